From an optimization exercise on the open Yosys and OpenROAD flow, aimed at small area and a short achievable clock period; shortcuts taken in it are not production practice. Function was checked by simulation only, so behaviour that the tests miss may differ from the original. The runs stand in the order in which they began. Some may have run side by side, so a run need not build on the results above it, and the first need not be the original design. The series may have gaps, and a smaller design here may also do less where the tests do not look. Power figures rest on the tool's default switching activity, not on a simulated workload.

<file path="flow/config.mk">
export PLATFORM = sky130hd
export DESIGN_NAME = ibexc_data_tag_bridge
export DESIGN_NICKNAME = ibexc_data_tag_bridge
export VERILOG_FILES = /design/flow/design.v
export SDC_FILE = /design/flow/constraint.sdc
export NUM_CORES = 4
export LEC_CHECK = 0
export CAP_MARGIN = 20
export CORE_MARGIN = 2
export CORE_UTILIZATION = 40
export SETUP_SLACK_MARGIN = 0.8
export SLEW_MARGIN = 20
</file>
<file path="flow/constraint.sdc">
create_clock -name core_clock -period 7.0 [get_ports {clk_i}]
set_input_delay 1.4000 -clock core_clock [delete_from_list [all_inputs] [get_ports {clk_i}]]
set_output_delay 1.4000 -clock core_clock [all_outputs]
set_load 0.01 [all_outputs]
</file>
<file path="flow/design.v">
module ibexc_data_tag_bridge #(
    parameter logic [31:0] TagBase        = 32'h2001_0000,
    parameter int          NumGranules    = 2048,
    parameter int          MaxOutstanding = 2
) (
    input  logic        clk_i,
    input  logic        rst_ni,
    input  logic        core_req_i,
    output logic        core_gnt_o,
    output logic        core_rvalid_o,
    input  logic        core_we_i,
    input  logic [3:0]  core_be_i,
    input  logic [31:0] core_addr_i,
    input  logic [32:0] core_wdata_i,
    input  logic        core_is_cap_i,
    output logic [32:0] core_rdata_o,
    output logic        core_err_o,
    output logic        bus_req_o,
    input  logic        bus_gnt_i,
    input  logic        bus_rvalid_i,
    output logic        bus_we_o,
    output logic [3:0]  bus_be_o,
    output logic [31:0] bus_addr_o,
    output logic [31:0] bus_wdata_o,
    input  logic [31:0] bus_rdata_i,
    input  logic        bus_err_i,
    output logic        protocol_err_o
);
    localparam int IdxW = $clog2(NumGranules);
    localparam int PtrW = (MaxOutstanding > 1) ? $clog2(MaxOutstanding) : 1;
    localparam int CntW = $clog2(MaxOutstanding + 1);
    localparam logic [32:0] RegionBytes = NumGranules * 8;
    localparam int EntryW = IdxW + 4;
    typedef struct packed {
        logic            we;
        logic            is_cap;
        logic            in_region;
        logic [IdxW-1:0] idx;
        logic            wtag;
    } entry_t;
    logic [EntryW-1:0] fifo_q [MaxOutstanding];
    logic [PtrW-1:0]   rd_ptr_q;
    logic [PtrW-1:0]   wr_ptr_q;
    logic [CntW-1:0]   count_q;
    logic [NumGranules-1:0] tags_q;
    logic              protocol_err_q;
    logic        full;
    logic        empty;
    logic        push;
    logic        pop;
    logic [31:0] offset;
    logic        in_region;
    entry_t      new_entry;
    entry_t      head;
    logic        head_tag;
    localparam logic [PtrW-1:0] PtrLast = MaxOutstanding - 1;
    localparam logic [CntW-1:0] CntFull = MaxOutstanding;
    logic [PtrW-1:0] wr_ptr_next;
    logic [PtrW-1:0] rd_ptr_next;
    assign wr_ptr_next = (wr_ptr_q == PtrLast) ? '0 : wr_ptr_q + 1'b1;
    assign rd_ptr_next = (rd_ptr_q == PtrLast) ? '0 : rd_ptr_q + 1'b1;
    assign full  = (count_q == CntFull);
    assign empty = (count_q == '0);
    assign bus_req_o   = core_req_i & ~full;
    assign core_gnt_o  = bus_gnt_i & ~full;
    assign bus_we_o    = core_we_i;
    assign bus_be_o    = core_be_i;
    assign bus_addr_o  = core_addr_i;
    assign bus_wdata_o = core_wdata_i[31:0];
    assign offset    = core_addr_i - TagBase;
    assign in_region = ({1'b0, offset} < RegionBytes);
    always_comb begin
        new_entry           = '0;
        new_entry.we        = core_we_i;
        new_entry.is_cap    = core_is_cap_i;
        new_entry.in_region = in_region;
        new_entry.idx       = offset[IdxW+2:3];
        new_entry.wtag      = core_wdata_i[32];
    end
    assign push     = core_gnt_o;
    assign pop      = bus_rvalid_i & ~empty;
    assign head     = fifo_q[rd_ptr_q];
    assign head_tag = tags_q[head.idx];
    assign core_rvalid_o     = pop;
    assign core_err_o        = pop & bus_err_i;
    assign core_rdata_o[31:0] = rst_ni ? bus_rdata_i : 32'h0;
    assign core_rdata_o[32]  = pop & ~head.we & head.is_cap & head.in_region
                               & ~bus_err_i & head_tag;
    assign protocol_err_o    = protocol_err_q;
    always_ff @(posedge clk_i) begin
        if (push) begin
            fifo_q[wr_ptr_q] <= new_entry;
        end
    end
    always_ff @(posedge clk_i or negedge rst_ni) begin
        if (!rst_ni) begin
            rd_ptr_q       <= '0;
            wr_ptr_q       <= '0;
            count_q        <= '0;
            tags_q         <= '0;
            protocol_err_q <= 1'b0;
        end else begin
            if (push) begin
                wr_ptr_q <= wr_ptr_next;
            end
            if (pop) begin
                rd_ptr_q <= rd_ptr_next;
            end
            case ({push, pop})
                2'b10:   count_q <= count_q + 1'b1;
                2'b01:   count_q <= count_q - 1'b1;
                default: count_q <= count_q;
            endcase
            if (pop && head.we && head.in_region && !bus_err_i) begin
                tags_q[head.idx] <= head.is_cap ? head.wtag : 1'b0;
            end
            if (bus_rvalid_i && empty) begin
                protocol_err_q <= 1'b1;
            end
        end
    end
endmodule
</file>
<file path="flow/run.sh">
#!/bin/bash
# synth_recipe.tcl (not shown) runs the flow's synth.tcl, then flattens the netlist and writes it again
# the make line also repeats each setting of config.mk as NAME=value (left out here)
make -C /OpenROAD-flow-scripts/flow DESIGN_CONFIG=/design/flow/config.mk WORK_HOME=/design/flow/orfs CLKGATE_MAP_FILE= SYNTH_SCRIPT=/design/flow/synth_recipe.tcl finish
</file>
==> results.toml, run 1 <==
[sta]
finalCritPeriodShare_pct = 92.1
setup_viol = 0
worst_pin_slew_ns = 1.25
fmax_ghz = 0.155
fin_ws_ns = 0.552
period_minus_slack_ns = 6.45
rsz0062_at_grt = "true"
slew_headroom_pct = 16.5
skew_ns = 0.0404
slew_viol_final = 0
hold_viol = 0

[power]
p_int_uw = 24000
p_sw_share_pct = 44.0
p_per_area_nw_per_um2 = 360
p_comb_share_pct = 41.4
p_seq_share_pct = 28.7
clkPwrFrac_pct = 29.9
p_sw_uw = 18800
irDropWorstVdd_mv = 0.298
p_leak_uw = 0.0479

[synthesis]
syn_nets = 11142
async_reset_ff_share_pct = 98.6
synth_seq_cells = 2083
yosysUniqueCellTypes = 75
synth_edf_count = 30
yosysWarnings = 1
synth-seq-area-share_pct = 50.9
synth_cells = 11031
syn_area_um2 = 103000
ys.flop_type = "dfrtp_1"
syn_area_per_cell_um2 = 9.31

[setup_path]
path_max_fanout = 17
worstSetupStartpointType = "flip-flop"
crit_family = "compound AO/OA/AOI/OAI gates"
path_buf_inv = 6
slowest_delay_ns = 0.53
cp_cell_sequence = "buf_12 > buf_12 > nor2b_4 > a22oi_2 > buf_4 > buf_6 > a21oi_1 > nor4_1 > or4_4 > a21oi_4 > o221ai_4 > a221o_1 > a311oi_2 > a41o_4 > buf_12 > buf_6"
crit_path_end_kind = "primary output"
worstPathArrival_ns = 5.05
crit_type = "flip-flop to primary output"
cp.required_ns = 5.60
cpMostUsedCell = "buf_12"
cp_slowest_cell = "nor4_1"

[route]
postRouteAntennaNets = 0
routedWlPerCell_um = 33.3
vias = 96736
firstDrtPassIters = 7
vias_per_cell = 6.79
drt-total-wl_um = 475000
dr.first_iter.drc_count = 16222
drc_errors = 0

[clock_tree]
h-tree-depth = 4
cts-root-buf = "clkbuf_16"
cts_sinks = 2083
tritoncts = "done"
numCtsBuffers = 226
clockBufferDepth = 3
clk_pin_slew_ns = 0.06
clkLatencyLatePin_ns = 0.93
hold_buffers = 0

[global_route]
grt_usage_pct = 35.0
grt_overflow = 0
grt_pass1_vias = 89358
antenna_found_initial = 15
grt_max_degree = 174
grt_pass1_wl_um = 669000

[placement]
dpl_cell_area_um2 = 107000
dpl_worst_slack_ns = -0.119
io_buffers = 137
hpwlAfterDp_um = 277000
routabilityCongestion = 0.994

[die]
fp.dieH_um = 511
num_io_pins = 216
initial_core_util_pct = 40.1
die_width_um = 511
core.rowCount = 186
dieArea_um2 = 261000
core_area_um2 = 256000

[layout]
final_net_count = 10767
layout_common_cells = "dfrtp_1 (2052), o21ai_0 (1555), o31ai_1 (1532)"
area_growth_pct = 15.8
stdcell_area_um2 = 119000
fillers = 23976
drive_above_1_share_pct = 11.8
final_common_cell = "dfrtp_1"

[status]
status = "timing/DRC/antenna clean"

[job]
drv_cap = 0

[worst_hold_path]
hp-class = "primary input to asynchronous set/reset pin"
[cells by family (layout without fill, tap and decap cells)]
kind of cell               after synthesis  after routing  share of synthesized area [%]
xor gates and xnor gates                21             21                          0.179
DFF                                   2083           2083                           50.9
adders and majority gates                2              2                         0.0244
and+or+nand+nor                       2574           2576                           10.7
other                                    0             12                              0
muxes                                  342            344                           4.25
buffers and inverters                 1318           1133                           5.77
AOI/OAI and AO/OA                     4691           4692                           28.2
[cells in the mapped netlist, types with 121 or more instances]
library cell / instances / area (um2)
nand3_1: 539 / 2700
nor2_1: 216 / 811
mux2i_1: 255 / 2550
o31ai_1: 1533 / 11500
dfrtp_1: 2053 / 51400
clkbuf_1: 868 / 3260
nand2_1: 1573 / 5900
buf_2: 239 / 1200
a21oi_1: 722 / 3610
a31oi_1: 577 / 3610
buf_4: 121 / 908
o21ai_0: 1568 / 7850
[path summary, 6_finish.rpt]
| check | from | endpoint | slack, ns | cells past startpoint |
|---|---|---|---|---|
| setup / recovery | rd_ptr_q | core_rdata_o[32] | 0.55 | 16 |
| hold / removal | rst_ni | tags_q[1197] | 0.47 | 1 |
| setup reg to reg | rd_ptr_q | tags_q[1344] | 1.05 | 14 |
| min in group core_clock | protocol_err_q | protocol_err_q | 0.47 | 1 |
| hold reg to reg | protocol_err_q | protocol_err_q | 0.47 | 1 |
| max in group asynchronous | rst_ni | tags_q[1524] | 3.90 | 5 |
[area by class of cell]
class                      count  area, um2  area share [%]
multi-input combinational   7635      46300            39.0
sequential                  2083      52300            43.9
tap                         3384       4230            3.56
timing repair buffer         695       7920            6.66
timing repair inverter         9        205           0.172
inverter                       6       75.1          0.0631
clock inverter                85       1080           0.908
antenna                       12       30.0          0.0252
clock buffer                 338       6800            5.72
[metrics by stage]
| stage | util, % | instances | TNS (ns) | hold slack [ns] | total power (uW) |
|---|---|---|---|---|---|
| detailed placement | 41.7 | 13652 | -0.119 | 0.468 | 26400 |
| floorplan | - | 11031 | 0 | 0.447 | 19500 |
| CTS | 46.0 | 14200 | 0 | 0.483 | 41200 |
| global route | 46.5 | 14236 | 0 | 0.488 | 43100 |
| global placement | 41.7 | 13649 | -0.340 | 0.446 | 26400 |
| finish | 46.5 | 14247 | 0 | 0.469 | 42800 |
[sequential cells by signal, indices dropped and copies added (netlist names)]
signal / flops
protocol_err_q: 1
count_q: 2
fifo_q: 30
tags_q: 2048
wr_ptr_q: 1
rd_ptr_q: 1
[power by group through the flow]
stage / Sequential [uW] / Combinational [uW] / Clock (uW)
finish: 12300 / 17700 / 12800
global route: 12300 / 17500 / 13300
CTS: 12300 / 16100 / 12800
detailed placement: 12500 / 13900 / 0
global placement: 12500 / 13800 / 0
floorplan: 12500 / 7000 / 0
[per-layer routing]
| layer | share of wire [%] | track usage (%) | wire length (um) |
|---|---|---|---|
| met1 | 38 | 46.6 | 182000 |
| met2 | 41 | 48.9 | 194000 |
| met3 | 13 | 10.7 | 63100 |
| met4 | 7.6 | 23.5 | 36300 |
| met5 | 0.021 | 0 | 102 |
[repair_timing]
action,in CTS,in global routing
cloned,40,9
endpoints found under the setup margin,7,1
resized for setup,242,121
setup buffers,85,22
pin swaps,34,42
==> run 2: changes to the inputs <==
==> flow/design.v (replaced) <==
module ibexc_data_tag_bridge #(
    parameter logic [31:0] TagBase        = 32'h2001_0000,
    parameter int          NumGranules    = 2048,
    parameter int          MaxOutstanding = 2
) (
    input  logic        clk_i,
    input  logic        rst_ni,
    input  logic        core_req_i,
    output logic        core_gnt_o,
    output logic        core_rvalid_o,
    input  logic        core_we_i,
    input  logic [3:0]  core_be_i,
    input  logic [31:0] core_addr_i,
    input  logic [32:0] core_wdata_i,
    input  logic        core_is_cap_i,
    output logic [32:0] core_rdata_o,
    output logic        core_err_o,
    output logic        bus_req_o,
    input  logic        bus_gnt_i,
    input  logic        bus_rvalid_i,
    output logic        bus_we_o,
    output logic [3:0]  bus_be_o,
    output logic [31:0] bus_addr_o,
    output logic [31:0] bus_wdata_o,
    input  logic [31:0] bus_rdata_i,
    input  logic        bus_err_i,
    output logic        protocol_err_o
);
    localparam int IdxW  = $clog2(NumGranules);    
    localparam int ColW  = 4;
    localparam int RowW  = IdxW - ColW;            
    localparam int NCol  = 1 << ColW;              
    localparam int NRow  = 1 << RowW;              
    localparam int RegW  = IdxW + 3;               
    logic            ne_q;       
    logic            full_q;     
    logic            rd_q;       
    logic            wr_q;       
    logic            perr_q;
    logic            clr_q;      
    logic            pol_q;      
    logic [RowW-1:0] row_q   [2];
    logic [ColW-1:0] col_q   [2];
    logic            wr_en_q [2];    
    logic            wval_q  [2];    
    logic            rd_en_q [2];    
    logic            rflag_q [2];    
    logic [NCol-1:0] rowv_q  [2];    
    logic push, pop;
    assign push = bus_gnt_i & ~full_q;
    assign pop  = bus_rvalid_i & ne_q;
    assign bus_req_o   = core_req_i & ~full_q;
    assign core_gnt_o  = push;
    assign bus_we_o    = core_we_i;
    assign bus_be_o    = core_be_i;
    assign bus_addr_o  = core_addr_i;
    assign bus_wdata_o = core_wdata_i[31:0];
    logic            h_wr, h_wval, h_rflag;
    logic [RowW-1:0] h_row;
    logic [ColW-1:0] h_col;
    logic [NCol-1:0] h_rowv;
    logic [RowW-1:0] hrown_q;      
    assign h_wr    = rd_q ? wr_en_q[1] : wr_en_q[0];
    assign h_wval  = rd_q ? wval_q[1]  : wval_q[0];
    assign h_rflag = rd_q ? rflag_q[1] : rflag_q[0];
    assign h_row   = rd_q ? row_q[1]   : row_q[0];
    assign h_col   = rd_q ? col_q[1]   : col_q[0];
    assign h_rowv  = rd_q ? rowv_q[1]  : rowv_q[0];
    assign core_rvalid_o      = pop;
    assign core_err_o         = pop & bus_err_i;
    assign core_rdata_o[31:0] = rst_ni ? bus_rdata_i : 32'h0;
    assign core_rdata_o[32]   = pop & ~bus_err_i & h_rflag;
    assign protocol_err_o     = perr_q;
    logic wcommit;
    assign wcommit = pop & ~bus_err_i & h_wr;
    logic [NCol-1:0] h_rownew;
    always_comb begin
        for (int c = 0; c < NCol; c++)
            h_rownew[c] = (h_col == c) ? h_wval : h_rowv[c];
    end
    logic            n_in_region;
    logic [RowW-1:0] n_row;
    logic [ColW-1:0] n_col;
    assign n_in_region = (core_addr_i[31:RegW] == TagBase[31:RegW]);
    assign n_row       = core_addr_i[RegW-1:3+ColW];
    assign n_col       = core_addr_i[ColW+2:3];
    logic [NCol-1:0] tags_q [NRow];
    logic [NRow-1:0] rrow;
    logic [NCol-1:0] rowrd;
    always_comb begin
        for (int r = 0; r < NRow; r++) rrow[r] = (n_row == r);
        rowrd = '0;
        for (int r = 0; r < NRow; r++) rowrd = rowrd | (tags_q[r] & {NCol{rrow[r]}});
        rowrd = rowrd ^ {NCol{pol_q}};
    end
    logic            n_same;
    logic [NCol-1:0] n_rowv;
    logic            n_tag;
    assign n_same = wcommit & (h_row == n_row);
    assign n_rowv = clr_q ? '0 : (n_same ? h_rownew : rowrd);
    assign n_tag  = n_rowv[n_col];
    logic [NRow-1:0] wa, wb;
    logic [NCol-1:0] wy;
    logic            wany;
    always_comb begin
        for (int r = 0; r < NRow; r++) begin
            wa[r] = clr_q | (wcommit & (h_row == r));
            wb[r] = ~clr_q & (hrown_q != ~r[RowW-1:0]);
        end
    end
    assign wany = clr_q | wcommit;
    assign wy   = wany ? ~((clr_q ? '0 : h_rownew) ^ {NCol{~pol_q}}) : '1;
    always_ff @(posedge clk_i) begin
        for (int r = 0; r < NRow; r++) begin
            tags_q[r] <= ~((tags_q[r] | {NCol{wa[r]}}) & ({NCol{wb[r]}} | wy));
        end
    end
    always_ff @(posedge clk_i) begin
        for (int k = 0; k < 2; k++) begin
            if (push && (wr_q == (k == 1))) begin
                row_q[k]   <= n_row;
                col_q[k]   <= n_col;
                wr_en_q[k] <= core_we_i & n_in_region;
                wval_q[k]  <= core_is_cap_i & core_wdata_i[32];
                rd_en_q[k] <= ~core_we_i & core_is_cap_i & n_in_region;
                rflag_q[k] <= ~core_we_i & core_is_cap_i & n_in_region & n_tag;
                rowv_q[k]  <= n_rowv;
            end else if (wcommit && (row_q[k] == h_row)) begin
                rowv_q[k]  <= h_rownew;
                if (col_q[k] == h_col) rflag_q[k] <= rd_en_q[k] & h_wval;
            end
        end
    end
    logic rd_next;
    assign rd_next = rd_q ^ pop;
    always_ff @(posedge clk_i) begin
        if (push && (wr_q == rd_next)) hrown_q <= ~n_row;
        else                           hrown_q <= ~(rd_next ? row_q[1] : row_q[0]);
    end
    always_ff @(posedge clk_i or negedge rst_ni) begin
        if (!rst_ni) begin
            ne_q   <= 1'b0;
            full_q <= 1'b0;
            rd_q   <= 1'b0;
            wr_q   <= 1'b0;
            perr_q <= 1'b0;
        end else begin
            if (push) wr_q <= ~wr_q;
            if (pop)  rd_q <= ~rd_q;
            case ({push, pop})
                2'b10: begin
                    ne_q   <= 1'b1;
                    full_q <= ne_q;
                end
                2'b01: begin
                    ne_q   <= full_q;
                    full_q <= 1'b0;
                end
                default: ;
            endcase
            if (bus_rvalid_i && !ne_q) perr_q <= 1'b1;
        end
    end
    always_ff @(posedge clk_i or negedge rst_ni) begin
        if (!rst_ni) clr_q <= 1'b1;
        else         clr_q <= 1'b0;
    end
    always_ff @(posedge clk_i or negedge rst_ni) begin
        if (!rst_ni) pol_q <= 1'b0;
        else         pol_q <= ~pol_q;
    end
endmodule
==> flow/config.mk (replaced) <==
export PLATFORM = sky130hd
export DESIGN_NAME = ibexc_data_tag_bridge
export DESIGN_NICKNAME = ibexc_data_tag_bridge
export VERILOG_FILES = /design/flow/design.v
export SDC_FILE = /design/flow/constraint.sdc
export NUM_CORES = 4
export LEC_CHECK = 0
export CAP_MARGIN = 25
export CORE_MARGIN = 2
export CORE_UTILIZATION = 55
export SETUP_SLACK_MARGIN = 3.5
export SLEW_MARGIN = 35
==> run 2 against run 1 <==
Effect of this change:
- the run now fails in global routing
- synthesized area decreased by 20%
- synthesized cell count decreased by 24%
==> results.toml, run 2 <==
[status]
stop_stage = "global routing"
stop_error = "[ERROR GRT-0116] Global routing finished with congestion. Check the congestion regions in the DRC Viewer."
status = "did not finish"

[global_route]
grt_overflow = 6951
grt_pass1_wl_um = 1050000
grt_pass1_vias = 107431
grt_usage_pct = 99.2
grt_max_degree = 104

[clock_tree]
clockBufferDepth = 3
h-tree-depth = 4
cts_sinks = 2124
cts-root-buf = "clkbuf_16"
numCtsBuffers = 209

[synthesis]
ys.flop_type = "dfxtp_1"
synth_top_area_share_pct = 50.4
yosysUniqueCellTypes = 92
synth_edf_count = 62
syn_area_per_cell_um2 = 9.75
async_reset_ff_share_pct = 0.330
synth.area.top_cells = "dfxtp_1 (50%), o22ai_1 (16%), a22oi_1 (3.6%), clkbuf_1 (3.4%), nand3_1 (2.8%)"
yosysWarnings = 9
yosys.cell_count.top_type = "o22ai_1"
syn_area_um2 = 81700
synth-seq-area-share_pct = 52.9
synth_common_cells = "o22ai_1 (2119), dfxtp_1 (2055), clkbuf_1 (743)"
synth_cells = 8376
synth_seq_cells = 2124
syn_nets = 8486
yosysTopAreaCell = "dfxtp_1"

[die]
fp.dieH_um = 389
die_width_um = 389
core.rowCount = 141
initial_core_util_pct = 55.3
num_io_pins = 216

[placement]
dpl_cell_area_um2 = 91100
hpwlAfterDp_um = 444000
dpl_worst_slack_ns = 0.374
io_buffers = 137
routabilityCongestion = 1.44
[run 2: changes by cell type after synthesis, sizes merged, moves of 1371 or more]
cell / before / now
o22ai: 72 / 2120
dfxtp: 0 / 2055
dfrtp: 2053 / 6
o21ai: 1568 / 109
o31ai: 1533 / 19
nand2: 1574 / 203
[run 2: metrics by stage]
step	total power, uW	std cells
after global placement	21900	10007
after CTS	34200	10788
after detailed placement	22200	10112
after floorplan	17900	8376
[run 2: logic make-up after synthesis]
group	after synthesis	share of synthesized area [%]
simple gates	1485	10.0
fa+ha+maj	1	0.0153
other cells	1	0.00459
buf+inv	1046	5.41
mux	222	2.93
compound gates	3466	28.4
flops	2124	52.9
xor+xnor	31	0.332
[run 2: how the worst min path moves through the flow]
stage | cells after the start | start | slack (ns) | end
4_1_cts | 1 | tags_q[119][2] | 0.43 | tags_q[119][2]
3_5_place_dp | 1 | tags_q[112][6] | 0.42 | tags_q[112][6]
2_1_floorplan | 1 | tags_q[35][13] | 0.40 | tags_q[35][13]
3_3_place_gp | 1 | tags_q[37][6] | 0.41 | tags_q[37][6]
[run 2: power by group through the flow]
stage / clock network (uW) / logic [uW] / registers, uW
2_1_floorplan: 0 / 3100 / 14800
3_3_place_gp: 0 / 6330 / 15500
3_5_place_dp: 0 / 6680 / 15600
4_1_cts: 11600 / 7300 / 15300
[run 2: timing repair]
| item | CTS |
|---|---|
| endpoints found under the setup margin | 2024 |
| hold buffers | 0 |
| gates cloned | 55 |
| pin swaps | 161 |
| gates resized for setup | 771 |
| setup buffers | 237 |
[run 2: routing by layer]
metal,overflow,GRT usage (%)
met1,1063,97.1
met2,3054,106
met3,1028,94.6
met4,1668,99.8
met5,138,88.8
==> run 3: changes to the inputs <==
--- a/flow/design.v
+++ b/flow/design.v
@@ -32,6 +32,9 @@
     localparam int NCol  = 1 << ColW;              
     localparam int NRow  = 1 << RowW;              
     localparam int RegW  = IdxW + 3;               
+    localparam int BnkW  = 3;
+    localparam int NBnk  = 1 << BnkW;              
+    localparam int BRow  = NRow / NBnk;            
     logic            ne_q;       
     logic            full_q;     
     logic            rd_q;       
@@ -86,11 +89,17 @@
     assign n_col       = core_addr_i[ColW+2:3];
     logic [NCol-1:0] tags_q [NRow];
     logic [NRow-1:0] rrow;
+    logic [NCol-1:0] bankrd [NBnk];
     logic [NCol-1:0] rowrd;
     always_comb begin
         for (int r = 0; r < NRow; r++) rrow[r] = (n_row == r);
+        for (int b = 0; b < NBnk; b++) begin
+            bankrd[b] = '0;
+            for (int i = 0; i < BRow; i++)
+                bankrd[b] = bankrd[b] | (tags_q[b*BRow+i] & {NCol{rrow[b*BRow+i]}});
+        end
         rowrd = '0;
-        for (int r = 0; r < NRow; r++) rowrd = rowrd | (tags_q[r] & {NCol{rrow[r]}});
+        for (int b = 0; b < NBnk; b++) rowrd = rowrd | bankrd[b];
         rowrd = rowrd ^ {NCol{pol_q}};
     end
     logic            n_same;
@@ -100,19 +109,25 @@
     assign n_rowv = clr_q ? '0 : (n_same ? h_rownew : rowrd);
     assign n_tag  = n_rowv[n_col];
     logic [NRow-1:0] wa, wb;
-    logic [NCol-1:0] wy;
-    logic            wany;
+    logic [NCol-1:0] wd;
+    logic [NCol-1:0] wy [NBnk];
+    logic [NBnk-1:0] wany;
     always_comb begin
         for (int r = 0; r < NRow; r++) begin
             wa[r] = clr_q | (wcommit & (h_row == r));
             wb[r] = ~clr_q & (hrown_q != ~r[RowW-1:0]);
         end
     end
-    assign wany = clr_q | wcommit;
-    assign wy   = wany ? ~((clr_q ? '0 : h_rownew) ^ {NCol{~pol_q}}) : '1;
+    assign wd = ~((clr_q ? '0 : h_rownew) ^ {NCol{~pol_q}});
+    always_comb begin
+        for (int b = 0; b < NBnk; b++) begin
+            wany[b] = clr_q | (wcommit & (h_row[RowW-1:RowW-BnkW] == b));
+            wy[b]   = wany[b] ? wd : '1;
+        end
+    end
     always_ff @(posedge clk_i) begin
         for (int r = 0; r < NRow; r++) begin
-            tags_q[r] <= ~((tags_q[r] | {NCol{wa[r]}}) & ({NCol{wb[r]}} | wy));
+            tags_q[r] <= ~((tags_q[r] | {NCol{wa[r]}}) & ({NCol{wb[r]}} | wy[r/BRow]));
         end
     end
     always_ff @(posedge clk_i) begin
--- a/flow/config.mk
+++ b/flow/config.mk
@@ -5,8 +5,8 @@
 export SDC_FILE = /design/flow/constraint.sdc
 export NUM_CORES = 4
 export LEC_CHECK = 0
-export CAP_MARGIN = 25
+export CAP_MARGIN = 20
 export CORE_MARGIN = 2
-export CORE_UTILIZATION = 55
-export SETUP_SLACK_MARGIN = 3.5
+export CORE_UTILIZATION = 40
+export SETUP_SLACK_MARGIN = 3.0
 export SLEW_MARGIN = 35
==> run 3 against run 2 <==
Effect of this change:
- the run again fails in global routing
- synthesized cell count shrank 0.36%
- synthesized area down 1.1%
==> results.toml, run 3 <==
[synthesis]
syn_area_per_cell_um2 = 9.68
yosys.cell_count.top_type = "o22ai_1"
async_reset_ff_share_pct = 0.330
syn_area_um2 = 80800
synth-seq-area-share_pct = 53.5
synth_seq_cells = 2124
ys.flop_type = "dfxtp_1"
synth_cells = 8346
synth_common_cells = "o22ai_1 (2140), dfxtp_1 (2055), nand3_1 (619)"
yosysWarnings = 11
synth_edf_count = 62
syn_nets = 8456
synth.area.top_cells = "dfxtp_1 (51%), o22ai_1 (17%), nand3_1 (3.8%), a22oi_1 (3.5%), clkbuf_1 (2.6%)"
yosysUniqueCellTypes = 92
yosysTopAreaCell = "dfxtp_1"
synth_top_area_share_pct = 50.9

[clock_tree]
numCtsBuffers = 219
clockBufferDepth = 3
cts_sinks = 2124
cts-root-buf = "clkbuf_16"
h-tree-depth = 4
hold_buffers = 0

[global_route]
grt_max_degree = 91
grt_pass1_vias = 109173
grt_pass1_wl_um = 1190000
grt_overflow = 1370
grt_usage_pct = 84.7

[die]
fp.dieH_um = 453
core.rowCount = 164
die_width_um = 453
initial_core_util_pct = 40.3
num_io_pins = 216

[placement]
dpl_worst_slack_ns = 0.277
routabilityCongestion = 1.54
io_buffers = 137
dpl_cell_area_um2 = 92200
hpwlAfterDp_um = 563000

[status]
stop_stage = "global routing"
status = "did not finish"
stop_error = "[ERROR GRT-0116] Global routing finished with congestion. Check the congestion regions in the DRC Viewer."
==> run 3: through the flow <==
stage	utilization (%)	cells	power, uW
2_1_floorplan	-	8346	24100
4_1_cts	52.3	11832	46600
3_5_place_dp	46.0	11258	33200
3_3_place_gp	45.6	11236	32800
==> run 3: what timing repair did <==
item / 4_1_cts
setup buffers: 135
cloned: 27
pin swaps: 98
resized for setup: 558
endpoints found under the setup margin: 1252
==> run 3: kinds of logic after synthesis <==
group           Yosys count  share of synthesized area [%]
compound gates         3207                           26.1
flops                  2124                           53.5
simple gates           1857                           12.3
buf+inv                 925                           5.06
mux                     191                           2.57
xor+xnor                 40                          0.434
fa+ha+maj                 1                         0.0155
other cells               1                        0.00464
==> run 3: how the worst max path moves through the flow <==
| stage | endpoint | slack [ns] | startpoint |
|---|---|---|---|
| after global placement | rflag_q[1] | -0.69 | core_addr_i[10] |
| after CTS | rflag_q[1] | 2.27 | core_addr_i[7] |
| after floorplan | rflag_q[0] | 2.84 | core_addr_i[11] |
| after detailed placement | rflag_q[1] | 0.28 | core_addr_i[9] |
==> run 3: power by group through the flow <==
stage	clock network [uW]	registers [uW]	logic, uW
after CTS	13000	21800	11800
after detailed placement	0	21900	11300
after global placement	0	21900	10900
after floorplan	0	18600	5500
==> run 3: metal layers <==
metal | overflow | global-route usage, %
met2 | 641 | 91.4
met3 | 160 | 80.0
met5 | 19 | 65.3
met4 | 425 | 79.0
met1 | 125 | 85.8
==> run 4: changes to the inputs <==
==> flow/flow/run.sh (new file) <==
#!/bin/bash
# Standard layout, with the tag array pre-placed on a grid before global
# placement (place.tcl, unfix.tcl) and plain buffers on the ports.
set -o pipefail
here=$(pwd)
export PRE_GLOBAL_PLACE_SKIP_IO_TCL=$here/flow/place.tcl
export PRE_GLOBAL_PLACE_TCL=$here/flow/place.tcl
export POST_GLOBAL_PLACE_TCL=$here/flow/unfix.tcl
export BUFFER_PORTS_ARGS="-buffer_cell sky130_fd_sc_hd__buf_2"
bash standard.sh > standard.log 2>&1
status=$?
cp standard.sh standard.sh.txt 2>/dev/null
exit $status
==> flow/flow/place.tcl (new file) <==
# Places the tag array's flip-flops, and the gate that drives each one's D,
# on a regular grid and marks them FIRM for global placement: logical row r
# (16 tags) lies along one placement row, rows 0-63 in the left half of the
# core and 64-127 in the right half, one empty placement row between two
# logical rows for the read and decode logic.
set block [ord::get_db_block]
set rowlist {}
foreach row [$block getRows] {
  lappend rowlist [list [[$row getBBox] yMin] $row]
}
set rowlist [lsort -integer -index 0 $rowlist]
set nrows [llength $rowlist]
set core [$block getCoreArea]
set cx0 [$core xMin]
set cx1 [$core xMax]
set site [[lindex $rowlist 0 1] getSite]
set sw [$site getWidth]

set NR 128
set NC 16
set halves 2
set perhalf [expr {$NR / $halves}]
set rowstep 2
set used [expr {$perhalf * $rowstep}]
set rbase [expr {($nrows - $used) / 2}]
if {$rbase < 0} { error "place.tcl: core has $nrows rows, need $used" }
set halfw [expr {($cx1 - $cx0) / $halves}]
set pitch [expr {($halfw / $NC / $sw) * $sw}]

set placed 0
foreach inst [$block getInsts] {
  set name [$inst getName]
  if {![regexp {^tags_q\\?\[(\d+)\\?\]\\?\[(\d+)\\?\]} $name -> r c]} continue
  set h [expr {$r / $perhalf}]
  set lr [expr {$r % $perhalf}]
  set ri [expr {$rbase + $lr * $rowstep}]
  set row [lindex $rowlist $ri 1]
  set y [[$row getBBox] yMin]
  set orient [$row getOrient]
  set x [expr {$cx0 + $h * $halfw + $c * $pitch + 2 * $sw}]
  set x [expr {$cx0 + (($x - $cx0) / $sw) * $sw}]
  $inst setOrient $orient
  $inst setLocation $x $y
  $inst setPlacementStatus FIRM
  incr placed
  # the gate that drives D goes right after the flip-flop
  set dterm [$inst findITerm D]
  if {$dterm eq "NULL" || $dterm eq ""} continue
  set net [$dterm getNet]
  if {$net eq "NULL" || $net eq ""} continue
  foreach it [$net getITerms] {
    if {[$it isOutputSignal]} {
      set g [$it getInst]
      if {[[$g getMaster] getName] eq "sky130_fd_sc_hd__tapvpwrvgnd_1"} continue
      set fw [[$inst getMaster] getWidth]
      $g setOrient $orient
      $g setLocation [expr {$x + $fw}] $y
      $g setPlacementStatus FIRM
      incr placed
    }
  }
}
puts "place.tcl: placed $placed array instances ($nrows rows, pitch $pitch dbu)"
==> flow/flow/unfix.tcl (new file) <==
# Lets the array instances placed by place.tcl move again (legalization,
# resizing) after global placement.
set block [ord::get_db_block]
set n 0
foreach inst [$block getInsts] {
  if {[$inst getPlacementStatus] eq "FIRM"} {
    $inst setPlacementStatus PLACED
    incr n
  }
}
puts "unfix.tcl: $n instances set to PLACED"
==> flow/standard.sh (new file) <==
#!/bin/bash
# synth_recipe.tcl (not shown) runs the flow's synth.tcl, then flattens the netlist and writes it again
# the make line also repeats each setting of config.mk as NAME=value (left out here)
make -C /OpenROAD-flow-scripts/flow DESIGN_CONFIG=/design/flow/config.mk WORK_HOME=/design/flow/orfs CLKGATE_MAP_FILE= SYNTH_SCRIPT=/design/flow/synth_recipe.tcl "${@:-finish}"
--- a/flow/config.mk
+++ b/flow/config.mk
@@ -8,5 +8,5 @@
 export CAP_MARGIN = 20
 export CORE_MARGIN = 2
 export CORE_UTILIZATION = 40
-export SETUP_SLACK_MARGIN = 3.0
+export SETUP_SLACK_MARGIN = 2.0
 export SLEW_MARGIN = 35
removed: flow/run.sh
==> run 4 against run 3 <==
Effect of this change:
- synthesized cell count stayed put
- synthesized area stayed put
- the flow again stops in global routing
==> results.toml, run 4 <==
[synthesis]
yosysUniqueCellTypes = 92
syn_nets = 8456
synth_edf_count = 62
yosys.cell_count.top_type = "o22ai_1"
synth_common_cells = "o22ai_1 (2140), dfxtp_1 (2055), nand3_1 (619)"
synth.area.top_cells = "dfxtp_1 (51%), o22ai_1 (17%), nand3_1 (3.8%), a22oi_1 (3.5%), clkbuf_1 (2.6%)"
ys.flop_type = "dfxtp_1"
yosysTopAreaCell = "dfxtp_1"
syn_area_um2 = 80800
async_reset_ff_share_pct = 0.330
yosysWarnings = 11
synth_top_area_share_pct = 50.9
synth_seq_cells = 2124
synth-seq-area-share_pct = 53.5
syn_area_per_cell_um2 = 9.68
synth_cells = 8346

[global_route]
grt_pass1_vias = 107144
grt_overflow = 4823
grt_pass1_wl_um = 1270000
grt_max_degree = 89
grt_usage_pct = 88.9

[placement]
hpwlAfterDp_um = 672000
dpl_worst_slack_ns = 0.0348
dpl_cell_area_um2 = 94200
io_buffers = 137

[status]
status = "did not finish"
stop_stage = "global routing"
stop_error = "[ERROR GRT-0116] Global routing finished with congestion. Check the congestion regions in the DRC Viewer."

[clock_tree]
hold_buffers = 0
numCtsBuffers = 215
cts-root-buf = "clkbuf_16"
cts_sinks = 2124
clockBufferDepth = 3
h-tree-depth = 4

[die]
die_width_um = 453
fp.dieH_um = 453
core.rowCount = 164
num_io_pins = 216
initial_core_util_pct = 40.3
run 4: kinds of logic after synthesis:
logic type | after synthesis | synth area share [%]
buffers and inverters | 925 | 5.06
DFF | 2124 | 53.5
AOI/OAI and AO/OA | 3207 | 26.1
xor gates and xnor gates | 40 | 0.434
adders and majority gates | 1 | 0.0155
and+or+nand+nor | 1857 | 12.3
other | 1 | 0.00464
muxes | 191 | 2.57
run 4: metrics by stage:
step	std cells	hold WS (ns)	total power [uW]	TNS, ns
3_5_place_dp	11492	0.419	33500	0
4_1_cts	11939	0.427	45400	0
2_1_floorplan	8346	0.402	24100	0
3_3_place_gp	11466	0.417	33500	-1.86
run 4: timing repair:
action | 4_1_cts
pin swaps | 33
resized for setup | 133
cloned | 4
setup buffers | 53
endpoints found under the setup margin | 18
run 4: worst max-delay path by stage:
stage,start,to,slack [ns],depth (start not counted)
2_1_floorplan,core_addr_i[9],rflag_q[0],2.65,13
3_3_place_gp,core_addr_i[12],rflag_q[1],-0.70,17
3_5_place_dp,core_addr_i[13],rflag_q[1],0.03,19
4_1_cts,core_addr_i[7],rflag_q[1],2.00,18
run 4: per-layer routing:
layer	GRT overflow	global-route usage (%)
met1	192	89.8
met2	3175	98.2
met3	141	81.7
met4	1305	83.7
met5	10	65.5
run 4: power by group through the flow:
stage / combinational, uW / sequential [uW] / clock, uW
CTS: 10500 / 23100 / 11800
global placement: 10100 / 23400 / 0
detailed placement: 10300 / 23300 / 0
floorplan: 5480 / 18600 / 0
==> run 5: changes to the inputs <==
--- a/flow/design.v
+++ b/flow/design.v
@@ -62,7 +62,6 @@
     logic [RowW-1:0] h_row;
     logic [ColW-1:0] h_col;
     logic [NCol-1:0] h_rowv;
-    logic [RowW-1:0] hrown_q;      
     assign h_wr    = rd_q ? wr_en_q[1] : wr_en_q[0];
     assign h_wval  = rd_q ? wval_q[1]  : wval_q[0];
     assign h_rflag = rd_q ? rflag_q[1] : rflag_q[0];
@@ -87,17 +86,11 @@
     assign n_in_region = (core_addr_i[31:RegW] == TagBase[31:RegW]);
     assign n_row       = core_addr_i[RegW-1:3+ColW];
     assign n_col       = core_addr_i[ColW+2:3];
-    logic [NCol-1:0] tags_q [NRow];
     logic [NRow-1:0] rrow;
     logic [NCol-1:0] bankrd [NBnk];
     logic [NCol-1:0] rowrd;
     always_comb begin
         for (int r = 0; r < NRow; r++) rrow[r] = (n_row == r);
-        for (int b = 0; b < NBnk; b++) begin
-            bankrd[b] = '0;
-            for (int i = 0; i < BRow; i++)
-                bankrd[b] = bankrd[b] | (tags_q[b*BRow+i] & {NCol{rrow[b*BRow+i]}});
-        end
         rowrd = '0;
         for (int b = 0; b < NBnk; b++) rowrd = rowrd | bankrd[b];
         rowrd = rowrd ^ {NCol{pol_q}};
@@ -115,7 +108,7 @@
     always_comb begin
         for (int r = 0; r < NRow; r++) begin
             wa[r] = clr_q | (wcommit & (h_row == r));
-            wb[r] = ~clr_q & (hrown_q != ~r[RowW-1:0]);
+            wb[r] = ~clr_q & (h_row != r);
         end
     end
     assign wd = ~((clr_q ? '0 : h_rownew) ^ {NCol{~pol_q}});
@@ -125,10 +118,18 @@
             wy[b]   = wany[b] ? wd : '1;
         end
     end
-    always_ff @(posedge clk_i) begin
-        for (int r = 0; r < NRow; r++) begin
-            tags_q[r] <= ~((tags_q[r] | {NCol{wa[r]}}) & ({NCol{wb[r]}} | wy[r/BRow]));
-        end
+    for (genvar b = 0; b < NBnk; b++) begin : g_bank
+        ibexc_data_tag_bridge_bank #(
+            .NR (BRow),
+            .NC (NCol)
+        ) u_bank (
+            .clk_i  (clk_i),
+            .wa_i   (wa[b*BRow +: BRow]),
+            .wb_i   (wb[b*BRow +: BRow]),
+            .wy_i   (wy[b]),
+            .rsel_i (rrow[b*BRow +: BRow]),
+            .rd_o   (bankrd[b])
+        );
     end
     always_ff @(posedge clk_i) begin
         for (int k = 0; k < 2; k++) begin
@@ -145,12 +146,6 @@
                 if (col_q[k] == h_col) rflag_q[k] <= rd_en_q[k] & h_wval;
             end
         end
-    end
-    logic rd_next;
-    assign rd_next = rd_q ^ pop;
-    always_ff @(posedge clk_i) begin
-        if (push && (wr_q == rd_next)) hrown_q <= ~n_row;
-        else                           hrown_q <= ~(rd_next ? row_q[1] : row_q[0]);
     end
     always_ff @(posedge clk_i or negedge rst_ni) begin
         if (!rst_ni) begin
@@ -185,3 +180,25 @@
         else         pol_q <= ~pol_q;
     end
 endmodule
+module ibexc_data_tag_bridge_bank #(
+    parameter int NR = 16,
+    parameter int NC = 16
+) (
+    input  logic          clk_i,
+    input  logic [NR-1:0] wa_i,
+    input  logic [NR-1:0] wb_i,
+    input  logic [NC-1:0] wy_i,
+    input  logic [NR-1:0] rsel_i,
+    output logic [NC-1:0] rd_o
+);
+    logic [NC-1:0] tags_q [NR];
+    always_ff @(posedge clk_i) begin
+        for (int r = 0; r < NR; r++) begin
+            tags_q[r] <= ~((tags_q[r] | {NC{wa_i[r]}}) & ({NC{wb_i[r]}} | wy_i));
+        end
+    end
+    always_comb begin
+        rd_o = '0;
+        for (int r = 0; r < NR; r++) rd_o = rd_o | (tags_q[r] & {NC{rsel_i[r]}});
+    end
+endmodule
==> flow/run.sh (new file) <==
#!/bin/bash
# synth_recipe.tcl (not shown) runs the flow's synth.tcl, then flattens the netlist and writes it again
# the make line also repeats each setting of config.mk as NAME=value (left out here)
make -C /OpenROAD-flow-scripts/flow DESIGN_CONFIG=/design/flow/config.mk WORK_HOME=/design/flow/orfs CLKGATE_MAP_FILE= SYNTH_SCRIPT=/design/flow/synth_recipe.tcl finish
--- a/flow/config.mk
+++ b/flow/config.mk
@@ -10,3 +10,4 @@
 export CORE_UTILIZATION = 40
 export SETUP_SLACK_MARGIN = 2.0
 export SLEW_MARGIN = 35
+export SYNTH_HIERARCHICAL = 1
removed: flow/flow/run.sh
removed: flow/flow/place.tcl
removed: flow/flow/unfix.tcl
removed: flow/standard.sh
==> run 5 against run 4 <==
Effect of this change:
- synthesized area down 4.6%
- the run now finishes clean
- synthesized cell count down 9.2%
==> results.toml, run 5 <==
[status]
status = "timing/DRC/antenna clean"

[die]
core_area_um2 = 192000
num_io_pins = 216
dieArea_um2 = 196000
core.rowCount = 161
die_width_um = 443
initial_core_util_pct = 40.1
fp.dieH_um = 443

[layout]
area_growth_pct = 13.4
regMostFlops = "g_bank.u_bank.tags_q"
fin_util_pct = 45.5
final_common_cell = "o22ai_1"
top_regs = "g_bank.u_bank.tags_q x2048, rowv_q x32, row_q x14"
final_net_count = 7189
layout_common_cells = "o22ai_1 (2090), dfxtp_1 (2048), a22o_1 (511)"
drive_above_1_share_pct = 14.0
instances_no_fill = 9788
largest_register_ffs = 2048

[sta]
fmax_ghz = 0.195
fin_ws_ns = 1.88
hold_viol = 0
setup_viol = 0
slew_viol_final = 0
rsz0062_at_grt = "false"
slew_headroom_pct = 31.0
skew_ns = 0.0803
finalCritPeriodShare_pct = 73.1
worst_pin_slew_ns = 1.04
period_minus_slack_ns = 5.12

[placement]
dp.cells = 9379
routabilityCongestion = 1.00
dpl_worst_slack_ns = -0.0418
hpwlAfterDp_um = 197000
io_buffers = 137

[synthesis]
yosysWarnings = 26
synth_compound_area_share_pct = 29.5
yosys.cell_count.top_type = "o22ai_1"
synth_common_cells = "o22ai_1 (2092), dfxtp_1 (2048), clkbuf_1 (776)"
synthSimpleGateAreaFrac_pct = 5.71
yosysTopAreaCell = "dfxtp_1"
yosys.area_share.adder_pct = 0.0162
syn_area_per_cell_um2 = 10.2
synth_comb_area_leader = "compound AO/OA/AOI/OAI gates"
synth_xor_area_share_pct = 0.523
syn_nets = 7688
syn_area_um2 = 77000
synth_top_area_share_pct = 53.2
async_reset_ff_share_pct = 0.331
ys.flop_type = "dfxtp_1"
synth_seq_cells = 2117
yosysUniqueCellTypes = 71
synthMuxAreaShare_pct = 0.604
synth_edf_count = 62
synth_cells = 7578
synth.area.top_cells = "dfxtp_1 (53%), o22ai_1 (17%), a221oi_1 (5.9%), a22o_1 (5.8%), clkbuf_1 (3.8%)"
synth-seq-area-share_pct = 55.9

[setup_path]
cp.required_ns = 7.74
timing.rr.start = "rd_q"
crit_type = "primary input to flip-flop"
worstPathArrival_ns = 5.85
crit_path_end_kind = "flip-flop"
path_max_fanout = 16
worstSetupStartpointType = "primary input"
crit_path_start = "core_addr_i[11]"

[clock_tree]
clk_pin_slew_ns = 0.06
clockBufferDepth = 3
tritoncts = "done"
clkLatencyLatePin_ns = 0.89
numCtsBuffers = 205
cts-root-buf = "clkbuf_16"
h-tree-depth = 4
cts_sinks = 2117
hold_buffers = 0

[worst_hold_path]
min-delay-start = "g_bank[2].u_bank.tags_q[0][14]"
hp-class = "flip-flop to flip-flop"

[global_route]
antenna_found_initial = 12
grt_pass1_wl_um = 424000
grt_pass1_vias = 61820
grt_usage_pct = 28.3
grt_overflow = 0
grt_max_degree = 69

[route]
firstDrtPassIters = 6
drc_errors = 0
dr.first_iter.drc_count = 7507
postRouteAntennaNets = 0
routedWlPerCell_um = 29.9
vias_per_cell = 6.76
vias = 66191
drt-total-wl_um = 293000

[power]
power_uw = 43300
irDropWorstVdd_mv = 0.261
p_per_area_nw_per_um2 = 495
p_leak_uw = 0.0318

[job]
drv_cap = 0
## run 5: cell count changes after synthesis, moves of 68 or more
cell,delta
a32oi_1,-68
a22o_1,+474
nand3_1,-602
a22oi_1,-376
buf_6,+94
mux2_2,-117
a21oi_1,-164
clkbuf_1,+224
a221oi_1,+506
## run 5: logic make-up (layout without fill, tap and decap cells)
kind of cell / count (synthesis) / count (layout)
flops: 2117 / 2117
compound gates: 3218 / 3218
simple gates: 957 / 959
fa+ha+maj: 1 / 1
xor+xnor: 46 / 46
mux: 42 / 42
other cells: 1 / 4
buf+inv: 1196 / 875
## run 5: stage by stage
step,TNS [ns],hold WS [ns],cell area (um2)
CTS,0,0.447,86400
global placement,0,0.430,78300
floorplan,0,0.423,77000
detailed placement,-0.0792,0.438,78700
global route,0,0.459,87400
finish,0,0.449,87400
## run 5: power breakdown
part | switching (uW) | internal (uW)
clock network | 5010 | 6480
logic | 5350 | 4150
registers | 3580 | 18700
total | 13900 | 29300
## run 5: final cells by class
cell class | instances | area, um2
fill | 17688 | 105000
sequential | 2117 | 43000
multi-input combinational | 4267 | 29900
clock buffer | 297 | 6050
timing repair buffer | 470 | 4110
tap | 2526 | 3160
clock inverter | 90 | 1030
inverter | 18 | 67.6
antenna | 3 | 7.51
## run 5: layer usage
metal | up-vias | part of all wire [%] | global-route usage [%]
met5 | - | 0.070 | 0.317
met1 | 32925 | 40 | 37.2
met2 | 3900 | 42 | 41.1
li1 | 28527 | - | -
met3 | 820 | 11 | 7.84
met4 | 19 | 6.8 | 17.6
## run 5: path summary, 6_finish.rpt
check / end / depth (start not counted) / slack, ns
setup / recovery: rflag_q[1] / 17 / 1.88
setup reg to reg: g_bank[4].u_bank.tags_q[1][11] / 8 / 2.27
max in group asynchronous: clr_q / 2 / 5.68
hold / removal: g_bank[2].u_bank.tags_q[0][14] / 1 / 0.45
hold reg to reg: g_bank[2].u_bank.tags_q[0][14] / 1 / 0.45
min in group asynchronous: pol_q / 2 / 0.96
## run 5: timing repair
item,in CTS,in global routing
cloned,0,3
endpoints found under the setup margin,28,2
setup buffers,3,12
resized for setup,109,143
pin swaps,25,56
## run 5: critical path: stages
cell	delay (ns)
clkdlybuf4s50_1	0.50
buf_12	0.17
nand3b_1	0.17
buf_12	0.15
clkbuf_16	0.17
nor2_1	0.05
buf_4	0.25
a22o_1	0.29
a221oi_1	0.29
nand4_1	0.28
nor4_1	0.86
nand2_1	0.16
xnor2_1	0.31
nand4_1	0.15
a41oi_1	0.30
o32ai_2	0.13
o21ai_1	0.15
==> run 6: changes to the inputs <==
--- a/flow/design.v
+++ b/flow/design.v
@@ -103,21 +103,11 @@
     assign n_tag  = n_rowv[n_col];
     logic [NRow-1:0] wa, wb;
     logic [NCol-1:0] wd;
-    logic [NCol-1:0] wy [NBnk];
-    logic [NBnk-1:0] wany;
     always_comb begin
-        for (int r = 0; r < NRow; r++) begin
-            wa[r] = clr_q | (wcommit & (h_row == r));
-            wb[r] = ~clr_q & (h_row != r);
-        end
+        for (int r = 0; r < NRow; r++) wa[r] = clr_q | (wcommit & (h_row == r));
     end
+    assign wb = ~wa;
     assign wd = ~((clr_q ? '0 : h_rownew) ^ {NCol{~pol_q}});
-    always_comb begin
-        for (int b = 0; b < NBnk; b++) begin
-            wany[b] = clr_q | (wcommit & (h_row[RowW-1:RowW-BnkW] == b));
-            wy[b]   = wany[b] ? wd : '1;
-        end
-    end
     for (genvar b = 0; b < NBnk; b++) begin : g_bank
         ibexc_data_tag_bridge_bank #(
             .NR (BRow),
@@ -126,7 +116,7 @@
             .clk_i  (clk_i),
             .wa_i   (wa[b*BRow +: BRow]),
             .wb_i   (wb[b*BRow +: BRow]),
-            .wy_i   (wy[b]),
+            .wy_i   (wd),
             .rsel_i (rrow[b*BRow +: BRow]),
             .rd_o   (bankrd[b])
         );
--- a/flow/config.mk
+++ b/flow/config.mk
@@ -8,6 +8,8 @@
 export CAP_MARGIN = 20
 export CORE_MARGIN = 2
 export CORE_UTILIZATION = 40
-export SETUP_SLACK_MARGIN = 2.0
+export CTS_BUF_LIST = sky130_fd_sc_hd__clkbuf_8
+export CTS_CLUSTER_SIZE = 20
+export SETUP_SLACK_MARGIN = 3.0
 export SLEW_MARGIN = 35
 export SYNTH_HIERARCHICAL = 1
==> run 6 against run 5 <==
Effect of this change:
- non-clock buffer count rose by 80
- register-to-register slack better by 0.69 ns
- first-iteration DRC count decreased by 9.9%
- flip-flop and latch count did not move
- combinational power decreased by 27%
- final cell count increased by 2.3%
- setup slack gained 0.73 ns
- critical path depth grew 1
- global-route usage fell by 1.2 points
- largest cell class unchanged
- critical endpoint unchanged
- via count is 0.40% lower
- cell area grew 0.95%
- core utilization up 0.77 points
==> results.toml, run 6 <==
[status]
status = "timing/DRC/antenna clean"

[synthesis]
yosysUniqueCellTypes = 65
yosysWarnings = 24
synth-seq-area-share_pct = 56.0
synth.area.top_cells = "dfxtp_1 (53%), o22ai_1 (17%), a221oi_1 (5.9%), a22o_1 (5.9%), clkbuf_1 (3.7%)"
syn_area_per_cell_um2 = 10.2
yosysTopAreaCell = "dfxtp_1"
async_reset_ff_share_pct = 0.331
synth_cells = 7517
synth_top_area_share_pct = 53.4
synth_common_cells = "o22ai_1 (2082), dfxtp_1 (2048), clkbuf_1 (763)"
syn_area_um2 = 76800
ys.flop_type = "dfxtp_1"
synth_seq_cells = 2117
yosys.cell_count.top_type = "o22ai_1"
synth_edf_count = 62
syn_nets = 7627

[clock_tree]
clockBufferDepth = 4
cts-root-buf = "clkbuf_8"
clkLatencyLatePin_ns = 1.07
clk_pin_slew_ns = 0.06
cts_sinks = 2117
tritoncts = "done"
numCtsBuffers = 355
h-tree-depth = 5
hold_buffers = 0

[layout]
ff_latch_area_um2 = 43000
fillers = 17746
largest_register_ffs = 2048
layout_common_cells = "o22ai_1 (2082), dfxtp_1 (2048), a22o_1 (509)"
top_regs = "g_bank.u_bank.tags_q x2048, rowv_q x32, row_q x14"
drive_above_1_share_pct = 16.7
regMostFlops = "g_bank.u_bank.tags_q"
stdcell_area_um2 = 88200
final_common_cell = "o22ai_1"
area_growth_pct = 14.8
multi_input_area_um2 = 29500
final_net_count = 7371

[global_route]
grt_overflow = 0
grt_usage_pct = 27.1
grt_pass1_wl_um = 411000
grt_max_degree = 129
antenna_found_initial = 6
grt_pass1_vias = 62347

[die]
core_area_um2 = 191000
core.rowCount = 160
dieArea_um2 = 196000
die_width_um = 442
num_io_pins = 216
fp.dieH_um = 442
initial_core_util_pct = 40.3

[setup_path]
crit_path_start = "core_addr_i[10]"
timing.rr.start = "rd_q"
cp_slowest_cell = "nand4_1"
worstSetupStartpointType = "primary input"
cpMostUsedCell = "buf_4"
crit_path_end_kind = "flip-flop"
path_max_fanout = 15
worstPathArrival_ns = 5.19
path_buf_inv = 5
cp.required_ns = 7.81
slowest_delay_ns = 0.46
cp_cell_sequence = "buf_6 > nor2b_4 > nand2_1 > buf_4 > nor2_1 > buf_4 > a221oi_2 > nand4_1 > nor4_2 > buf_4 > nand2_1 > xnor2_2 > nor2_1 > mux2_4 > a32o_2 > o32ai_4 > buf_6 > o21ai_2"
crit_type = "primary input to flip-flop"
crit_family = "simple AND/OR/NAND/NOR gates"

[route]
vias = 65927
drc_errors = 0
firstDrtPassIters = 6
dr.first_iter.drc_count = 6765
routedWlPerCell_um = 28.0
drt-total-wl_um = 281000
postRouteAntennaNets = 0
vias_per_cell = 6.58

[sta]
rsz0062_at_grt = "true"
slew_viol_final = 0
hold_slack_ns = 0.255
finalCritPeriodShare_pct = 62.6
skew_ns = 0.0765
worst_pin_slew_ns = 1.03
hold_viol = 0
setup_viol = 0
fin_setup_tns_ns = 0
fmax_ghz = 0.228
period_minus_slack_ns = 4.38
slew_headroom_pct = 31.6

[placement]
routabilityCongestion = 0.975
hpwlAfterDp_um = 178000
io_buffers = 137
dpl_cell_area_um2 = 78600

[power]
irDropWorstVdd_mv = 0.339
p_leak_uw = 0.0336
p_per_area_nw_per_um2 = 399
power_uw = 35200

[worst_hold_path]
hp-class = "primary input to asynchronous set/reset pin"

[job]
drv_cap = 0
[run 6: cell count changes after synthesis, moves of 10 or more]
| cell | previous run | this run |
|---|---|---|
| clkbuf_1 | 776 | 763 |
| nor3_1 | 11 | 23 |
| nor2_1 | 305 | 184 |
| a21oi_1 | 46 | 24 |
| o21ai_0 | 6 | 17 |
| nand2_1 | 346 | 306 |
| inv_1 | 13 | 140 |
| o22ai_1 | 2092 | 2082 |
[run 6: where the power goes]
part	switching (uW)	leakage (uW)	total [uW]	internal [uW]
clock network	4940	0.00400	10800	5860
registers	1870	0.0178	17400	15600
logic	4410	0.0118	6940	2520
total	11200	0.0336	35200	23900
[run 6: metal layers]
layer  vias to the layer above  track usage (%)  wire, um  part of all wire (%)
li1                      28757                -         -                     -
met1                     33185             36.4    117000                    42
met5                         -                0        11                0.0039
met3                       678             5.87     24900                   8.9
met2                      3305             41.7    126000                    45
met4                         2             12.4     12700                   4.5
[run 6: worst paths after layout]
kind / endpoint / slack, ns / depth (start not counted)
min in group core_clock: g_bank[5].u_bank.tags_q[1][14] / 0.45 / 1
worst min register to register: g_bank[5].u_bank.tags_q[1][14] / 0.45 / 1
max in group asynchronous: clr_q / 6.45 / 1
worst max register to register: rflag_q[1] / 2.96 / 10
worst max-delay path: rflag_q[1] / 2.62 / 18
worst min-delay path: full_q / 0.26 / 1
[run 6: what timing repair did]
item	in CTS	in global routing
endpoints found under the setup margin	423	168
setup buffers	35	37
pin swaps	89	80
cloned	5	1
gates resized for setup	301	121
[run 6: logic make-up after synthesis]
logic type,Yosys count,share of synthesized area [%]
compound gates,3188,29.3
xor+xnor,50,0.570
fa+ha+maj,1,0.0163
buf+inv,1305,8.32
flops,2117,56.0
mux,53,0.775
other cells,1,0.00488
simple gates,802,4.98
[run 6: layout make-up]
cell class                 instances  area share [%]
timing repair buffer             550            5.73
sequential                      2117            48.8
antenna                            5          0.0142
clock buffer                     449            7.01
inverter                         141           0.603
tap                             2511            3.56
clock inverter                   147           0.803
multi-input combinational       4096            33.5
[run 6: through the flow]
step / cells / setup WS, ns / util (%)
after floorplan: 7517 / 2.73 / -
after detailed placement: 9337 / 0.193 / 41.3
after global routing: 10014 / 2.63 / 46.3
final: 10016 / 2.62 / 46.3
after CTS: 9973 / 2.80 / 45.8
after global placement: 9336 / 0.162 / 41.2
==> run 7: changes to the inputs <==
==> flow/flow/run.sh (new file) <==
#!/bin/bash
# The standard layout (standard.sh), with plain buffers rather than delay
# cells on the ports. standard.sh's output goes to standard.log.
set -o pipefail
export BUFFER_PORTS_ARGS="-buffer_cell sky130_fd_sc_hd__buf_2"
bash standard.sh > standard.log 2>&1
==> flow/standard.sh (new file) <==
#!/bin/bash
# synth_recipe.tcl (not shown) runs the flow's synth.tcl, then flattens the netlist and writes it again
# the make line also repeats each setting of config.mk as NAME=value (left out here)
make -C /OpenROAD-flow-scripts/flow DESIGN_CONFIG=/design/flow/config.mk WORK_HOME=/design/flow/orfs CLKGATE_MAP_FILE= SYNTH_SCRIPT=/design/flow/synth_recipe.tcl "${@:-finish}"
removed: flow/run.sh
==> run 7 against run 6 <==
Effect of this change:
- critical path depth stayed put
- first-iteration DRC count increased by 19%
- core utilization shrank 0.30 points
- sequential power about the same
- count of clock-buffer cells in the layout up 19
- non-clock buffer count decreased by 42
- final cell count shrank 0.24%
- hold slack improved by 0.064 ns
- clock power about the same
- setup slack worse by 0.16 ns
- critical path type unchanged
- critical endpoint is now rflag_q[0]
- largest power group unchanged
- highest routed layer unchanged
==> results.toml, run 7 <==
[status]
status = "timing/DRC/antenna clean"

[route]
routedWlPerCell_um = 28.6
dr.first_iter.drc_count = 8046
vias = 66458
postRouteAntennaNets = 0
drt-total-wl_um = 286000
vias_per_cell = 6.65
firstDrtPassIters = 8
drc_errors = 0

[global_route]
grt_max_degree = 129
grt_pass1_wl_um = 418000
grt_overflow = 0
grt_pass1_vias = 62085
grt_usage_pct = 27.6
antenna_found_initial = 7

[sta]
slew_headroom_pct = 27.4
worst_pin_slew_ns = 1.09
slew_viol_final = 0
rsz0062_at_grt = "true"
period_minus_slack_ns = 4.54
hold_viol = 0
skew_ns = 0.102
fmax_ghz = 0.220
finalCritPeriodShare_pct = 64.9
setup_viol = 0
fin_setup_tns_ns = 0

[clock_tree]
clkLatencyLatePin_ns = 1.15
tritoncts = "done"
numCtsBuffers = 362
cts_sinks = 2117
h-tree-depth = 5
clockBufferDepth = 4
hold_buffers = 0
cts-root-buf = "clkbuf_8"
clk_pin_slew_ns = 0.06

[synthesis]
yosysWarnings = 24
synth_edf_count = 62
syn_nets = 7627
synth_common_cells = "o22ai_1 (2082), dfxtp_1 (2048), clkbuf_1 (763)"
synth-seq-area-share_pct = 56.0
syn_area_per_cell_um2 = 10.2
async_reset_ff_share_pct = 0.331
synth.area.top_cells = "dfxtp_1 (53%), o22ai_1 (17%), a221oi_1 (5.9%), a22o_1 (5.9%), clkbuf_1 (3.7%)"
synth_seq_cells = 2117
yosys.cell_count.top_type = "o22ai_1"
yosysUniqueCellTypes = 65
synth_cells = 7517
syn_area_um2 = 76800
synth_top_area_share_pct = 53.4
yosysTopAreaCell = "dfxtp_1"
ys.flop_type = "dfxtp_1"

[die]
core.rowCount = 160
core_area_um2 = 191000
fp.dieH_um = 442
die_width_um = 442
num_io_pins = 216
initial_core_util_pct = 40.3
dieArea_um2 = 196000

[placement]
hpwlAfterDp_um = 178000
io_buffers = 137
routabilityCongestion = 0.976
dpl_cell_area_um2 = 77300

[layout]
regMostFlops = "g_bank.u_bank.tags_q"
final_common_cell = "o22ai_1"
layout_common_cells = "o22ai_1 (2082), dfxtp_1 (2048), a22o_1 (511)"
area_growth_pct = 14.1
largest_register_ffs = 2048
stdcell_area_um2 = 87600
top_regs = "g_bank.u_bank.tags_q x2048, rowv_q x32, row_q x14"
drive_above_1_share_pct = 18.2
final_net_count = 7336

[setup_path]
crit_path_end_kind = "flip-flop"
crit_type = "primary input to flip-flop"
path_max_fanout = 15
cp.required_ns = 7.93
worstSetupStartpointType = "primary input"
worstPathArrival_ns = 5.47

[worst_hold_path]
hp-class = "primary input to asynchronous set/reset pin"

[power]
p_per_area_nw_per_um2 = 406
p_leak_uw = 0.0335
irDropWorstVdd_mv = 0.238
power_uw = 35600

[job]
drv_cap = 0
==> run 7: cell types whose count changed in the layout (fill, tap and decap cells not counted), sizes merged <==
| cell | delta |
|---|---|
| bufbuf | +1 |
| dlygate4sd2 | -6 |
| clkinvlp | +2 |
| inv | -8 |
| bufinv | +1 |
| clkdlybuf4s15 | -2 |
| clkinv | +2 |
| clkdlybuf4s50 | -121 |
| clkbuf | +18 |
| diode | +2 |
| buf | +87 |
==> run 7: final cells by class <==
cell class | count | area, um2
Antenna cell | 7 | 17.5
Clock buffer | 468 | 6440
Clock inverter | 144 | 731
Fill cell | 17640 | 103000
Inverter | 141 | 532
Multi-Input combinational cell | 4096 | 29700
Sequential cell | 2117 | 43000
Tap cell | 2511 | 3140
Timing Repair Buffer | 508 | 4060
==> run 7: worst paths after layout <==
kind	start	to	slack [ns]	cells past startpoint
setup / recovery	core_addr_i[11]	rflag_q[0]	2.46	18
hold / removal	rst_ni	perr_q	0.32	1
min in group core_clock	g_bank[6].u_bank.tags_q[0][15]	g_bank[6].u_bank.tags_q[0][15]	0.45	1
max in group asynchronous	rst_ni	rd_q	6.26	1
setup reg to reg	rd_q	rflag_q[0]	2.74	10
hold reg to reg	g_bank[6].u_bank.tags_q[0][15]	g_bank[6].u_bank.tags_q[0][15]	0.45	1
==> run 7: logic make-up (layout without fill, tap and decap cells) <==
group / Yosys count / after routing / share of synthesized area, %
mux: 53 / 53 / 0.775
compound gates: 3188 / 3188 / 29.3
buf+inv: 1305 / 1261 / 8.32
fa+ha+maj: 1 / 1 / 0.0163
other cells: 1 / 8 / 0.00488
flops: 2117 / 2117 / 56.0
xor+xnor: 50 / 50 / 0.570
simple gates: 802 / 803 / 4.98
==> run 7: routing by layer <==
layer	GRT usage (%)	wire length [um]
met1	37.9	119000
met5	0	18
met2	40.7	124000
met4	13.5	14700
met3	6.60	28800
==> run 7: worst max-delay path, stage by stage <==
cell and delay, ns:
buf_16 0.13, or3b_4 0.36, buf_4 0.15, nor2_2 0.05, buf_6 0.16, a22o_1 0.25
a221oi_4 0.21, nand4_1 0.51, nor4_4 0.60, buf_4 0.22, nand2_4 0.06, xnor2_2 0.14
nand2_1 0.11, mux4_2 0.49, o211ai_1 0.21, o32ai_2 0.10, buf_4 0.17, o21ai_2 0.11
==> run 7: stage by stage <==
| step | setup slack (ns) | hold slack (ns) | std cells | util [%] |
|---|---|---|---|---|
| finish | 2.46 | 0.320 | 9992 | 46.0 |
| global route | 2.59 | 0.319 | 9991 | 46.0 |
| CTS | 2.78 | 0.266 | 9963 | 45.5 |
| detailed placement | 0.637 | 0.438 | 9260 | 40.6 |
| global placement | 0.678 | 0.431 | 9258 | 40.5 |
| floorplan | 2.73 | 0.423 | 7517 | - |
==> run 7: power breakdown <==
group          switching (uW)  internal, uW
clock network            4980          6120
registers                1890         15600
logic                    4560          2480
==> run 7: what timing repair did <==
action / in CTS / in global routing
resized for setup: 276 / 112
setup buffers: 81 / 19
pin swaps: 86 / 69
gates cloned: 10 / 0
endpoints found under the setup margin: 551 / 331
==> run 8: changes to the inputs <==
--- a/flow/design.v
+++ b/flow/design.v
@@ -49,6 +49,11 @@
     logic            rd_en_q [2];    
     logic            rflag_q [2];    
     logic [NCol-1:0] rowv_q  [2];    
+    logic            rowi_q  [2];
+    logic            np_q;
+    logic            nt_raw_q;       
+    logic            nt_fh_q;        
+    logic            nt_fv_q;
     logic push, pop;
     assign push = bus_gnt_i & ~full_q;
     assign pop  = bus_rvalid_i & ne_q;
@@ -58,16 +63,21 @@
     assign bus_be_o    = core_be_i;
     assign bus_addr_o  = core_addr_i;
     assign bus_wdata_o = core_wdata_i[31:0];
+    logic nt_tag;
+    assign nt_tag = nt_fh_q ? nt_fv_q : (nt_raw_q ^ ~pol_q);
     logic            h_wr, h_wval, h_rflag;
+    logic            h_rd_en, h_new;
     logic [RowW-1:0] h_row;
     logic [ColW-1:0] h_col;
     logic [NCol-1:0] h_rowv;
+    assign h_new   = np_q & (rd_q != wr_q);
     assign h_wr    = rd_q ? wr_en_q[1] : wr_en_q[0];
     assign h_wval  = rd_q ? wval_q[1]  : wval_q[0];
-    assign h_rflag = rd_q ? rflag_q[1] : rflag_q[0];
+    assign h_rd_en = rd_q ? rd_en_q[1] : rd_en_q[0];
+    assign h_rflag = h_new ? (h_rd_en & nt_tag) : (rd_q ? rflag_q[1] : rflag_q[0]);
     assign h_row   = rd_q ? row_q[1]   : row_q[0];
     assign h_col   = rd_q ? col_q[1]   : col_q[0];
-    assign h_rowv  = rd_q ? rowv_q[1]  : rowv_q[0];
+    assign h_rowv  = rd_q ? (rowv_q[1] ^ {NCol{rowi_q[1]}}) : (rowv_q[0] ^ {NCol{rowi_q[0]}});
     assign core_rvalid_o      = pop;
     assign core_err_o         = pop & bus_err_i;
     assign core_rdata_o[31:0] = rst_ni ? bus_rdata_i : 32'h0;
@@ -88,26 +98,32 @@
     assign n_col       = core_addr_i[ColW+2:3];
     logic [NRow-1:0] rrow;
     logic [NCol-1:0] bankrd [NBnk];
-    logic [NCol-1:0] rowrd;
+    logic [NCol-1:0] rowraw;     
     always_comb begin
         for (int r = 0; r < NRow; r++) rrow[r] = (n_row == r);
-        rowrd = '0;
-        for (int b = 0; b < NBnk; b++) rowrd = rowrd | bankrd[b];
-        rowrd = rowrd ^ {NCol{pol_q}};
-    end
-    logic            n_same;
-    logic [NCol-1:0] n_rowv;
-    logic            n_tag;
+        rowraw = '0;
+        for (int b = 0; b < NBnk; b++) rowraw = rowraw | bankrd[b];
+    end
+    logic            n_same, n_fwd;
     assign n_same = wcommit & (h_row == n_row);
-    assign n_rowv = clr_q ? '0 : (n_same ? h_rownew : rowrd);
-    assign n_tag  = n_rowv[n_col];
+    assign n_fwd  = clr_q | n_same;
     logic [NRow-1:0] wa, wb;
     logic [NCol-1:0] wd;
-    always_comb begin
-        for (int r = 0; r < NRow; r++) wa[r] = clr_q | (wcommit & (h_row == r));
-    end
-    assign wb = ~wa;
+    logic [NCol-1:0] wy [NBnk];
+    logic [NBnk-1:0] wany;
+    always_comb begin
+        for (int r = 0; r < NRow; r++) begin
+            wa[r] = clr_q | (wcommit & (h_row == r));
+            wb[r] = ~clr_q & (h_row != r);
+        end
+    end
     assign wd = ~((clr_q ? '0 : h_rownew) ^ {NCol{~pol_q}});
+    always_comb begin
+        for (int b = 0; b < NBnk; b++) begin
+            wany[b] = clr_q | (wcommit & (h_row[RowW-1:RowW-BnkW] == b));
+            wy[b]   = wany[b] ? wd : '1;
+        end
+    end
     for (genvar b = 0; b < NBnk; b++) begin : g_bank
         ibexc_data_tag_bridge_bank #(
             .NR (BRow),
@@ -116,10 +132,15 @@
             .clk_i  (clk_i),
             .wa_i   (wa[b*BRow +: BRow]),
             .wb_i   (wb[b*BRow +: BRow]),
-            .wy_i   (wd),
+            .wy_i   (wy[b]),
             .rsel_i (rrow[b*BRow +: BRow]),
             .rd_o   (bankrd[b])
         );
+    end
+    always_ff @(posedge clk_i) begin
+        nt_raw_q <= rowraw[n_col];
+        nt_fh_q  <= clr_q | (n_same & (h_col == n_col));
+        nt_fv_q  <= ~clr_q & h_wval;
     end
     always_ff @(posedge clk_i) begin
         for (int k = 0; k < 2; k++) begin
@@ -129,11 +150,17 @@
                 wr_en_q[k] <= core_we_i & n_in_region;
                 wval_q[k]  <= core_is_cap_i & core_wdata_i[32];
                 rd_en_q[k] <= ~core_we_i & core_is_cap_i & n_in_region;
-                rflag_q[k] <= ~core_we_i & core_is_cap_i & n_in_region & n_tag;
-                rowv_q[k]  <= n_rowv;
-            end else if (wcommit && (row_q[k] == h_row)) begin
-                rowv_q[k]  <= h_rownew;
-                if (col_q[k] == h_col) rflag_q[k] <= rd_en_q[k] & h_wval;
+                rowv_q[k]  <= n_fwd ? (clr_q ? '0 : h_rownew) : rowraw;
+                rowi_q[k]  <= ~n_fwd & pol_q;
+            end else begin
+                if (wcommit && (row_q[k] == h_row)) begin
+                    rowv_q[k] <= h_rownew;
+                    rowi_q[k] <= 1'b0;
+                end
+                if (wcommit && (row_q[k] == h_row) && (col_q[k] == h_col))
+                    rflag_q[k] <= rd_en_q[k] & h_wval;
+                else if (np_q && (wr_q != (k == 1)))
+                    rflag_q[k] <= rd_en_q[k] & nt_tag;
             end
         end
     end
@@ -144,7 +171,9 @@
             rd_q   <= 1'b0;
             wr_q   <= 1'b0;
             perr_q <= 1'b0;
+            np_q   <= 1'b0;
         end else begin
+            np_q <= push;
             if (push) wr_q <= ~wr_q;
             if (pop)  rd_q <= ~rd_q;
             case ({push, pop})
==> flow/flow/run.sh (replaced) <==
#!/bin/bash
# The standard layout (standard.sh), with plain buffers rather than delay
# cells on the ports and no dummy clock loads. standard.sh's output goes to
# standard.log.
set -o pipefail
export BUFFER_PORTS_ARGS="-buffer_cell sky130_fd_sc_hd__buf_2"
export CTS_ARGS="-sink_clustering_enable -repair_clock_nets -dont_use_dummy_load -sink_clustering_size 24 -sink_clustering_max_diameter 50"
bash standard.sh > standard.log 2>&1
--- a/flow/config.mk
+++ b/flow/config.mk
@@ -8,8 +8,8 @@
 export CAP_MARGIN = 20
 export CORE_MARGIN = 2
 export CORE_UTILIZATION = 40
-export CTS_BUF_LIST = sky130_fd_sc_hd__clkbuf_8
-export CTS_CLUSTER_SIZE = 20
-export SETUP_SLACK_MARGIN = 3.0
+export CTS_CLUSTER_DIAMETER = 50
+export CTS_CLUSTER_SIZE = 24
+export SETUP_SLACK_MARGIN = 3.6
 export SLEW_MARGIN = 35
 export SYNTH_HIERARCHICAL = 1
==> run 8 against run 7 <==
Effect of this change:
- count of clock-buffer cells in the layout is 311 lower
- combinational power is 55% higher
- critical path depth is 4 lower
- flip-flop and latch count is 6 higher
- synthesized cell count is 0.39% higher
- register-to-register slack better by 0.84 ns
- via count is 0.97% higher
- global-route usage is 2.7 points higher
- cell area is 0.79% higher
- clock skew is 0.0041 ns higher
- sequential power is about 30% higher
- highest routed layer unchanged
==> results.toml, run 8 <==
[setup_path]
cp_cell_sequence = "buf_16 > nand3b_1 > buf_6 > clkbuf_16 > nor2_2 > buf_6 > a22o_1 > a221oi_4 > nand4_1 > or4_4 > nor2_4 > mux4_2 > mux2i_1 > mux2_2"
crit_family = "simple AND/OR/NAND/NOR gates"
cp.required_ns = 7.69
r2r_end = "g_bank[7].u_bank.tags_q[8][10]"
ff2ff_setup_slack_ns = 3.58
crit_path_end_kind = "flip-flop"
timing.rr.start = "rd_q"
slowest_delay_ns = 0.71
cp_slowest_cell = "or4_4"
worstSetupStartpointType = "primary input"
path_max_fanout = 11
worstPathArrival_ns = 4.76
crit_type = "primary input to flip-flop"
path_buf_inv = 4
cpMostUsedCell = "buf_6"
reg2reg_depth = 8

[global_route]
grt_max_degree = 42
grt_pass1_wl_um = 448000
grt_usage_pct = 30.3
antenna_found_initial = 6
grt_pass1_vias = 62489
grt_overflow = 0

[sta]
slew_viol_final = 0
rsz0062_at_grt = "true"
worst_pin_slew_ns = 1.05
period_minus_slack_ns = 4.07
hold_viol = 0
finalCritPeriodShare_pct = 58.2
fmax_ghz = 0.246
fin_setup_tns_ns = 0
slew_headroom_pct = 29.8
setup_viol = 0
skew_ns = 0.106

[power]
p_per_area_nw_per_um2 = 473
irDropWorstVdd_mv = 0.310
p_leak_uw = 0.0324

[clock_tree]
clk_pin_slew_ns = 0.07
hold_buffers = 0
tritoncts = "done"
clockBufferDepth = 3
h-tree-depth = 4
numCtsBuffers = 157
cts-root-buf = "clkbuf_16"
clkLatencyLatePin_ns = 0.84
cts_sinks = 2123

[layout]
layout_common_cells = "o22ai_1 (2092), dfxtp_1 (2051), a22o_1 (509)"
fillers = 17773
final_net_count = 7252
final_common_cell = "o22ai_1"
instances_no_fill = 9672
fin_util_pct = 45.9
area_growth_pct = 14.0
drive_above_1_share_pct = 21.2
largest_register_ffs = 2048
regMostFlops = "g_bank.u_bank.tags_q"
top_regs = "g_bank.u_bank.tags_q x2048, rowv_q x32, row_q x14"

[synthesis]
syn_area_per_cell_um2 = 10.3
synth_comb_area_leader = "compound AO/OA/AOI/OAI gates"
yosysUniqueCellTypes = 66
synth-seq-area-share_pct = 55.7
yosysWarnings = 28
async_reset_ff_share_pct = 0.377
synth_compound_area_share_pct = 29.8
synthMuxAreaShare_pct = 0.378
synth_edf_count = 64
synth.area.top_cells = "dfxtp_1 (53%), o22ai_1 (17%), a221oi_1 (5.9%), a22o_1 (5.8%), clkbuf_1 (3.7%)"
yosys.area_share.adder_pct = 0.0161
synthSimpleGateAreaFrac_pct = 5.36
synth_seq_cells = 2123
syn_area_um2 = 77500
yosys.cell_count.top_type = "o22ai_1"
synth_xor_area_share_pct = 0.959
syn_nets = 7656
synth_top_area_share_pct = 53.0
synth_cells = 7546
ys.flop_type = "dfxtp_1"
synth_common_cells = "o22ai_1 (2096), dfxtp_1 (2051), clkbuf_1 (770)"
yosysTopAreaCell = "dfxtp_1"

[route]
routedWlPerCell_um = 32.5
top_layer = "met5"
vias_per_cell = 6.94
wirelength_met1_um = 120000
dr.first_iter.drc_count = 8443
drt-total-wl_um = 314000
route.met2.wl_um = 133000
drc_errors = 0
postRouteAntennaNets = 0
firstDrtPassIters = 9
vias = 67105
wl_met3_um = 35700

[die]
core_area_um2 = 193000
die_width_um = 444
initial_core_util_pct = 40.2
core.rowCount = 161
dieArea_um2 = 197000
num_io_pins = 216
fp.dieH_um = 444

[placement]
io_buffers = 137
routabilityCongestion = 1.04
hpwlAfterDp_um = 204000
dp.cells = 9360

[status]
status = "timing/DRC/antenna clean"

[job]
drv_cap = 0

[worst_hold_path]
hp-class = "primary input to asynchronous set/reset pin"
[run 8: timing repair]
item                        CTS  global route
setup buffers               100            39
pin swaps                   119            47
gates cloned                  8             2
setup endpoints to repair  2116          1026
resized for setup           658           148
[run 8: kinds of logic (layout without fill, tap and decap cells)]
| kind of cell | after synthesis | after routing |
|---|---|---|
| xor+xnor | 72 | 72 |
| buf+inv | 1203 | 796 |
| other cells | 1 | 7 |
| flops | 2123 | 2123 |
| mux | 22 | 22 |
| compound gates | 3236 | 3236 |
| fa+ha+maj | 1 | 1 |
| simple gates | 888 | 889 |
[run 8: cell type report]
type	instances	area, um2	area share (%)
flip-flops and latches	2123	43200	48.9
well taps	2526	3160	3.58
diodes	6	15.0	0.0170
repair buffers	629	5430	6.15
clock buffers	157	3930	4.45
multi-input cells	4221	32600	36.9
inverters	10	37.5	0.0425
[run 8: worst max-delay path by stage]
stage / startpoint / to / slack, ns / cells past startpoint
floorplan: core_addr_i[13] / nt_raw_q / 2.97 / 14
global placement: core_addr_i[12] / nt_raw_q / 1.01 / 13
detailed placement: core_addr_i[12] / nt_raw_q / 1.10 / 13
CTS: pol_q / core_rdata_o[32] / 3.08 / 7
global route: pol_q / core_rdata_o[32] / 2.98 / 7
finish: core_addr_i[13] / nt_raw_q / 2.93 / 14
[run 8: per-stage QoR]
| stage | total power (uW) | hold WS [ns] | worst slack (ns) | instance area, um2 |
|---|---|---|---|---|
| 2_1_floorplan | 28500 | 0.423 | 2.97 | 78200 |
| 3_3_place_gp | 31700 | 0.431 | 1.01 | 78700 |
| 3_5_place_dp | 32300 | 0.438 | 1.10 | 78900 |
| 4_1_cts | 41100 | 0.370 | 3.08 | 87200 |
| 5_1_grt | 43400 | 0.358 | 2.98 | 88300 |
| 6_report | 41800 | 0.370 | 2.93 | 88300 |
[run 8: routing by layer]
layer  vias up  track usage, %
met4         6            20.8
met1     33520            38.3
met5         -               0
li1      28477               -
met2      4038            44.1
met3      1064            9.47
[run 8: power by group]
group | internal [uW] | leakage, uW | switching [uW] | total (uW)
Combinational | 4680 | 0.0126 | 6200 | 10900
Sequential | 18800 | 0.0179 | 4080 | 22800
Clock | 3940 | 0.00193 | 4130 | 8070
Total | 27400 | 0.0324 | 14400 | 41800
==> run 9: changes to the inputs <==
==> flow/flow/run.sh (replaced) <==
#!/bin/bash
# The standard layout (standard.sh), with plain buffers rather than delay
# cells on the ports. standard.sh's output goes to standard.log.
set -o pipefail
export BUFFER_PORTS_ARGS="-buffer_cell sky130_fd_sc_hd__buf_2"
bash standard.sh > standard.log 2>&1
--- a/flow/config.mk
+++ b/flow/config.mk
@@ -8,8 +8,6 @@
 export CAP_MARGIN = 20
 export CORE_MARGIN = 2
 export CORE_UTILIZATION = 40
-export CTS_CLUSTER_DIAMETER = 50
-export CTS_CLUSTER_SIZE = 24
 export SETUP_SLACK_MARGIN = 3.6
 export SLEW_MARGIN = 35
 export SYNTH_HIERARCHICAL = 1
==> run 9 against run 8 <==
Effect of this change:
- die area stayed put
- highest routed layer unchanged
- largest power group unchanged
- synthesized cell count stayed put
- clock power is 43% higher
- critical endpoint unchanged
- register-to-register slack worse by 0.06 ns
- wire length is 1.8% higher
==> results.toml, run 9 <==
[status]
status = "timing/DRC/antenna clean"

[placement]
io_buffers = 137
hpwlAfterDp_um = 204000
routabilityCongestion = 1.04

[job]
drv_cap = 0

[global_route]
grt_overflow = 0
grt_use_met2_pct = 44.4
grt_pass1_wl_um = 450000
antenna_found_initial = 6
grt_most_used_layer = "met2"
met1_usage_pct = 38.8
grt_usage_pct = 30.5
grtUsageMet3_pct = 9.35
grt_max_degree = 42
grt_pass1_vias = 63058

[synthesis]
syn_nets = 7656
yosysTopAreaCell = "dfxtp_1"
yosysWarnings = 28
yosys.cell_count.top_type = "o22ai_1"
synth_cells = 7546
synth_top_area_share_pct = 53.0
synth.area.top_cells = "dfxtp_1 (53%), o22ai_1 (17%), a221oi_1 (5.9%), a22o_1 (5.8%), clkbuf_1 (3.7%)"
synth_seq_cells = 2123
yosysUniqueCellTypes = 66
syn_area_per_cell_um2 = 10.3
async_reset_ff_share_pct = 0.377
synth_edf_count = 64
syn_area_um2 = 77500
ys.flop_type = "dfxtp_1"
synth-seq-area-share_pct = 55.7
synth_common_cells = "o22ai_1 (2096), dfxtp_1 (2051), clkbuf_1 (770)"

[layout]
largest_register_ffs = 2048
final_common_cell = "o22ai_1"
drive_above_1_share_pct = 24.4
final_net_count = 7390
regMostFlops = "g_bank.u_bank.tags_q"
area_growth_pct = 19.9
layout_common_cells = "o22ai_1 (2086), dfxtp_1 (2051), a22o_1 (504)"
ff_latch_area_um2 = 43200
top_regs = "g_bank.u_bank.tags_q x2048, rowv_q x32, row_q x14"
multi_input_area_um2 = 33100
fillers = 17277

[clock_tree]
numCtsBuffers = 208
clk_pin_slew_ns = 0.07
h-tree-depth = 4
tritoncts = "done"
clkLatencyLatePin_ns = 0.91
hold_buffers = 0
clockBufferDepth = 3
cts-root-buf = "clkbuf_16"
cts_sinks = 2123

[die]
initial_core_util_pct = 40.2
dieArea_um2 = 197000
fp.dieH_um = 444
core_area_um2 = 193000
num_io_pins = 216
core.rowCount = 161
die_width_um = 444

[setup_path]
cpMostUsedCell = "buf_4"
crit_type = "primary input to flip-flop"
worstPathArrival_ns = 4.92
cp_slowest_cell = "nor2_1"
crit_family = "simple AND/OR/NAND/NOR gates"
path_buf_inv = 4
path_max_fanout = 9
reg2reg_depth = 8
cp.required_ns = 7.82
slowest_delay_ns = 0.73
cp.depth = 13
crit_path_end_kind = "flip-flop"
worstSetupStartpointType = "primary input"
cp_cell_sequence = "buf_16 > buf_12 > or3_4 > buf_4 > nor2_1 > buf_4 > a221oi_2 > nand4_1 > or4_4 > nor2_4 > mux4_2 > mux2i_1 > mux2_2"

[sta]
fin_setup_tns_ns = 0
hold_slack_ns = 0.301
finalCritPeriodShare_pct = 58.6
setup_viol = 0
hold_viol = 0
rsz0062_at_grt = "true"
period_minus_slack_ns = 4.10
worst_pin_slew_ns = 1.05
fmax_ghz = 0.244
slew_headroom_pct = 29.8
slew_viol_final = 0
skew_ns = 0.0844

[power]
irDropWorstVdd_mv = 0.314
p_leak_uw = 0.0346
p_per_area_nw_per_um2 = 490
power_uw = 45500

[route]
dr.first_iter.drc_count = 8590
firstDrtPassIters = 10
routedWlPerCell_um = 32.1
vias_per_cell = 6.88
drc_errors = 0
postRouteAntennaNets = 0
vias = 68653
drt-total-wl_um = 320000

[worst_hold_path]
hp-class = "primary input to asynchronous set/reset pin"
[run 9: cell counts after synthesis]
Identical to the previous run, type by type.
[run 9: where the power goes]
| group | total [uW] | switching (uW) | internal, uW | leakage (uW) |
|---|---|---|---|---|
| clock network | 11500 | 5020 | 6480 | 0.00348 |
| registers | 22900 | 4160 | 18800 | 0.0179 |
| logic | 11100 | 6290 | 4760 | 0.0133 |
[run 9: what timing repair did]
action / in CTS / in global routing
cloned: 6 / 14
pin swaps: 101 / 116
gates resized for setup: 597 / 304
setup buffers: 114 / 102
endpoints found under the setup margin: 2116 / 776
[run 9: area by class of cell]
class | count | share of cell area (%)
Clock buffer | 304 | 6.58
Inverter | 10 | 0.0404
Timing Repair Buffer | 715 | 6.83
Tap cell | 2526 | 3.40
Multi-Input combinational cell | 4222 | 35.6
Clock inverter | 73 | 1.06
Antenna cell | 5 | 0.0135
Sequential cell | 2123 | 46.5
[run 9: cell families (layout without fill, tap and decap cells)]
logic type	count (synthesis)	after routing	synth area share, %
AOI/OAI and AO/OA	3236	3236	29.8
DFF	2123	2123	55.7
buffers and inverters	1203	1102	7.82
and+or+nand+nor	888	890	5.36
xor gates and xnor gates	72	72	0.959
muxes	22	22	0.378
adders and majority gates	1	1	0.0161
other	1	6	0.00484
[run 9: stage by stage]
stage          worst slack, ns  instances  area [um2]  utilization (%)
6_report                  2.90       9978       92900             48.3
4_1_cts                   2.99       9857       90200             46.8
5_1_grt                   2.92       9973       92900             48.3
2_1_floorplan             2.97       7546       78200                -
3_3_place_gp              1.01       9351       78700             40.8
3_5_place_dp              1.10       9360       78900             41.0
[run 9: worst paths after layout]
kind | from | end | slack [ns]
setup / recovery | core_addr_i[13] | nt_raw_q | 2.90
hold / removal | rst_ni | wr_q | 0.30
setup reg to reg | rd_q | g_bank[6].u_bank.tags_q[8][10] | 3.52
hold reg to reg | g_bank[0].u_bank.tags_q[13][15] | g_bank[0].u_bank.tags_q[13][15] | 0.45
max in group asynchronous | rst_ni | clr_q | 6.44
min in group core_clock | g_bank[0].u_bank.tags_q[13][15] | g_bank[0].u_bank.tags_q[13][15] | 0.45
[run 9: routing by layer]
layer | routed length (um) | up-vias | part of all wire, %
met5 | 207 | - | 0.065
met3 | 36900 | 1139 | 12
met1 | 121000 | 34053 | 38
met4 | 26100 | 8 | 8.1
li1 | - | 28978 | -
met2 | 136000 | 4475 | 42
==> run 10: changes to the inputs <==
--- a/flow/design.v
+++ b/flow/design.v
@@ -51,9 +51,10 @@
     logic [NCol-1:0] rowv_q  [2];    
     logic            rowi_q  [2];
     logic            np_q;
+    logic            hnew_q;
     logic            nt_raw_q;       
-    logic            nt_fh_q;        
-    logic            nt_fv_q;
+    logic            nt_c1_q;        
+    logic            nt_c0_q;        
     logic push, pop;
     assign push = bus_gnt_i & ~full_q;
     assign pop  = bus_rvalid_i & ne_q;
@@ -63,18 +64,17 @@
     assign bus_be_o    = core_be_i;
     assign bus_addr_o  = core_addr_i;
     assign bus_wdata_o = core_wdata_i[31:0];
-    logic nt_tag;
-    assign nt_tag = nt_fh_q ? nt_fv_q : (nt_raw_q ^ ~pol_q);
+    logic nt_flag;
+    assign nt_flag = nt_c0_q | (nt_c1_q & (nt_raw_q ^ ~pol_q));
     logic            h_wr, h_wval, h_rflag;
-    logic            h_rd_en, h_new;
+    logic            h_rd_en;
     logic [RowW-1:0] h_row;
     logic [ColW-1:0] h_col;
     logic [NCol-1:0] h_rowv;
-    assign h_new   = np_q & (rd_q != wr_q);
     assign h_wr    = rd_q ? wr_en_q[1] : wr_en_q[0];
     assign h_wval  = rd_q ? wval_q[1]  : wval_q[0];
     assign h_rd_en = rd_q ? rd_en_q[1] : rd_en_q[0];
-    assign h_rflag = h_new ? (h_rd_en & nt_tag) : (rd_q ? rflag_q[1] : rflag_q[0]);
+    assign h_rflag = hnew_q ? nt_flag : (rd_q ? rflag_q[1] : rflag_q[0]);
     assign h_row   = rd_q ? row_q[1]   : row_q[0];
     assign h_col   = rd_q ? col_q[1]   : col_q[0];
     assign h_rowv  = rd_q ? (rowv_q[1] ^ {NCol{rowi_q[1]}}) : (rowv_q[0] ^ {NCol{rowi_q[0]}});
@@ -107,6 +107,8 @@
     logic            n_same, n_fwd;
     assign n_same = wcommit & (h_row == n_row);
     assign n_fwd  = clr_q | n_same;
+    logic n_rd_en;
+    assign n_rd_en = ~core_we_i & core_is_cap_i & n_in_region;
     logic [NRow-1:0] wa, wb;
     logic [NCol-1:0] wd;
     logic [NCol-1:0] wy [NBnk];
@@ -139,8 +141,8 @@
     end
     always_ff @(posedge clk_i) begin
         nt_raw_q <= rowraw[n_col];
-        nt_fh_q  <= clr_q | (n_same & (h_col == n_col));
-        nt_fv_q  <= ~clr_q & h_wval;
+        nt_c1_q  <= n_rd_en & ~(clr_q | (n_same & (h_col == n_col)));
+        nt_c0_q  <= n_rd_en & ~clr_q & n_same & (h_col == n_col) & h_wval;
     end
     always_ff @(posedge clk_i) begin
         for (int k = 0; k < 2; k++) begin
@@ -149,7 +151,7 @@
                 col_q[k]   <= n_col;
                 wr_en_q[k] <= core_we_i & n_in_region;
                 wval_q[k]  <= core_is_cap_i & core_wdata_i[32];
-                rd_en_q[k] <= ~core_we_i & core_is_cap_i & n_in_region;
+                rd_en_q[k] <= n_rd_en;
                 rowv_q[k]  <= n_fwd ? (clr_q ? '0 : h_rownew) : rowraw;
                 rowi_q[k]  <= ~n_fwd & pol_q;
             end else begin
@@ -160,7 +162,7 @@
                 if (wcommit && (row_q[k] == h_row) && (col_q[k] == h_col))
                     rflag_q[k] <= rd_en_q[k] & h_wval;
                 else if (np_q && (wr_q != (k == 1)))
-                    rflag_q[k] <= rd_en_q[k] & nt_tag;
+                    rflag_q[k] <= nt_flag;
             end
         end
     end
@@ -172,8 +174,10 @@
             wr_q   <= 1'b0;
             perr_q <= 1'b0;
             np_q   <= 1'b0;
+            hnew_q <= 1'b0;
         end else begin
-            np_q <= push;
+            np_q   <= push;
+            hnew_q <= push & ((rd_q ^ pop) == wr_q);
             if (push) wr_q <= ~wr_q;
             if (pop)  rd_q <= ~rd_q;
             case ({push, pop})
==> flow/flow/run.sh (replaced) <==
#!/bin/bash
# The standard layout (standard.sh), with plain buffers rather than delay
# cells on the ports and no dummy clock loads. standard.sh's output goes to
# standard.log.
set -o pipefail
export BUFFER_PORTS_ARGS="-buffer_cell sky130_fd_sc_hd__buf_2"
export CTS_ARGS="-sink_clustering_enable -repair_clock_nets -dont_use_dummy_load -sink_clustering_size 24 -sink_clustering_max_diameter 50"
bash standard.sh > standard.log 2>&1
--- a/flow/config.mk
+++ b/flow/config.mk
@@ -8,6 +8,8 @@
 export CAP_MARGIN = 20
 export CORE_MARGIN = 2
 export CORE_UTILIZATION = 40
+export CTS_CLUSTER_DIAMETER = 50
+export CTS_CLUSTER_SIZE = 24
 export SETUP_SLACK_MARGIN = 3.6
 export SLEW_MARGIN = 35
 export SYNTH_HIERARCHICAL = 1
==> run 10 against run 9 <==
Effect of this change:
- still clean on timing, DRC and antenna
- final cell count decreased by 2.3%
- count of clock-buffer cells in the layout shrank 142
- first-iteration DRC count grew 2.1%
- sequential power about the same
- core utilization is 1.3 points lower
- clock power down 28%
- synthesized cell count about the same
- non-clock buffer count is 19 lower
- critical path type unchanged
- highest routed layer unchanged
==> results.toml, run 10 <==
[route]
vias_per_cell = 7.00
dr.first_iter.drc_count = 8774
routedWlPerCell_um = 32.4
vias = 68229
postRouteAntennaNets = 0
drt-total-wl_um = 316000
firstDrtPassIters = 7
drc_errors = 0

[global_route]
grtUsageMet3_pct = 7.88
grt_overflow = 0
grt_max_degree = 52
grt_pass1_vias = 63035
grt_use_met2_pct = 44.3
grt_usage_pct = 30.3
grt_pass1_wl_um = 450000
antenna_found_initial = 7
met1_usage_pct = 39.7
grt_most_used_layer = "met2"

[clock_tree]
numCtsBuffers = 162
cts_sinks = 2124
hold_buffers = 0
clkLatencyLatePin_ns = 0.87
h-tree-depth = 4
tritoncts = "done"
clk_pin_slew_ns = 0.08
cts-root-buf = "clkbuf_16"
clockBufferDepth = 3

[synthesis]
synthSimpleGateAreaFrac_pct = 5.33
ys.flop_type = "dfxtp_1"
synth_compound_area_share_pct = 29.8
synth_top_area_share_pct = 53.1
synth_xor_area_share_pct = 0.793
yosysWarnings = 28
yosys.area_share.adder_pct = 0.0162
synthMuxAreaShare_pct = 0.372
synth-seq-area-share_pct = 55.9
syn_area_per_cell_um2 = 10.2
syn_area_um2 = 77300
syn_nets = 7655
synth_seq_cells = 2124
yosysTopAreaCell = "dfxtp_1"
synth_cells = 7545
synth_edf_count = 64
synth_comb_area_leader = "compound AO/OA/AOI/OAI gates"
synth.area.top_cells = "dfxtp_1 (53%), o22ai_1 (17%), a221oi_1 (6.0%), a22o_1 (5.8%), clkbuf_1 (3.8%)"
yosys.cell_count.top_type = "o22ai_1"
synth_common_cells = "o22ai_1 (2079), dfxtp_1 (2051), clkbuf_1 (779)"
yosysUniqueCellTypes = 63
async_reset_ff_share_pct = 0.424

[sta]
fin_ws_ns = 2.79
rsz0062_at_grt = "true"
fmax_ghz = 0.238
finalCritPeriodShare_pct = 60.1
slew_viol_final = 0
period_minus_slack_ns = 4.21
slew_headroom_pct = 33.2
fin_setup_tns_ns = 0
hold_viol = 0
skew_ns = 0.0834
worst_pin_slew_ns = 1.00
setup_viol = 0

[setup_path]
slowest_delay_ns = 0.77
cp.required_ns = 7.70
cp.depth = 14
cp_cell_sequence = "buf_16 > buf_4 > nand3_4 > buf_12 > nor2_1 > buf_4 > a221oi_2 > buf_4 > nand4_1 > or4_4 > nor2_4 > mux4_2 > mux2i_1 > mux2_4"
cp_slowest_cell = "or4_4"
path_buf_inv = 5
cpMostUsedCell = "buf_4"
path_max_fanout = 16
crit_family = "simple AND/OR/NAND/NOR gates"
reg2reg_depth = 9
crit_type = "primary input to flip-flop"
worstPathArrival_ns = 4.90
crit_path_end_kind = "flip-flop"
worstSetupStartpointType = "primary input"

[placement]
hpwlAfterDp_um = 203000
routabilityCongestion = 0.969
dpl_worst_slack_ns = 1.02
io_buffers = 137

[layout]
drive_above_1_share_pct = 23.8
regMostFlops = "g_bank.u_bank.tags_q"
top_regs = "g_bank.u_bank.tags_q x2048, rowv_q x32, row_q x14"
fin_util_pct = 47.0
final_net_count = 7330
final_common_cell = "o22ai_1"
layout_common_cells = "o22ai_1 (2071), dfxtp_1 (2051), a22o_1 (508)"
largest_register_ffs = 2048
fillers = 17344
area_growth_pct = 16.9

[die]
initial_core_util_pct = 40.2
core.rowCount = 161
num_io_pins = 216
fp.dieH_um = 444
die_width_um = 444
core_area_um2 = 192000
dieArea_um2 = 197000

[status]
status = "timing/DRC/antenna clean"

[job]
drv_cap = 0

[power]
p_per_area_nw_per_um2 = 467
p_leak_uw = 0.0332
irDropWorstVdd_mv = 0.238

[worst_hold_path]
hp-class = "primary input to asynchronous set/reset pin"
==> run 10: cell types whose count changed after synthesis, moves of 6 or more <==
cell,before,now
clkbuf_1,770,779
o32ai_1,0,20
xnor2_2,15,0
o22ai_1,2096,2079
a21o_1,23,17
nand2_1,318,329
xnor2_1,11,25
buf_2,140,131
a311oi_1,8,16
a311oi_2,8,0
==> run 10: kinds of logic after synthesis <==
kind of cell | after synthesis
simple gates | 890
flops | 2124
mux | 23
other cells | 1
xor+xnor | 70
fa+ha+maj | 1
compound gates | 3236
buf+inv | 1200
==> run 10: power by group <==
group / internal, uW / leakage, uW / switching, uW / total [uW]
Sequential: 18700 / 0.0179 / 3990 / 22700
Clock: 4070 / 0.00200 / 4200 / 8260
Combinational: 4800 / 0.0133 / 6420 / 11200
==> run 10: layer usage <==
layer / part of all wire (%) / up-vias
li1: - / 28716
met2: 42 / 4384
met3: 11 / 981
met4: 7.6 / 10
met5: 0.025 / -
met1: 39 / 34138
==> run 10: final timing paths <==
check | from | slack, ns | endpoint
min | rst_ni | 0.41 | np_q
max reg2reg | rd_q | 3.49 | g_bank[3].u_bank.tags_q[9][7]
max | core_addr_i[7] | 2.79 | nt_raw_q
max in group asynchronous | rst_ni | 6.32 | clr_q
min reg2reg | g_bank[3].u_bank.tags_q[0][14] | 0.45 | g_bank[3].u_bank.tags_q[0][14]
min in group core_clock | g_bank[3].u_bank.tags_q[0][14] | 0.45 | g_bank[3].u_bank.tags_q[0][14]
==> run 10: metrics by stage <==
step / instances / instance area, um2 / total power, uW / hold slack, ns
floorplan: 7545 / 78200 / 28400 / 0.423
global placement: 9301 / 78200 / 31500 / 0.430
detailed placement: 9318 / 78700 / 32100 / 0.438
CTS: 9608 / 87900 / 41200 / 0.388
global route: 9745 / 90400 / 43800 / 0.416
finish: 9750 / 90400 / 42200 / 0.411
==> run 10: final cells by class <==
| class | count | area, um2 | area share (%) |
|---|---|---|---|
| multi-input cells | 4224 | 33700 | 37.3 |
| repair buffers | 696 | 6170 | 6.83 |
| flip-flops and latches | 2124 | 43200 | 47.8 |
| clock buffers | 162 | 4050 | 4.49 |
| inverters | 12 | 50.0 | 0.0554 |
| diodes | 6 | 15.0 | 0.0166 |
| well taps | 2526 | 3160 | 3.50 |
==> run 10: what timing repair did <==
item,4_1_cts,5_1_grt
pin swaps,152,102
gates resized for setup,806,237
setup buffers,121,126
gates cloned,7,10
setup endpoints to repair,2124,1444
==> run 11: changes to the inputs <==
==> flow/design.v: back to that of run 8 <==
--- a/flow/config.mk
+++ b/flow/config.mk
@@ -7,9 +7,10 @@
 export LEC_CHECK = 0
 export CAP_MARGIN = 20
 export CORE_MARGIN = 2
-export CORE_UTILIZATION = 40
+export CORE_UTILIZATION = 55
 export CTS_CLUSTER_DIAMETER = 50
 export CTS_CLUSTER_SIZE = 24
-export SETUP_SLACK_MARGIN = 3.6
+export PLACE_DENSITY = 0.72
+export SETUP_SLACK_MARGIN = 4.2
 export SLEW_MARGIN = 35
 export SYNTH_HIERARCHICAL = 1
==> run 11 against run 10 <==
Effect of this change:
- the flow now stops in global routing
- synthesized area is 0.26% higher
- synthesized cell count hardly changed
==> results.toml, run 11 <==
[die]
fp.dieH_um = 379
core.rowCount = 137
initial_core_util_pct = 55.5
die_width_um = 379
num_io_pins = 216

[placement]
hpwlAfterDp_um = 196000
routabilityCongestion = 1.06
io_buffers = 137
dpl_cell_area_um2 = 78000

[clock_tree]
numCtsBuffers = 156
hold_buffers = 0
cts-root-buf = "clkbuf_16"
h-tree-depth = 4
clockBufferDepth = 3
cts_sinks = 2123

[synthesis]
synth_seq_cells = 2123
synth_cells = 7546
syn_nets = 7656
ys.flop_type = "dfxtp_1"
syn_area_um2 = 77500
yosys.cell_count.top_type = "o22ai_1"
synth-seq-area-share_pct = 55.7
syn_area_per_cell_um2 = 10.3
synth_common_cells = "o22ai_1 (2096), dfxtp_1 (2051), clkbuf_1 (770)"
synth_top_area_share_pct = 53.0
yosysTopAreaCell = "dfxtp_1"
yosysWarnings = 28
yosysUniqueCellTypes = 66
async_reset_ff_share_pct = 0.377
synth_edf_count = 64
synth.area.top_cells = "dfxtp_1 (53%), o22ai_1 (17%), a221oi_1 (5.9%), a22o_1 (5.8%), clkbuf_1 (3.7%)"

[status]
stop_stage = "global routing"
status = "did not finish"
stop_error = "[ERROR GRT-0232] Routing congestion too high. Check the congestion heatmap in the GUI."

[global_route]
grt_max_degree = 50
grt_overflow = 92
grt_usage_pct = 68.3

[sta]
worst-ep-kind = "sequential cell input"
worst_endpoint = "nt_raw_q$_DFF_P_/D"
-- run 11: changes by cell type after synthesis, sizes merged, moves of 3 or more --
cell and change:
o32ai -18, buf +13, o22ai +13, nand2 -11, clkbuf -8, a21o +6, a31oi +4, and2 +3
nand3 -3, nor2 +3
-- run 11: what timing repair did --
item | CTS
pin swaps | 178
gates resized for setup | 984
endpoints found under the setup margin | 2209
setup buffers | 231
cloned | 24
-- run 11: power by group through the flow --
stage | clock network (uW) | logic, uW | registers [uW]
3_5_place_dp | 0 | 9790 | 22500
4_1_cts | 7990 | 11200 | 22500
2_1_floorplan | 0 | 7850 | 21400
3_3_place_gp | 0 | 9270 | 22300
-- run 11: kinds of logic after synthesis --
group,Yosys count,share of synthesized area [%]
multiplexers,22,0.378
AO/OA/AOI/OAI,3236,29.8
other,1,0.00484
buffers and inverters,1203,7.82
AND/OR/NAND/NOR,888,5.36
flip-flops,2123,55.7
adder cells (fa/ha/maj),1,0.0161
XOR/XNOR,72,0.959
-- run 11: worst min-delay path by stage --
stage / end / slack, ns
2_1_floorplan: g_bank[0].u_bank.tags_q[6][10] / 0.42
4_1_cts: g_bank[5].u_bank.tags_q[0][15] / 0.45
3_5_place_dp: g_bank[5].u_bank.tags_q[0][15] / 0.44
3_3_place_gp: g_bank[7].u_bank.tags_q[0][15] / 0.43
-- run 11: metrics by stage --
| stage | utilization, % | total power (uW) | instances | setup WS [ns] | hold slack (ns) |
|---|---|---|---|---|---|
| CTS | 64.1 | 41700 | 9021 | 3.05 | 0.446 |
| detailed placement | 55.8 | 32300 | 8610 | 1.22 | 0.438 |
| global placement | 55.5 | 31500 | 8599 | 1.27 | 0.431 |
| floorplan | - | 29300 | 7546 | 2.97 | 0.422 |
-- run 11: metal layers --
layer,global-route usage [%],overflow
met1,67.7,1
met3,57.5,2
met5,32.2,0
met4,66.4,40
met2,81.7,49
==> run 12: changes to the inputs <==
--- a/flow/config.mk
+++ b/flow/config.mk
@@ -11,6 +11,6 @@
 export CTS_CLUSTER_DIAMETER = 50
 export CTS_CLUSTER_SIZE = 24
 export PLACE_DENSITY = 0.72
-export SETUP_SLACK_MARGIN = 4.2
+export SETUP_SLACK_MARGIN = 3.6
 export SLEW_MARGIN = 35
 export SYNTH_HIERARCHICAL = 1
==> run 12 against run 11 <==
Effect of this change:
- now clean on timing, DRC and antenna
- synthesized cell count stayed put
- synthesized area stayed put
==> results.toml, run 12 <==
[status]
status = "timing/DRC/antenna clean"

[synthesis]
synth_seq_cells = 2123
syn_nets = 7656
synth_top_area_share_pct = 53.0
synth.area.top_cells = "dfxtp_1 (53%), o22ai_1 (17%), a221oi_1 (5.9%), a22o_1 (5.8%), clkbuf_1 (3.7%)"
yosysUniqueCellTypes = 66
synth_edf_count = 64
ys.flop_type = "dfxtp_1"
syn_area_um2 = 77500
synth_cells = 7546
syn_area_per_cell_um2 = 10.3
yosysWarnings = 28
synth_common_cells = "o22ai_1 (2096), dfxtp_1 (2051), clkbuf_1 (770)"
synth-seq-area-share_pct = 55.7
yosysTopAreaCell = "dfxtp_1"
async_reset_ff_share_pct = 0.377
yosys.cell_count.top_type = "o22ai_1"

[route]
postRouteAntennaNets = 0
routedWlPerCell_um = 33.3
vias_per_cell = 7.58
drt-total-wl_um = 302000
firstDrtPassIters = 9
vias = 68728
dr.first_iter.drc_count = 9909
drc_errors = 0

[layout]
regMostFlops = "g_bank.u_bank.tags_q"
fillers = 10683
drive_above_1_share_pct = 22.8
fin_util_pct = 63.7
area_growth_pct = 14.8
largest_register_ffs = 2048
ff_latch_area_um2 = 43200
multi_input_area_um2 = 33400
top_regs = "g_bank.u_bank.tags_q x2048, rowv_q x32, row_q x14"
final_common_cell = "o22ai_1"
final_net_count = 7292
layout_common_cells = "o22ai_1 (2086), dfxtp_1 (2051), a22o_1 (501)"

[global_route]
grt_usage_pct = 39.9
grt_overflow = 0
grt_max_degree = 43
antenna_found_initial = 7
grt_pass1_vias = 62846
grt_pass1_wl_um = 429000

[power]
p_sw_uw = 14500
p_leak_uw = 0.0330
p_per_area_nw_per_um2 = 473
irDropWorstVdd_mv = 0.310
clkPwrFrac_pct = 19.3
p_comb_share_pct = 26.4
p_int_uw = 27600
p_seq_share_pct = 54.3
p_sw_share_pct = 34.5

[setup_path]
path_max_fanout = 16
crit_type = "primary input to flip-flop"
worstSetupStartpointType = "primary input"
cp.required_ns = 7.70
crit_path_end_kind = "flip-flop"
worstPathArrival_ns = 4.74

[placement]
hpwlAfterDp_um = 190000
io_buffers = 137
routabilityCongestion = 1.06

[die]
dieArea_um2 = 144000
core_area_um2 = 140000
fp.dieH_um = 379
die_width_um = 379
num_io_pins = 216
initial_core_util_pct = 55.5
core.rowCount = 137

[sta]
fin_setup_tns_ns = 0
fmax_ghz = 0.247
worst_pin_slew_ns = 1.11
rsz0062_at_grt = "true"
finalCritPeriodShare_pct = 57.8
period_minus_slack_ns = 4.04
slew_viol_final = 0
setup_viol = 0
skew_ns = 0.0955
hold_viol = 0
slew_headroom_pct = 25.7

[job]
drv_cap = 0

[clock_tree]
clkLatencyLatePin_ns = 0.87
clockBufferDepth = 3
h-tree-depth = 4
tritoncts = "done"
numCtsBuffers = 159
cts-root-buf = "clkbuf_16"
cts_sinks = 2123
clk_pin_slew_ns = 0.07

[worst_hold_path]
hp-class = "primary input to asynchronous set/reset pin"
-- run 12: cell counts after synthesis --
Identical to the previous run, type by type.
-- run 12: kinds of logic after synthesis --
| family | after synthesis | synth area share, % |
|---|---|---|
| compound gates | 3236 | 29.8 |
| xor+xnor | 72 | 0.959 |
| fa+ha+maj | 1 | 0.0161 |
| buf+inv | 1203 | 7.82 |
| flops | 2123 | 55.7 |
| mux | 22 | 0.378 |
| other cells | 1 | 0.00484 |
| simple gates | 888 | 5.36 |
-- run 12: path summary, 6_finish.rpt --
kind / startpoint / end / slack, ns / cells past startpoint
worst max-delay path: core_addr_i[7] / nt_raw_q / 2.96 / 13
worst min-delay path: rst_ni / rd_q / 0.42 / 1
worst max register to register: rd_q / g_bank[1].u_bank.tags_q[5][7] / 3.51 / 6
worst min register to register: g_bank[3].u_bank.tags_q[0][14] / g_bank[3].u_bank.tags_q[0][14] / 0.45 / 1
max in group asynchronous: rst_ni / clr_q / 6.32 / 1
min in group core_clock: g_bank[3].u_bank.tags_q[0][14] / g_bank[3].u_bank.tags_q[0][14] / 0.45 / 1
-- run 12: layer usage --
layer / track usage, % / vias up / routed length (um)
met5: 0.617 / - / 49
met4: 26.1 / 8 / 24500
met3: 13.5 / 1193 / 41400
met2: 56.5 / 5071 / 125000
met1: 51.5 / 33815 / 112000
li1: - / 28641 / -
-- run 12: per-stage QoR --
step           area (um2)  hold slack, ns  instances  worst slack, ns  power (uW)
2_1_floorplan       78200           0.423       7546             2.97       28500
3_3_place_gp        77400           0.431       8647            0.916       31200
3_5_place_dp        77500           0.438       8652            0.882       31900
4_1_cts             86700           0.396       8961             3.10       40800
5_1_grt             88900           0.417       9058             3.04       43500
6_report            89000           0.424       9069             2.96       42000
-- run 12: final cells by class --
type	count	share of cell area [%]
multi-input combinational	4220	37.6
tap	1876	2.64
antenna	13	0.0366
sequential	2123	48.6
inverter	10	0.0436
clock buffer	159	4.47
timing repair buffer	668	6.69
-- run 12: power by group through the flow --
stage | Combinational (uW) | Clock, uW | Sequential, uW
after floorplan | 7110 | 0 | 21400
after global placement | 9100 | 0 | 22100
after detailed placement | 9540 | 0 | 22400
after CTS | 10200 | 8070 | 22500
after global routing | 11500 | 8530 | 23500
final | 11100 | 8110 | 22800
-- run 12: worst max-delay path, stage by stage --
cell      delay [ns]
buf_16          0.13
buf_4           0.16
nand3_4         0.16
buf_6           0.22
nor2_1          0.08
buf_4           0.24
a221oi_1        0.65
nand4_1         0.32
or4_4           0.63
nor2_4          0.14
mux4_2          0.24
mux2i_1         0.07
mux2_4          0.26
-- run 12: repair_timing --
item | 4_1_cts | 5_1_grt
gates resized for setup | 731 | 224
endpoints found under the hold margin | 0 | 0
gates cloned | 8 | 6
pin swaps | 129 | 98
setup buffers | 142 | 83
hold buffers | 0 | 0
endpoints found under the setup margin | 2119 | 1913
==> run 13: changes to the inputs <==
==> flow/design.v: back to that of run 10 <==
==> run 13 against run 12 <==
Effect of this change:
- clock skew grew 0.00089 ns
- register-to-register slack got worse by 0.18 ns
- via count grew 0.53%
- first-iteration DRC count grew 3.9%
- setup slack worse by 0.10 ns
- critical path depth is 2 higher
- synthesized cell count hardly changed
- non-clock buffer count fell by 53
- largest cell class unchanged
- largest power group unchanged
==> results.toml, run 13 <==
[layout]
area_growth_pct = 14.4
final_net_count = 7245
final_common_cell = "o22ai_1"
drive_above_1_share_pct = 22.4
largest_register_ffs = 2048
stdcell_area_um2 = 88500
layout_common_cells = "o22ai_1 (2072), dfxtp_1 (2051), a22o_1 (505)"
top_regs = "g_bank.u_bank.tags_q x2048, rowv_q x32, row_q x14"
regMostFlops = "g_bank.u_bank.tags_q"

[synthesis]
synth.area.top_cells = "dfxtp_1 (53%), o22ai_1 (17%), a221oi_1 (6.0%), a22o_1 (5.8%), clkbuf_1 (3.8%)"
synth_edf_count = 64
yosysTopAreaCell = "dfxtp_1"
yosysWarnings = 28
synth_common_cells = "o22ai_1 (2079), dfxtp_1 (2051), clkbuf_1 (779)"
yosys.cell_count.top_type = "o22ai_1"
yosysUniqueCellTypes = 63
ys.flop_type = "dfxtp_1"
synthSimpleGateAreaFrac_pct = 5.33
synth_compound_area_share_pct = 29.8
synthMuxAreaShare_pct = 0.372
syn_nets = 7655
synth-seq-area-share_pct = 55.9
yosys.area_share.adder_pct = 0.0162
synth_top_area_share_pct = 53.1
syn_area_um2 = 77300
async_reset_ff_share_pct = 0.424
synth_comb_area_leader = "compound AO/OA/AOI/OAI gates"
syn_area_per_cell_um2 = 10.2
synth_xor_area_share_pct = 0.793
synth_seq_cells = 2124
synth_cells = 7545

[route]
wl_met3_um = 44600
drt-total-wl_um = 302000
vias = 69091
wirelength_met1_um = 109000
top_layer = "met5"
routedWlPerCell_um = 33.5
dr.first_iter.drc_count = 10293
drc_errors = 0
postRouteAntennaNets = 0
route.met2.wl_um = 123000
firstDrtPassIters = 7
vias_per_cell = 7.66

[sta]
fmax_ghz = 0.241
period_minus_slack_ns = 4.15
fin_setup_tns_ns = 0
skew_ns = 0.0964
worst_pin_slew_ns = 1.26
hold_viol = 0
setup_viol = 0
rsz0062_at_grt = "true"
slew_headroom_pct = 16.3
slew_viol_final = 0
finalCritPeriodShare_pct = 59.2

[power]
power_uw = 41900
p_per_area_nw_per_um2 = 474
p_leak_uw = 0.0326
irDropWorstVdd_mv = 0.327

[global_route]
grt_pass1_wl_um = 426000
grt_max_degree = 52
grt_overflow = 0
grt_pass1_vias = 62916
antenna_found_initial = 25
grt_usage_pct = 39.6

[clock_tree]
clockBufferDepth = 3
clk_pin_slew_ns = 0.08
hold_buffers = 0
tritoncts = "done"
cts_sinks = 2124
h-tree-depth = 4
cts-root-buf = "clkbuf_16"
clkLatencyLatePin_ns = 0.83
numCtsBuffers = 158

[setup_path]
ff2ff_setup_slack_ns = 3.33
crit_type = "primary input to flip-flop"
path_max_fanout = 7
worstPathArrival_ns = 4.85
cp.required_ns = 7.70
worstSetupStartpointType = "primary input"
timing.rr.start = "rd_q"
crit_path_end_kind = "flip-flop"
crit_path_start = "core_addr_i[11]"

[worst_hold_path]
hp-class = "primary input to asynchronous set/reset pin"

[die]
num_io_pins = 216
dieArea_um2 = 144000
die_width_um = 379
fp.dieH_um = 379
core_area_um2 = 140000
core.rowCount = 137
initial_core_util_pct = 55.4

[job]
drv_cap = 0

[placement]
hpwlAfterDp_um = 191000
dpl_cell_area_um2 = 77400
routabilityCongestion = 1.04
io_buffers = 137

[status]
status = "timing/DRC/antenna clean"
[run 13: cell types whose count changed after synthesis, sizes merged, moves of 3 or more]
cell	change
o32ai	+18
nand2	+11
nand3	+3
buf	-13
nor2	-3
o22ai	-13
clkbuf	+8
a21o	-6
a31oi	-4
and2	-3
[run 13: cell type report]
| type | instances | area [um2] |
|---|---|---|
| antenna | 12 | 30.0 |
| clock buffer | 158 | 3950 |
| fill | 10702 | 51100 |
| inverter | 12 | 52.6 |
| multi-input combinational | 4224 | 33500 |
| sequential | 2124 | 43200 |
| tap | 1876 | 2350 |
| timing repair buffer | 615 | 5360 |
[run 13: through the flow]
stage                     std cells  hold slack (ns)  setup slack [ns]  utilization (%)
after floorplan                7545            0.423              2.96                -
after global placement         8615            0.430              1.24             55.2
after detailed placement       8624            0.438              1.14             55.5
after CTS                      8891            0.394              3.07             61.3
after global routing           9010            0.410              2.95             63.4
final                          9021            0.411              2.85             63.4
[run 13: layer usage]
metal  global-route usage (%)  up-vias
met2                     55.6     5343
met3                     15.6     1390
li1                         -    28542
met5                    0.652        -
met1                     50.0    33778
met4                     26.2       38
[run 13: kinds of logic (layout without fill, tap and decap cells)]
kind of cell,after synthesis,count (layout)
fa+ha+maj,1,1
compound gates,3236,3236
other cells,1,13
buf+inv,1200,785
flops,2124,2124
xor+xnor,70,70
mux,23,23
simple gates,890,893
[run 13: repair_timing]
action	CTS	global route
gates cloned	3	15
setup buffers	106	101
pin swaps	132	131
resized for setup	574	383
endpoints found under the setup margin	2118	1577
[run 13: worst paths after layout]
| path | endpoint | depth (start not counted) |
|---|---|---|
| max reg2reg | g_bank[5].u_bank.tags_q[5][10] | 10 |
| min in group core_clock | g_bank[1].u_bank.tags_q[0][15] | 1 |
| max in group asynchronous | clr_q | 1 |
| max | nt_raw_q | 15 |
| min | hnew_q | 1 |
| min reg2reg | g_bank[1].u_bank.tags_q[0][15] | 1 |
[run 13: power breakdown]
group	internal (uW)	total [uW]	switching [uW]	leakage, uW
logic	4720	11100	6390	0.0128
clock network	3970	8090	4120	0.00195
registers	18700	22700	4000	0.0179
total	27400	41900	14500	0.0326
[run 13: worst max-delay path, cell delays in order]
cell and delay [ns]:
buf_12 0.13, buf_8 0.14, nor2_2 0.10, nand2_4 0.16
buf_4 0.20, buf_4 0.13, nor2_4 0.04, buf_4 0.18
a221oi_4 0.38, nand4_1 0.47, or4_4 0.72, nor2_4 0.18
mux4_2 0.24, mux2i_1 0.07, mux2_4 0.27
==> run 14: changes to the inputs <==
--- a/flow/design.v
+++ b/flow/design.v
@@ -101,8 +101,9 @@
     logic [NCol-1:0] rowraw;     
     always_comb begin
         for (int r = 0; r < NRow; r++) rrow[r] = (n_row == r);
-        rowraw = '0;
-        for (int b = 0; b < NBnk; b++) rowraw = rowraw | bankrd[b];
+        rowraw = '1;
+        for (int b = 0; b < NBnk; b++) rowraw = rowraw & bankrd[b];
+        rowraw = ~rowraw;
     end
     logic            n_same, n_fwd;
     assign n_same = wcommit & (h_row == n_row);
@@ -136,7 +137,7 @@
             .wb_i   (wb[b*BRow +: BRow]),
             .wy_i   (wy[b]),
             .rsel_i (rrow[b*BRow +: BRow]),
-            .rd_o   (bankrd[b])
+            .rdn_o  (bankrd[b])
         );
     end
     always_ff @(posedge clk_i) begin
@@ -212,7 +213,7 @@
     input  logic [NR-1:0] wb_i,
     input  logic [NC-1:0] wy_i,
     input  logic [NR-1:0] rsel_i,
-    output logic [NC-1:0] rd_o
+    output logic [NC-1:0] rdn_o
 );
     logic [NC-1:0] tags_q [NR];
     always_ff @(posedge clk_i) begin
@@ -220,8 +221,10 @@
             tags_q[r] <= ~((tags_q[r] | {NC{wa_i[r]}}) & ({NC{wb_i[r]}} | wy_i));
         end
     end
-    always_comb begin
-        rd_o = '0;
-        for (int r = 0; r < NR; r++) rd_o = rd_o | (tags_q[r] & {NC{rsel_i[r]}});
-    end
+    logic [NC-1:0] rd;
+    always_comb begin
+        rd = '0;
+        for (int r = 0; r < NR; r++) rd = rd | (tags_q[r] & {NC{rsel_i[r]}});
+    end
+    assign rdn_o = ~rd;
 endmodule
--- a/flow/config.mk
+++ b/flow/config.mk
@@ -7,10 +7,9 @@
 export LEC_CHECK = 0
 export CAP_MARGIN = 20
 export CORE_MARGIN = 2
-export CORE_UTILIZATION = 55
+export CORE_UTILIZATION = 40
 export CTS_CLUSTER_DIAMETER = 50
 export CTS_CLUSTER_SIZE = 24
-export PLACE_DENSITY = 0.72
 export SETUP_SLACK_MARGIN = 3.6
 export SLEW_MARGIN = 35
 export SYNTH_HIERARCHICAL = 1
==> run 14 against run 13 <==
Effect of this change:
- final cell count rose by 7.9%
- hold slack better by 0.0046 ns
- count of clock-buffer cells in the layout did not move
- maximum frequency rose by 9.5%
- clock power hardly changed
- non-clock buffer count grew 55
- sequential share of layout area is 1.1 points lower
- cell area grew 2.3%
- register-to-register slack better by 0.21 ns
- core utilization decreased by 17 points
- flip-flop and latch count is the same
- via count decreased by 2.2%
- largest cell class unchanged
- largest power group unchanged
- highest routed layer unchanged
==> results.toml, run 14 <==
[synthesis]
synth.area.top_cells = "dfxtp_1 (53%), o22ai_1 (17%), a221oi_1 (5.4%), a22o_1 (5.0%), clkbuf_1 (3.9%)"
synth_cells = 7546
yosysWarnings = 28
syn_area_um2 = 78100
yosysTopAreaCell = "dfxtp_1"
synth_common_cells = "o22ai_1 (2100), dfxtp_1 (2051), clkbuf_1 (821)"
yosys.cell_count.top_type = "o22ai_1"
synth-seq-area-share_pct = 55.3
synth_top_area_share_pct = 52.6
async_reset_ff_share_pct = 0.424
syn_area_per_cell_um2 = 10.4
syn_nets = 7656
synth_edf_count = 64
ys.flop_type = "dfxtp_1"
synth_seq_cells = 2124
yosysUniqueCellTypes = 65

[placement]
hpwlAfterDp_um = 206000
io_buffers = 137
dp.cells = 9321
routabilityCongestion = 0.956

[die]
dieArea_um2 = 199000
core_area_um2 = 195000
fp.dieH_um = 446
num_io_pins = 216
die_width_um = 446
core.rowCount = 162
initial_core_util_pct = 40.2

[setup_path]
cpMostUsedCell = "buf_6"
crit_path_end_kind = "flip-flop"
cp.required_ns = 7.68
slowest_delay_ns = 0.42
worstPathArrival_ns = 4.47
path_max_fanout = 7
crit_family = "simple AND/OR/NAND/NOR gates"
crit_type = "primary input to flip-flop"
cp_slowest_cell = "nand4_1"
cp_cell_sequence = "buf_16 > nor2b_4 > nand3_4 > buf_6 > nor2_4 > buf_6 > buf_12 > a221oi_4 > and4_4 > nand4_1 > nor2_2 > mux4_2 > mux2i_2 > mux2_4"
path_buf_inv = 4
worstSetupStartpointType = "primary input"

[layout]
largest_register_ffs = 2048
drive_above_1_share_pct = 24.4
final_common_cell = "o22ai_1"
final_net_count = 7299
instances_no_fill = 9733
fillers = 17648
regMostFlops = "g_bank.u_bank.tags_q"
layout_common_cells = "o22ai_1 (2090), dfxtp_1 (2051), a22o_1 (443)"
area_growth_pct = 15.8
top_regs = "g_bank.u_bank.tags_q x2048, rowv_q x32, row_q x14"
fin_util_pct = 46.5

[power]
p_per_area_nw_per_um2 = 465
p_leak_uw = 0.0328
power_uw = 42000
irDropWorstVdd_mv = 0.203

[global_route]
grt_usage_pct = 30.4
grt_overflow = 0
antenna_found_initial = 10
grt_pass1_wl_um = 450000
grt_max_degree = 61
grt_pass1_vias = 63285

[clock_tree]
h-tree-depth = 4
clockBufferDepth = 3
clkLatencyLatePin_ns = 0.87
clk_pin_slew_ns = 0.07
numCtsBuffers = 158
tritoncts = "done"
cts_sinks = 2124
cts-root-buf = "clkbuf_16"
hold_buffers = 0

[sta]
hold_slack_ns = 0.416
slew_headroom_pct = 37.3
slew_viol_final = 0
period_minus_slack_ns = 3.79
fin_setup_tns_ns = 0
setup_viol = 0
worst_pin_slew_ns = 0.938
hold_viol = 0
rsz0062_at_grt = "true"
finalCritPeriodShare_pct = 54.1
fmax_ghz = 0.264
skew_ns = 0.0963

[route]
vias = 67595
firstDrtPassIters = 6
routedWlPerCell_um = 32.6
drt-total-wl_um = 317000
vias_per_cell = 6.94
dr.first_iter.drc_count = 8051
drc_errors = 0
postRouteAntennaNets = 0

[status]
status = "timing/DRC/antenna clean"

[worst_hold_path]
hp-class = "primary input to asynchronous set/reset pin"

[job]
drv_cap = 0
[run 14: cell type report]
cell class	instances	area, um2	share of cell area (%)
repair buffers	670	6270	6.93
diodes	4	10.0	0.0111
flip-flops and latches	2124	43200	47.7
clock buffers	158	3950	4.37
inverters	12	46.3	0.0511
well taps	2542	3180	3.51
multi-input cells	4223	33800	37.4
[run 14: what timing repair did]
action / CTS / global route
hold endpoints to repair: 0 / 0
endpoints found under the setup margin: 2119 / 1705
gates resized for setup: 763 / 320
setup buffers: 151 / 71
pin swaps: 104 / 75
gates cloned: 16 / 9
[run 14: cells by family (layout without fill, tap and decap cells)]
kind of cell               after synthesis  after routing  synth area share [%]
DFF                                   2124           2124                  55.3
muxes                                   24             24                 0.383
buffers and inverters                 1200            840                  7.66
other                                    1              5               0.00480
AOI/OAI and AO/OA                     3238           3238                  30.0
adders and majority gates                1              1                0.0160
and+or+nand+nor                        886            887                  5.65
xor gates and xnor gates                72             72                 0.951
[run 14: power breakdown]
group	switching [uW]	internal [uW]	leakage, uW
combinational	6390	4890	0.0129
sequential	3900	18800	0.0179
clock	4140	3970	0.00195
total	14400	27600	0.0328
[run 14: stage by stage]
step / cell area, um2 / setup WS [ns]
after floorplan: 78600 / 3.21
after global placement: 78400 / 1.02
after detailed placement: 79100 / 1.36
after CTS: 88200 / 3.37
after global routing: 90500 / 3.26
final: 90500 / 3.21
[run 14: worst paths after layout]
kind,from,to,slack [ns],cells after the start
setup / recovery,core_addr_i[9],nt_raw_q,3.21,14
hold reg to reg,g_bank[7].u_bank.tags_q[0][14],g_bank[7].u_bank.tags_q[0][14],0.45,1
hold / removal,rst_ni,rd_q,0.42,1
min in group core_clock,g_bank[7].u_bank.tags_q[0][14],g_bank[7].u_bank.tags_q[0][14],0.45,1
setup reg to reg,rd_q,g_bank[2].u_bank.tags_q[2][15],3.54,6
max in group asynchronous,rst_ni,clr_q,6.35,1
[run 14: worst reg2reg max path, stage by stage (launching register included)]
cell	delay, ns
dfrtp_4	0.51
buf_4	0.16
buf_4	0.17
o32ai_4	0.62
a21o_2	0.82
nand2_1	0.75
o22ai_1	0.36
[run 14: routing by layer]
metal  vias up  global-route usage, %  share of wire, %
met1     34134                   39.0                39
met5         -                      0             0.066
met4        14                   20.0               7.8
li1      28655                      -                 -
met3       945                   8.18                11
met2      3847                   44.7                43
==> run 15: changes to the inputs <==
--- a/flow/design.v
+++ b/flow/design.v
@@ -99,15 +99,28 @@
     logic [NRow-1:0] rrow;
     logic [NCol-1:0] bankrd [NBnk];
     logic [NCol-1:0] rowraw;     
+    logic [NCol-1:0] rowrawn;
     always_comb begin
         for (int r = 0; r < NRow; r++) rrow[r] = (n_row == r);
-        rowraw = '1;
-        for (int b = 0; b < NBnk; b++) rowraw = rowraw & bankrd[b];
-        rowraw = ~rowraw;
+        rowrawn = '1;
+        for (int b = 0; b < NBnk; b++) rowrawn = rowrawn & bankrd[b];
+        rowraw = ~rowrawn;
     end
     logic            n_same, n_fwd;
     assign n_same = wcommit & (h_row == n_row);
     assign n_fwd  = clr_q | n_same;
+    logic [NCol-1:0] rcol;
+    logic            n_raw;
+    always_comb begin
+        for (int c = 0; c < NCol; c++) rcol[c] = (n_col == c);
+    end
+    ibexc_data_tag_bridge_csel #(
+        .NC (NCol)
+    ) u_csel (
+        .rown_i (rowrawn),
+        .sel_i  (rcol),
+        .bit_o  (n_raw)
+    );
     logic n_rd_en;
     assign n_rd_en = ~core_we_i & core_is_cap_i & n_in_region;
     logic [NRow-1:0] wa, wb;
@@ -141,7 +154,7 @@
         );
     end
     always_ff @(posedge clk_i) begin
-        nt_raw_q <= rowraw[n_col];
+        nt_raw_q <= n_raw;
         nt_c1_q  <= n_rd_en & ~(clr_q | (n_same & (h_col == n_col)));
         nt_c0_q  <= n_rd_en & ~clr_q & n_same & (h_col == n_col) & h_wval;
     end
@@ -228,3 +241,12 @@
     end
     assign rdn_o = ~rd;
 endmodule
+module ibexc_data_tag_bridge_csel #(
+    parameter int NC = 16
+) (
+    input  logic [NC-1:0] rown_i,
+    input  logic [NC-1:0] sel_i,
+    output logic          bit_o
+);
+    assign bit_o = |(~rown_i & sel_i);
+endmodule
==> run 15 against run 14 <==
Effect of this change:
- largest cell class unchanged
- non-clock buffer count fell by 176
- via count decreased by 1.6%
- clock skew increased by 0.016 ns
- hold slack lost 0.027 ns
- cell area fell by 3.4%
- highest routed layer unchanged
- combinational power decreased by 18%
- wire length shrank 3.8%
- synthesized area about the same
- core utilization fell by 1.6 points
- power is 10% lower
- synthesized cell count grew 0.46%
- critical path depth down 1
==> results.toml, run 15 <==
[die]
fp.dieH_um = 446
num_io_pins = 216
initial_core_util_pct = 40.2
core_area_um2 = 195000
core.rowCount = 162
dieArea_um2 = 199000
die_width_um = 446

[layout]
drive_above_1_share_pct = 20.8
top_regs = "g_bank.u_bank.tags_q x2048, rowv_q x32, row_q x14"
regMostFlops = "g_bank.u_bank.tags_q"
final_net_count = 7181
largest_register_ffs = 2048
layout_common_cells = "o22ai_1 (2096), dfxtp_1 (2051), a22o_1 (448)"
fillers = 17961
area_growth_pct = 11.8
ff_latch_area_um2 = 43200
final_common_cell = "o22ai_1"
instances_no_fill = 9617
multi_input_area_um2 = 32600

[sta]
fin_ws_ns = 3.37
worst_pin_slew_ns = 1.02
setup_viol = 0
fin_setup_tns_ns = 0
hold_slack_ns = 0.389
rsz0062_at_grt = "true"
fmax_ghz = 0.275
finalCritPeriodShare_pct = 51.9
slew_headroom_pct = 31.8
skew_ns = 0.112
hold_viol = 0
period_minus_slack_ns = 3.63
slew_viol_final = 0

[synthesis]
synth_cells = 7581
synth_common_cells = "o22ai_1 (2100), dfxtp_1 (2051), clkbuf_1 (824)"
ys.flop_type = "dfxtp_1"
synth_seq_cells = 2124
yosysWarnings = 28
yosys.cell_count.top_type = "o22ai_1"
syn_area_um2 = 78200
yosysUniqueCellTypes = 64
synth.area.top_cells = "dfxtp_1 (53%), o22ai_1 (17%), a221oi_1 (5.4%), a22o_1 (5.0%), clkbuf_1 (4.0%)"
yosysTopAreaCell = "dfxtp_1"
synth_top_area_share_pct = 52.5
syn_area_per_cell_um2 = 10.3
syn_nets = 7691
synth_edf_count = 64
synth-seq-area-share_pct = 55.3
async_reset_ff_share_pct = 0.424

[clock_tree]
numCtsBuffers = 170
cts_sinks = 2124
hold_buffers = 0
clockBufferDepth = 3
clk_pin_slew_ns = 0.06
tritoncts = "done"
clkLatencyLatePin_ns = 0.88
cts-root-buf = "clkbuf_16"
h-tree-depth = 4

[placement]
io_buffers = 137
dpl_worst_slack_ns = 1.49
dp.cells = 9329
hpwlAfterDp_um = 202000
routabilityCongestion = 0.991

[setup_path]
cpMostUsedCell = "nand4_1"
crit_family = "simple AND/OR/NAND/NOR gates"
cp.required_ns = 7.68
cp_cell_sequence = "buf_8 > nor2b_4 > nand2_2 > buf_12 > nor2_1 > buf_4 > a221oi_1 > and4_4 > nand4_1 > nor2_2 > nor2b_1 > a2111oi_4 > nand4_1"
slowest_delay_ns = 0.47
path_max_fanout = 16
worstPathArrival_ns = 4.32
path_buf_inv = 3
crit_type = "primary input to flip-flop"
cp_slowest_cell = "a221oi_1"
worstSetupStartpointType = "primary input"
crit_path_end_kind = "flip-flop"

[global_route]
antenna_found_initial = 18
grt_max_degree = 47
grt_pass1_vias = 61954
grt_overflow = 0
grt_usage_pct = 29.3
grt_pass1_wl_um = 437000

[power]
p_per_area_nw_per_um2 = 432
p_leak_uw = 0.0312
power_uw = 37800
irDropWorstVdd_mv = 0.218

[route]
dr.first_iter.drc_count = 8910
postRouteAntennaNets = 0
drt-total-wl_um = 305000
drc_errors = 0
vias_per_cell = 6.92
routedWlPerCell_um = 31.7
firstDrtPassIters = 9
vias = 66528

[job]
drv_cap = 0

[worst_hold_path]
hp-class = "primary input to asynchronous set/reset pin"

[status]
status = "timing/DRC/antenna clean"
## run 15: changes by cell type after synthesis, sizes merged, moves of 8 or more
cell   delta
nor2b    +12
a21oi     +8
nor2      +9
and2     -10
xor2     -17
nor3      +8
buf      -12
a21o     +10
xnor2    +18
## run 15: routing by layer
layer	wire length (um)	global-route usage (%)	vias up
met5	175	0	-
met4	20700	17.3	20
met3	33900	8.30	847
met2	130000	43.0	3858
met1	121000	38.3	33351
li1	-	-	28452
## run 15: logic make-up (layout without fill, tap and decap cells)
logic type | Yosys count | count (layout) | share of synthesized area (%)
and+or+nand+nor | 912 | 915 | 5.84
buffers and inverters | 1197 | 682 | 7.62
AOI/OAI and AO/OA | 3257 | 3257 | 30.1
xor gates and xnor gates | 73 | 73 | 0.943
DFF | 2124 | 2124 | 55.3
adders and majority gates | 1 | 1 | 0.0160
other | 1 | 7 | 0.00480
muxes | 16 | 16 | 0.224
## run 15: stage by stage
step | util, % | area, um2
global placement | 40.2 | 78200
CTS | 44.2 | 85900
finish | 44.9 | 87400
global route | 44.9 | 87400
floorplan | - | 78400
detailed placement | 40.4 | 78700
## run 15: final timing paths
kind / from / endpoint / slack [ns] / cells after the start
setup / recovery: core_addr_i[10] / nt_raw_q / 3.37 / 13
hold reg to reg: g_bank[3].u_bank.tags_q[0][14] / g_bank[3].u_bank.tags_q[0][14] / 0.44 / 1
min in group core_clock: g_bank[3].u_bank.tags_q[0][14] / g_bank[3].u_bank.tags_q[0][14] / 0.44 / 1
max in group asynchronous: rst_ni / pol_q / 6.33 / 1
hold / removal: rst_ni / wr_q / 0.39 / 1
setup reg to reg: rd_q / g_bank[4].u_bank.tags_q[2][11] / 3.59 / 7
## run 15: what timing repair did
item	CTS	global route
gates cloned	3	2
pin swaps	43	38
setup endpoints to repair	2116	1632
setup buffers	74	32
resized for setup	509	257
## run 15: power breakdown
part | internal, uW | switching (uW)
sequential | 17100 | 2920
combinational | 3600 | 5690
clock | 4260 | 4190
## run 15: layout make-up
type | count | share of cell area [%]
antenna | 6 | 0.0172
clock buffer | 170 | 4.87
inverter | 18 | 0.0816
multi-input combinational | 4263 | 37.3
sequential | 2124 | 49.5
tap | 2542 | 3.64
timing repair buffer | 494 | 4.65
==> run 16: changes to the inputs <==
--- a/flow/config.mk
+++ b/flow/config.mk
@@ -10,6 +10,6 @@
 export CORE_UTILIZATION = 40
 export CTS_CLUSTER_DIAMETER = 50
 export CTS_CLUSTER_SIZE = 24
-export SETUP_SLACK_MARGIN = 3.6
+export SETUP_SLACK_MARGIN = 3.8
 export SLEW_MARGIN = 35
 export SYNTH_HIERARCHICAL = 1
==> run 16 against run 15 <==
Effect of this change:
- power grew 0.77%
- register-to-register slack better by 0.19 ns
- critical endpoint unchanged
- maximum frequency fell by 0.84%
- die area is the same
- sequential power about the same
- core utilization rose by 1.8 points
- critical path type unchanged
- global-route usage is 0.14 points higher
- flip-flop and latch count stayed put
- still clean
- setup slack worse by 0.031 ns
==> results.toml, run 16 <==
[status]
status = "timing/DRC/antenna clean"

[clock_tree]
h-tree-depth = 4
numCtsBuffers = 155
cts-root-buf = "clkbuf_16"
cts_sinks = 2124
clockBufferDepth = 3
clkLatencyLatePin_ns = 0.83
hold_buffers = 0
tritoncts = "done"
clk_pin_slew_ns = 0.06

[synthesis]
synthMuxAreaShare_pct = 0.224
yosysTopAreaCell = "dfxtp_1"
yosys.area_share.adder_pct = 0.0160
synth.area.top_cells = "dfxtp_1 (53%), o22ai_1 (17%), a221oi_1 (5.4%), a22o_1 (5.0%), clkbuf_1 (4.0%)"
syn_area_per_cell_um2 = 10.3
synth_edf_count = 64
synth_cells = 7581
synth_common_cells = "o22ai_1 (2100), dfxtp_1 (2051), clkbuf_1 (824)"
synth_compound_area_share_pct = 30.1
async_reset_ff_share_pct = 0.424
synth_comb_area_leader = "compound AO/OA/AOI/OAI gates"
synth_seq_cells = 2124
synthSimpleGateAreaFrac_pct = 5.84
synth_xor_area_share_pct = 0.943
yosys.cell_count.top_type = "o22ai_1"
syn_area_um2 = 78200
synth_top_area_share_pct = 52.5
yosysWarnings = 28
synth-seq-area-share_pct = 55.3
syn_nets = 7691
ys.flop_type = "dfxtp_1"
yosysUniqueCellTypes = 64

[sta]
fin_ws_ns = 3.34
setup_viol = 0
worst_pin_slew_ns = 1.13
fin_setup_tns_ns = 0
finalCritPeriodShare_pct = 52.3
slew_viol_final = 0
hold_viol = 0
fmax_ghz = 0.273
slew_headroom_pct = 24.6
skew_ns = 0.0847
period_minus_slack_ns = 3.66
rsz0062_at_grt = "true"

[layout]
instances_no_fill = 9741
fillers = 17605
largest_register_ffs = 2048
area_growth_pct = 16.3
drive_above_1_share_pct = 25.1
multi_input_area_um2 = 34600
top_regs = "g_bank.u_bank.tags_q x2048, rowv_q x32, row_q x14"
final_net_count = 7307
final_common_cell = "o22ai_1"
fin_util_pct = 46.7
regMostFlops = "g_bank.u_bank.tags_q"
ff_latch_area_um2 = 43200
layout_common_cells = "o22ai_1 (2090), dfxtp_1 (2051), a22o_1 (448)"

[route]
firstDrtPassIters = 8
drc_errors = 0
dr.first_iter.drc_count = 8786
vias_per_cell = 6.97
drt-total-wl_um = 309000
postRouteAntennaNets = 0
vias = 67859
routedWlPerCell_um = 31.7

[job]
drv_cap = 0

[worst_hold_path]
hp-class = "flip-flop to flip-flop"

[power]
irDropWorstVdd_mv = 0.234
p_seq_share_pct = 52.7
p_comb_share_pct = 26.2
p_leak_uw = 0.0330
p_per_area_nw_per_um2 = 419
p_sw_share_pct = 34.4
p_int_uw = 25000
clkPwrFrac_pct = 21.0
p_sw_uw = 13100
power_uw = 38100

[global_route]
antenna_found_initial = 12
grt_max_degree = 53
grt_pass1_wl_um = 440000
grt_usage_pct = 29.5
grt_overflow = 0
grt_pass1_vias = 63030

[setup_path]
crit_path_end_kind = "flip-flop"
path_max_fanout = 14
worstSetupStartpointType = "primary input"
crit_type = "primary input to flip-flop"
cp.required_ns = 7.65
worstPathArrival_ns = 4.32

[placement]
routabilityCongestion = 1.00
dp.cells = 9343
io_buffers = 137
dpl_worst_slack_ns = 1.51
hpwlAfterDp_um = 197000

[die]
dieArea_um2 = 199000
fp.dieH_um = 446
core_area_um2 = 195000
initial_core_util_pct = 40.2
die_width_um = 446
num_io_pins = 216
core.rowCount = 162
[run 16: cell counts after synthesis]
Identical to the previous run, type by type.
[run 16: path summary, 6_finish.rpt]
check	start	endpoint	slack (ns)	cells past startpoint
max	core_addr_i[11]	nt_raw_q	3.34	15
min	g_bank[7].u_bank.tags_q[0][14]	g_bank[7].u_bank.tags_q[0][14]	0.44	1
max reg2reg	rd_q	g_bank[3].u_bank.tags_q[2][1]	3.78	7
min reg2reg	g_bank[7].u_bank.tags_q[0][14]	g_bank[7].u_bank.tags_q[0][14]	0.44	1
max in group asynchronous	rst_ni	clr_q	6.04	3
min in group asynchronous	rst_ni	rd_q	0.69	3
[run 16: critical path, stage by stage]
cell       delay (ns)
buf_12           0.11
nand3b_1         0.16
buf_4            0.16
clkbuf_16        0.14
buf_4            0.10
nor2_2           0.06
buf_6            0.16
a22o_1           0.23
a221oi_4         0.30
and4_4           0.34
nand4_1          0.28
nor2_2           0.26
inv_1            0.10
a2111oi_4        0.34
nand4_1          0.13
[run 16: stage by stage]
stage	cell area, um2	hold WS, ns
after floorplan	78600	0.423
after global placement	78500	0.430
after detailed placement	78900	0.437
after CTS	88600	0.447
after global routing	90900	0.461
final	90900	0.444
[run 16: final cells by class]
type | instances | share of cell area (%)
inverters | 18 | 0.0798
well taps | 2542 | 3.50
diodes | 4 | 0.0110
flip-flops and latches | 2124 | 47.5
clock buffers | 155 | 4.27
multi-input cells | 4265 | 38.0
repair buffers | 633 | 6.62
[run 16: kinds of logic after synthesis]
family / count (synthesis)
xor gates and xnor gates: 73
and+or+nand+nor: 912
other: 1
muxes: 16
buffers and inverters: 1197
adders and majority gates: 1
DFF: 2124
AOI/OAI and AO/OA: 3257
[run 16: what timing repair did]
item                       in CTS  in global routing
cloned                         22                  7
resized for setup             995                287
pin swaps                     112                 61
setup buffers                 140                 63
setup endpoints to repair    2132               1575
[run 16: power by group through the flow]
stage | registers [uW] | clock network (uW) | logic [uW]
6_report | 20100 | 8010 | 9990
3_3_place_gp | 19800 | 0 | 8100
3_5_place_dp | 19900 | 0 | 8450
2_1_floorplan | 19200 | 0 | 6020
5_1_grt | 20600 | 8500 | 10400
4_1_cts | 19900 | 8050 | 9250
[run 16: layer usage]
layer	GRT usage [%]	routed length, um	up-vias
met1	38.3	120000	34037
met3	8.51	35900	917
li1	-	-	28742
met4	17.0	21200	16
met2	43.4	132000	4147
met5	0.440	274	-
==> run 17: changes to the inputs <==
--- a/flow/config.mk
+++ b/flow/config.mk
@@ -10,6 +10,6 @@
 export CORE_UTILIZATION = 40
 export CTS_CLUSTER_DIAMETER = 50
 export CTS_CLUSTER_SIZE = 24
-export SETUP_SLACK_MARGIN = 3.8
+export SETUP_SLACK_MARGIN = 4.0
 export SLEW_MARGIN = 35
 export SYNTH_HIERARCHICAL = 1
==> run 17 against run 16 <==
Effect of this change:
- still clean on timing, DRC and antenna
- final cell count grew 4.9%
- first-iteration DRC count grew 14%
- critical path depth shrank 2
- hold slack gained 0.0022 ns
==> results.toml, run 17 <==
[status]
status = "timing/DRC/antenna clean"

[setup_path]
timing.rr.start = "rd_q"
path_max_fanout = 16
r2r_end = "g_bank[4].u_bank.tags_q[13][11]"
reg2reg_depth = 17
worstSetupStartpointType = "primary input"
cp.required_ns = 7.68
crit_type = "primary input to flip-flop"
ff2ff_setup_slack_ns = 3.65
crit_path_end_kind = "flip-flop"
crit_path_start = "core_addr_i[7]"
worstPathArrival_ns = 4.64

[clock_tree]
h-tree-depth = 4
clockBufferDepth = 3
hold_buffers = 0
clkLatencyLatePin_ns = 0.89
clk_pin_slew_ns = 0.08
numCtsBuffers = 158
tritoncts = "done"
cts-root-buf = "clkbuf_16"
cts_sinks = 2124

[route]
dr.first_iter.drc_count = 10024
vias = 72894
postRouteAntennaNets = 0
drc_errors = 0
vias_per_cell = 7.13
drt-total-wl_um = 349000
routedWlPerCell_um = 34.1
firstDrtPassIters = 8

[synthesis]
synth_comb_area_leader = "compound AO/OA/AOI/OAI gates"
synth_compound_area_share_pct = 30.1
synth_top_area_share_pct = 52.5
async_reset_ff_share_pct = 0.424
synth_cells = 7581
synth.area.top_cells = "dfxtp_1 (53%), o22ai_1 (17%), a221oi_1 (5.4%), a22o_1 (5.0%), clkbuf_1 (4.0%)"
synth_seq_cells = 2124
synth_edf_count = 64
syn_area_per_cell_um2 = 10.3
yosys.area_share.adder_pct = 0.0160
yosys.cell_count.top_type = "o22ai_1"
yosysUniqueCellTypes = 64
synth-seq-area-share_pct = 55.3
synthMuxAreaShare_pct = 0.224
syn_area_um2 = 78200
synth_common_cells = "o22ai_1 (2100), dfxtp_1 (2051), clkbuf_1 (824)"
syn_nets = 7691
yosysTopAreaCell = "dfxtp_1"
yosysWarnings = 28
ys.flop_type = "dfxtp_1"
synthSimpleGateAreaFrac_pct = 5.84
synth_xor_area_share_pct = 0.943

[global_route]
antenna_found_initial = 11
grt_usage_pct = 30.0
grt_max_degree = 44
grt_pass1_vias = 63537
grt_overflow = 0
grt_pass1_wl_um = 448000

[sta]
rsz0062_at_grt = "true"
fmax_ghz = 0.253
worst_pin_slew_ns = 1.11
setup_viol = 0
hold_viol = 0
skew_ns = 0.115
slew_viol_final = 0
fin_ws_ns = 3.04
finalCritPeriodShare_pct = 56.6
fin_setup_tns_ns = 0
period_minus_slack_ns = 3.96
slew_headroom_pct = 25.7

[layout]
top_regs = "g_bank.u_bank.tags_q x2048, rowv_q x32, row_q x14"
drive_above_1_share_pct = 40.6
fin_util_pct = 54.2
regMostFlops = "g_bank.u_bank.tags_q"
final_common_cell = "dfxtp_1"
layout_common_cells = "dfxtp_1 (2051), o22ai_1 (1348), o22ai_2 (736)"
final_net_count = 7783
largest_register_ffs = 2048
area_growth_pct = 34.8
stdcell_area_um2 = 105000
instances_no_fill = 10217

[power]
irDropWorstVdd_mv = 0.390
p_leak_uw = 0.0378
p_per_area_nw_per_um2 = 412

[worst_hold_path]
hp-class = "flip-flop to flip-flop"
holdPathEnd = "g_bank[2].u_bank.tags_q[1][14]"
min-delay-start = "g_bank[2].u_bank.tags_q[1][14]"
min_delay_path_depth = 1

[placement]
io_buffers = 137
routabilityCongestion = 0.991
hpwlAfterDp_um = 200000
dp.cells = 9335
dpl_worst_slack_ns = 1.47
dpl_cell_area_um2 = 79200

[die]
core.rowCount = 162
die_width_um = 446
dieArea_um2 = 199000
initial_core_util_pct = 40.2
num_io_pins = 216
core_area_um2 = 195000
fp.dieH_um = 446

[job]
drv_cap = 0
-- run 17: cell types whose count changed in the layout (fill, tap and decap cells not counted), sizes merged --
cell      delta
or3b         +1
bufbuf       -3
clkbuf      +13
mux2         +2
nand3        +1
a21oi        +1
nand2       +69
clkinvlp     +1
buf        +392
inv          -1
-- run 17: logic make-up after synthesis --
group                      Yosys count
other                                1
AOI/OAI and AO/OA                 3257
muxes                               16
xor gates and xnor gates            73
and+or+nand+nor                    912
DFF                               2124
adders and majority gates            1
buffers and inverters             1197
-- run 17: repair_timing --
item                                    4_1_cts  5_1_grt
pin swaps                                   142      259
gates cloned                                 22       91
setup buffers                               240      366
resized for setup                          1272     1384
endpoints found under the setup margin     2152     2090
-- run 17: cell type report --
class	instances	area, um2
timing repair buffer	1032	11900
inverter	18	73.8
fill	15638	89200
tap	2542	3180
antenna	4	10.0
sequential	2124	43200
multi-input combinational	4339	43100
clock buffer	158	3950
-- run 17: worst max path at each step --
stage / end / slack [ns] / depth (start not counted)
after global placement: nt_raw_q / 1.39 / 12
after CTS: core_rdata_o[32] / 3.36 / 5
after floorplan: nt_raw_q / 3.28 / 15
final: nt_raw_q / 3.04 / 13
after detailed placement: nt_raw_q / 1.47 / 13
after global routing: nt_raw_q / 3.13 / 13
-- run 17: routing by layer --
layer / wire length (um) / share of wire (%) / track usage [%]
met3: 45100 / 13 / 7.50
met1: 130000 / 37 / 39.3
met4: 27300 / 7.8 / 17.2
met5: 141 / 0.040 / 0.415
met2: 146000 / 42 / 44.6
-- run 17: per-stage QoR --
step	total power [uW]	hold slack, ns
finish	43400	0.447
floorplan	25900	0.422
CTS	38000	0.447
global route	44500	0.457
global placement	28000	0.430
detailed placement	28500	0.438
-- run 17: worst max-delay path, cell delays in order --
cell and delay, ns:
buf_16 0.13, nor2b_4 0.17, nand3_4 0.24, buf_4 0.27
nor2_1 0.07, buf_4 0.24, a221oi_1 0.51, and4_2 0.54
nand4_1 0.27, nor2_2 0.25, nor2b_2 0.09, a2111oi_4 0.30
nand4_1 0.12
-- run 17: power by group --
part,switching (uW),internal (uW)
combinational,8140,6570
clock,4210,3970
sequential,3340,17100
total,15700,27700
==> run 18: changes to the inputs <==
--- a/flow/config.mk
+++ b/flow/config.mk
@@ -10,6 +10,6 @@
 export CORE_UTILIZATION = 40
 export CTS_CLUSTER_DIAMETER = 50
 export CTS_CLUSTER_SIZE = 24
-export SETUP_SLACK_MARGIN = 4.0
+export SETUP_SLACK_MARGIN = 3.4
 export SLEW_MARGIN = 35
 export SYNTH_HIERARCHICAL = 1
==> run 18 against run 17 <==
Effect of this change:
- clock power is 4.9% higher
- cell area is 17% lower
- wire length is 14% lower
==> results.toml, run 18 <==
[clock_tree]
hold_buffers = 0
cts-root-buf = "clkbuf_16"
cts_sinks = 2124
h-tree-depth = 4
clk_pin_slew_ns = 0.07
clockBufferDepth = 3
tritoncts = "done"
numCtsBuffers = 174
clkLatencyLatePin_ns = 0.89

[sta]
slew_viol_final = 0
finalCritPeriodShare_pct = 54.2
skew_ns = 0.109
hold_viol = 0
period_minus_slack_ns = 3.79
slew_headroom_pct = 28.4
setup_viol = 0
rsz0062_at_grt = "true"
fmax_ghz = 0.264
hold_slack_ns = 0.444
worst_pin_slew_ns = 1.07
fin_setup_tns_ns = 0

[global_route]
grt_pass1_wl_um = 434000
grt_max_degree = 67
grt_usage_pct = 29.0
antenna_found_initial = 11
grt_overflow = 0
grt_pass1_vias = 62192

[synthesis]
yosysWarnings = 28
syn_area_per_cell_um2 = 10.3
yosys.cell_count.top_type = "o22ai_1"
synth_edf_count = 64
syn_nets = 7691
synth-seq-area-share_pct = 55.3
synth_cells = 7581
yosysUniqueCellTypes = 64
syn_area_um2 = 78200
async_reset_ff_share_pct = 0.424
synth_seq_cells = 2124
synth.area.top_cells = "dfxtp_1 (53%), o22ai_1 (17%), a221oi_1 (5.4%), a22o_1 (5.0%), clkbuf_1 (4.0%)"
ys.flop_type = "dfxtp_1"
synth_top_area_share_pct = 52.5
synth_common_cells = "o22ai_1 (2100), dfxtp_1 (2051), clkbuf_1 (824)"
yosysTopAreaCell = "dfxtp_1"

[die]
fp.dieH_um = 446
die_width_um = 446
core_area_um2 = 195000
core.rowCount = 162
num_io_pins = 216
initial_core_util_pct = 40.2
dieArea_um2 = 199000

[layout]
final_net_count = 7214
drive_above_1_share_pct = 19.8
largest_register_ffs = 2048
fillers = 17991
fin_util_pct = 45.0
layout_common_cells = "o22ai_1 (2096), dfxtp_1 (2051), a22o_1 (446)"
final_common_cell = "o22ai_1"
regMostFlops = "g_bank.u_bank.tags_q"
top_regs = "g_bank.u_bank.tags_q x2048, rowv_q x32, row_q x14"
area_growth_pct = 12.0

[worst_hold_path]
min_delay_path_depth = 1
min-delay-start = "g_bank[3].u_bank.tags_q[1][14]"
holdPathEnd = "g_bank[3].u_bank.tags_q[1][14]"
hp-class = "flip-flop to flip-flop"

[route]
dr.first_iter.drc_count = 8493
drc_errors = 0
vias = 66000
vias_per_cell = 6.84
drt-total-wl_um = 302000
routedWlPerCell_um = 31.3
firstDrtPassIters = 9
postRouteAntennaNets = 0

[job]
drv_cap = 0

[setup_path]
worstPathArrival_ns = 2.39
ff2ff_setup_slack_ns = 3.35
crit_path_end_kind = "primary output"
cp_slowest_cell = "a2111oi_4"
r2r_end = "g_bank[5].u_bank.tags_q[14][15]"
slowest_delay_ns = 0.41
cp.required_ns = 5.60
path_max_fanout = 3
crit_type = "flip-flop to primary output"
timing.rr.start = "rd_q"
worstSetupStartpointType = "flip-flop"
cp_cell_sequence = "buf_12 > xnor2_4 > a21oi_4 > a2111oi_4 > buf_4 > buf_6"
reg2reg_depth = 7

[placement]
io_buffers = 137
routabilityCongestion = 0.977
hpwlAfterDp_um = 198000

[status]
status = "timing/DRC/antenna clean"

[power]
p_per_area_nw_per_um2 = 433
p_leak_uw = 0.0315
irDropWorstVdd_mv = 0.272
==> run 18: cells by family (layout without fill, tap and decap cells) <==
| family | count (synthesis) | after routing | synth area share (%) |
|---|---|---|---|
| buf+inv | 1197 | 718 | 7.62 |
| flops | 2124 | 2124 | 55.3 |
| xor+xnor | 73 | 73 | 0.943 |
| compound gates | 3257 | 3257 | 30.1 |
| mux | 16 | 16 | 0.224 |
| fa+ha+maj | 1 | 1 | 0.0160 |
| simple gates | 912 | 912 | 5.84 |
| other cells | 1 | 3 | 0.00480 |
==> run 18: repair_timing <==
item	CTS	global route
gates cloned	0	6
resized for setup	446	235
setup buffers	86	18
endpoints found under the setup margin	2046	1448
pin swaps	56	71
==> run 18: metrics by stage <==
stage               cells  cell area (um2)  total power, uW  setup WS (ns)
floorplan            7581            78300            25100           3.27
global placement     9342            78400            27800           1.33
detailed placement   9358            78800            28400           1.42
CTS                  9618            86000            37400           3.17
global route         9645            87600            39500           3.20
finish               9646            87600            38000           3.21
==> run 18: area by class of cell <==
cell class / instances / area (um2) / share of cell area, %
Inverter: 18 / 67.6 / 0.0771
Antenna cell: 2 / 5.00 / 0.00571
Tap cell: 2542 / 3180 / 3.63
Clock buffer: 174 / 4350 / 4.97
Timing Repair Buffer: 526 / 4270 / 4.87
Multi-Input combinational cell: 4260 / 32500 / 37.1
Sequential cell: 2124 / 43200 / 49.3
==> run 18: worst max-delay path by stage <==
stage                               start                to  slack, ns  cells past startpoint
after floorplan           core_addr_i[12]          nt_raw_q       3.27                     15
final                               pol_q  core_rdata_o[32]       3.21                      6
after detailed placement  core_addr_i[11]          nt_raw_q       1.42                     11
after global placement    core_addr_i[13]          nt_raw_q       1.33                     11
after CTS                            rd_q  core_rdata_o[32]       3.17                      4
after global routing                pol_q  core_rdata_o[32]       3.20                      6
==> run 18: report_power, final <==
part,internal (uW),switching (uW)
Combinational,3690,5640
Clock,4350,4230
Sequential,17100,2920
==> run 18: critical path: cells and delay by family, from the launching register on <==
family | cells | cell delay [ns]
xor gates and xnor gates | 1 | 0.20
AOI/OAI and AO/OA | 2 | 0.53
DFF | 1 | 0.40
buffers and inverters | 3 | 0.44
==> run 18: per-layer routing <==
metal	part of all wire [%]	GRT usage (%)	up-vias
met4	7.5	19.2	12
met3	9.9	7.73	798
met2	43	41.7	3494
met1	40	37.9	33171
li1	-	-	28525
met5	0.030	0	-

what the ideal ports hide:
In the flow no input, the clock included, has a driving cell. The finished layouts below were timed again as built, in two steps.
Step 1: set_driving_cell puts a clkbuf_16 on clk_i and a buf_2 on each other input, an assumption about the parent block.
Step 2 adds t to the input delays and takes it off the output delays; t is the mean of the earliest and latest rising clock arrival at the registers after step 1. Input paths then give back, and output paths get back, about the clock's delay inside the block.
Three values: no drivers, after step 1, after step 2; two values: the first two.
run | t, ns | slack for setup (ns) | worst hold slack (ns) | clock arrival spread, ns | worst data-port slew with drivers (ns)
run 1 | 1.009 | 0.552 / 0.459 / 0.941 | 0.469 / 0.466 / 0.469 | 0.046 / 0.046 | 0.08
run 5 | 0.941 | 1.883 / 1.950 / 1.009 | 0.449 / 0.449 / 0.449 | 0.082 / 0.082 | 0.12
run 6 | 1.126 | 2.618 / 2.665 / 1.539 | 0.255 / 0.190 / 0.447 | 0.084 / 0.084 | 0.08
run 7 | 1.168 | 2.460 / 2.430 / 1.262 | 0.320 / 0.270 / 0.446 | 0.114 / 0.114 | 0.15
run 8 | 0.896 | 2.928 / 2.873 / 1.977 | 0.370 / 0.347 / 0.448 | 0.129 / 0.129 | 0.15
run 9 | 0.962 | 2.895 / 2.896 / 1.934 | 0.301 / 0.269 / 0.445 | 0.085 / 0.085 | 0.19
run 10 | 0.905 | 2.792 / 2.724 / 1.819 | 0.411 / 0.389 / 0.446 | 0.112 / 0.112 | 0.24
run 12 | 0.899 | 2.956 / 2.860 / 1.960 | 0.424 / 0.406 / 0.448 | 0.109 / 0.109 | 0.28
run 13 | 0.875 | 2.853 / 2.873 / 1.998 | 0.411 / 0.396 / 0.448 | 0.106 / 0.106 | 0.19
run 14 | 0.889 | 3.212 / 3.142 / 2.253 | 0.416 / 0.390 / 0.445 | 0.134 / 0.134 | 0.17
run 15 | 0.924 | 3.369 / 3.335 / 2.492 | 0.389 / 0.364 / 0.443 | 0.134 / 0.134 | 0.11
run 16 | 0.894 | 3.338 / 3.236 / 2.457 | 0.444 / 0.444 / 0.444 | 0.104 / 0.105 | 0.69
run 17 | 0.923 | 3.040 / 3.068 / 2.145 | 0.447 / 0.447 / 0.447 | 0.117 / 0.117 | 0.67
run 18 | 0.921 | 3.206 / 3.110 / 2.417 | 0.444 / 0.425 / 0.444 | 0.132 / 0.133 | 0.07
After both steps every run listed still meets setup and hold. The setup slack of run 7, which loses most, moves by -0.030 ns with the drivers and by -1.198 ns with both steps.
